This design comes from an exercise in tuning for small area on the open sky130 flow, not from production work. Where RTL was checked, it was by simulation tests only, not by an equivalence proof against the original. The runs stand in the order in which they began. Some may have run side by side, so a run need not build on the results above it, and the first need not be the original design. Not every run is shown, and edits may drop behaviour that the tests do not exercise. The RTL of runs 2, 3 and 8 was laid out without a check of its function. The clock cells of runs 10 to 13 and 15 to 20 come from the design's own scripts or RTL, not from TritonCTS. The flow treats the clock pin as an ideal source. Dropping or thinning the clock tree relies on that and would not hold on a real chip. No activity file was given, so power comes from the tool's default toggle rates.

==> flow/design.v <==
`default_nettype none
package armPkg;
    localparam int DATA_W = 32;
endpackage
`default_nettype wire
`timescale 1ns/1ns
`default_nettype none
module armMulticycle (
    input  logic        clk,
    input  logic        reset,
    input  logic [31:0] readData,
    output logic [31:0] adr,
    output logic [31:0] writeData,
    output logic        memWrite
);
    logic [4:0] ph;
    logic       boot;
    logic       w1;
    logic       ph0, ph31;
    assign ph0  = (ph == 5'd0);
    assign ph31 = (ph == 5'd31);
    logic [31:0] rf [0:14];
    logic [31:0] pcr;
    logic [31:0] adrr;
    logic [31:0] wd;
    logic [31:0] ir;
    logic [31:0] instr;
    logic        irLoad;
    assign irLoad = ~boot & ~w1 & ph0;
    assign instr  = irLoad ? readData : ir;
    logic [3:0] cond, cmd, rn, rd, rm, rb;
    logic [1:0] cls;
    logic       isDp, isMem, isBr, immBit, sBit, lBit;
    logic       isAnd, isOrr, isSub, isCmp, isAdd4;
    assign cond   = instr[31:28];
    assign cls    = instr[27:26];
    assign immBit = instr[25];
    assign cmd    = instr[24:21];
    assign sBit   = instr[20];
    assign lBit   = instr[20];
    assign rn     = instr[19:16];
    assign rd     = instr[15:12];
    assign rm     = instr[3:0];
    assign isDp   = (cls == 2'b00);
    assign isMem  = (cls == 2'b01);
    assign isBr   = (cls == 2'b10);
    assign isAnd  = isDp & (cmd == 4'b0000);
    assign isOrr  = isDp & (cmd == 4'b1100);
    assign isCmp  = (cmd == 4'b1010);
    assign isSub  = isDp & ((cmd == 4'b0010) | isCmp);
    assign isAdd4 = (cmd == 4'b0100);
    logic fn, fz, fc, fv;
    logic pass;
    always_comb begin
        case (cond)
            4'd0:  pass = fz;
            4'd1:  pass = ~fz;
            4'd2:  pass = fc;
            4'd3:  pass = ~fc;
            4'd4:  pass = fn;
            4'd5:  pass = ~fn;
            4'd6:  pass = fv;
            4'd7:  pass = ~fv;
            4'd8:  pass = fc & ~fz;
            4'd9:  pass = ~fc | fz;
            4'd10: pass = (fn == fv);
            4'd11: pass = (fn != fv);
            4'd12: pass = ~fz & (fn == fv);
            4'd13: pass = fz | (fn != fv);
            default: pass = 1'b1;
        endcase
    end
    logic c4, c8;
    logic c4in, c8in;
    logic k4;
    logic pcTap, s4, s8;
    assign pcTap = pcr[0];
    assign k4    = (ph == 5'd2);
    assign c4in  = ~ph0 & c4;
    assign c8in  = ~ph0 & c8;
    assign s4    = pcTap ^ k4 ^ c4in;
    assign s8    = s4 ^ k4 ^ c8in;
    logic [14:0] tap;
    logic        portA, portB;
    for (genvar g = 0; g < 15; g++) begin : gTap
        assign tap[g] = rf[g][0];
    end
    assign rb    = isMem ? rd : rm;
    assign portA = (isBr | (rn == 4'd15)) ? s8 : tap[rn];
    assign portB = (rb == 4'd15) ? s8 : tap[rb];
    logic [4:0] j;
    logic [4:0] bi;
    logic       immDp, immMem, immBr, immS;
    assign j      = ph + {instr[11:8], 1'b0};
    assign immDp  = (j[4:3] == 2'b00) & instr[j[2:0]];
    assign immMem = (ph[4:2] < 3'd3) & instr[ph[3:0]];
    assign bi     = ph - 5'd2;
    assign immBr  = (ph < 5'd2) ? 1'b0 : ((bi > 5'd23) ? instr[23] : instr[bi]);
    always_comb begin
        case (cls)
            2'b00:   immS = immDp;
            2'b01:   immS = immMem;
            default: immS = immBr;
        endcase
    end
    logic opB, bx, cin, cout, sum, res;
    logic cy, zacc;
    assign opB  = (isDp & ~immBit) ? portB : immS;
    assign bx   = opB ^ isSub;
    assign cin  = ph0 ? isSub : cy;
    assign sum  = portA ^ bx ^ cin;
    assign cout = (portA & bx) | (portA & cin) | (bx & cin);
    assign res  = isAnd ? (portA & opB) : (isOrr ? (portA | opB) : sum);
    logic run0;
    logic pcNext, pcIn, adrIn;
    logic we;
    logic wbit;
    assign run0   = ~boot & ~w1;
    assign pcNext = (isBr & pass) ? res : s4;
    assign pcIn   = boot ? 1'b0 : (w1 ? pcTap : pcNext);
    assign adrIn  = boot ? 1'b0 : (w1 ? pcTap : (isMem ? res : pcNext));
    assign we   = w1 ? (lBit & pass) : (run0 & isDp & pass & ~isCmp);
    assign wbit = w1 ? (ph0 ? readData[0] : wd[0]) : res;
    always_ff @(posedge clk) begin
        for (int i = 0; i < 15; i++) begin
            rf[i] <= {(we && rd == i[3:0]) ? wbit : rf[i][0], rf[i][31:1]};
        end
        pcr  <= {pcIn, pcr[31:1]};
        adrr <= {adrIn, adrr[31:1]};
        if (w1 && ph0) begin
            wd <= {readData[0], readData[31:1]};
        end else begin
            wd <= {portB, wd[31:1]};
        end
        ir   <= instr;
        c4   <= (pcTap & k4) | (pcTap & c4in) | (k4 & c4in);
        c8   <= (s4 & k4) | (s4 & c8in) | (k4 & c8in);
        cy   <= cout;
        zacc <= (~ph0 & zacc) | res;
    end
    logic flagWe;
    assign flagWe = run0 & ph31 & isDp & pass & (sBit | isCmp);
    always_ff @(posedge clk or posedge reset) begin
        if (reset) begin
            ph       <= 5'd0;
            boot     <= 1'b1;
            w1       <= 1'b0;
            memWrite <= 1'b0;
            fn       <= 1'b0;
            fz       <= 1'b0;
            fc       <= 1'b0;
            fv       <= 1'b0;
        end else begin
            ph       <= ph + 5'd1;
            memWrite <= run0 & ph31 & isMem & ~lBit & pass;
            if (ph31) begin
                boot <= 1'b0;
                w1   <= run0 & isMem;
            end
            if (flagWe) begin
                fn <= res;
                fz <= ~(zacc | res);
                if (isAdd4 | isSub) begin
                    fc <= cout;
                    fv <= cin ^ cout;
                end
            end
        end
    end
    assign adr       = adrr;
    assign writeData = wd;
endmodule
`default_nettype wire
==> flow/run.sh <==
#!/bin/bash
# synth_recipe.tcl (not shown) runs the flow's synth.tcl, then flattens the netlist and writes it again
# the make line also repeats each setting of config.mk as NAME=value (left out here)
make -C /OpenROAD-flow-scripts/flow DESIGN_CONFIG=/design/flow/config.mk WORK_HOME=/design/flow/orfs CLKGATE_MAP_FILE= SYNTH_SCRIPT=/design/flow/synth_recipe.tcl finish
==> flow/config.mk <==
export PLATFORM = sky130hd
export DESIGN_NAME = armMulticycle
export DESIGN_NICKNAME = armMulticycle
export VERILOG_FILES = /design/flow/design.v
export SDC_FILE = /design/flow/constraint.sdc
export NUM_CORES = 4
export LEC_CHECK = 0
export CAP_MARGIN = 20
export CORE_MARGIN = 2
export CORE_UTILIZATION = 40
export SLEW_MARGIN = 20
==> flow/constraint.sdc <==
create_clock -name core_clock -period 8.0 [get_ports {clk}]
set_input_delay 1.6000 -clock core_clock [delete_from_list [all_inputs] [get_ports {clk}]]
set_output_delay 1.6000 -clock core_clock [all_outputs]
set_load 0.01 [all_outputs]
==> results list, run 1 <==
* Largest net degree at the start of global routing: 32
* Post-CTS sizing: 0
- The most numerous cell type found on the critical path is sky130_fd_sc_hd__mux2_2.
- Area of the mapped netlist: 0.0160 mm^2
* Worst-case setup margin in the final layout: 1.79 ns
* Number of H-tree levels: 2
* DRC violations left: 0
- Summed over all instances, the cell type with the most area after synthesis is sky130_fd_sc_hd__dfxtp_1.
- Clock buffer count from CTS: 57
- The number of setup buffers added after CTS is 0.
- Overall power consumption after layout is estimated at between 6 and 7 mW.
- Once placement completed, the tool counted placed cells totaling 1704.
* Net count reported at finish: ~1300
- Row count: 73
* Fraction of power consumed by the clock network: 0.456
* CP Capture Type: flip-flop
* Synth Instances: approximately 1100
- Internal portion of total power: 5.10 mW
- Worst Max-Slew Pin Slew: around 1.0 ns
- Leakage power figure: between 8 and 9 nW
- The path with the worst hold slack has its endpoint at rf[2][0].
* Overall die area: around 0.042 mm^2
* Clock Sinks: between 600 and 700
- Counting flops and latches in the post-synthesis netlist gives 624.
- CP Max Fanout: 25
* Post-Syn Nets: between 1000 and 1500
* Maximum buffer depth of the clock tree: 3
* Maximum capacitance violations: 0
- After routing, the total negative slack on setup checks comes to 0 ns.
- The worst register-to-register path ends at rf[1][31].
* Minimum setup slack among reg-to-reg paths: around 1.8 ns
- Hold wc startpoint: rf[2][1]
* Number of antenna violations at the first check in global routing: 0
- The first detailed-routing pass ran for 5 iterations.
- The number of global-route vias before repair is between 8000 and 9000.
- Of the total power, registers draw 0.508.
- Slowest Stage Delay on Critical Path: 0.80 ns
- Post-route fraction of the period consumed by the critical path: 0.776
- Global Route Usage Sum: 0.137
- Time the worst path needs with I/O delays and setup: 6.21 ns
- Max Clock Freq: 161 MHz
* HPWL Detailed: 18.2 mm
- Final setup viols: 0
- Clk Tree Root Cell: sky130_fd_sc_hd__clkbuf_16
* Effective utilization at floorplan: 0.405
* Final instance count without filler cells: about 1800
- The max-slew violation count is 0.
* Max-slew headroom at the worst pin: 0.311
* Total number of vias: between 8000 and 9000
- Before CTS, the worst setup slack after placement is 1.82 ns.
* Count of cell types in the netlist: 73
- Of the total power, the share spent switching nets is 0.201.
- Number of buffers added to fix hold violations after cts: 0
* Horizontal die dimension: a little over 200 um
* Via density per instance: between 4 and 5
- The floorplan step set the die height to between 200 and 250 um.
* Sequence of cells on the critical path: inv_1 -> ha_1 -> or4b_1 -> nor2_4 -> buf_4 -> mux2i_2 -> mux2_2 -> o22ai_2 -> o211a_1 -> or2_2 -> nor2_1 -> xnor2_1 -> fa_1 -> a21o_1 -> o31a_1 -> a31oi_1 -> a41o_1 -> mux2_2
- DRC marker count from the first detailed-route iteration: between 400 and 500
* Number of inserted filler cells in the final layout: 3430
- After floorplanning, the core was sized to cover 0.0396 mm^2.
* Aggregate global routing overflow: 0
- Averaged over all synthesized cells, the footprint is approximately 15 um^2.
- In this run the power density over the cells is about 320 mW/mm^2.
* Placer Congestion: between 0.8 and 0.9
- For this design the top-level I/O count stands at 99.
- Port buffer count: 98
- R2r startpoint: ph[0]
- Area contributors post-synth: sky130_fd_sc_hd__dfxtp_1, sky130_fd_sc_hd__mux2_2, sky130_fd_sc_hd__mux2i_1
- The repair_antennas step left the layout with diodes totalling 0.
* End-of-flow core utilization: 0.497
- Synthesis-to-layout area growth: 22.8%
- Routed Antenna Nets: 0
- Top cells by count, synth: sky130_fd_sc_hd__dfxtp_1, sky130_fd_sc_hd__nand2_1, sky130_fd_sc_hd__mux2_2
* Unrepaired setup endpoints after global routing: no
- For this run, the leading register cell type out of synthesis is sky130_fd_sc_hd__dfxtp_1.
- STA classifies the critical path startpoint as a flip-flop.
- VDD sags by at most 0.201 mV.
* Share of power burned in combinational logic: 0.037
- Most numerous cell in the Yosys netlist: sky130_fd_sc_hd__dfxtp_1
* CTS clk-pin slew, worst paths: around 0.07 ns
* Largest clock skew in the final design: between 0.02 and 0.025 ns
- Async SR Flop Fraction: 0.0192
- STA puts the critical path data required time at roughly 8.5 ns.
- The slowest stage of the critical path is the sky130_fd_sc_hd__or4b_1 cell.
- After detailed routing, the average wire length per cell comes to between 15 and 20 um.
- Clock tree from TritonCTS: built
- Counting cells, the worst reg-to-reg path comes to 18.
* Worst skew pair latency: roughly 0.58 ns
- Count of flip-flops with a built-in enable after synthesis: 0
* Hold depth: 0
* First-pass GRT wire length: between 40 and 50 mm
* Data arrival time of the critical path: approximately 6.7 ns
- Fraction of final layout cells with drive strength greater than 1: 0.150
- Aggregate routed wire length: 27.8 mm
- The share of synthesized area in the top cell type comes to 0.764.
- Type of the most critical hold path: flip-flop to flip-flop
- Sw power: about 1.3 mW
- Part of the Yosys area used for sequential elements: 0.783
* Outcome: timing/DRC/antenna clean
- Yosys Warn Count: 2
- The final-report hold violation count is 0.
- Class of the most critical setup path: flip-flop to flip-flop
[layout make-up]
class                      instances  area, um^2  area share
multi-input combinational        413        3200       0.163
timing repair buffer             104        1030      0.0521
inverter                          38         143     0.00724
sequential                       624       12600       0.638
clock buffer                      74        1630      0.0829
tap                              525         657      0.0334
clock inverter                    34         474      0.0241
[worst max-delay path: cells and delay by family (launching register included)]
kind | cells | cell delay, ns
buffers and inverters | 2 | 0.68
adder cells (fa/ha/maj) | 2 | 0.76
AO/OA/AOI/OAI | 6 | 1.16
AND/OR/NAND/NOR | 4 | 1.55
flip-flops | 1 | 0.57
multiplexers | 3 | 1.21
XOR/XNOR | 1 | 0.10
[routing by layer]
metal	part of all wire	global-route usage
met1	0.49	0.187
met3	0.048	0.0336
met4	0.028	0.0572
met5	0	0
met2	0.43	0.207
[how the worst max path moves through the flow]
stage          startpoint   endpoint  slack, ns  depth (start not counted)
2_1_floorplan       ph[1]  rf[4][31]       2.43                         26
3_3_place_gp        ph[1]  rf[9][31]       2.04                         20
3_5_place_dp        ph[1]  rf[1][31]       1.82                         20
4_1_cts             ph[1]  rf[6][31]       1.79                         20
5_1_grt             ph[0]  rf[1][31]       1.38                         18
6_report            ph[0]  rf[1][31]       1.79                         18
[cells in the final DEF, fill, tap and decap left out, types with 4 or more instances in the layout]
| cell | n |
|---|---|
| sky130_fd_sc_hd__dfxtp_1 | 612 |
| sky130_fd_sc_hd__clkdlybuf4s50_1 | 98 |
| sky130_fd_sc_hd__nand2_1 | 73 |
| sky130_fd_sc_hd__mux2_2 | 59 |
| sky130_fd_sc_hd__clkbuf_16 | 59 |
| sky130_fd_sc_hd__inv_1 | 38 |
| sky130_fd_sc_hd__mux2i_1 | 33 |
| sky130_fd_sc_hd__nor2_1 | 29 |
| sky130_fd_sc_hd__nand3_1 | 19 |
| sky130_fd_sc_hd__a21oi_1 | 18 |
| sky130_fd_sc_hd__o21ai_0 | 15 |
| sky130_fd_sc_hd__clkinv_2 | 13 |
| sky130_fd_sc_hd__mux4_2 | 11 |
| sky130_fd_sc_hd__ha_1 | 11 |
| sky130_fd_sc_hd__dfrtp_1 | 11 |
| sky130_fd_sc_hd__nor4_1 | 10 |
| sky130_fd_sc_hd__bufinv_16 | 10 |
| sky130_fd_sc_hd__clkbuf_8 | 10 |
| sky130_fd_sc_hd__nand4_1 | 9 |
| sky130_fd_sc_hd__a21o_1 | 8 |
| sky130_fd_sc_hd__xnor2_1 | 7 |
| sky130_fd_sc_hd__nor3_1 | 7 |
| sky130_fd_sc_hd__clkinvlp_4 | 7 |
| sky130_fd_sc_hd__o211ai_1 | 6 |
| sky130_fd_sc_hd__nand2b_1 | 6 |
| sky130_fd_sc_hd__buf_4 | 6 |
| sky130_fd_sc_hd__xor2_1 | 5 |
| sky130_fd_sc_hd__o22ai_1 | 5 |
| sky130_fd_sc_hd__clkbuf_1 | 5 |
| sky130_fd_sc_hd__or2_2 | 4 |
| sky130_fd_sc_hd__a31oi_1 | 4 |
| sky130_fd_sc_hd__and2_1 | 4 |
| sky130_fd_sc_hd__fa_1 | 4 |
[kinds of logic after synthesis]
| family | Yosys count | share of synthesized area |
|---|---|---|
| AOI/OAI and AO/OA | 99 | 0.0447 |
| xor gates and xnor gates | 12 | 0.00655 |
| and+or+nand+nor | 183 | 0.0566 |
| adders and majority gates | 15 | 0.0136 |
| DFF | 624 | 0.783 |
| muxes | 104 | 0.0783 |
| buffers and inverters | 64 | 0.0173 |
[power by group through the flow]
stage	Sequential, mW	Combinational [mW]	Clock (mW)
final	3.24	0.234	2.91
after global routing	3.25	0.250	3.12
after CTS	3.24	0.234	2.99
after detailed placement	3.31	0.233	0
after global placement	3.31	0.233	0
after floorplan	3.32	0.0955	0
[stage by stage]
step                hold slack, ns  instance area, um^2
global placement             0.310                17600
floorplan                    0.310                16000
detailed placement           0.312                17600
global route                 0.310                19700
finish                       0.307                19700
CTS                          0.309                19700
[state kept, by name (all words and copies together) (netlist names), 5 cells and up]
signal,cells
adrr,32
wd,32
rf,480
pcr,32
ir,32
ph,5
==> run 2: changes to the inputs <==
--- a/flow/design.v
+++ b/flow/design.v
@@ -14,7 +14,8 @@
     output logic        memWrite
 );
     logic [4:0] ph;
-    logic       boot;
+    logic       first;
+    logic       pcz;
     logic       w1;
     logic       ph0, ph31;
     assign ph0  = (ph == 5'd0);
@@ -26,7 +27,7 @@
     logic [31:0] ir;
     logic [31:0] instr;
     logic        irLoad;
-    assign irLoad = ~boot & ~w1 & ph0;
+    assign irLoad = ~first & ~w1 & ph0;
     assign instr  = irLoad ? readData : ir;
     logic [3:0] cond, cmd, rn, rd, rm, rb;
     logic [1:0] cls;
@@ -74,7 +75,7 @@
     logic c4in, c8in;
     logic k4;
     logic pcTap, s4, s8;
-    assign pcTap = pcr[0];
+    assign pcTap = pcr[0] & ~pcz;
     assign k4    = (ph == 5'd2);
     assign c4in  = ~ph0 & c4;
     assign c8in  = ~ph0 & c8;
@@ -115,10 +116,10 @@
     logic pcNext, pcIn, adrIn;
     logic we;
     logic wbit;
-    assign run0   = ~boot & ~w1;
+    assign run0   = ~first & ~w1;
     assign pcNext = (isBr & pass) ? res : s4;
-    assign pcIn   = boot ? 1'b0 : (w1 ? pcTap : pcNext);
-    assign adrIn  = boot ? 1'b0 : (w1 ? pcTap : (isMem ? res : pcNext));
+    assign pcIn   = w1 ? pcTap : pcNext;
+    assign adrIn  = ~first & (w1 ? pcTap : (isMem ? res : pcNext));
     assign we   = w1 ? (lBit & pass) : (run0 & isDp & pass & ~isCmp);
     assign wbit = w1 ? (ph0 ? readData[0] : wd[0]) : res;
     always_ff @(posedge clk) begin
@@ -126,7 +127,6 @@
             rf[i] <= {(we && rd == i[3:0]) ? wbit : rf[i][0], rf[i][31:1]};
         end
         pcr  <= {pcIn, pcr[31:1]};
-        adrr <= {adrIn, adrr[31:1]};
         if (w1 && ph0) begin
             wd <= {readData[0], readData[31:1]};
         end else begin
@@ -142,8 +142,10 @@
     assign flagWe = run0 & ph31 & isDp & pass & (sBit | isCmp);
     always_ff @(posedge clk or posedge reset) begin
         if (reset) begin
-            ph       <= 5'd0;
-            boot     <= 1'b1;
+            ph       <= 5'd31;
+            first    <= 1'b1;
+            pcz      <= 1'b1;
+            adrr     <= 32'd0;
             w1       <= 1'b0;
             memWrite <= 1'b0;
             fn       <= 1'b0;
@@ -152,10 +154,12 @@
             fv       <= 1'b0;
         end else begin
             ph       <= ph + 5'd1;
+            first    <= 1'b0;
+            adrr     <= {adrIn, adrr[31:1]};
             memWrite <= run0 & ph31 & isMem & ~lBit & pass;
-            if (ph31) begin
-                boot <= 1'b0;
-                w1   <= run0 & isMem;
+            if (ph31 && !first) begin
+                pcz <= 1'b0;
+                w1  <= run0 & isMem;
             end
             if (flagWe) begin
                 fn <= res;
==> flow/flow/run.sh (new file) <==
#!/bin/bash
# Standard ORFS layout with lighter port buffers and a leaner clock tree.
set -euo pipefail
export BUFFER_PORTS_ARGS="-buffer_cell sky130_fd_sc_hd__buf_1"
export CTS_ARGS="-sink_clustering_enable -repair_clock_nets -dont_use_dummy_load -buf_list {sky130_fd_sc_hd__clkbuf_16} -sink_clustering_size 30 -sink_clustering_max_diameter 80"
bash standard.sh > orfs_flow.log 2>&1
==> flow/standard.sh (new file) <==
#!/bin/bash
# synth_recipe.tcl (not shown) runs the flow's synth.tcl, then flattens the netlist and writes it again
# the make line also repeats each setting of config.mk as NAME=value (left out here)
make -C /OpenROAD-flow-scripts/flow DESIGN_CONFIG=/design/flow/config.mk WORK_HOME=/design/flow/orfs CLKGATE_MAP_FILE= SYNTH_SCRIPT=/design/flow/synth_recipe.tcl "${@:-finish}"
removed: flow/run.sh
==> run 2 against run 1 <==
Net effect: fmax shrank 2.8%; die area is essentially flat; total power shrank 26%; critical endpoint is now rf[13][31]; largest cell class unchanged.
==> results list, run 2 <==
- Hold depth: 0
* Count of flip-flops with a built-in enable after synthesis: 0
* Number of post-CTS setup repair buffers: 0
- The analysis attributes to net switching a power of around 0.95 mW.
* Worst Max-Slew Pin Slew: 0.955 ns
* Final setup viols: 0
- Among all flip-flop cells after synthesis, the most frequent one is sky130_fd_sc_hd__dfxtp_1.
* Outcome: timing/DRC/antenna clean
* Met3 capacity usage during global routing: 0.0198
* Post-route fraction of the period consumed by the critical path: 0.798
- Post-CTS sizing: 0
* Bufs and invs on worst path: 2
- Via count of the first global-routing pass: about 7500
- Row count: 73
* Data arrival time of the critical path: between 6 and 7 ns
- Subtracting the final worst setup slack from the clock period gives ~6.4 ns.
* Top cells by count, synth: sky130_fd_sc_hd__dfxtp_1, sky130_fd_sc_hd__nand2_1, sky130_fd_sc_hd__mux2_2
- Post-synthesis sequential element count: approximately 630
* Clock buffer count from CTS: 26
- For the worst-skew pair, the clock arrives at the later sink with an insertion delay of 0.57 ns.
- Power Density: approximately 270 mW/mm^2
- Most numerous cell in the Yosys netlist: sky130_fd_sc_hd__dfxtp_1
- Class of the most critical setup path: flip-flop to flip-flop
- Of the total power, combinational logic draws 0.030.
- Type of the most critical hold path: flip-flop to flip-flop
- The worst register-to-register path has a depth of 20.
* Via density per instance: about 4.5
* Total cell area at the placement stage: 0.0169 mm^2
- Of the total power, registers draw 0.669.
- Max Clock Freq: 157 MHz
- The initial antenna violation count was 0.
- Across all register-to-register paths, the minimum setup slack is about 1.6 ns.
* Diodes inserted: 0
- Count of cell types in the netlist: between 70 and 80
- Area contributors post-synth: sky130_fd_sc_hd__dfxtp_1, sky130_fd_sc_hd__dfrtp_1, sky130_fd_sc_hd__mux2_2
- Number of placed I/O pins: between 90 and 100
- The worst register-to-register path ends at rf[13][31].
- rf holds more flip-flops than any other register.
* Per-instance average area after synthesis: around 15 um^2
- Of the total power, the share spent switching nets is 0.200.
- The cell count after synthesis came out at between 1000 and 1500.
- The count of buffers added on input and output ports is 98.
* Number of hold violations in the final report: 0
* Count of final max-slew check failures: 0
- Placer Congestion: 0.866
- In the global route stage, met2 resource usage came out at 0.182.
- The cell sitting at the root of the clock tree is a sky130_fd_sc_hd__clkbuf_16.
- VDD sags by at most approximately 0.16 mV.
* Clock tree from TritonCTS: built
* Overall die area: between 0.04 and 0.05 mm^2
* Top library cells by usage in the layout, fill and taps aside: sky130_fd_sc_hd__dfxtp_1, sky130_fd_sc_hd__buf_1, sky130_fd_sc_hd__nand2_1
* First-pass GRT wire length: approximately 40 mm
* Area share of the largest cell type after synthesis: 0.723
* CP Max Fanout: 42
- Area of the mapped netlist: 0.0161 mm^2
- Aggregate global routing overflow: 0
* Hold wc startpoint: rf[7][2]
* Routed Antenna Nets: 0
* Max-slew headroom at the worst pin: 0.363
* DRC marker count from the first detailed-route iteration: ~530
- The clock net in this run drives a total of 625 sinks.
* R2r startpoint: ph[1]
- Leaving out fill and tap cells, the most frequent cell in the layout is sky130_fd_sc_hd__dfxtp_1.
* DRC violations left: 0
- The HPWL after detailed placement is approximately 17 mm.
- Total number of vias: between 7000 and 8000
- Net count reported at finish: 1222
- Vertical extent of the die: around 200 um
- Internal portion of total power: about 3.8 mW
* Global Route Usage Sum: 0.121
* CP Capture Type: flip-flop
- CP max-delay cell: sky130_fd_sc_hd__nor4b_4
- End-of-flow core utilization: 0.444
* Leakage power figure: about 7.1 nW
- Aggregate routed wire length: approximately 25 mm
- Across the routed clock network, the largest skew measured is about 0.055 ns.
- The first detailed-routing pass ran for 7 iterations.
- Yosys Warn Count: 2
- Slowest Stage Delay on Critical Path: about 0.77 ns
* Effective utilization at floorplan: 0.405
- STA puts the critical path data required time at ~8.4 ns.
- For the final routed database, the setup TNS stands at 0 ns.
* Number of H-tree levels: 1
- For this design, the CTS-stage hold fixing added 0 buffers.
- Fraction of final layout cells with drive strength greater than 1: 0.0905
* Unrepaired setup endpoints after global routing: no
- Final instance area: 0.0176 mm^2
* Met1 layer usage reported by global route: 0.179
- The biggest area contributor in the post-synthesis netlist is sky130_fd_sc_hd__dfxtp_1.
- Clock-pin slew was measured on the worst setup and hold paths at about 0.10 ns.
- In this design, the largest share of critical-path delay is due to simple AND/OR/NAND/NOR gates.
- The register with the most flip-flops in the layout has between 400 and 500 of them.
- The share of the Yosys chip area taken by registers is 0.794.
* Horizontal die dimension: between 200 and 250 um
* Synthesis-to-layout area growth: 9.55%
- Largest net degree at the start of global routing: 46
- Critical Path Source Type: flip-flop
- Worst hold endpoint: rf[7][1]
- Layer carrying the most global-route usage: met2
* Sequence of cells on the critical path: clkinv_1 -> ha_1 -> nor4b_4 -> nand2_4 -> mux2i_1 -> inv_1 -> ha_1 -> a21o_1 -> a21oi_1 -> xnor2_1 -> xnor2_1 -> a211o_1 -> o32ai_1 -> nand4b_1 -> nand2_1 -> xor2_1 -> fa_1 -> o31ai_1 -> nor4b_4 -> o31ai_1
- Fraction of power consumed by the clock network: 0.301
- Counting along the longest clock path gives a buffer depth of 3.
* Async SR Flop Fraction: 0.0720
- Post-Syn Nets: roughly 1100
* Detailed-route wire length per cell: about 15 um
* Maximum capacitance violations: 0
* Core Box Area: ~0.040 mm^2
[run 2: final cells by class]
class	instances	area, um^2
Fill cell	3598	22100
Sequential cell	625	12700
Multi-Input combinational cell	392	3040
Tap cell	525	657
Clock buffer	26	651
Timing Repair Buffer	101	390
Inverter	27	101
[run 2: metrics by stage]
| step | total power, mW | hold slack [ns] | worst slack (ns) | cells |
|---|---|---|---|---|
| global placement | 3.37 | 0.310 | 1.80 | 1670 |
| floorplan | 3.32 | 0.310 | 2.76 | 1070 |
| detailed placement | 3.38 | 0.312 | 1.59 | 1670 |
| global route | 4.92 | 0.263 | 0.983 | 1696 |
| finish | 4.73 | 0.271 | 1.62 | 1696 |
| CTS | 4.79 | 0.272 | 1.58 | 1696 |
[run 2: how the worst max path moves through the flow]
stage                     start         end  cells past startpoint
after detailed placement  ph[0]   rf[7][31]                     20
after floorplan           ph[1]   rf[4][31]                     23
after global routing      ph[1]  rf[13][31]                     20
after CTS                 ph[1]  rf[13][31]                     20
final                     ph[1]  rf[13][31]                     20
after global placement    ph[0]  rf[12][31]                     20
[run 2: cells by family (layout without fill, tap and decap cells)]
family / Yosys count / in the layout / synth area share
buf+inv: 53 / 154 / 0.0166
flops: 625 / 625 / 0.794
compound gates: 107 / 107 / 0.0485
xor+xnor: 13 / 13 / 0.00709
simple gates: 178 / 178 / 0.0592
fa+ha+maj: 15 / 15 / 0.0136
mux: 78 / 78 / 0.0606
other cells: 1 / 1 / 0.000234
[run 2: worst register-to-register path, delay by kind of cell, from the launching register on]
family	cells	cell delay, ns
xor gates and xnor gates	3	0.45
buffers and inverters	2	0.36
AOI/OAI and AO/OA	6	1.09
adders and majority gates	3	0.98
muxes	1	0.51
and+or+nand+nor	5	2.32
DFF	1	0.48
[run 2: power by group through the flow]
stage          Combinational (mW)  Sequential (mW)  Clock, mW
2_1_floorplan              0.0888             3.24          0
4_1_cts                     0.144             3.16       1.49
6_report                    0.143             3.16       1.42
5_1_grt                     0.159             3.17       1.59
3_3_place_gp                0.141             3.23          0
3_5_place_dp                0.143             3.23          0
[run 2: layer usage]
| layer | part of all wire | up-vias |
|---|---|---|
| li1 | - | 3761 |
| met1 | 0.50 | 3630 |
| met2 | 0.42 | 166 |
| met3 | 0.049 | 48 |
| met4 | 0.026 | 0 |
| met5 | 0 | - |
==> run 3: changes to the inputs <==
==> flow/flow/run.sh (replaced) <==
#!/bin/bash
# Standard ORFS layout with lighter port buffers and a leaner clock tree.
set -euo pipefail
export BUFFER_PORTS_ARGS="-buffer_cell sky130_fd_sc_hd__buf_1"
export CTS_ARGS="-sink_clustering_enable -repair_clock_nets -dont_use_dummy_load -buf_list {sky130_fd_sc_hd__clkbuf_8 sky130_fd_sc_hd__clkbuf_16} -sink_clustering_size 20 -sink_clustering_max_diameter 60"
bash standard.sh > orfs_flow.log 2>&1
==> run 3 against run 2 <==
Net effect: still clean; final cell count is 0.88% higher; critical path depth unchanged; die area is the same; setup slack better by 0.041 ns; via count grew 1.4%; clock power up 27%; final area up 2.1%; total power up 8.2%; hold slack gained 0.016 ns; non-clock buffer count unchanged; first-iteration DRC count is 15% lower; critical endpoint is now rf[7][31].
==> results list, run 3 <==
- The flow ran to the end and the layout has no timing, DRC or antenna violations.
- Worst skew pair latency: approximately 0.55 ns
- Clock-pin slew was measured on the worst setup and hold paths at around 0.080 ns.
- After synthesis, the cell types taking the most area are sky130_fd_sc_hd__dfxtp_1, sky130_fd_sc_hd__dfrtp_1, sky130_fd_sc_hd__mux2_2.
- The share of synthesized area in the top cell type comes to 0.723.
- The share of the Yosys chip area taken by registers is 0.794.
- In the post-synthesis netlist, the cell with the most instances is sky130_fd_sc_hd__dfxtp_1.
* Predominant post-synthesis flop cell: sky130_fd_sc_hd__dfxtp_1
- The die is approximately 200 um wide.
* Clk Tree Root Cell: sky130_fd_sc_hd__clkbuf_16
- Worst-case setup margin in the final layout: around 1.7 ns
- Detailed-route wire length per cell: about 15 um
* Maximum capacitance violations: 0
* Count of flip-flops with a built-in enable after synthesis: 0
* Most common cell after layout, fill and taps aside: sky130_fd_sc_hd__dfxtp_1
- Counting distinct cell types in the post-synthesis netlist gives around 80.
- In this run the count of I/O pins placed on the die edge is 99.
* Yosys Warn Count: 2
* Total cell area at the placement stage: between 0.015 and 0.02 mm^2
* Synthesis-to-layout area growth: 11.9%
- TritonCTS built the clock tree.
- Diodes inserted: 0
- In this run the worst setup path begins at ph[1].
- Detailed placement ended at an HPWL of about 17 mm.
- Global routing finished with a remaining overflow of 0.
- After clock tree synthesis, the setup repair step added 0 buffers.
- Maximum buffer depth of the clock tree: 3
- The first routing iteration left roughly 450 violations.
- The routed design has ~25 mm of wire.
- In the routed layout, each cell is associated on average with a via count of about 4.5.
* Flip-flop count of the largest register, all copies and words added: 480
- Count of final max-slew check failures: 0
- Type of the most critical hold path: flip-flop to flip-flop
- Largest net degree at the start of global routing: 46
- Top library cells by usage in the layout, fill and taps aside: sky130_fd_sc_hd__dfxtp_1, sky130_fd_sc_hd__buf_1, sky130_fd_sc_hd__nand2_1
- The worst register-to-register path begins at ph[1].
- The first global-routing pass estimated roughly 41 mm of wire.
- Top cells by count, synth: sky130_fd_sc_hd__dfxtp_1, sky130_fd_sc_hd__nand2_1, sky130_fd_sc_hd__mux2_2
* Synth Instances: ~1100
* Overall die area: between 0.04 and 0.05 mm^2
* Class of the most critical setup path: flip-flop to flip-flop
- Post-synthesis sequential element count: roughly 630
* Number of buffers added to fix hold violations after cts: 0
- The initialized floorplan defines 73 standard-cell rows.
- The average instance in the mapped netlist occupies 15.0 um^2.
- Total number of vias: 7715
* Final instance area: approximately 0.018 mm^2
- Post-Syn Nets: ~1100
- Counting I/O delays and the setup requirement, the final critical path takes ~6.3 ns.
- At the placement stage, the worst setup path has a slack of between 1.5 and 2 ns.
- For this run, the post-layout net count is between 1000 and 1500.
* Largest clock skew in the final design: 0.0443 ns
* Detailed-routing iteration count for the pre-antenna-repair pass: 5
- The register with the most flip-flops in the final layout is rf.
- The final-report hold violation count is 0.
- Critical Path Source Type: flip-flop
* Number of H-tree levels: 2
- For the worst setup path, the data arrival time is roughly 6.7 ns.
* Worst vdd ir: 0.207 mV
- For the pin with the worst max-slew slack, the measured transition is between 0.9 and 1 ns.
- The number of global-route vias before repair is between 7000 and 8000.
- The initial utilization of the core area, before any placement, comes to 0.405.
- Input and output buffers added on the ports amount to slightly below 100.
- In this run the most critical hold path is launched from rf[14][17].
- Once detail routing completed, the nets flagged for antenna violations numbered 0.
- Derived from the worst setup path, the maximum achievable clock frequency is roughly 160 MHz.
- Max-slew headroom at the worst pin: 0.360
- In this run the vertical extent of the chip is 204 um.
* Leakage power figure: between 7 and 8 nW
- Data required, critical path: 8.39 ns
* Fraction of final layout cells with drive strength greater than 1: 0.102
- Final setup viols: 0
- DRC violations left: 0
* Clock buffer count from CTS: 41
- The core region is around 0.040 mm^2.
* Unrepaired setup endpoints after global routing: no
* Clock Sinks: approximately 630
* Async SR Flop Fraction: 0.0720
- At the end of routability-driven placement, the weighted congestion stood at a little under 0.9.
- In this run the worst path has a maximum fanout of 42.
- Power spread over the standard cell area amounts to 285 mW/mm^2.
* CP Capture Type: flip-flop
- The cell area that synthesis handed to floorplanning was approximately 0.016 mm^2.
* Global Route Usage Sum: 0.125
- After routing, the total negative slack on setup checks comes to 0 ns.
- The initial antenna violation count is 0.
- Of all cell types, the one taking the most synthesized area is sky130_fd_sc_hd__dfxtp_1.
- Post-CTS sizing: 0
- Of the available clock period, the critical path in the final layout requires 0.793.
==> run 3: critical path, cell delays in order, from the launching register on <==
cell                       delay [ns]
sky130_fd_sc_hd__dfstp_2         0.47
sky130_fd_sc_hd__clkinv_1        0.25
sky130_fd_sc_hd__ha_1            0.21
sky130_fd_sc_hd__nor4b_4         0.77
sky130_fd_sc_hd__nand2_4         0.53
sky130_fd_sc_hd__mux2i_1         0.48
sky130_fd_sc_hd__inv_1           0.12
sky130_fd_sc_hd__ha_1            0.30
sky130_fd_sc_hd__a21o_1          0.15
sky130_fd_sc_hd__a21oi_1         0.17
sky130_fd_sc_hd__xnor2_1         0.16
sky130_fd_sc_hd__xnor2_1         0.08
sky130_fd_sc_hd__a211o_1         0.27
sky130_fd_sc_hd__o32ai_1         0.19
sky130_fd_sc_hd__nand4b_1        0.22
sky130_fd_sc_hd__nand2_1         0.09
sky130_fd_sc_hd__xor2_1          0.21
sky130_fd_sc_hd__fa_1            0.48
sky130_fd_sc_hd__o31ai_1         0.12
sky130_fd_sc_hd__nor4b_4         0.68
sky130_fd_sc_hd__o31ai_1         0.20
==> run 3: kinds of logic after synthesis <==
kind of cell	after synthesis	synth area share
compound gates	107	0.0485
xor+xnor	13	0.00709
fa+ha+maj	15	0.0136
buf+inv	53	0.0166
flops	625	0.794
mux	78	0.0606
other cells	1	0.000234
simple gates	178	0.0592
==> run 3: power by group <==
group / switching (mW) / internal [mW]
combinational: 0.0897 / 0.0531
clock: 0.908 / 0.907
sequential: 0.0175 / 3.14
total: 1.01 / 4.10
==> run 3: path summary, 6_finish.rpt <==
| path | cells past startpoint | slack (ns) | to |
|---|---|---|---|
| max in group asynchronous | 2 | 6.14 | adrr[31] |
| min in group asynchronous | 2 | 1.25 | adrr[17] |
| max | 20 | 1.66 | rf[7][31] |
| min | 0 | 0.29 | rf[14][16] |
| max reg2reg | 20 | 1.66 | rf[7][31] |
| min reg2reg | 0 | 0.29 | rf[14][16] |
==> run 3: area by class of cell <==
cell class	instances	area (um^2)
inverter	27	101
timing repair buffer	101	390
fill	3572	21700
sequential	625	12700
multi-input combinational	392	3040
tap	525	657
clock buffer	41	1030
==> run 3: per-layer routing <==
| metal | vias up | GRT usage | wire length (um) |
|---|---|---|---|
| met1 | 3688 | 0.177 | 12700 |
| met4 | 0 | 0.0463 | 673 |
| met3 | 51 | 0.0300 | 1340 |
| met5 | - | 0 | 0 |
| li1 | 3803 | - | - |
| met2 | 173 | 0.186 | 10800 |
==> run 3: per-stage QoR <==
step / hold slack, ns / instances / total power [mW] / utilization
finish: 0.287 / 1711 / 5.12 / 0.453
floorplan: 0.310 / 1070 / 3.32 / -
global placement: 0.310 / 1670 / 3.37 / 0.427
detailed placement: 0.312 / 1670 / 3.38 / 0.427
CTS: 0.288 / 1711 / 5.20 / 0.453
global route: 0.290 / 1711 / 5.33 / 0.453
==> run 4: changes to the inputs <==
--- a/flow/design.v
+++ b/flow/design.v
@@ -33,7 +33,7 @@
     logic [1:0] cls;
     logic       isDp, isMem, isBr, immBit, sBit, lBit;
     logic       isAnd, isOrr, isSub, isCmp, isAdd4;
-    assign cond   = instr[31:28];
+    assign cond   = readData[31:28];
     assign cls    = instr[27:26];
     assign immBit = instr[25];
     assign cmd    = instr[24:21];
@@ -52,23 +52,26 @@
     assign isAdd4 = (cmd == 4'b0100);
     logic fn, fz, fc, fv;
     logic pass;
+    logic passNow;
+    logic passReg;
+    assign pass = irLoad ? passNow : passReg;
     always_comb begin
         case (cond)
-            4'd0:  pass = fz;
-            4'd1:  pass = ~fz;
-            4'd2:  pass = fc;
-            4'd3:  pass = ~fc;
-            4'd4:  pass = fn;
-            4'd5:  pass = ~fn;
-            4'd6:  pass = fv;
-            4'd7:  pass = ~fv;
-            4'd8:  pass = fc & ~fz;
-            4'd9:  pass = ~fc | fz;
-            4'd10: pass = (fn == fv);
-            4'd11: pass = (fn != fv);
-            4'd12: pass = ~fz & (fn == fv);
-            4'd13: pass = fz | (fn != fv);
-            default: pass = 1'b1;
+            4'd0:  passNow = fz;
+            4'd1:  passNow = ~fz;
+            4'd2:  passNow = fc;
+            4'd3:  passNow = ~fc;
+            4'd4:  passNow = fn;
+            4'd5:  passNow = ~fn;
+            4'd6:  passNow = fv;
+            4'd7:  passNow = ~fv;
+            4'd8:  passNow = fc & ~fz;
+            4'd9:  passNow = ~fc | fz;
+            4'd10: passNow = (fn == fv);
+            4'd11: passNow = (fn != fv);
+            4'd12: passNow = ~fz & (fn == fv);
+            4'd13: passNow = fz | (fn != fv);
+            default: passNow = 1'b1;
         endcase
     end
     logic c4, c8;
@@ -89,21 +92,20 @@
     assign rb    = isMem ? rd : rm;
     assign portA = (isBr | (rn == 4'd15)) ? s8 : tap[rn];
     assign portB = (rb == 4'd15) ? s8 : tap[rb];
-    logic [4:0] j;
-    logic [4:0] bi;
-    logic       immDp, immMem, immBr, immS;
-    assign j      = ph + {instr[11:8], 1'b0};
-    assign immDp  = (j[4:3] == 2'b00) & instr[j[2:0]];
-    assign immMem = (ph[4:2] < 3'd3) & instr[ph[3:0]];
-    assign bi     = ph - 5'd2;
-    assign immBr  = (ph < 5'd2) ? 1'b0 : ((bi > 5'd23) ? instr[23] : instr[bi]);
+    logic [4:0]  immK;
+    logic [4:0]  idx;
+    logic [31:0] immVec;
+    logic        immS;
     always_comb begin
         case (cls)
-            2'b00:   immS = immDp;
-            2'b01:   immS = immMem;
-            default: immS = immBr;
+            2'b00:   immK = {instr[11:8], 1'b0};
+            2'b01:   immK = 5'd0;
+            default: immK = 5'd30;
         endcase
     end
+    assign idx    = ph + immK;
+    assign immVec = {2'b00, {6{instr[23]}}, instr[23:0]};
+    assign immS   = immVec[idx] & (isBr | (isMem ? (idx < 5'd12) : (idx < 5'd8)));
     logic opB, bx, cin, cout, sum, res;
     logic cy, zacc;
     assign opB  = (isDp & ~immBit) ? portB : immS;
@@ -132,7 +134,8 @@
         end else begin
             wd <= {portB, wd[31:1]};
         end
-        ir   <= instr;
+        ir      <= instr;
+        passReg <= pass;
         c4   <= (pcTap & k4) | (pcTap & c4in) | (k4 & c4in);
         c8   <= (s4 & k4) | (s4 & c8in) | (k4 & c8in);
         cy   <= cout;
==> flow/flow/run.sh (replaced) <==
#!/bin/bash
# Standard ORFS layout with lighter port buffers and a leaner clock tree.
set -euo pipefail
export BUFFER_PORTS_ARGS="-buffer_cell sky130_fd_sc_hd__buf_1"
export CTS_ARGS="-sink_clustering_enable -repair_clock_nets -dont_use_dummy_load -buf_list {sky130_fd_sc_hd__clkbuf_16} -root_buf sky130_fd_sc_hd__clkbuf_8 -sink_clustering_size 36 -sink_clustering_max_diameter 80"
bash standard.sh > orfs_flow.log 2>&1
--- a/flow/config.mk
+++ b/flow/config.mk
@@ -5,6 +5,7 @@
 export SDC_FILE = /design/flow/constraint.sdc
 export NUM_CORES = 4
 export LEC_CHECK = 0
+export ABC_AREA = 1
 export CAP_MARGIN = 20
 export CORE_MARGIN = 2
 export CORE_UTILIZATION = 40
==> run 4 against run 3 <==
Net effect: clock power fell by 27%; non-clock buffer count fell by 1; synthesized area down 2.9%; critical path depth increased by 14; final cell count increased by 7.5%; register-to-register slack improved by 0.18 ns; critical path type unchanged; largest cell class unchanged; largest power group unchanged.
==> results list, run 4 <==
- Most numerous cell in the Yosys netlist: sky130_fd_sc_hd__dfxtp_1
- Number of placed I/O pins: 99
- Clk Tree Root Cell: sky130_fd_sc_hd__clkbuf_8
* Worst vdd ir: 0.136 mV
- The register with the most flip-flops in the layout has 480 of them.
* Post-Syn Nets: between 1000 and 1500
* Routed Antenna Nets: 0
* Fraction of final layout cells with drive strength greater than 1: 0.0568
- Top library cells by usage in the layout, fill and taps aside: sky130_fd_sc_hd__dfxtp_1, sky130_fd_sc_hd__nand2_1, sky130_fd_sc_hd__buf_1
- Number of H-tree levels: 1
- Area of the mapped netlist: ~0.016 mm^2
* CP max-delay cell: sky130_fd_sc_hd__dfstp_2
- Once layout is complete, the cells apart from fillers number about 1800.
- Max Clock Freq: 162 MHz
- Synthesis inferred between 600 and 700 register bits.
- Per-instance average area after synthesis: 12.8 um^2
* Port buffer count: around 100
- Class of the most critical setup path: flip-flop to flip-flop
* Xor/xnor share of the synthesized area: 0.00394
- After clock tree synthesis, the clock-pin slew on the worst setup and hold paths is between 0.1 and 0.15 ns.
- Along the worst path, the maximum fanout reaches 25.
- OpenSTA, run right after detailed placement, puts the worst setup slack at about 1.8 ns.
- Register ranked first by flip-flop count: rf
- In this run the standard cell core region covers 0.0386 mm^2.
* DRC violations left: 0
- Count of flip-flops with a built-in enable after synthesis: 0
* First-pass GRT wire length: slightly below 40 mm
- Total number of vias: 7833
- Of the post-synthesis cell area, the part taken by muxes is 0.
* Detailed-route wire length per cell: 13.3 um
- Via count of the first global-routing pass: just over 7000
* Largest clock skew in the final design: roughly 0.074 ns
* Via density per instance: around 4.3
- TritonCTS built the clock tree.
- Worst Max-Slew Pin Slew: about 0.93 ns
- For this configuration, the core starts out at a cell density of 0.404.
* Number of antenna violations at the first check in global routing: 0
* Count of final max-slew check failures: 0
* Part of the Yosys area used for sequential elements: 0.814
* Number of hold violations in the final report: 0
- The library cell used most frequently in the layout, excluding fill and tap cells, is sky130_fd_sc_hd__dfxtp_1.
- Leakage power figure: 7.32 nW
- Largest net degree at the start of global routing: 50
- The initialized floorplan defines around 70 standard-cell rows.
- Setup violations remaining at the end of the flow were counted as 0.
- Maximum capacitance violations: 0
* Time the worst path needs with I/O delays and setup: between 6 and 7 ns
- Vertical extent of the die: slightly above 200 um
* Aggregate global routing overflow: 0
- The number of clock buffers added by TritonCTS is 24.
* Clock Sinks: just over 600
- DRC marker count from the first detailed-route iteration: between 300 and 400
* Slowest Stage Delay on Critical Path: between 0.7 and 0.8 ns
* Global Route Usage Sum: 0.120
- The number of setup buffers added after CTS is 0.
- STA puts the critical path data arrival time at 6.71 ns.
* Post-route fraction of the period consumed by the critical path: 0.770
- For the worst-skew pair, the clock arrives at the later sink with an insertion delay of 0.65 ns.
- Sorting the synthesized cells by how often they occur yields sky130_fd_sc_hd__dfxtp_1, sky130_fd_sc_hd__nand2_1, sky130_fd_sc_hd__nand3_1.
* Adder-cell share of the synthesized area: 0.0108
* Accumulated negative setup slack: 0 ns
* Data required, critical path: around 8.6 ns
- After synthesis, the largest family of logic cells by area is simple AND/OR/NAND/NOR gates.
- HPWL Detailed: roughly 17 mm
* Critical Path Source Type: flip-flop
* Count of cell types in the netlist: 39
* Detailed-routing iteration count for the pre-antenna-repair pass: 6
* Synth Instances: 1214
- Aggregate routed wire length: ~24 mm
- Area contributors post-synth: sky130_fd_sc_hd__dfxtp_1, sky130_fd_sc_hd__dfrtp_1, sky130_fd_sc_hd__nand2_1
- The tightest min-delay check is of the flip-flop to flip-flop type.
* Synthesized-area fraction occupied by and/or/nand/nor cells: 0.114
- Horizontal die dimension: around 200 um
* Cell total after placement: ~1800
- Fin Hold WS: 0.273 ns
- Across all setup checks in the final design, the least slack found is approximately 1.8 ns.
* CP Capture Type: flip-flop
* Number of buffers added to fix hold violations after cts: 0
- Outcome: timing/DRC/antenna clean
* Async SR Flop Fraction: 0.0723
* Maximum buffer depth of the clock tree: 3
- Cell taking the most area after synthesis: sky130_fd_sc_hd__dfxtp_1
- Predominant post-synthesis flop cell: sky130_fd_sc_hd__dfxtp_1
* Power Density: 276 mW/mm^2
- From synthesis to final layout, the design area changed by 9.48%.
- Headroom to the max-slew limit came out at 0.379.
* Overall die area: a little over 0.04 mm^2
- Yosys Warn Count: 2
- Net count reported at finish: approximately 1400
- Of the post-synthesis cell area, the dominant cell type holds 0.741.
- Post-CTS sizing: 0
* Unrepaired setup endpoints after global routing: no
- Routability-driven placement finished with a final weighted congestion of a little under 0.9.
* Compound-gate portion of the synthesized area: 0.0288
## run 4: metal layers
metal	track usage	wire length, um	vias up	part of all wire
li1	-	-	4000	-
met4	0.0291	517	0	0.021
met5	0	0	-	0
met2	0.171	9660	170	0.39
met1	0.187	13100	3630	0.54
met3	0.0219	1160	33	0.047
## run 4: final cells by class
type | count | area (um^2)
antenna | 1 | 2.50
fill | 3605 | 21500
timing repair buffer | 100 | 383
clock buffer | 24 | 567
multi-input combinational | 491 | 2460
inverter | 83 | 312
tap | 518 | 648
sequential | 622 | 12700
## run 4: kinds of logic (layout without fill, tap and decap cells)
group           Yosys count  after routing
buf+inv                 101            207
compound gates           81             81
other cells               1              2
simple gates            391            391
fa+ha+maj                11             11
flops                   622            622
xor+xnor                  7              7
## run 4: path summary, 6_finish.rpt
| kind | start | endpoint | slack, ns | cells past startpoint |
|---|---|---|---|---|
| worst max-delay path | ph[0] | rf[3][31] | 1.84 | 34 |
| worst min-delay path | rf[8][24] | rf[8][23] | 0.27 | 0 |
| worst max register to register | ph[0] | rf[3][31] | 1.84 | 34 |
| worst min register to register | rf[8][24] | rf[8][23] | 0.27 | 0 |
| max in group asynchronous | reset | w1 | 6.28 | 2 |
| min in group asynchronous | reset | adrr[1] | 1.13 | 2 |
## run 4: worst max-delay path: cells and delay by family (launching register included)
kind,cells,cell delay (ns)
AO/OA/AOI/OAI,3,0.39
XOR/XNOR,1,0.21
adder cells (fa/ha/maj),4,1.55
buffers and inverters,6,1.11
flip-flops,1,0.71
AND/OR/NAND/NOR,20,2.13
## run 4: power breakdown
part,internal [mW],switching [mW]
combinational,0.0634,0.135
clock,0.502,0.828
sequential,3.15,0.0237
total,3.71,0.987
## run 4: per-stage QoR
step                 util  cell area (um^2)  power (mW)
finish              0.442             17100        4.70
global route        0.442             17100        4.90
CTS                 0.442             17100        4.76
global placement    0.428             16500        3.44
detailed placement  0.428             16500        3.44
floorplan               -             15600        3.37
==> run 5: changes to the inputs <==
==> flow/flow/run.sh (replaced) <==
#!/bin/bash
# Standard ORFS layout with lighter port buffers and a leaner clock tree.
set -euo pipefail
export BUFFER_PORTS_ARGS="-buffer_cell sky130_fd_sc_hd__buf_1"
export CTS_ARGS="-sink_clustering_enable -repair_clock_nets -dont_use_dummy_load -buf_list {sky130_fd_sc_hd__clkbuf_16} -sink_clustering_size 30 -sink_clustering_max_diameter 80"
bash standard.sh > orfs_flow.log 2>&1
==> run 5 against run 4 <==
Net effect: sequential power about the same; clock power increased by 9%; total power increased by 2.6%; still clean; highest routed layer unchanged; core utilization increased by 0.28 points; critical path type unchanged; die area unchanged; first-iteration DRC count decreased by 4.0%.
==> results list, run 5 <==
- Once the clock tree was built, the resizer swapped 0 gates to a different size.
- Time the worst path needs with I/O delays and setup: ~6.2 ns
- Setup violations remaining at the end of the flow were counted as 0.
* Number of post-CTS setup repair buffers: 0
- Worst setup slack before clock tree synthesis: between 1.5 and 2 ns
- The worst setup path is captured at a flip-flop.
- For the worst flop-to-flop path, the logic depth is 34.
* Worst vdd ir: about 0.16 mV
- Dividing the detail-routed wire length by the instance count gives 13.4 um.
- After routing the design area is 0.0172 mm^2.
* Number of placed I/O pins: between 90 and 100
* Power Density: 281 mW/mm^2
* Cell taking the most area after synthesis: sky130_fd_sc_hd__dfxtp_1
- Combinational family with the most area after synthesis: simple AND/OR/NAND/NOR gates
- Compound-gate portion of the synthesized area: 0.0288
- The finished layout holds around 1800 standard cells, fillers aside.
- The worst register-to-register path ends at rf[11][31].
- For this configuration, the core starts out at a cell density of 0.404.
- Dividing the final minimum period by the clock period gives 0.772.
- Of the total synthesized cell area, the portion taken by AND, OR, NAND and NOR gates is 0.114.
* Area of the multi-input gates: roughly 0.0025 mm^2
- Top Layer Used: met4
- For the final database, setup skew stands at roughly 0.086 ns.
- Most frequent CP cell: sky130_fd_sc_hd__inv_1
* Clock buffer count from CTS: 27
* HPWL Detailed: between 15 and 20 mm
- Predominant post-synthesis flop cell: sky130_fd_sc_hd__dfxtp_1
* Class of the most critical setup path: flip-flop to flip-flop
- The synthesized design contains 0 enable-type register cells.
- Xor/xnor share of the synthesized area: 0.00394
* CP Max Fanout: 25
* Met1 wire length: 13.1 mm
- Synthesis produced a netlist with a net count of 1259.
- Synth Instances: 1214
- Most common cell after layout, fill and taps aside: sky130_fd_sc_hd__dfxtp_1
- Critical Path Source Type: flip-flop
- Global Route Usage Sum: 0.120
- Number of inserted filler cells in the final layout: 3576
- At the worst endpoint, the required time is 8.48 ns.
- The initial antenna violation count is 0.
* Total Power: 4.82 mW
- In this run the tool buffered the top-level ports with between 90 and 100 buffer cells.
* Vertical extent of the die: approximately 200 um
* CTS clk-pin slew, worst paths: 0.11 ns
- The largest individual stage delay along the critical path comes from the cell sky130_fd_sc_hd__dfstp_2.
- The die covers about 0.041 mm^2.
* Aggregate routed wire length: about 25 mm
* Mux share of post-synthesis cell area: 0
- The first global-routing pass estimated between 30 and 40 mm of wire.
- DRC marker count from the first detailed-route iteration: 383
- Along the worst hold path, the cell count comes to 0.
* Total cell area at the placement stage: between 0.015 and 0.02 mm^2
* Maximum capacitance violations: 0
* Minimum setup slack among reg-to-reg paths: 1.83 ns
- Flip-flop count of the largest register, all copies and words added: between 400 and 500
- The total area inside the core boundary comes to 0.0386 mm^2.
* Worst Max-Slew Pin Slew: 0.944 ns
- Storage cell area: 0.0127 mm^2
- The final layout contains 1370 nets.
- For this run, the register share of the synthesized area comes to 0.814.
- Clk Tree Root Cell: sky130_fd_sc_hd__clkbuf_16
- Max Clock Freq: around 160 MHz
* Max-slew headroom at the worst pin: 0.370
- Clock tree from TritonCTS: built
* Count of cell types in the netlist: 39
- The mapped netlist covers around 0.016 mm^2.
- In this run the horizontal extent of the chip is 201 um.
* Via count of the first global-routing pass: about 7300
- Hold wc startpoint: rf[9][10]
* Async SR Flop Fraction: 0.0723
- Count of final max-slew check failures: 0
- Routed Antenna Nets: 0
- Yosys instantiated no cell more often than sky130_fd_sc_hd__dfxtp_1.
- The repair_antennas step left the layout with diodes totalling 0.
- In the layout the commonest cells are sky130_fd_sc_hd__dfxtp_1, sky130_fd_sc_hd__nand2_1, sky130_fd_sc_hd__buf_1.
- The analysis attributes to cell leakage a power of 7.37 nW.
* Largest net degree at the start of global routing: 50
- In the routed design, unresolved DRC markers number 0.
* Accumulated negative setup slack: 0 ns
* Area contributors post-synth: sky130_fd_sc_hd__dfxtp_1, sky130_fd_sc_hd__dfrtp_1, sky130_fd_sc_hd__nand2_1
* Number of hold violations in the final report: 0
- Maximum buffer depth of the clock tree: 3
* Area share of the largest cell type after synthesis: 0.741
- R2r startpoint: ph[0]
- Row count: 72
- Clock Sinks: between 600 and 700
* Type of the most critical hold path: flip-flop to flip-flop
- Fraction of final layout cells with drive strength greater than 1: 0.0590
* Cell total after placement: around 1800
* Total number of vias: ~8000
- Dividing the detail-routed via count by the number of cells gives around 4.3.
- In the detailed route, the total length drawn on met2 is a little under 10 mm.
- Sorting the synthesized cells by how often they occur yields sky130_fd_sc_hd__dfxtp_1, sky130_fd_sc_hd__nand2_1, sky130_fd_sc_hd__nand3_1.
- Number of H-tree levels: 1
* Outcome: timing/DRC/antenna clean
* Detailed-routing iteration count for the pre-antenna-repair pass: 5
* Adder-cell share of the synthesized area: 0.0108
- In this run the mean area of a mapped cell was about 13 um^2.
- The congestion estimate from routability-driven global placement came to 0.867.
- Worst skew pair latency: 0.59 ns
* Worst hold endpoint: rf[9][9]
- Slowest Stage Delay on Critical Path: 0.71 ns
* Met3 routed wirelength: about 1.3 mm
- Register ranked first by flip-flop count: rf
* Yosys Warn Count: 2
- Number of buffers added to fix hold violations after cts: 0
* Synthesis-to-layout area growth: 10.2%
- Synthesis inferred around 620 register bits.
* Unrepaired setup endpoints after global routing: no
- Worst-case setup margin in the final layout: about 1.8 ns
* Data arrival time of the critical path: roughly 6.7 ns
- The total overflow left after global routing is 0.
run 5: cell count changes in the layout (fill, tap and decap cells not counted):
cell / change
sky130_fd_sc_hd__clkbuf_16: +6
sky130_fd_sc_hd__clkbuf_8: -3
sky130_fd_sc_hd__diode_2: -1
run 5: routing by layer:
layer / up-vias / global-route usage
met2: 167 / 0.170
met3: 41 / 0.0214
li1: 4007 / -
met1: 3636 / 0.189
met5: - / 0
met4: 0 / 0.0310
run 5: cell families (layout without fill, tap and decap cells):
kind of cell / after synthesis / count (layout)
compound gates: 81 / 81
xor+xnor: 7 / 7
other cells: 1 / 1
fa+ha+maj: 11 / 11
simple gates: 391 / 391
buf+inv: 101 / 210
flops: 622 / 622
run 5: layout make-up:
type                            count  area share
Tap cell                          518      0.0378
Clock buffer                       27      0.0394
Timing Repair Buffer              100      0.0223
Inverter                           83      0.0182
Sequential cell                   622       0.739
Multi-Input combinational cell    491       0.143
run 5: report_power, final:
part | internal [mW] | switching, mW | total (mW)
Clock | 0.603 | 0.851 | 1.45
Sequential | 3.15 | 0.0238 | 3.17
Combinational | 0.0634 | 0.135 | 0.198
run 5: per-stage QoR:
| step | hold WS (ns) | utilization |
|---|---|---|
| 6_report | 0.287 | 0.445 |
| 5_1_grt | 0.294 | 0.445 |
| 4_1_cts | 0.281 | 0.445 |
| 3_5_place_dp | 0.312 | 0.428 |
| 3_3_place_gp | 0.310 | 0.428 |
| 2_1_floorplan | 0.310 | - |
run 5: worst max path at each step:
| stage | end | cells after the start | from |
|---|---|---|---|
| 3_3_place_gp | rf[7][31] | 34 | ph[0] |
| 5_1_grt | rf[11][31] | 34 | ph[0] |
| 4_1_cts | rf[11][31] | 34 | ph[0] |
| 6_report | rf[11][31] | 34 | ph[0] |
| 2_1_floorplan | rf[4][31] | 30 | readData[27] |
| 3_5_place_dp | rf[7][31] | 34 | ph[0] |
run 5: worst max-delay path: cells and delay by family (launching register included):
| family | cells | cell delay (ns) |
|---|---|---|
| flops | 1 | 0.71 |
| xor+xnor | 1 | 0.21 |
| simple gates | 20 | 2.12 |
| buf+inv | 6 | 1.10 |
| fa+ha+maj | 4 | 1.54 |
| compound gates | 3 | 0.42 |
==> run 6: changes to the inputs <==
==> flow/flow/run.sh (replaced) <==
#!/bin/bash
# ORFS layout with an area-oriented ABC mapping script, light port buffers
# and a lean clock tree. Each tool's output goes to a log in this folder.
set -euo pipefail
W=$PWD
rm -rf "$W/orfs_scripts"
cp -r "$FLOW_HOME/scripts" "$W/orfs_scripts"
cp "$W/flow/abc_area.script" "$W/orfs_scripts/abc_area.script"
export BUFFER_PORTS_ARGS="-buffer_cell sky130_fd_sc_hd__buf_1"
export CTS_ARGS="-sink_clustering_enable -repair_clock_nets -dont_use_dummy_load -buf_list {sky130_fd_sc_hd__clkbuf_16} -sink_clustering_size 30 -sink_clustering_max_diameter 80"
bash standard.sh SCRIPTS_DIR="$W/orfs_scripts" synth > "$W/synth.log" 2>&1
bash standard.sh SCRIPTS_DIR="$W/orfs_scripts" > "$W/orfs_flow.log" 2>&1
==> flow/flow/abc_area.script (new file) <==
strash
&get -n
&fraig -x
&put
scorr
dc2
strash
&get -n
&dch -f
&nf -R 1000
&put
==> run 6 against run 5 <==
Net effect: sequential power grew 3%; via count shrank 17%; critical path depth shrank 9; critical path type unchanged; largest cell class unchanged; largest power group unchanged.
==> results list, run 6 <==
* Total number of vias: between 6000 and 7000
* Worst Max-Slew Pin Slew: ~1.0 ns
- The critical path contains buffers and inverters numbering 2 combined.
- Routed Antenna Nets: 0
- The region available for standard cell placement spans 0.0367 mm^2.
- The final-report hold violation count was 0.
* Placer Congestion: ~0.79
* Critical register-to-register path endpoint: rf[2][31]
- Relative to the synthesized area, the layout overhead comes to 10.8%.
- R2r startpoint: ph[0]
- The analysis attributes to cell leakage a power of 6.71 nW.
- In this run the power density over the cells is 297 mW/mm^2.
* Yosys Warn Count: 2
* Met3 capacity usage during global routing: 0.0213
- Summed over all failing endpoints, the final setup total negative slack is 0 ns.
- In the global route stage, met2 resource usage came out at 0.169.
* Part of the Yosys area used for sequential elements: 0.850
- Clock Sinks: approximately 620
- Flip-flop count of the largest register, all copies and words added: 480
* Post-route fraction of the period consumed by the critical path: 0.855
* Number of inserted filler cells in the final layout: 3237
- Max Clock Freq: ~150 MHz
- Of the total power, combinational logic draws 0.053.
* Clock buffer count from CTS: 25
- Of the total power, the clock network draws 0.281.
- After floorplanning, the core was divided into 70 placement rows.
- First-pass GRT wire length: roughly 33 mm
- End-of-flow core utilization: 0.451
- Leaving out fill and tap cells, the most frequent cell in the layout is sky130_fd_sc_hd__dfxtp_1.
- Post-CTS sizing: 0
- Final setup viols: 0
- The run finished with no timing, DRC or antenna violations.
- Time the worst path needs with I/O delays and setup: just under 7 ns
- Data arrival time of the critical path: 7.32 ns
- In the synthesized netlist the dominant register cell turns out to be sky130_fd_sc_hd__dfxtp_1.
- Horizontal die dimension: a little under 200 um
* Overall die area: just under 0.04 mm^2
- Clock skew on the completed layout was measured at approximately 0.049 ns.
* CTS clk-pin slew, worst paths: 0.10 ns
* Detailed-routing iteration count for the pre-antenna-repair pass: 4
- After the last flow step, the layout net total stands at 1097.
- In this run the post-CTS setup repair buffer count came out at 0.
- Buffers placed on the I/O ports in this run total 98.
- Aggregate routed wire length: 21.0 mm
- By area the synthesized netlist is led by sky130_fd_sc_hd__dfxtp_1, sky130_fd_sc_hd__dfrtp_1, sky130_fd_sc_hd__mux2_1.
- TritonCTS built the clock tree.
- Type of the most critical hold path: flip-flop to flip-flop
* Data required, critical path: about 8.5 ns
* Total Power: between 4 and 5 mW
- For this block, the initial DRC count from the detailed router was 223.
- Of the total power, registers draw 0.666.
* Worst vdd ir: about 0.15 mV
- After detailed routing, the number of remaining DRC violations is 0.
* Synth Instances: between 900 and 1000
* Clk Tree Root Cell: sky130_fd_sc_hd__clkbuf_16
* Count of final max-slew check failures: 0
* Detailed-route wire length per cell: 13.8 um
- The worst setup path is of the flip-flop to flip-flop kind.
- Post-synthesis sequential element count: approximately 620
- Summing all multi-input logic gate instances after layout gives between 0.002 and 0.0025 mm^2.
* Top library cells by usage in the layout, fill and taps aside: sky130_fd_sc_hd__dfxtp_1, sky130_fd_sc_hd__buf_1, sky130_fd_sc_hd__mux2_1
- The startpoint identified for the worst hold timing path is rf[7][23].
- Maximum capacitance violations: 0
- Async SR Flop Fraction: 0.0723
- For the worst-skew pair, the clock arrives at the later sink with an insertion delay of around 0.55 ns.
* Area of the mapped netlist: approximately 0.015 mm^2
- Cell total after placement: roughly 1500
- Ranked by flip-flop count, first place goes to rf.
- Global Route Usage Sum: 0.108
* Storage cell area: 0.0127 mm^2
* Slowest Stage Delay on Critical Path: ~0.86 ns
- Aggregate global routing overflow: 0
- Pin placement for this block handled between 90 and 100 I/O pins.
* Effective utilization at floorplan: 0.407
- Headroom to the max-slew limit came out at 0.319.
* Number of antenna violations at the first check in global routing: 0
- Along the worst hold path, the cell count comes to 0.
* Internal portion of total power: 3.88 mW
* Sw power: about 1.0 mW
- For flop-to-flop paths, the worst setup slack is between 1 and 1.5 ns.
* Post-Syn Nets: 969
* Most frequent CP cell: sky130_fd_sc_hd__nand2_1
* Count of flip-flops with a built-in enable after synthesis: 0
* Fraction of final layout cells with drive strength greater than 1: 0.0400
- Counting along the longest clock path gives a buffer depth of 3.
- Averaged over all synthesized cells, the footprint is ~16 um^2.
- Area share of the largest cell type after synthesis: 0.774
- In this run, post-CTS hold repair placed 0 buffers.
- Hold timing on the final database bottoms out at a slack of ~0.32 ns.
* CP Max Fanout: 17
- Unrepaired setup endpoints after global routing: no
- Measured in cells, the most critical reg-to-reg path has a length of 25.
- Cell taking the most area after synthesis: sky130_fd_sc_hd__dfxtp_1
- In the post-synthesis netlist, the cell with the most instances is sky130_fd_sc_hd__dfxtp_1.
- After detailed routing, the number of vias per cell comes to roughly 4.3.
- Met1 layer usage reported by global route: 0.154
* Layer carrying the most global-route usage: met2
* Top cells by count, synth: sky130_fd_sc_hd__dfxtp_1, sky130_fd_sc_hd__mux2_1, sky130_fd_sc_hd__dfrtp_1
- The worst setup path is launched from a flip-flop.
* Vertical extent of the die: about 200 um
* Family of cells with the greatest summed delay on the critical path: adder cells
- The largest individual stage delay along the critical path comes from the cell sky130_fd_sc_hd__fa_1.
- Of the total power, the share spent switching nets is 0.210.
* Via count of the first global-routing pass: ~6300
* Worst hold endpoint: rf[7][22]
- Entering global routing, the biggest net connects 46 pins.
- The worst setup path is captured at a flip-flop.
- Final instance count without filler cells: between 1500 and 2000
- The wire-length estimate of the detail-placed layout is between 10 and 15 mm.
- Count of cell types in the netlist: 38
* Number of H-tree levels: 1
[run 6: cell count changes after synthesis, moves of 9 or more]
cell and delta:
sky130_fd_sc_hd__a21oi_1 +14, sky130_fd_sc_hd__clkinv_1 +23, sky130_fd_sc_hd__inv_1 -78, sky130_fd_sc_hd__mux2_1 +64
sky130_fd_sc_hd__mux2i_1 +20, sky130_fd_sc_hd__nand2_1 -189, sky130_fd_sc_hd__nand2_2 -13, sky130_fd_sc_hd__nand3_1 -77
sky130_fd_sc_hd__nor2_1 -9, sky130_fd_sc_hd__o21ai_0 -17, sky130_fd_sc_hd__o21ai_1 -11
[run 6: worst max path at each step]
stage | depth (start not counted) | startpoint | to | slack (ns)
floorplan | 24 | ph[0] | rf[10][31] | 1.83
global placement | 25 | ph[0] | rf[10][31] | 1.40
detailed placement | 25 | ph[0] | rf[2][31] | 1.26
CTS | 25 | ph[0] | rf[1][31] | 1.16
global route | 25 | ph[0] | rf[1][31] | 0.51
finish | 25 | ph[0] | rf[2][31] | 1.16
[run 6: layer usage]
layer  vias up  part of all wire
li1       3272                 -
met1      3068              0.51
met2       140              0.42
met3        30             0.052
met4         0             0.021
met5         -                 0
[run 6: area by class of cell]
cell class	count	share of cell area
clock buffers	25	0.0378
diodes	1	0.000151
inverters	23	0.00530
multi-input cells	279	0.131
repair buffers	101	0.0236
well taps	468	0.0354
flip-flops and latches	622	0.767
[run 6: power by group through the flow]
| stage | clock (mW) | sequential, mW | combinational, mW |
|---|---|---|---|
| floorplan | 0 | 3.35 | 0.143 |
| global placement | 0 | 3.34 | 0.261 |
| detailed placement | 0 | 3.34 | 0.265 |
| CTS | 1.43 | 3.27 | 0.266 |
| global route | 1.54 | 3.28 | 0.295 |
| finish | 1.38 | 3.27 | 0.262 |
[run 6: worst register-to-register path, cell delays in order, from the launching register on]
cell and delay [ns]:
sky130_fd_sc_hd__dfstp_2 0.61, sky130_fd_sc_hd__clkinv_1 0.23, sky130_fd_sc_hd__ha_1 0.26, sky130_fd_sc_hd__nand2_1 0.10, sky130_fd_sc_hd__nor2_1 0.10, sky130_fd_sc_hd__nand2_1 0.10, sky130_fd_sc_hd__buf_4 0.24, sky130_fd_sc_hd__mux2i_1 0.56
sky130_fd_sc_hd__o21ai_0 0.20, sky130_fd_sc_hd__ha_1 0.25, sky130_fd_sc_hd__fa_1 0.86, sky130_fd_sc_hd__mux4_2 0.39, sky130_fd_sc_hd__nand2_1 0.08, sky130_fd_sc_hd__o31ai_1 0.08, sky130_fd_sc_hd__o211ai_1 0.10, sky130_fd_sc_hd__a21oi_1 0.09
sky130_fd_sc_hd__a311oi_1 0.30, sky130_fd_sc_hd__a21o_1 0.16, sky130_fd_sc_hd__xor2_1 0.21, sky130_fd_sc_hd__fa_1 0.45, sky130_fd_sc_hd__a21oi_1 0.17, sky130_fd_sc_hd__o21ai_0 0.12, sky130_fd_sc_hd__a21oi_1 0.38, sky130_fd_sc_hd__nand2_1 0.10
sky130_fd_sc_hd__nand3_1 0.39, sky130_fd_sc_hd__mux2_1 0.24
[run 6: metrics by stage]
step	setup WS [ns]	instance area (um^2)
finish	1.16	16500
global route	0.511	16500
CTS	1.16	16500
detailed placement	1.26	15900
global placement	1.40	15900
floorplan	1.83	14900
[run 6: logic make-up after synthesis]
logic type               share of synthesized area
buffers and inverters                      0.00578
XOR/XNOR                                   0.00645
AO/OA/AOI/OAI                               0.0266
AND/OR/NAND/NOR                             0.0293
multiplexers                                0.0707
adder cells (fa/ha/maj)                     0.0112
flip-flops                                   0.850
other                                     0.000251
==> run 7: changes to the inputs <==
==> flow/flow/run.sh (replaced) <==
#!/bin/bash
# ORFS layout with an area-oriented ABC mapping script, light port buffers
# and a lean clock tree. Each tool's output goes to a log in this folder.
set -euo pipefail
W=$PWD
rm -rf "$W/orfs_scripts"
cp -r "$FLOW_HOME/scripts" "$W/orfs_scripts"
cp "$W/flow/abc_area.script" "$W/orfs_scripts/abc_area.script"
export BUFFER_PORTS_ARGS="-buffer_cell sky130_fd_sc_hd__buf_1"
export CTS_ARGS="-sink_clustering_enable -repair_clock_nets -dont_use_dummy_load -buf_list {sky130_fd_sc_hd__clkbuf_16} -sink_clustering_size 36 -sink_clustering_max_diameter 60"
bash standard.sh SCRIPTS_DIR="$W/orfs_scripts" synth > "$W/synth.log" 2>&1
bash standard.sh SCRIPTS_DIR="$W/orfs_scripts" > "$W/orfs_flow.log" 2>&1
--- a/flow/config.mk
+++ b/flow/config.mk
@@ -8,5 +8,6 @@
 export ABC_AREA = 1
 export CAP_MARGIN = 20
 export CORE_MARGIN = 2
-export CORE_UTILIZATION = 40
+export CORE_UTILIZATION = 70
+export PLACE_DENSITY = 0.8
 export SLEW_MARGIN = 20
==> run 7 against run 6 <==
Net effect: clock skew up 0.0098 ns; core utilization increased by 33 points; sequential power hardly changed; wire length up 11%; non-clock buffer count increased by 1; hold slack got worse by 0.040 ns; highest routed layer unchanged.
==> results list, run 7 <==
* Outcome: timing/DRC/antenna clean
- For the final routed database, the setup TNS stands at 0 ns.
- Cell taking the most area after synthesis: sky130_fd_sc_hd__dfxtp_1
- In the global route stage, overall resource usage came out at 0.209.
- Number of antenna violations at the first check in global routing: 0
* Data required, critical path: ~8.4 ns
* Diodes inserted: 0
- Area share of the largest cell type after synthesis: 0.774
* Most numerous cell in the Yosys netlist: sky130_fd_sc_hd__dfxtp_1
* CTS clk-pin slew, worst paths: between 0.1 and 0.15 ns
- The initial utilization of the core area, before any placement, comes to 0.713.
- Register ranked first by flip-flop count: rf
- For the pin with the worst max-slew slack, the measured transition is just under 0.9 ns.
- In this run the core area contains 53 standard-cell rows.
- The synthesized design contains 0 enable-type register cells.
- For this block, the via count after detailed routing is between 6000 and 7000.
- The floorplan step set the die width to around 150 um.
* Area of the mapped netlist: roughly 0.015 mm^2
* Vertical extent of the die: about 150 um
- The worst setup path is of the flip-flop to flip-flop kind.
- Core Box Area: ~0.021 mm^2
* CP Capture Type: flip-flop
- Once the clock tree was built, the resizer swapped 0 gates to a different size.
* Yosys Warn Count: 2
- In the routed layout, each cell is associated on average with a via count of between 5 and 6.
- Leakage power figure: around 6.7 nW
- In this run the post-CTS setup repair buffer count came out at 0.
* DRC marker count from the first detailed-route iteration: 361
- Per-instance average area after synthesis: 16.2 um^2
- Worst vdd ir: 0.324 mV
- In this design, the stage delay of the slowest critical-path cell is 0.64 ns.
- For this run the aggregate overflow at the end of global routing stands at 0.
* Critical Path Source Type: flip-flop
* Placer Congestion: ~0.84
- Type of the most critical hold path: flip-flop to flip-flop
- Max Clock Freq: 151 MHz
- Largest net degree at the start of global routing: 46
- Clock tree synthesis found a total of between 600 and 700 sinks.
- Synthesis-to-layout area growth: 9.16%
- Setup violations remaining at the end of the flow were counted as 0.
* Post-synthesis sequential element count: 622
- Net count reported at finish: roughly 1100
- Flip-flop count of the largest register, all copies and words added: 480
- Maximum buffer depth of the clock tree: 3
- In the routed design, unresolved DRC markers number 0.
- Most frequent CP cell: sky130_fd_sc_hd__a21oi_1
- Setup repair after global routing left no endpoint under its margin.
- At the worst endpoint, the arrival time is 7.05 ns.
- The die covers ~0.023 mm^2.
- Of the total synthesized cell area, the portion taken by XOR and XNOR cells is 0.00645.
- Maximum capacitance violations: 0
* Clk Tree Root Cell: sky130_fd_sc_hd__clkbuf_16
* Time the worst path needs with I/O delays and setup: around 6.6 ns
- Number of placed I/O pins: 99
* Number of H-tree levels: 1
- The max-slew violation count came to 0.
* Most common cell after layout, fill and taps aside: sky130_fd_sc_hd__dfxtp_1
- Top cells by count, synth: sky130_fd_sc_hd__dfxtp_1, sky130_fd_sc_hd__mux2_1, sky130_fd_sc_hd__dfrtp_1
* HPWL Detailed: around 15 mm
* Number of hold violations in the final report: 0
* Area contributors post-synth: sky130_fd_sc_hd__dfxtp_1, sky130_fd_sc_hd__dfrtp_1, sky130_fd_sc_hd__mux2_1
- In this run, distinct cell masters in the synthesized netlist total 38.
* Routed Antenna Nets: 0
- The most used flip-flop cell after synthesis is sky130_fd_sc_hd__dfxtp_1.
* Detailed-route wire length per cell: 17.5 um
- Counting every instance in the synthesized netlist gives roughly 920.
* Fraction of final layout cells with drive strength greater than 1: 0.0400
- First-pass GRT wire length: between 30 and 40 mm
- TritonCTS built the clock tree.
- Compound-gate portion of the synthesized area: 0.0266
- The slowest stage of the critical path belongs to the cell sky130_fd_sc_hd__fa_1.
* Port buffer count: 98
- Of all nets on the critical path, the largest fanout is 17.
* Max-slew headroom at the worst pin: 0.410
- With fillers left out, the area of the finished cells amounts to between 0.015 and 0.02 mm^2.
* Mux share of post-synthesis cell area: 0.0707
* Post-Syn Nets: between 900 and 1000
* Largest clock skew in the final design: about 0.06 ns
- Of the total synthesized cell area, the portion taken by full adders, half adders and majority gates is 0.0112.
- Total cell area at the placement stage: approximately 0.016 mm^2
- In this run, CTS created clock tree buffers numbering 25.
- Of the available clock period, the critical path in the final layout requires 0.825.
- End-of-flow core utilization: 0.778
- Top library cells by usage in the layout, fill and taps aside: sky130_fd_sc_hd__dfxtp_1, sky130_fd_sc_hd__buf_1, sky130_fd_sc_hd__mux2_1
- Power spread over the standard cell area amounts to 303 mW/mm^2.
* Number of inserted filler cells in the final layout: 1170
- For this run, the register share of the synthesized area comes to 0.850.
* Detailed-routing iteration count for the pre-antenna-repair pass: 4
- By area, the combinational part of the netlist is dominated by multiplexers.
- Of the total synthesized cell area, the portion taken by AND, OR, NAND and NOR gates is 0.0293.
- Aggregate routed wire length: roughly 23 mm
- Buffers inserted to repair hold after CTS numbered 0.
- The number of global-route vias before repair was about 6600.
* Worst skew pair latency: roughly 0.56 ns
- For this run, asynchronously set or reset flops after synthesis account for 0.0723.
[run 7: cell count changes in the layout (fill, tap and decap cells not counted)]
cell                       before  now
sky130_fd_sc_hd__clkinv_2       1    0
sky130_fd_sc_hd__buf_4          3    4
sky130_fd_sc_hd__clkinv_1      22   23
sky130_fd_sc_hd__diode_2        1    0
[run 7: cell families (layout without fill, tap and decap cells)]
kind of cell,Yosys count,after routing
muxes,90,90
AOI/OAI and AO/OA,70,70
buffers and inverters,23,150
DFF,622,622
adders and majority gates,11,11
other,1,1
and+or+nand+nor,96,96
xor gates and xnor gates,11,11
[run 7: layout make-up]
class | instances | area [um^2] | share of cell area
flip-flops and latches | 622 | 12700 | 0.778
inverters | 23 | 86.3 | 0.00530
well taps | 275 | 344 | 0.0211
clock buffers | 25 | 626 | 0.0384
multi-input cells | 279 | 2160 | 0.132
repair buffers | 102 | 398 | 0.0244
[run 7: metal layers]
layer / routed length [um] / GRT usage
met1: 10700 / 0.298
met2: 10900 / 0.343
met3: 1210 / 0.0314
met4: 467 / 0.0500
met5: 0 / 0
[run 7: path summary, 6_finish.rpt]
kind / start / endpoint / slack [ns] / cells after the start
setup / recovery: ph[0] / rf[11][31] / 1.40 / 26
hold / removal: rf[0][24] / rf[0][23] / 0.28 / 0
max in group asynchronous: reset / ph[3] / 6.43 / 3
setup reg to reg: ph[0] / rf[11][31] / 1.40 / 26
hold reg to reg: rf[0][24] / rf[0][23] / 0.28 / 0
min in group asynchronous: reset / fz / 1.16 / 3
[run 7: through the flow]
stage	instances	hold slack [ns]	worst slack [ns]	power, mW
detailed placement	1301	0.312	1.41	3.61
global placement	1301	0.311	1.58	3.59
finish	1326	0.276	1.40	4.94
CTS	1326	0.281	1.43	4.97
global route	1326	0.274	0.726	5.12
floorplan	924	0.310	1.83	3.49
[run 7: power by group]
part           leakage, nW  internal [mW]  switching, mW
logic                 1.15         0.0916          0.172
registers             5.26           3.22         0.0527
clock network        0.308          0.563          0.834
total                 6.71           3.88           1.06
[run 7: critical path, delay by kind of cell, from the launching register on]
family | cells | cell delay, ns
muxes | 2 | 0.57
buffers and inverters | 3 | 0.74
adders and majority gates | 4 | 1.55
AOI/OAI and AO/OA | 11 | 2.03
DFF | 1 | 0.61
xor gates and xnor gates | 1 | 0.20
and+or+nand+nor | 5 | 0.82
==> run 8: changes to the inputs <==
--- a/flow/design.v
+++ b/flow/design.v
@@ -92,20 +92,22 @@
     assign rb    = isMem ? rd : rm;
     assign portA = (isBr | (rn == 4'd15)) ? s8 : tap[rn];
     assign portB = (rb == 4'd15) ? s8 : tap[rb];
-    logic [4:0]  immK;
-    logic [4:0]  idx;
-    logic [31:0] immVec;
-    logic        immS;
+    logic       dStream;
+    logic       bd1, bd2;
+    logic [4:0] j;
+    logic       immDp, immMem, immBr, immS;
+    assign dStream = ph0 ? readData[0] : wd[0];
+    assign immMem  = (ph < 5'd12) & dStream;
+    assign immBr   = (ph >= 5'd2) & bd2;
+    assign j       = ph + {instr[11:8], 1'b0};
+    assign immDp   = (j[4:3] == 2'b00) & instr[j[2:0]];
     always_comb begin
         case (cls)
-            2'b00:   immK = {instr[11:8], 1'b0};
-            2'b01:   immK = 5'd0;
-            default: immK = 5'd30;
+            2'b00:   immS = immDp;
+            2'b01:   immS = immMem;
+            default: immS = immBr;
         endcase
     end
-    assign idx    = ph + immK;
-    assign immVec = {2'b00, {6{instr[23]}}, instr[23:0]};
-    assign immS   = immVec[idx] & (isBr | (isMem ? (idx < 5'd12) : (idx < 5'd8)));
     logic opB, bx, cin, cout, sum, res;
     logic cy, zacc;
     assign opB  = (isDp & ~immBit) ? portB : immS;
@@ -123,16 +125,20 @@
     assign pcIn   = w1 ? pcTap : pcNext;
     assign adrIn  = ~first & (w1 ? pcTap : (isMem ? res : pcNext));
     assign we   = w1 ? (lBit & pass) : (run0 & isDp & pass & ~isCmp);
-    assign wbit = w1 ? (ph0 ? readData[0] : wd[0]) : res;
+    assign wbit = w1 ? dStream : res;
     always_ff @(posedge clk) begin
         for (int i = 0; i < 15; i++) begin
             rf[i] <= {(we && rd == i[3:0]) ? wbit : rf[i][0], rf[i][31:1]};
         end
         pcr  <= {pcIn, pcr[31:1]};
-        if (w1 && ph0) begin
-            wd <= {readData[0], readData[31:1]};
+        if (ph0) begin
+            wd <= {portB, readData[31:1]};
         end else begin
             wd <= {portB, wd[31:1]};
+        end
+        bd1  <= dStream;
+        if (ph < 5'd25 || ph == 5'd31) begin
+            bd2 <= bd1;
         end
         ir      <= instr;
         passReg <= pass;
==> flow/flow/run.sh (replaced) <==
#!/bin/bash
# ORFS layout with an area-oriented ABC mapping script, light port buffers
# and a lean clock tree. Each tool's output goes to a log in this folder.
set -euo pipefail
W=$PWD
rm -rf "$W/orfs_scripts"
cp -r "$FLOW_HOME/scripts" "$W/orfs_scripts"
cp "$W/flow/abc_area.script" "$W/orfs_scripts/abc_area.script"
export BUFFER_PORTS_ARGS="-buffer_cell sky130_fd_sc_hd__buf_1"
export CTS_ARGS="-sink_clustering_enable -repair_clock_nets -dont_use_dummy_load -buf_list {sky130_fd_sc_hd__clkbuf_16} -sink_clustering_size 30 -sink_clustering_max_diameter 80"
bash standard.sh SCRIPTS_DIR="$W/orfs_scripts" synth > "$W/synth.log" 2>&1
bash standard.sh SCRIPTS_DIR="$W/orfs_scripts" > "$W/orfs_flow.log" 2>&1
--- a/flow/config.mk
+++ b/flow/config.mk
@@ -8,6 +8,5 @@
 export ABC_AREA = 1
 export CAP_MARGIN = 20
 export CORE_MARGIN = 2
-export CORE_UTILIZATION = 70
-export PLACE_DENSITY = 0.8
+export CORE_UTILIZATION = 40
 export SLEW_MARGIN = 20
==> run 8 against run 7 <==
Net effect: critical path depth down 6; count of clock-buffer cells in the layout up 2; wire length down 15%; register-to-register slack better by 0.27 ns; setup slack better by 0.27 ns; final area up 1.2%; core utilization down 33 points; sequential share of layout area down 0.58 points; via count down 5.1%; hold slack worse by 0.032 ns; still clean.
==> results list, run 8 <==
- The flow ran to the end and the layout has no timing, DRC or antenna violations.
- Worst setup slack before clock tree synthesis: approximately 1.4 ns
- Time the worst path needs with I/O delays and setup: ~6.3 ns
- More flip-flops sit in one register than any other, and that register is rf.
- At the pin with the least slew margin, the transition time is ~0.96 ns.
- After floorplanning, the core was sized to cover 0.0365 mm^2.
- Max Clock Freq: 158 MHz
- Data arrival time of the critical path: just under 7 ns
- First-pass GRT wire length: 32.2 mm
* Routed Antenna Nets: 0
- Clk Tree Root Cell: sky130_fd_sc_hd__clkbuf_16
* Net count reported at finish: about 1100
- VDD sags by at most about 0.2 mV.
* Met3 capacity usage during global routing: 0.0207
- The number of nets in the synthesized netlist is roughly 950.
* Data required, critical path: between 8 and 9 ns
- In the finished design, the share of the clock period the worst path needs comes to 0.791.
- The detailed router placed roughly 6300 vias in this run.
- The number of global-route vias before repair is around 6200.
- Row count: 70
* Aggregate routed wire length: 19.8 mm
* Count of final max-slew check failures: 0
- The most used flip-flop cell after synthesis is sky130_fd_sc_hd__dfxtp_1.
- Post-CTS sizing: 0
* Met2 usage: 0.150
* Port buffer count: between 90 and 100
* Max-slew headroom at the worst pin: 0.360
- Placer Congestion: 0.801
- Most numerous cell in the Yosys netlist: sky130_fd_sc_hd__dfxtp_1
* Vertical extent of the die: slightly below 200 um
- Via density per instance: 4.22
- Area contributors post-synth: sky130_fd_sc_hd__dfxtp_1, sky130_fd_sc_hd__dfrtp_1, sky130_fd_sc_hd__mux2_1
- Area share of the largest cell type after synthesis: 0.780
- Maximum buffer depth of the clock tree: 3
- For the final routed database, the setup TNS stands at 0 ns.
* Power Density: 295 mW/mm^2
* Largest clock skew in the final design: about 0.077 ns
- Diodes inserted: 0
- The cell area that synthesis handed to floorplanning was about 0.015 mm^2.
- Detailed-route wire length per cell: about 13 um
* Post-synthesis sequential element count: 624
- The layer flagged by global routing as most heavily used is met1.
* DRC marker count from the first detailed-route iteration: 253
* Worst skew pair latency: 0.57 ns
- From synthesis to final layout, the design area changed by 11.2%.
- Synthesis produced a netlist whose cell count is 905.
- The initial antenna violation count is 0.
- The path class of the tightest hold or removal check is flip-flop to flip-flop.
- Hold repair after CTS inserted 0 buffers.
- Class of the most critical setup path: flip-flop to flip-flop
- CTS clk-pin slew, worst paths: 0.10 ns
* Overall die area: 0.0386 mm^2
- Number of placed I/O pins: between 90 and 100
- Summed over all instances, the cell type with the most area after synthesis is sky130_fd_sc_hd__dfxtp_1.
- In this run the static leakage power is between 6 and 7 nW.
* Fraction of final layout cells with drive strength greater than 1: 0.0416
- The die is 197 um wide.
- In the global route stage, overall resource usage came out at 0.103.
- Number of hold violations in the final report: 0
* Met1 layer usage reported by global route: 0.156
- DRC violations left: 0
- Per-instance average area after synthesis: 16.4 um^2
- Max-cap violations in this run came to 0.
- Clock tree synthesis inserted a total of 27 buffers.
* Critical Path Source Type: flip-flop
- Detailed placement finished with a half-perimeter wire length of about 13 mm.
- Entering global routing, the biggest net connects 46 pins.
* Number of post-CTS setup repair buffers: 0
* Top cells by count, synth: sky130_fd_sc_hd__dfxtp_1, sky130_fd_sc_hd__mux2_1, sky130_fd_sc_hd__dfrtp_1
- The worst setup path is captured at a flip-flop.
* Part of the Yosys area used for sequential elements: 0.859
* Flip-flop count of the largest register, all copies and words added: 480
- Leaving out fill and tap cells, the most frequent cell in the layout is sky130_fd_sc_hd__dfxtp_1.
- Clock Sinks: about 620
- Yosys mapped a number of flops with a built-in enable equal to 1.
- Top library cells by usage in the layout, fill and taps aside: sky130_fd_sc_hd__dfxtp_1, sky130_fd_sc_hd__buf_1, sky130_fd_sc_hd__mux2_1
- The initial utilization of the core area, before any placement, comes to 0.406.
- TritonCTS built the clock tree.
* Worst-case setup margin in the final layout: between 1.5 and 2 ns
- In this run the number of H-tree levels came out at 1.
- Yosys Warn Count: 2
* Number of inserted filler cells in the final layout: 3222
- Detailed-routing iteration count for the pre-antenna-repair pass: 4
- After synthesis, the share of flip-flops with an asynchronous set or reset is 0.0721.
- Of all nets on the critical path, the largest fanout is 15.
- Setup violations remaining at the end of the flow were counted as 0.
* Aggregate global routing overflow: 0
- Setup repair after global routing left no endpoint under its margin.
* Count of cell types in the netlist: 40
==> run 8: logic make-up after synthesis <==
| kind of cell | synth area share |
|---|---|
| mux | 0.0668 |
| buf+inv | 0.00633 |
| compound gates | 0.0250 |
| xor+xnor | 0.00650 |
| fa+ha+maj | 0.0105 |
| simple gates | 0.0257 |
| other cells | 0.000253 |
| flops | 0.859 |
==> run 8: final timing paths <==
path                       cells past startpoint  slack (ns)    endpoint        from
hold reg to reg                                0        0.24  rf[13][12]  rf[13][13]
setup reg to reg                              20        1.67  rf[11][31]       ph[2]
hold / removal                                 0        0.24  rf[13][12]  rf[13][13]
min in group asynchronous                      2        1.22          fc       reset
max in group asynchronous                      2        6.14    adrr[24]       reset
setup / recovery                              20        1.67  rf[11][31]       ph[2]
==> run 8: critical path: stages, from the launching register on <==
cell and delay (ns):
sky130_fd_sc_hd__dfstp_2 0.41, sky130_fd_sc_hd__nor3_1 0.52, sky130_fd_sc_hd__nand3_2 0.36, sky130_fd_sc_hd__mux2i_1 0.40, sky130_fd_sc_hd__and2_0 0.60, sky130_fd_sc_hd__nor2_1 0.10, sky130_fd_sc_hd__a21oi_1 0.56, sky130_fd_sc_hd__mux2_1 0.39
sky130_fd_sc_hd__a21oi_1 0.15, sky130_fd_sc_hd__o21ai_0 0.10, sky130_fd_sc_hd__nand2_1 0.09, sky130_fd_sc_hd__o22ai_1 0.10, sky130_fd_sc_hd__mux2_1 0.35, sky130_fd_sc_hd__xor2_1 0.19, sky130_fd_sc_hd__fa_1 0.48, sky130_fd_sc_hd__o22ai_1 0.17
sky130_fd_sc_hd__a21oi_1 0.06, sky130_fd_sc_hd__o21ai_0 0.49, sky130_fd_sc_hd__o21ai_0 0.16, sky130_fd_sc_hd__buf_4 0.21, sky130_fd_sc_hd__mux2_1 0.32
==> run 8: layer usage <==
metal  vias to the layer above  wire length, um  part of all wire
li1                       3198                -                 -
met1                      2973            10500              0.53
met2                       138             7860              0.40
met3                        32              952             0.048
met4                         0              496             0.025
met5                         -                0                 0
==> run 8: layout make-up <==
class / count / area (um^2) / area share
flip-flops and latches: 624 / 12700 / 0.772
multi-input cells: 256 / 2010 / 0.122
clock buffers: 27 / 676 / 0.0410
well taps: 468 / 586 / 0.0355
repair buffers: 101 / 390 / 0.0237
inverters: 25 / 93.8 / 0.00569
==> run 8: power breakdown <==
part	internal (mW)	switching (mW)
Sequential	3.20	0.0365
Combinational	0.0704	0.121
Clock	0.604	0.834
==> run 8: per-stage QoR <==
| stage | hold WS (ns) | power (mW) | util | instance area (um^2) | cells |
|---|---|---|---|---|---|
| 3_3_place_gp | 0.310 | 3.50 | 0.433 | 15800 | 1474 |
| 6_report | 0.244 | 4.87 | 0.451 | 16500 | 1501 |
| 5_1_grt | 0.243 | 5.07 | 0.451 | 16500 | 1501 |
| 4_1_cts | 0.241 | 4.94 | 0.451 | 16500 | 1501 |
| 2_1_floorplan | 0.310 | 3.42 | - | 14800 | 905 |
| 3_5_place_dp | 0.312 | 3.50 | 0.433 | 15800 | 1474 |
==> run 9: changes to the inputs <==
--- a/flow/design.v
+++ b/flow/design.v
@@ -27,8 +27,9 @@
     logic [31:0] ir;
     logic [31:0] instr;
     logic        irLoad;
-    assign irLoad = ~first & ~w1 & ph0;
-    assign instr  = irLoad ? readData : ir;
+    logic ldI, ldIn, ldW, ldWn;
+    assign irLoad = ldI;
+    assign instr  = ({32{ldI}} & readData) | ({32{ldIn}} & ir);
     logic [3:0] cond, cmd, rn, rd, rm, rb;
     logic [1:0] cls;
     logic       isDp, isMem, isBr, immBit, sBit, lBit;
@@ -131,11 +132,11 @@
             rf[i] <= {(we && rd == i[3:0]) ? wbit : rf[i][0], rf[i][31:1]};
         end
         pcr  <= {pcIn, pcr[31:1]};
-        if (ph0) begin
-            wd <= {portB, readData[31:1]};
-        end else begin
-            wd <= {portB, wd[31:1]};
-        end
+        wd   <= {portB, ({31{ldW}} & readData[31:1]) | ({31{ldWn}} & wd[31:1])};
+        ldI  <= ph31 & ~(run0 & isMem);
+        ldIn <= ~(ph31 & ~(run0 & isMem));
+        ldW  <= ph31;
+        ldWn <= ~ph31;
         bd1  <= dStream;
         if (ph < 5'd25 || ph == 5'd31) begin
             bd2 <= bd1;
==> run 9 against run 8 <==
Net effect: hold slack improved by 0.047 ns; non-clock buffer count rose by 2; synthesized area fell by 0.41%; register-to-register slack improved by 0.86 ns; clock power barely moved; final area fell by 0.45%; still clean on timing, DRC and antenna; core utilization fell by 0.20 points; via count rose by 3.6%; die area fell by 0.40%.
==> results list, run 9 <==
* Detailed-routing iteration count for the pre-antenna-repair pass: 4
- Layer carrying the most global-route usage: met1
- The area growth from synthesis to layout is 11.1%.
* Met3 capacity usage during global routing: 0.0205
- For the worst-skew pair, the clock arrives at the later sink with an insertion delay of between 0.5 and 0.6 ns.
- HPWL Detailed: roughly 14 mm
- Clock Sinks: 628
* CP Capture Type: flip-flop
- Data arrival time of the critical path: roughly 6.4 ns
- TritonCTS built the clock tree.
* Max-slew headroom at the worst pin: 0.365
- Aggregate routed wire length: 20.9 mm
- The initial utilization of the core area, before any placement, comes to 0.404.
- Type of the most critical hold path: flip-flop to flip-flop
* Maximum buffer depth of the clock tree: 3
- sky130_fd_sc_hd__dfxtp_1 takes more of the synthesized area than any other cell.
* Slowest Stage Delay on Critical Path: about 0.55 ns
* Fraction of final layout cells with drive strength greater than 1: 0.0413
- Routed Antenna Nets: 0
- Synth Instances: 912
- For this run, the leading register cell type out of synthesis is sky130_fd_sc_hd__dfxtp_1.
- DRC marker count from the first detailed-route iteration: 253
- Flip-flop count of the largest register, all copies and words added: 480
* Number of antenna violations at the first check in global routing: 0
* Area of the mapped netlist: ~0.015 mm^2
- By area the synthesized netlist is led by sky130_fd_sc_hd__dfxtp_1, sky130_fd_sc_hd__dfrtp_1, sky130_fd_sc_hd__a22o_1.
* Data required, critical path: between 8 and 9 ns
- For this design the ratio of total power to cell area is ~290 mW/mm^2.
- Setup repair after global routing left no endpoint under its margin.
- Most common cell after layout, fill and taps aside: sky130_fd_sc_hd__dfxtp_1
* Maximum capacitance violations: 0
* Final setup viols: 0
- Number of post-CTS setup repair buffers: 0
- Port buffer count: 98
- Max Clock Freq: around 170 MHz
- Post-CTS sizing: 0
- The worst setup path is of the input pin to flip-flop kind.
- Core Box Area: 0.0365 mm^2
- At the pin with the least slew margin, the transition time is approximately 0.95 ns.
* Top cells by count, synth: sky130_fd_sc_hd__dfxtp_1, sky130_fd_sc_hd__a22o_1, sky130_fd_sc_hd__nand2_1
- After floorplanning, the core was divided into 70 placement rows.
- Dividing the final minimum period by the clock period gives 0.739.
- Entering global routing, the biggest net connects 46 pins.
* Largest clock skew in the final design: 0.0330 ns
- Part of the Yosys area used for sequential elements: 0.868
* DRC violations left: 0
* Async SR Flop Fraction: 0.0717
- Post-Syn Nets: 956
- Clock buffer count from CTS: 26
- Via density per instance: between 4 and 5
- The run finished with no timing, DRC or antenna violations.
- For the final routed database, the setup TNS stands at 0 ns.
- Number of buffers added to fix hold violations after cts: 0
* Net count reported at finish: around 1100
* Number of placed I/O pins: about 100
* First-pass GRT wire length: approximately 33 mm
* Final instance area: 0.0164 mm^2
- Placer Congestion: 0.775
- CTS clk-pin slew, worst paths: roughly 0.1 ns
- In this run the clock root is driven by a sky130_fd_sc_hd__clkbuf_16.
* Per-instance average area after synthesis: between 15 and 20 um^2
* Aggregate global routing overflow: 0
- The number of antenna diodes in the final layout is 0.
* Top library cells by usage in the layout, fill and taps aside: sky130_fd_sc_hd__dfxtp_1, sky130_fd_sc_hd__buf_1, sky130_fd_sc_hd__a22o_1
- In this run the vertical extent of the chip is just under 200 um.
- For this run, the total global-route usage over all layers was measured as 0.108.
- Number of inserted filler cells in the final layout: between 3000 and 4000
- Time the worst path needs with I/O delays and setup: approximately 5.9 ns
- Yosys mapped a number of flops with a built-in enable equal to 1.
* Count of cell types in the netlist: 43
- Of the post-synthesis cell area, the dominant cell type holds 0.789.
- CP max-delay cell: sky130_fd_sc_hd__o21ai_0
- Number of hold violations in the final report: 0
* Total number of vias: ~6600
- Leakage power figure: 6.67 nW
- Via count of the first global-routing pass: 6252
* Detailed-route wire length per cell: approximately 14 um
* Met2 usage: 0.162
- The worst-case IR drop observed on VDD is around 0.15 mV.
- Bufs and invs on worst path: 3
* Horizontal die dimension: between 150 and 200 um
- After synthesis the netlist holds a flip-flop and latch count of between 600 and 700.
- Most numerous cell in the Yosys netlist: sky130_fd_sc_hd__dfxtp_1
* Count of final max-slew check failures: 0
- Met1 layer usage reported by global route: 0.162
* Number of H-tree levels: 1
- Yosys Warn Count: 2
- The floorplan step defined a die boundary enclosing approximately 0.038 mm^2.
- Total cell area at the placement stage: between 0.015 and 0.02 mm^2
- rf holds more flip-flops than any other register.
* Critical Path Source Type: input pin
- Family of cells with the greatest summed delay on the critical path: compound AO/OA/AOI/OAI gates
* Sequence of cells on the critical path: buf_1 -> a22oi_1 -> clkinv_1 -> nor2_1 -> buf_4 -> nand2_1 -> o21ai_1 -> mux2_1 -> a21oi_1 -> o21ai_0 -> nand2_1 -> o22ai_1 -> o31a_1 -> xor2_1 -> fa_1 -> o32ai_1 -> a21oi_1 -> o21ai_0 -> mux2i_2 -> mux2_1
- Of all nets on the critical path, the largest fanout is 15.
run 9: cell count changes after synthesis, sizes merged, moves of 7 or more:
cell and delta:
mux2i -12, a22o +46, nor2 -9, mux2 -47
nand2 +12, a22oi +13, nand3 -7, a21oi +8
run 9: routing by layer:
layer / vias to the layer above / wire, um
li1: 3271 / -
met1: 3125 / 10800
met2: 146 / 8620
met3: 27 / 1020
met4: 0 / 412
met5: - / 0
run 9: cell type report:
| class | count | area [um^2] | area share |
|---|---|---|---|
| Multi-Input combinational cell | 253 | 1840 | 0.112 |
| Clock buffer | 26 | 651 | 0.0396 |
| Inverter | 31 | 116 | 0.00709 |
| Tap cell | 468 | 586 | 0.0357 |
| Sequential cell | 628 | 12800 | 0.781 |
| Timing Repair Buffer | 103 | 405 | 0.0247 |
run 9: cells by family after synthesis:
kind of cell,after synthesis,synth area share
flops,628,0.868
compound gates,118,0.0578
simple gates,86,0.0258
buf+inv,31,0.00788
mux,28,0.0231
fa+ha+maj,10,0.0105
xor+xnor,10,0.00686
other cells,1,0.000254
run 9: path summary, 6_finish.rpt:
path                               from   endpoint  slack (ns)  cells after the start
setup / recovery           readData[27]  rf[4][31]        2.09                     20
hold / removal                rf[0][16]  rf[0][15]        0.29                      0
setup reg to reg                  ph[0]  rf[4][31]        2.53                     19
hold reg to reg               rf[0][16]  rf[0][15]        0.29                      0
max in group asynchronous         reset         fn        6.15                      2
min in group asynchronous         reset   adrr[22]        1.22                      2
run 9: report_power, final:
group / internal, mW / leakage [nW] / total (mW) / switching [mW]
clock network: 0.584 / 0.320 / 1.42 / 0.833
logic: 0.0434 / 1.03 / 0.116 / 0.0729
registers: 3.17 / 5.32 / 3.19 / 0.0182
total: 3.79 / 6.67 / 4.72 / 0.924
run 9: stage by stage:
step	hold slack, ns	worst slack [ns]	total power [mW]	std cells	utilization
2_1_floorplan	0.310	2.04	3.32	912	-
3_3_place_gp	0.310	1.25	3.37	1483	0.431
3_5_place_dp	0.312	1.38	3.37	1483	0.431
4_1_cts	0.292	1.95	4.78	1509	0.449
5_1_grt	0.289	1.65	4.91	1509	0.449
6_report	0.291	2.09	4.72	1509	0.449
==> run 10: changes to the inputs <==
==> flow/flow/run.sh (replaced) <==
#!/bin/bash
# ORFS layout with an area-oriented ABC mapping script, light port buffers
# and a two-level clock tree of its own (flow/cts.tcl in place of ORFS's
# cts.tcl). Each tool's output goes to a log in this folder.
set -euo pipefail
W=$PWD
rm -rf "$W/orfs_scripts"
cp -r "$FLOW_HOME/scripts" "$W/orfs_scripts"
cp "$W/flow/abc_area.script" "$W/orfs_scripts/abc_area.script"
cp "$W/flow/cts.tcl" "$W/orfs_scripts/cts.tcl"
export BUFFER_PORTS_ARGS="-buffer_cell sky130_fd_sc_hd__buf_1"
bash standard.sh SCRIPTS_DIR="$W/orfs_scripts" synth > "$W/synth.log" 2>&1
bash standard.sh SCRIPTS_DIR="$W/orfs_scripts" > "$W/orfs_flow.log" 2>&1
==> flow/flow/cts.tcl (new file) <==
# Clock tree stage: a two-level tree built directly instead of TritonCTS.
# The flip-flops are split into compact groups of at most CTS_GROUP_SIZE
# (columns by x, then rows by y); each group gets one leaf clock buffer at
# its centre, and one root buffer drives all the leaves from the clock port.
# Then the usual post-CTS legalisation and timing repair.
utl::set_metrics_stage "cts__{}"
source $::env(SCRIPTS_DIR)/load.tcl
erase_non_stage_variables cts
load_design 3_place.odb 3_place.sdc
source_step_tcl PRE CTS

set_dont_use $::env(DONT_USE_CELLS)

set group_size 31
if { [info exists ::env(CTS_GROUP_SIZE)] } {
  set group_size $::env(CTS_GROUP_SIZE)
}
set buf_name sky130_fd_sc_hd__clkbuf_16

set db [ord::get_db]
set block [ord::get_db_block]
set master [$db findMaster $buf_name]
set clk_port [lindex [$block getBTerms] 0]
foreach bt [$block getBTerms] {
  if { [$bt getName] == "clk" } { set clk_port $bt }
}
set clk_net [$clk_port getNet]

# Sinks: every clock pin on the clock net
set sinks {}
foreach it [$clk_net getITerms] {
  set inst [$it getInst]
  set bb [$inst getBBox]
  set x [expr { ([$bb xMin] + [$bb xMax]) / 2 }]
  set y [expr { ([$bb yMin] + [$bb yMax]) / 2 }]
  lappend sinks [list $x $y $it]
}
set n [llength $sinks]
set k [expr { ($n + $group_size - 1) / $group_size }]
set cols [expr { int(sqrt($k) + 0.5) }]
if { $cols < 1 } { set cols 1 }
puts "Clock tree: $n sinks, $k groups in $cols columns"

# Groups per column, as even as possible
set per_col {}
for { set c 0 } { $c < $cols } { incr c } {
  lappend per_col [expr { $k / $cols + ($c < $k % $cols ? 1 : 0) }]
}

set by_x [lsort -integer -index 0 $sinks]
set groups {}
set start 0
for { set c 0 } { $c < $cols } { incr c } {
  set kc [lindex $per_col $c]
  # sinks in this column, proportional to its number of groups
  if { $c == $cols - 1 } {
    set cnt [expr { $n - $start }]
  } else {
    set cnt [expr { ($n * $kc + $k - 1) / $k }]
    if { $start + $cnt > $n } { set cnt [expr { $n - $start }] }
  }
  set col [lsort -integer -index 1 [lrange $by_x $start [expr { $start + $cnt - 1 }]]]
  set start [expr { $start + $cnt }]
  set s 0
  for { set g 0 } { $g < $kc } { incr g } {
    set m [expr { ($cnt - $s) / ($kc - $g) + (($cnt - $s) % ($kc - $g) ? 1 : 0) }]
    lappend groups [lrange $col $s [expr { $s + $m - 1 }]]
    set s [expr { $s + $m }]
  }
}

# Root buffer at the centre of the sinks, driven by the clock port
set sx 0
set sy 0
foreach s $sinks {
  set sx [expr { $sx + [lindex $s 0] }]
  set sy [expr { $sy + [lindex $s 1] }]
}
set root [odb::dbInst_create $block $master "clkbuf_root"]
$root setLocation [expr { $sx / $n }] [expr { $sy / $n }]
$root setPlacementStatus PLACED
set root_net [odb::dbNet_create $block "clknet_root"]
$root_net setSigType CLOCK
[$root findITerm A] connect $clk_net
[$root findITerm X] connect $root_net

set i 0
foreach grp $groups {
  if { [llength $grp] == 0 } { continue }
  set gx 0
  set gy 0
  foreach s $grp {
    set gx [expr { $gx + [lindex $s 0] }]
    set gy [expr { $gy + [lindex $s 1] }]
  }
  set gn [llength $grp]
  set leaf [odb::dbInst_create $block $master "clkbuf_leaf_$i"]
  $leaf setLocation [expr { $gx / $gn }] [expr { $gy / $gn }]
  $leaf setPlacementStatus PLACED
  set leaf_net [odb::dbNet_create $block "clknet_leaf_$i"]
  $leaf_net setSigType CLOCK
  [$leaf findITerm A] connect $root_net
  [$leaf findITerm X] connect $leaf_net
  foreach s $grp {
    set it [lindex $s 2]
    $it disconnect
    $it connect $leaf_net
  }
  incr i
}
puts "Clock tree: $i leaf buffers"

set_propagated_clock [all_clocks]

set_placement_padding -global \
  -left $::env(CELL_PAD_IN_SITES_DETAIL_PLACEMENT) \
  -right $::env(CELL_PAD_IN_SITES_DETAIL_PLACEMENT)
detailed_placement
estimate_parasitics -placement

repair_timing_helper
detailed_placement
check_placement -verbose

report_metrics 4 "cts final"

source_step_tcl POST CTS

orfs_write_db $::env(RESULTS_DIR)/4_1_cts.odb
orfs_write_sdc $::env(RESULTS_DIR)/4_cts.sdc
==> run 10 against run 9 <==
Net effect: first-iteration DRC count rose by 49%; sequential power barely moved; hold slack improved by 0.032 ns; synthesized area did not move; clock power fell by 9%; critical endpoint unchanged; flip-flop and latch count did not move; global-route usage fell by 0.36 points; clock skew fell by 0.020 ns.
==> results list, run 10 <==
- After synthesis, the most frequently instantiated cells are sky130_fd_sc_hd__dfxtp_1, sky130_fd_sc_hd__a22o_1, sky130_fd_sc_hd__nand2_1.
- The final layout contains about 1100 nets.
* Synth Instances: roughly 910
- Unrepaired setup endpoints after global routing: no
- Async SR Flop Fraction: 0.0717
* Synthesis-to-layout area growth: 10.5%
* Count of final max-slew check failures: 0
- For this configuration, the core starts out at a cell density of 0.404.
- Yosys mapped a number of flops with a built-in enable equal to 1.
- Worst Max-Slew Pin Slew: approximately 0.94 ns
* Global Route Usage Sum: 0.105
- Along the worst hold path, the cell count comes to 0.
- Total cell area at the placement stage: between 0.015 and 0.02 mm^2
* Post-Syn Nets: 956
- The synthesized netlist occupies a cell area of 0.0148 mm^2.
- Detailed-route wire length per cell: ~14 um
* Critical register-to-register path endpoint: rf[4][31]
* Number of inserted filler cells in the final layout: between 3000 and 4000
- The run finished with no timing, DRC or antenna violations.
- The worst setup path is launched from an input pin.
- Number of placed I/O pins: 99
- Storage cell area: ~0.013 mm^2
- DRC marker count from the first detailed-route iteration: approximately 380
* Horizontal die dimension: ~200 um
- The number of buffers and inverters on the critical path is 3.
- Ranked by flip-flop count, first place goes to rf.
- DRC violations left: 0
- In this run the tightest slew margin relative to its limit is 0.371.
- Traced cell by cell, the critical path runs through buf_1 -> a22oi_1 -> clkinv_1 -> nor2_1 -> buf_4 -> nand2_1 -> o21ai_1 -> mux2_1 -> a21oi_1 -> o21ai_0 -> nand2_1 -> o22ai_1 -> o31a_1 -> xor2_1 -> fa_1 -> o32ai_1 -> a21oi_1 -> o21ai_0 -> mux2i_2 -> mux2_1.
- Row count: 70
- Met1 layer usage reported by global route: 0.161
- The register with the most flip-flops in the layout has 480 of them.
* CP Max Fanout: 15
- Layer carrying the most global-route usage: met1
- Final instance area: 0.0163 mm^2
- Of the total power, the clock network draws 0.282.
- Entering global routing, the biggest net connects 46 pins.
- Worst vdd ir: approximately 0.14 mV
- The die is a little under 200 um tall.
- The first global-routing pass estimated 33.1 mm of wire.
- The most used flip-flop cell after synthesis is sky130_fd_sc_hd__dfxtp_1.
* Leakage power figure: approximately 6.6 nW
- Per-instance average area after synthesis: about 16 um^2
* Area share of the largest cell type after synthesis: 0.789
- Cell internal power was estimated by the tool at roughly 3.7 mW.
- Cell taking the most area after synthesis: sky130_fd_sc_hd__dfxtp_1
- In the final layout, the share of cells above drive strength 1 is 0.0376.
- Minimum setup slack among reg-to-reg paths: between 2 and 2.5 ns
- Number of hold violations in the final report: 0
* CP Capture Type: flip-flop
- Detailed placement ended at an HPWL of about 14 mm.
- Maximum capacitance violations: 0
- Area contributors post-synth: sky130_fd_sc_hd__dfxtp_1, sky130_fd_sc_hd__dfrtp_1, sky130_fd_sc_hd__a22o_1
- Largest clock skew in the final design: 0.0127 ns
- In the final layout, the multi-input gates occupy around 0.0018 mm^2.
* Count of cell types in the netlist: 43
- Final setup viols: 0
* Diodes inserted: 0
- Total Power: 4.60 mW
* Max Clock Freq: around 170 MHz
* Family of cells with the greatest summed delay on the critical path: compound AO/OA/AOI/OAI gates
- The path class of the tightest hold or removal check is flip-flop to flip-flop.
- Number of post-CTS setup repair buffers: 0
* Most numerous cell in the Yosys netlist: sky130_fd_sc_hd__dfxtp_1
- CP max-delay cell: sky130_fd_sc_hd__o21ai_0
- The worst hold path begins at rf[14][29].
- After clock tree synthesis, the clock-pin slew on the worst setup and hold paths is approximately 0.12 ns.
- Core Box Area: approximately 0.037 mm^2
* Overall die area: about 0.038 mm^2
* Detailed-routing iteration count for the pre-antenna-repair pass: 4
* Met2 usage: 0.161
- Reg2Reg Depth: 19
* Top library cells by usage in the layout, fill and taps aside: sky130_fd_sc_hd__dfxtp_1, sky130_fd_sc_hd__buf_1, sky130_fd_sc_hd__a22o_1
* Power Density: ~280 mW/mm^2
- Data arrival time of the critical path: between 6 and 7 ns
* Post-route fraction of the period consumed by the critical path: 0.742
- R2r startpoint: ph[0]
* Yosys Warn Count: 2
- Routability-driven placement finished with a final weighted congestion of a little under 0.8.
* Port buffer count: between 90 and 100
- Most common cell after layout, fill and taps aside: sky130_fd_sc_hd__dfxtp_1
* Data required, critical path: between 8 and 9 ns
- Sw power: ~0.90 mW
- After clock tree synthesis, the flow added hold-fix buffers numbering 0.
- End-of-flow core utilization: 0.447
- The worst hold path terminates at rf[14][28].
- For this run, global-route usage on met3 was measured as 0.0120.
- Seq pwr share: 0.693
- The worst path needs between 5 and 6 ns of the cycle, external delays included.
* Class of the most critical setup path: input pin to flip-flop
* Via density per instance: approximately 4.3
- Net switching fraction of the power: 0.195
- For this block, the routed nets add up to roughly 21 mm of wire.
* Post-synthesis sequential element count: between 600 and 700
- Number of antenna violations at the first check in global routing: 0
- In this design, the stage delay of the slowest critical-path cell is 0.55 ns.
- Setup total negative slack on the finished layout was measured at 0 ns.
- The number of global-route vias before repair is between 6000 and 7000.
- Part of the Yosys area used for sequential elements: 0.868
- The detail route stage leaves a number of antenna-violating nets equal to 0.
- Aggregate global routing overflow: 0
- Post-CTS sizing: 0
* Total number of vias: 6537
* Worst skew pair latency: 0.55 ns
* Share of power burned in combinational logic: 0.025
## run 10: cells by family after synthesis
family,count (synthesis),synth area share
flip-flops,628,0.868
AO/OA/AOI/OAI,118,0.0578
AND/OR/NAND/NOR,86,0.0258
buffers and inverters,31,0.00788
multiplexers,28,0.0231
adder cells (fa/ha/maj),10,0.0105
XOR/XNOR,10,0.00686
other,1,0.000254
## run 10: metal layers
layer,vias up,share of wire
li1,3259,-
met1,3110,0.52
met2,138,0.42
met3,30,0.048
met4,0,0.020
met5,-,0
## run 10: metrics by stage
stage	setup WS (ns)	instances	hold slack, ns
2_1_floorplan	2.04	912	0.310
3_3_place_gp	1.25	1483	0.310
3_5_place_dp	1.38	1483	0.312
4_1_cts	1.97	1505	0.327
5_1_grt	1.66	1505	0.330
6_report	2.06	1505	0.323
## run 10: layout make-up
class / count / area share
Multi-Input combinational cell: 253 / 0.113
Buffer: 22 / 0.0337
Inverter: 31 / 0.00713
Timing Repair Buffer: 103 / 0.0249
Tap cell: 468 / 0.0359
Sequential cell: 628 / 0.786
## run 10: worst max-delay path by stage
stage                  from  depth (start not counted)   endpoint  slack (ns)
3_5_place_dp   readData[27]                         20  rf[4][31]        1.38
3_3_place_gp   readData[26]                         18  rf[8][31]        1.25
6_report       readData[27]                         20  rf[4][31]        2.06
2_1_floorplan  readData[27]                         17  rf[0][31]        2.04
5_1_grt        readData[27]                         20  rf[4][31]        1.66
4_1_cts        readData[27]                         20  rf[4][31]        1.97
## run 10: power by group through the flow
stage	registers (mW)	logic, mW	clock network (mW)
4_1_cts	3.19	0.117	1.35
6_report	3.19	0.116	1.29
5_1_grt	3.19	0.130	1.46
2_1_floorplan	3.26	0.0611	0
3_3_place_gp	3.26	0.115	0
3_5_place_dp	3.26	0.116	0
==> run 11: changes to the inputs <==
--- a/flow/flow/cts.tcl
+++ b/flow/flow/cts.tcl
@@ -11,7 +11,7 @@
 
 set_dont_use $::env(DONT_USE_CELLS)
 
-set group_size 31
+set group_size 33
 if { [info exists ::env(CTS_GROUP_SIZE)] } {
   set group_size $::env(CTS_GROUP_SIZE)
 }
@@ -76,7 +76,7 @@
   set sx [expr { $sx + [lindex $s 0] }]
   set sy [expr { $sy + [lindex $s 1] }]
 }
-set root [odb::dbInst_create $block $master "clkbuf_root"]
+set root [odb::dbInst_create $block [$db findMaster sky130_fd_sc_hd__clkbuf_8] "clkbuf_root"]
 $root setLocation [expr { $sx / $n }] [expr { $sy / $n }]
 $root setPlacementStatus PLACED
 set root_net [odb::dbNet_create $block "clknet_root"]
==> run 11 against run 10 <==
Net effect: clock skew grew 0.0085 ns; clock power about the same; die area is the same; largest cell class unchanged; total power down 0.53%; still clean; wire length rose by 0.38%; setup slack better by 0.19 ns; synthesized cell count did not move; critical endpoint is now rf[11][31]; via count shrank 0.89%.
==> results list, run 11 <==
* Outcome: timing/DRC/antenna clean
- Number of post-CTS setup repair buffers: 0
* Data arrival time of the critical path: 6.34 ns
- The most used flip-flop cell after synthesis is sky130_fd_sc_hd__dfxtp_1.
* Top library cells by usage in the layout, fill and taps aside: sky130_fd_sc_hd__dfxtp_1, sky130_fd_sc_hd__buf_1, sky130_fd_sc_hd__a22o_1
- The die is approximately 200 um tall.
* Unrepaired setup endpoints after global routing: no
- The detail route stage leaves a number of antenna-violating nets equal to 0.
* Maximum capacitance violations: 0
* Placer Congestion: 0.775
- CP Max Fanout: 15
- Diodes inserted: 0
- The worst setup path is captured at a flip-flop.
- The later pin in the worst-skew pair is clocked with a latency of about 0.71 ns.
- Count of final max-slew check failures: 0
* Largest net degree at the start of global routing: 46
- Count of flip-flops with a built-in enable after synthesis: 1
- Detailed-routing iteration count for the pre-antenna-repair pass: 4
- By count the netlist is led by sky130_fd_sc_hd__dfxtp_1, sky130_fd_sc_hd__a22o_1, sky130_fd_sc_hd__nand2_1.
* Aggregate global routing overflow: 0
- Number of buffers added to fix hold violations after cts: 0
* DRC violations left: 0
* Post-route fraction of the period consumed by the critical path: 0.719
- Area of the mapped netlist: around 0.015 mm^2
- The initial antenna violation count is 0.
- Ranked by flip-flop count, first place goes to rf.
- Type of the most critical hold path: flip-flop to flip-flop
* End-of-flow core utilization: 0.446
- Accumulated negative setup slack: 0 ns
- Part of the Yosys area used for sequential elements: 0.868
* Power Density: 281 mW/mm^2
- In the final layout, the share of cells above drive strength 1 is 0.0367.
- The initial utilization of the core area, before any placement, comes to 0.404.
- Counting flops with an async set or reset pin after synthesis yields a share of 0.0717.
* Overall die area: 0.0385 mm^2
- Counting distinct cell types in the post-synthesis netlist gives 43.
- Area share of the largest cell type after synthesis: 0.789
* Yosys Warn Count: 2
- Max-slew headroom at the worst pin: 0.364
- During placement, the flow inserted port buffers numbering a little under 100.
- Detailed-route wire length per cell: around 14 um
* Total number of vias: around 6500
- Worst vdd ir: roughly 0.16 mV
- Time the worst path needs with I/O delays and setup: between 5 and 6 ns
* Per-instance average area after synthesis: ~16 um^2
* Post-Syn Nets: ~960
- In this run, the number of DRC markers left after iteration 0 of detailed routing was 216.
- After floorplanning, the core was divided into 70 placement rows.
- Minimum setup slack among reg-to-reg paths: roughly 2.5 ns
* Data required, critical path: 8.59 ns
- Synthesis-to-layout area growth: 10.2%
- Most common cell after layout, fill and taps aside: sky130_fd_sc_hd__dfxtp_1
* Post-synthesis sequential element count: 628
- Core Box Area: approximately 0.037 mm^2
- Post-CTS sizing: 0
* Critical Path Source Type: input pin
* Net count reported at finish: 1082
* Number of hold violations in the final report: 0
* Global Route Usage Sum: 0.104
- Flip-flop count of the largest register, all copies and words added: 480
* Cell taking the most area after synthesis: sky130_fd_sc_hd__dfxtp_1
* Class of the most critical setup path: input pin to flip-flop
* First-pass GRT wire length: 32.9 mm
- Horizontal die dimension: 196 um
- Most numerous cell in the Yosys netlist: sky130_fd_sc_hd__dfxtp_1
- HPWL Detailed: between 10 and 15 mm
* Final setup viols: 0
* Leakage power figure: between 6 and 7 nW
- Area contributors post-synth: sky130_fd_sc_hd__dfxtp_1, sky130_fd_sc_hd__dfrtp_1, sky130_fd_sc_hd__a22o_1
- Via count of the first global-routing pass: 6133
* Largest clock skew in the final design: ~0.021 ns
* Synth Instances: just over 900
- Number of placed I/O pins: slightly below 100
- Max Clock Freq: 174 MHz
- After detailed routing, the total wire length is between 20 and 25 mm.
- Clock-pin slew was measured on the worst setup and hold paths at around 0.12 ns.
- Worst Max-Slew Pin Slew: around 0.95 ns
- Using the TritonRoute via totals, the vias-per-cell ratio works out to 4.31.
[run 11: cell counts after synthesis]
No cell type changed its count.
[run 11: final timing paths]
check / startpoint / endpoint / cells after the start
worst min register to register: rf[11][4] / rf[11][3] / 0
worst max-delay path: readData[27] / rf[11][31] / 20
worst max register to register: ph[0] / rf[11][31] / 19
max in group asynchronous: reset / adrr[8] / 2
worst min-delay path: rf[11][4] / rf[11][3] / 0
min in group asynchronous: reset / adrr[22] / 2
[run 11: power by group]
part	internal [mW]	switching [mW]	total, mW
clock	0.453	0.816	1.27
sequential	3.17	0.0182	3.19
combinational	0.0434	0.0729	0.116
total	3.66	0.907	4.57
[run 11: area by class of cell]
class	instances	area, um^2
Buffer	21	514
Fill cell	3273	20200
Inverter	31	116
Multi-Input combinational cell	253	1840
Sequential cell	628	12800
Tap cell	468	586
Timing Repair Buffer	103	405
[run 11: critical path, stage by stage]
cell and delay (ns):
sky130_fd_sc_hd__buf_1 0.08, sky130_fd_sc_hd__a22oi_1 0.27, sky130_fd_sc_hd__clkinv_1 0.18, sky130_fd_sc_hd__nor2_1 0.13, sky130_fd_sc_hd__buf_4 0.20, sky130_fd_sc_hd__nand2_1 0.07, sky130_fd_sc_hd__o21ai_1 0.45, sky130_fd_sc_hd__mux2_1 0.38
sky130_fd_sc_hd__a21oi_1 0.14, sky130_fd_sc_hd__o21ai_0 0.09, sky130_fd_sc_hd__nand2_1 0.09, sky130_fd_sc_hd__o22ai_1 0.10, sky130_fd_sc_hd__o31a_1 0.34, sky130_fd_sc_hd__xor2_1 0.22, sky130_fd_sc_hd__fa_1 0.45, sky130_fd_sc_hd__o32ai_1 0.16
sky130_fd_sc_hd__a21oi_1 0.07, sky130_fd_sc_hd__o21ai_0 0.55, sky130_fd_sc_hd__mux2i_2 0.38, sky130_fd_sc_hd__mux2_1 0.39
[run 11: kinds of logic after synthesis]
| family | after synthesis | synth area share |
|---|---|---|
| adders and majority gates | 10 | 0.0105 |
| other | 1 | 0.000254 |
| xor gates and xnor gates | 10 | 0.00686 |
| muxes | 28 | 0.0231 |
| and+or+nand+nor | 86 | 0.0258 |
| AOI/OAI and AO/OA | 118 | 0.0578 |
| DFF | 628 | 0.868 |
| buffers and inverters | 31 | 0.00788 |
[run 11: per-layer routing]
| metal | track usage | share of wire | vias to the layer above |
|---|---|---|---|
| met4 | 0.0216 | 0.023 | 0 |
| met1 | 0.160 | 0.52 | 3058 |
| li1 | - | - | 3256 |
| met5 | 0 | 0 | - |
| met3 | 0.0108 | 0.045 | 29 |
| met2 | 0.159 | 0.41 | 136 |
[run 11: metrics by stage]
step	setup slack (ns)	cell area (um^2)	cells	hold slack, ns	total power, mW
3_3_place_gp	1.25	15800	1483	0.310	3.37
4_1_cts	2.13	16300	1504	0.330	4.62
2_1_floorplan	2.04	14800	912	0.310	3.32
6_report	2.25	16300	1504	0.324	4.57
3_5_place_dp	1.38	15800	1483	0.312	3.37
5_1_grt	1.81	16300	1504	0.338	4.74
==> run 12: changes to the inputs <==
--- a/flow/design.v
+++ b/flow/design.v
@@ -15,13 +15,11 @@
 );
     logic [4:0] ph;
     logic       first;
-    logic       pcz;
     logic       w1;
     logic       ph0, ph31;
     assign ph0  = (ph == 5'd0);
     assign ph31 = (ph == 5'd31);
     logic [31:0] rf [0:14];
-    logic [31:0] pcr;
     logic [31:0] adrr;
     logic [31:0] wd;
     logic [31:0] ir;
@@ -32,7 +30,7 @@
     assign instr  = ({32{ldI}} & readData) | ({32{ldIn}} & ir);
     logic [3:0] cond, cmd, rn, rd, rm, rb;
     logic [1:0] cls;
-    logic       isDp, isMem, isBr, immBit, sBit, lBit;
+    logic       isDp, isMem, isBr, immBit, sBit, lBit, rd15;
     logic       isAnd, isOrr, isSub, isCmp, isAdd4;
     assign cond   = readData[31:28];
     assign cls    = instr[27:26];
@@ -43,6 +41,7 @@
     assign rn     = instr[19:16];
     assign rd     = instr[15:12];
     assign rm     = instr[3:0];
+    assign rd15   = (rd == 4'd15);
     assign isDp   = (cls == 2'b00);
     assign isMem  = (cls == 2'b01);
     assign isBr   = (cls == 2'b10);
@@ -78,13 +77,14 @@
     logic c4, c8;
     logic c4in, c8in;
     logic k4;
-    logic pcTap, s4, s8;
-    assign pcTap = pcr[0] & ~pcz;
+    logic pcTap, s4, s8, m4;
+    assign pcTap = adrr[0];
     assign k4    = (ph == 5'd2);
     assign c4in  = ~ph0 & c4;
     assign c8in  = ~ph0 & c8;
     assign s4    = pcTap ^ k4 ^ c4in;
     assign s8    = s4 ^ k4 ^ c8in;
+    assign m4    = wd[0] ^ k4 ^ c8in;
     logic [14:0] tap;
     logic        portA, portB;
     for (genvar g = 0; g < 15; g++) begin : gTap
@@ -118,35 +118,49 @@
     assign cout = (portA & bx) | (portA & cin) | (bx & cin);
     assign res  = isAnd ? (portA & opB) : (isOrr ? (portA | opB) : sum);
     logic run0;
-    logic pcNext, pcIn, adrIn;
+    logic doW1;
+    logic pcNext, adrIn;
     logic we;
     logic wbit;
     assign run0   = ~first & ~w1;
+    assign doW1   = pass & ~(lBit & rd15);
     assign pcNext = (isBr & pass) ? res : s4;
-    assign pcIn   = w1 ? pcTap : pcNext;
-    assign adrIn  = ~first & (w1 ? pcTap : (isMem ? res : pcNext));
-    assign we   = w1 ? (lBit & pass) : (run0 & isDp & pass & ~isCmp);
-    assign wbit = w1 ? dStream : res;
+    always_comb begin
+        if (first) begin
+            adrIn = 1'b0;
+        end else if (w1) begin
+            adrIn = (~lBit & rd15) ? m4 : portB;
+        end else if (isMem & doW1) begin
+            adrIn = res;
+        end else begin
+            adrIn = pcNext;
+        end
+    end
+    assign we   = w1 ? 1'b1 : (run0 & pass & (isDp ? ~isCmp : isMem));
+    assign wbit = w1 ? (lBit ? dStream : wd[0]) : (isMem ? s4 : res);
     always_ff @(posedge clk) begin
         for (int i = 0; i < 15; i++) begin
             rf[i] <= {(we && rd == i[3:0]) ? wbit : rf[i][0], rf[i][31:1]};
         end
-        pcr  <= {pcIn, pcr[31:1]};
-        wd   <= {portB, ({31{ldW}} & readData[31:1]) | ({31{ldWn}} & wd[31:1])};
-        ldI  <= ph31 & ~(run0 & isMem);
-        ldIn <= ~(ph31 & ~(run0 & isMem));
-        ldW  <= ph31;
-        ldWn <= ~ph31;
-        bd1  <= dStream;
+        wd      <= {portB, ({31{ldW}} & readData[31:1]) | ({31{ldWn}} & wd[31:1])};
+        ldI     <= ph31 & ~(run0 & isMem & doW1);
+        ldIn    <= ~(ph31 & ~(run0 & isMem & doW1));
+        ldW     <= ph31 & ~(run0 & isMem & ~lBit & pass);
+        ldWn    <= ~(ph31 & ~(run0 & isMem & ~lBit & pass));
+        ir      <= instr;
+        passReg <= pass;
+        bd1     <= dStream;
         if (ph < 5'd25 || ph == 5'd31) begin
             bd2 <= bd1;
         end
-        ir      <= instr;
-        passReg <= pass;
-        c4   <= (pcTap & k4) | (pcTap & c4in) | (k4 & c4in);
-        c8   <= (s4 & k4) | (s4 & c8in) | (k4 & c8in);
-        cy   <= cout;
-        zacc <= (~ph0 & zacc) | res;
+        c4      <= (pcTap & k4) | (pcTap & c4in) | (k4 & c4in);
+        if (w1) begin
+            c8 <= ~wd[0] & (k4 | c8in);
+        end else begin
+            c8 <= (s4 & k4) | (s4 & c8in) | (k4 & c8in);
+        end
+        cy      <= cout;
+        zacc    <= (~ph0 & zacc) | res;
     end
     logic flagWe;
     assign flagWe = run0 & ph31 & isDp & pass & (sBit | isCmp);
@@ -154,7 +168,6 @@
         if (reset) begin
             ph       <= 5'd31;
             first    <= 1'b1;
-            pcz      <= 1'b1;
             adrr     <= 32'd0;
             w1       <= 1'b0;
             memWrite <= 1'b0;
@@ -168,8 +181,7 @@
             adrr     <= {adrIn, adrr[31:1]};
             memWrite <= run0 & ph31 & isMem & ~lBit & pass;
             if (ph31 && !first) begin
-                pcz <= 1'b0;
-                w1  <= run0 & isMem;
+                w1 <= run0 & isMem & doW1;
             end
             if (flagWe) begin
                 fn <= res;
--- a/flow/flow/cts.tcl
+++ b/flow/flow/cts.tcl
@@ -11,7 +11,7 @@
 
 set_dont_use $::env(DONT_USE_CELLS)
 
-set group_size 33
+set group_size 31
 if { [info exists ::env(CTS_GROUP_SIZE)] } {
   set group_size $::env(CTS_GROUP_SIZE)
 }
@@ -76,7 +76,7 @@
   set sx [expr { $sx + [lindex $s 0] }]
   set sy [expr { $sy + [lindex $s 1] }]
 }
-set root [odb::dbInst_create $block [$db findMaster sky130_fd_sc_hd__clkbuf_8] "clkbuf_root"]
+set root [odb::dbInst_create $block $master "clkbuf_root"]
 $root setLocation [expr { $sx / $n }] [expr { $sy / $n }]
 $root setPlacementStatus PLACED
 set root_net [odb::dbNet_create $block "clknet_root"]
==> run 12 against run 11 <==
Net effect: first-iteration DRC count increased by 70%; combinational power increased by 25%; sequential share of layout area decreased by 1.2 points; fmax decreased by 7.8%; largest cell class unchanged; highest routed layer unchanged.
==> results list, run 12 <==
- Outcome: timing/DRC/antenna clean
* Fraction of power consumed by the clock network: 0.280
- Derived from the worst setup path, the maximum achievable clock frequency is ~160 MHz.
- Fraction of final layout cells with drive strength greater than 1: 0.0332
* Max-slew headroom at the worst pin: 0.562
- Number of hold violations in the final report: 0
- Worst skew pair latency: between 0.5 and 0.6 ns
- Final setup viols: 0
- The smallest clock period supported by the final layout is computed as between 6 and 7 ns.
* End-of-flow core utilization: 0.451
- Seq pwr share: 0.688
* Cell total after placement: 1458
- Worst Max-Slew Pin Slew: between 0.6 and 0.7 ns
* Aggregate global routing overflow: 0
- The critical path goes through buf_1 -> a22oi_1 -> clkinv_1 -> nor2_1 -> nor2_1 -> a21oi_1 -> nor2_1 -> nor3_1 -> nor3_1 -> a31oi_1 -> mux2_1 -> a41oi_1 -> o31ai_1 -> xnor2_1 -> fa_1 -> o32ai_1 -> a21oi_1 -> o21ai_0 -> clkinv_1 -> o21ai_0 -> nand2_1 -> mux2_1.
* Most numerous cell in the Yosys netlist: sky130_fd_sc_hd__dfxtp_1
* Top cells by count, synth: sky130_fd_sc_hd__dfxtp_1, sky130_fd_sc_hd__a22o_1, sky130_fd_sc_hd__nand2_1
- Total cell area at the placement stage: 0.0151 mm^2
- The routed layout has 6477 vias.
- Post-route fraction of the period consumed by the critical path: 0.780
- Compared with the post-synthesis result, the final layout area differs by 10.5%.
- Hold timing on the final database bottoms out at a slack of 0.320 ns.
- The floorplan step set the die width to slightly below 200 um.
- Final instance count without filler cells: around 1500
- In this run the count of I/O pins placed on the die edge is around 100.
* Most common cell after layout, fill and taps aside: sky130_fd_sc_hd__dfxtp_1
* Adder-cell share of the synthesized area: 0.0109
- Across all setup checks in the final design, the least slack found is ~1.8 ns.
- DRC violations left: 0
- After synthesis the netlist holds a flip-flop and latch count of approximately 600.
- In this run the core area contains 68 standard-cell rows.
* Largest clock skew in the final design: 0.0155 ns
- Class of the most critical setup path: input pin to flip-flop
* Unrepaired setup endpoints after global routing: no
- Synthesis instantiated 47 different standard cells from the library.
- The number of global-route vias before repair was around 6200.
- After synthesis, the largest family of logic cells by area is compound AO/OA/AOI/OAI gates.
- In this run the static leakage power is 6.36 nW.
- Xor/xnor share of the synthesized area: 0.00847
- CTS clk-pin slew, worst paths: roughly 0.11 ns
* Worst setup slack before clock tree synthesis: about 1.2 ns
* Compound-gate portion of the synthesized area: 0.0662
* Post-Syn Nets: roughly 950
- Mux share of post-synthesis cell area: 0.0182
- The slowest stage of the critical path belongs to the cell sky130_fd_sc_hd__a21oi_1.
- Counting flops with a built-in enable in the synthesized netlist gives 1.
- Sw power: 0.888 mW
- For this design, the CTS-stage hold fixing added 0 buffers.
* Accumulated negative setup slack: 0 ns
- Before antenna repair, the detailed router went through 6 iterations.
- Predominant post-synthesis flop cell: sky130_fd_sc_hd__dfxtp_1
* Register ranked first by flip-flop count: rf
- Dividing total power by cell area gives a power density of ~280 mW/mm^2.
* Vertical extent of the die: between 150 and 200 um
- Top library cells by usage in the layout, fill and taps aside: sky130_fd_sc_hd__dfxtp_1, sky130_fd_sc_hd__buf_1, sky130_fd_sc_hd__a22o_1
* Net count reported at finish: between 1000 and 1500
- Of the total power, combinational logic draws 0.033.
- Bufs and invs on worst path: 3
- Post-CTS sizing: 0
- Entering global routing, the biggest net connects 45 pins.
- The setup check on the worst reg-to-reg path leaves a slack of 2.20 ns.
- Count of final max-slew check failures: 0
- Of all nets on the critical path, the largest fanout is 15.
- After routing the design area is roughly 0.016 mm^2.
* Type of the most critical hold path: flip-flop to flip-flop
* Async SR Flop Fraction: 0.0739
- Cell taking the most area after synthesis: sky130_fd_sc_hd__dfxtp_1
- Data required, critical path: approximately 8.4 ns
- Once detailed placement completed, the half-perimeter wirelength came to about 14 mm.
- Yosys Warn Count: 2
- Diodes inserted: 0
- Number of antenna violations at the first check in global routing: 0
- The die covers 0.0370 mm^2.
* Detailed-route wire length per cell: 14.2 um
- Effective utilization at floorplan: 0.409
- The first global-routing pass estimated ~33 mm of wire.
- Number of post-CTS setup repair buffers: 0
* Via density per instance: around 4.4
* Slowest Stage Delay on Critical Path: ~0.53 ns
* Regs by FF count: rf x480, adrr x32, wd x32
- Synth Instances: 902
* Total Power: about 4.4 mW
- Synthesized-area fraction occupied by and/or/nand/nor cells: 0.0303
- Of the synthesized area, sequential elements account for 0.857.
* Number of inserted filler cells in the final layout: approximately 3100
* Port buffer count: a little under 100
* Aggregate routed wire length: between 20 and 25 mm
- Flip-flop count of the largest register, all copies and words added: 480
- The worst setup path is captured at a flip-flop.
* Placer Congestion: 0.848
- Global Route Usage Sum: 0.110
* DRC marker count from the first detailed-route iteration: between 300 and 400
- Internal portion of total power: ~3.5 mW
- Critical Path Source Type: input pin
* Data arrival time of the critical path: 6.66 ns
- Of the total power, the share spent switching nets is 0.200.
- Area contributors post-synth: sky130_fd_sc_hd__dfxtp_1, sky130_fd_sc_hd__dfrtp_1, sky130_fd_sc_hd__a22o_1
- The total area inside the core boundary comes to approximately 0.035 mm^2.
- Broken down by cell family, the worst path's largest delay share belongs to compound AO/OA/AOI/OAI gates.
- Worst vdd ir: between 0.15 and 0.2 mV
* Per-instance average area after synthesis: 15.7 um^2
- Routed Antenna Nets: 0
- In this design, the critical path's most frequently occurring cell is sky130_fd_sc_hd__nor2_1.
- The tool flagged a number of max-cap violations equal to 0.
* Area share of the largest cell type after synthesis: 0.776
- Area of the mapped netlist: around 0.014 mm^2
## run 12: power by group through the flow
stage | Clock, mW | Sequential (mW) | Combinational [mW]
global route | 1.39 | 3.05 | 0.165
finish | 1.24 | 3.05 | 0.145
CTS | 1.29 | 3.05 | 0.147
detailed placement | 0 | 3.12 | 0.147
global placement | 0 | 3.11 | 0.146
floorplan | 0 | 3.12 | 0.0774
## run 12: cell families (layout without fill, tap and decap cells)
group                    after synthesis  count (layout)
flip-flops                           595             595
AO/OA/AOI/OAI                        131             131
multiplexers                          21              21
XOR/XNOR                              12              12
adder cells (fa/ha/maj)               10              10
other                                  1               1
AND/OR/NAND/NOR                       99              99
buffers and inverters                 33             155
## run 12: path summary, 6_finish.rpt
kind | to | startpoint | cells after the start
max | rf[14][31] | readData[27] | 22
min | rf[8][0] | rf[8][1] | 0
max in group asynchronous | ph[3] | reset | 3
max reg2reg | rf[14][31] | ldIn | 22
min in group asynchronous | adrr[9] | reset | 3
min reg2reg | rf[8][0] | rf[8][1] | 0
## run 12: layout make-up
| class | instances | area (um^2) | area share |
|---|---|---|---|
| plain buffers | 21 | 526 | 0.0335 |
| multi-input cells | 274 | 1910 | 0.122 |
| flip-flops and latches | 595 | 12200 | 0.775 |
| inverters | 32 | 120 | 0.00767 |
| well taps | 455 | 569 | 0.0363 |
| repair buffers | 102 | 398 | 0.0254 |
## run 12: worst register-to-register path: cells and delay by family, from the launching register on
kind | cells | cell delay (ns)
AND/OR/NAND/NOR | 6 | 1.26
adder cells (fa/ha/maj) | 1 | 0.44
flip-flops | 1 | 0.47
multiplexers | 2 | 0.58
buffers and inverters | 3 | 0.62
XOR/XNOR | 1 | 0.19
AO/OA/AOI/OAI | 9 | 2.11
## run 12: metal layers
| layer | share of wire | vias up | wire length, um | track usage |
|---|---|---|---|---|
| met4 | 0.029 | 0 | 600 | 0.0294 |
| li1 | - | 3227 | - | - |
| met2 | 0.41 | 130 | 8690 | 0.171 |
| met1 | 0.51 | 3086 | 10800 | 0.163 |
| met5 | 0 | - | 0 | 0 |
| met3 | 0.044 | 34 | 928 | 0.0118 |
==> run 13: changes to the inputs <==
--- a/flow/flow/cts.tcl
+++ b/flow/flow/cts.tcl
@@ -11,7 +11,7 @@
 
 set_dont_use $::env(DONT_USE_CELLS)
 
-set group_size 31
+set group_size 36
 if { [info exists ::env(CTS_GROUP_SIZE)] } {
   set group_size $::env(CTS_GROUP_SIZE)
 }
@@ -76,7 +76,7 @@
   set sx [expr { $sx + [lindex $s 0] }]
   set sy [expr { $sy + [lindex $s 1] }]
 }
-set root [odb::dbInst_create $block $master "clkbuf_root"]
+set root [odb::dbInst_create $block [$db findMaster sky130_fd_sc_hd__clkbuf_8] "clkbuf_root"]
 $root setLocation [expr { $sx / $n }] [expr { $sy / $n }]
 $root setPlacementStatus PLACED
 set root_net [odb::dbNet_create $block "clknet_root"]
--- a/flow/config.mk
+++ b/flow/config.mk
@@ -8,5 +8,6 @@
 export ABC_AREA = 1
 export CAP_MARGIN = 20
 export CORE_MARGIN = 2
-export CORE_UTILIZATION = 40
+export CORE_UTILIZATION = 70
+export PLACE_DENSITY = 0.8
 export SLEW_MARGIN = 20
==> run 13 against run 12 <==
Net effect: clock skew is 0.0017 ns lower; synthesized cell count stayed put; setup slack better by 0.11 ns; combinational power hardly changed; wire length is 5.2% higher; final cell count shrank 13%; clock power shrank 7%; synthesized area unchanged; first-iteration DRC count shrank 3.8%; sequential power barely moved; largest power group unchanged.
==> results list, run 13 <==
* Net count reported at finish: between 1000 and 1500
- Via density per instance: 5.07
- Counting flops with an async set or reset pin after synthesis yields a share of 0.0739.
- Compound-gate portion of the synthesized area: 0.0662
- Aggregate global routing overflow: 0
- CP Max Fanout: 15
- Class of the most critical setup path: input pin to flip-flop
- Area share of the largest cell type after synthesis: 0.776
- Row count: 52
* Number of post-CTS setup repair buffers: 0
* First-pass GRT wire length: ~35 mm
- Of the total power, registers draw 0.702.
- The die is between 100 and 150 um tall.
- Worst setup slack before clock tree synthesis: between 1 and 1.5 ns
* Worst vdd ir: 0.198 mV
- Among all cell types in the netlist, the one instantiated most often is sky130_fd_sc_hd__dfxtp_1.
- Regs by FF count: rf x480, adrr x32, wd x32
- Cell total after placement: about 1300
- Before antenna repair, the detailed router went through 4 iterations.
- For this design the top-level I/O count stands at ~100.
* End-of-flow core utilization: 0.766
* Number of antenna violations at the first check in global routing: 0
* Post-Syn Nets: 946
- Detailed-route wire length per cell: 17.1 um
- The register with the most flip-flops in the layout has 480 of them.
* Internal portion of total power: 3.47 mW
- Critical Path Source Type: input pin
- By area the synthesized netlist is led by sky130_fd_sc_hd__dfxtp_1, sky130_fd_sc_hd__dfrtp_1, sky130_fd_sc_hd__a22o_1.
- Maximum capacitance violations: 0
- Type of the most critical hold path: flip-flop to flip-flop
- DRC marker count from the first detailed-route iteration: 353
- Number of hold violations in the final report: 0
- Synthesis produced roughly 900 cells.
- The share of total power dissipated in the clock network is 0.265.
* Power Density: about 280 mW/mm^2
- The clock arrives with 0.0138 ns of skew.
- Ranked by flip-flop count, first place goes to rf.
- The worst setup path is captured at a flip-flop.
- After synthesis, the mean cell area works out to 15.7 um^2.
* Final instance count without filler cells: approximately 1300
* HPWL Detailed: approximately 14 mm
- In this run, distinct cell masters in the synthesized netlist total 47.
- Overall die area: between 0.02 and 0.025 mm^2
* Predominant post-synthesis flop cell: sky130_fd_sc_hd__dfxtp_1
- In this run the cell area of the synthesized design comes to between 0.01 and 0.015 mm^2.
- During synthesis, Yosys emitted a total of 2 warnings.
- Global Route Usage Sum: 0.205
- After routing, the total negative slack on setup checks comes to 0 ns.
* Synthesis-to-layout area growth: 8.20%
- Number of inserted filler cells in the final layout: between 1000 and 1500
- CTS clk-pin slew, worst paths: 0.12 ns
- Data required, critical path: 8.53 ns
- Post-CTS repair changed the size of 0 cells.
- Of the total power, the share spent switching nets is 0.202.
- Final setup viols: 0
- Core Box Area: roughly 0.020 mm^2
- Via count of the first global-routing pass: approximately 6600
- In the synthesized netlist, the cells that appear most often are sky130_fd_sc_hd__dfxtp_1, sky130_fd_sc_hd__a22o_1, sky130_fd_sc_hd__nand2_1.
- At the pin with the least slew margin, the transition time is 0.608 ns.
- The die is 146 um wide.
- Max-slew headroom at the worst pin: 0.595
- Summed over all nets, the switching power comes to slightly below 0.9 mW.
- Port buffer count: 98
- Of the total synthesized cell area, the portion taken by XOR and XNOR cells is 0.00847.
- After synthesis, the share of cell area in mux cells is 0.0182.
- Data arrival time of the critical path: about 6.7 ns
* Share of power burned in combinational logic: 0.033
* Count of final max-slew check failures: 0
- Leakage power figure: around 6.3 nW
* Combinational family with the most area after synthesis: compound AO/OA/AOI/OAI gates
- The number of antenna diodes in the final layout is 0.
* Aggregate routed wire length: about 22 mm
- The smallest clock period supported by the final layout is computed as between 6 and 7 ns.
- The initial utilization of the core area, before any placement, comes to 0.708.
* Outcome: timing/DRC/antenna clean
- Of the total synthesized cell area, the portion taken by AND, OR, NAND and NOR gates is 0.0303.
* DRC violations left: 0
* Routed Antenna Nets: 0
- The largest total area in the synthesized netlist belongs to sky130_fd_sc_hd__dfxtp_1.
- Count of flip-flops with a built-in enable after synthesis: 1
- The congestion estimate from routability-driven global placement came to roughly 0.83.
- Fin Hold WS: about 0.34 ns
- Total number of vias: 6542
* Post-synthesis sequential element count: between 500 and 600
- In the final layout, the share of cells above drive strength 1 is 0.0304.
- Of the total synthesized cell area, the portion taken by full adders, half adders and majority gates is 0.0109.
- Worst skew pair latency: between 0.6 and 0.7 ns
* Top library cells by usage in the layout, fill and taps aside: sky130_fd_sc_hd__dfxtp_1, sky130_fd_sc_hd__buf_1, sky130_fd_sc_hd__a22o_1
- Worst-case setup margin in the final layout: ~1.9 ns
- Number of buffers added to fix hold violations after cts: 0
- Entering global routing, the biggest net connects 45 pins.
- Unrepaired setup endpoints after global routing: no
- Part of the Yosys area used for sequential elements: 0.857
- Derived from the worst setup path, the maximum achievable clock frequency is roughly 160 MHz.
- Of the available clock period, the critical path in the final layout requires 0.765.
* Most common cell after layout, fill and taps aside: sky130_fd_sc_hd__dfxtp_1
## run 13: critical path, cell delays in order
cell and delay (ns):
sky130_fd_sc_hd__buf_1 0.09, sky130_fd_sc_hd__a22oi_1 0.35, sky130_fd_sc_hd__clkinv_1 0.19, sky130_fd_sc_hd__nor2_1 0.46, sky130_fd_sc_hd__nor2_1 0.11, sky130_fd_sc_hd__a21oi_1 0.48
sky130_fd_sc_hd__nor2_1 0.09, sky130_fd_sc_hd__nor3_1 0.19, sky130_fd_sc_hd__nor3_1 0.07, sky130_fd_sc_hd__a31oi_1 0.16, sky130_fd_sc_hd__mux2_1 0.15, sky130_fd_sc_hd__a41oi_1 0.06
sky130_fd_sc_hd__o31ai_1 0.38, sky130_fd_sc_hd__xnor2_1 0.19, sky130_fd_sc_hd__fa_1 0.44, sky130_fd_sc_hd__o32ai_1 0.15, sky130_fd_sc_hd__a21oi_1 0.08, sky130_fd_sc_hd__o21ai_0 0.28
sky130_fd_sc_hd__clkinv_1 0.17, sky130_fd_sc_hd__o21ai_0 0.19, sky130_fd_sc_hd__nand2_1 0.32, sky130_fd_sc_hd__mux2_1 0.45
## run 13: power groups by stage
stage	clock, mW	combinational [mW]	sequential, mW
after floorplan	0	0.0774	3.12
after global placement	0	0.140	3.11
after detailed placement	0	0.143	3.12
after CTS	1.17	0.144	3.05
after global routing	1.26	0.160	3.06
final	1.15	0.144	3.05
## run 13: final cells by class
cell class	count	area (um^2)	area share
flip-flops and latches	595	12200	0.792
well taps	270	338	0.0220
multi-input cells	274	1910	0.124
plain buffers	18	439	0.0286
inverters	32	120	0.00783
repair buffers	101	390	0.0254
## run 13: worst paths after layout
path,startpoint,endpoint,slack [ns],cells after the start
worst min-delay path,rf[4][23],rf[4][22],0.34,0
worst max-delay path,readData[27],rf[4][31],1.88,22
worst min register to register,rf[4][23],rf[4][22],0.34,0
min in group asynchronous,reset,adrr[0],1.05,3
max in group asynchronous,reset,ph[2],6.56,3
worst max register to register,ldI,rf[4][31],2.35,22
## run 13: kinds of logic after synthesis
family,after synthesis
AO/OA/AOI/OAI,131
XOR/XNOR,12
adder cells (fa/ha/maj),10
buffers and inverters,33
flip-flops,595
multiplexers,21
other,1
AND/OR/NAND/NOR,99
## run 13: layer usage
layer  global-route usage  share of wire
met1                0.292           0.46
met2                0.351           0.48
met3               0.0209          0.041
met4               0.0413          0.025
met5                    0              0
## run 13: stage by stage
step	cell area [um^2]	total power, mW
after floorplan	14200	3.20
after global placement	14900	3.25
after detailed placement	14900	3.26
after CTS	15300	4.37
after global routing	15300	4.48
final	15300	4.34
==> run 14: changes to the inputs <==
--- a/flow/config.mk
+++ b/flow/config.mk
@@ -8,6 +8,6 @@
 export ABC_AREA = 1
 export CAP_MARGIN = 20
 export CORE_MARGIN = 2
-export CORE_UTILIZATION = 70
-export PLACE_DENSITY = 0.8
+export CORE_UTILIZATION = 85
+export PLACE_DENSITY = 0.9
 export SLEW_MARGIN = 20
==> run 14 against run 13 <==
Net effect: synthesized area stayed put; the flow now stops in detailed placement; synthesized cell count stayed put.
==> results list, run 14 <==
- Outcome: did not finish
- It got as far as detailed placement and failed there.
- The tool reported: "[ERROR DPL-0033] detailed placement checks failed during check placement".
- Yosys instantiated no cell more often than sky130_fd_sc_hd__dfxtp_1.
- Synthesized-area fraction occupied by and/or/nand/nor cells: 0.0303
- Ranked by instance count, the synthesized netlist is headed by sky130_fd_sc_hd__dfxtp_1, sky130_fd_sc_hd__a22o_1, sky130_fd_sc_hd__nand2_1.
- Count of flip-flops with a built-in enable after synthesis: 1
- Horizontal die dimension: between 100 and 150 um
* Post-synthesis sequential element count: around 600
* Placer Congestion: 0.847
- Per-instance average area after synthesis: 15.7 um^2
* Number of placed I/O pins: 99
- Cell taking the most area after synthesis: sky130_fd_sc_hd__dfxtp_1
* Mux share of post-synthesis cell area: 0.0182
- HPWL Detailed: approximately 25 mm
- Of the total synthesized cell area, the portion taken by XOR and XNOR cells is 0.00847.
- Counting flops with an async set or reset pin after synthesis yields a share of 0.0739.
- The number of different library cells used by synthesis comes to 47.
- After synthesis, the largest family of logic cells by area is compound AO/OA/AOI/OAI gates.
- Post-Syn Nets: 946
* Adder-cell share of the synthesized area: 0.0109
- The complex-gate fraction of the synthesized area is 0.0662.
- The initial utilization of the core area, before any placement, comes to 0.861.
* Part of the Yosys area used for sequential elements: 0.857
- Area of the mapped netlist: between 0.01 and 0.015 mm^2
* Area contributors post-synth: sky130_fd_sc_hd__dfxtp_1, sky130_fd_sc_hd__dfrtp_1, sky130_fd_sc_hd__a22o_1
- The share of synthesized area in the top cell type comes to 0.776.
- For this run, the number of Yosys warnings is 2.
* Port buffer count: 98
* Vertical extent of the die: approximately 130 um
* Row count: 47
- Synthesis produced about 900 cells.
- Predominant post-synthesis flop cell: sky130_fd_sc_hd__dfxtp_1
run 14: cell counts after synthesis:
No cell type changed its count.
run 14: worst max path at each step:
stage	start	end	slack, ns
global placement	readData[27]	rf[1][31]	1.61
floorplan	readData[27]	rf[0][31]	2.32
run 14: power by group through the flow:
stage	logic, mW	clock network [mW]	registers [mW]
after global placement	0.139	0	3.11
after floorplan	0.0774	0	3.12
run 14: cells by family after synthesis:
kind of cell    after synthesis
buf+inv                      33
compound gates              131
fa+ha+maj                    10
other cells                   1
mux                          21
simple gates                 99
flops                       595
xor+xnor                     12
run 14: metrics by stage:
step / hold WS, ns / instances / total power, mW / setup slack, ns / instance area, um^2
after floorplan: 0.310 / 902 / 3.20 / 2.32 / 14200
after global placement: 0.310 / 1222 / 3.25 / 1.61 / 14800
==> run 15: changes to the inputs <==
--- a/flow/config.mk
+++ b/flow/config.mk
@@ -8,6 +8,6 @@
 export ABC_AREA = 1
 export CAP_MARGIN = 20
 export CORE_MARGIN = 2
-export CORE_UTILIZATION = 85
-export PLACE_DENSITY = 0.9
+export CORE_UTILIZATION = 75
+export PLACE_DENSITY = 0.85
 export SLEW_MARGIN = 20
==> run 15 against run 14 <==
Net effect: now clean on timing, DRC and antenna; synthesized area stayed put; synthesized cell count stayed put.
==> results list, run 15 <==
* Outcome: timing/DRC/antenna clean
- Minimum setup slack among reg-to-reg paths: about 2.2 ns
- Counting instances in the post-synthesis netlist gives the leading cell types as sky130_fd_sc_hd__dfxtp_1, sky130_fd_sc_hd__a22o_1, sky130_fd_sc_hd__nand2_1.
* Total cell area at the placement stage: 0.0149 mm^2
- The die is 142 um wide.
- Synthesis-to-layout area growth: 7.90%
- Critical Path Source Type: input pin
* Type of the most critical hold path: flip-flop to flip-flop
- Unrepaired setup endpoints after global routing: no
- The congestion estimate from routability-driven global placement came to roughly 0.9.
* Worst vdd ir: roughly 0.22 mV
- CP Max Fanout: 15
- Number of hold violations in the final report: 0
* Post-CTS sizing: 0
- After clock tree synthesis, the flow added hold-fix buffers numbering 0.
* Core Box Area: about 0.019 mm^2
- The die covers between 0.02 and 0.025 mm^2.
* Post-route fraction of the period consumed by the critical path: 0.786
* Global Route Usage Sum: 0.241
- Number of inserted filler cells in the final layout: 862
- Dividing total power by cell area gives a power density of about 280 mW/mm^2.
- Clock latency on the worst-skew pair, taken at its later pin, is 0.65 ns.
- Via density per instance: ~5.4
- Regs by FF count: rf x480, adrr x32, wd x32
- Count of final max-slew check failures: 0
- Yosys Warn Count: 2
* HPWL Detailed: between 10 and 15 mm
- The finished cells cover ~0.015 mm^2.
- After clock tree synthesis, the clock-pin slew on the worst setup and hold paths is around 0.12 ns.
* DRC marker count from the first detailed-route iteration: between 500 and 600
- Part of the Yosys area used for sequential elements: 0.857
- Async SR Flop Fraction: 0.0739
* First-pass GRT wire length: about 38 mm
- In this run the remaining antenna-violating nets after routing total 0.
- The routed layout has around 7000 vias.
* Worst Max-Slew Pin Slew: roughly 0.75 ns
- Max-slew headroom at the worst pin: 0.497
* Aggregate routed wire length: approximately 25 mm
* Register ranked first by flip-flop count: rf
- Count of flip-flops with a built-in enable after synthesis: 1
- Maximum capacitance violations: 0
- Worst hold endpoint: rf[11][0]
* DRC violations left: 0
* Area of the mapped netlist: about 0.014 mm^2
* Cell taking the most area after synthesis: sky130_fd_sc_hd__dfxtp_1
- The number of nets handed over by synthesis was 946.
- The worst setup path is of the input pin to flip-flop kind.
- Hold wc startpoint: rf[11][1]
- Per-instance average area after synthesis: about 16 um^2
- The library cell used most frequently in the layout, excluding fill and tap cells, is sky130_fd_sc_hd__dfxtp_1.
* Flip-flop count of the largest register, all copies and words added: 480
* Number of placed I/O pins: 99
- From bottom edge to top edge, the die measures 142 um.
- Aggregate global routing overflow: 0
* Time the worst path needs with I/O delays and setup: roughly 6.3 ns
* Number of post-CTS setup repair buffers: 0
- After routing, the total negative slack on setup checks comes to 0 ns.
- Detailed-routing iteration count for the pre-antenna-repair pass: 5
- At the worst endpoint, the required time is between 8 and 9 ns.
- Setup violations remaining at the end of the flow were counted as 0.
- Leakage power figure: approximately 6.3 nW
- Port buffer count: around 100
* Area share of the largest cell type after synthesis: 0.776
- Critical register-to-register path endpoint: rf[8][31]
- Effective utilization at floorplan: 0.761
- Top library cells by usage in the layout, fill and taps aside: sky130_fd_sc_hd__dfxtp_1, sky130_fd_sc_hd__buf_1, sky130_fd_sc_hd__a22o_1
- Max Clock Freq: 159 MHz
- Fraction of final layout cells with drive strength greater than 1: 0.0304
* Predominant post-synthesis flop cell: sky130_fd_sc_hd__dfxtp_1
* Count of cell types in the netlist: 47
- Entering global routing, the biggest net connects 36 pins.
- Detailed-route wire length per cell: a little under 20 um
* Synth Instances: 902
- In this run the critical register-to-register path is launched from ldI.
* Data arrival time of the critical path: approximately 6.8 ns
* Net count reported at finish: 1066
- Most numerous cell in the Yosys netlist: sky130_fd_sc_hd__dfxtp_1
- Hold depth: 0
* Reg2Reg Depth: 22
* Row count: 50
- The initial antenna violation count was 2.
- The number of global-route vias before repair came to about 7000.
- Post-synthesis sequential element count: roughly 600
* Largest clock skew in the final design: ~0.014 ns
- By area the synthesized netlist is led by sky130_fd_sc_hd__dfxtp_1, sky130_fd_sc_hd__dfrtp_1, sky130_fd_sc_hd__a22o_1.
- CP Capture Type: flip-flop
==> run 15: cell counts after synthesis <==
Identical to the previous run, type by type.
==> run 15: worst max path at each step <==
stage / startpoint / cells past startpoint / slack, ns / endpoint
floorplan: readData[27] / 21 / 2.32 / rf[0][31]
detailed placement: readData[27] / 22 / 1.32 / rf[6][31]
finish: readData[27] / 22 / 1.71 / rf[8][31]
CTS: readData[27] / 22 / 1.84 / rf[8][31]
global route: readData[27] / 22 / 1.27 / rf[6][31]
global placement: readData[27] / 22 / 1.66 / rf[3][31]
==> run 15: per-layer routing <==
layer,global-route usage,vias up,part of all wire
li1,-,3221,-
met1,0.328,3246,0.43
met2,0.422,283,0.49
met3,0.0236,83,0.055
met4,0.0647,2,0.032
met5,0,-,0.00045
==> run 15: critical path: stages <==
cell,delay [ns]
sky130_fd_sc_hd__buf_1,0.09
sky130_fd_sc_hd__a22oi_1,0.33
sky130_fd_sc_hd__clkinv_1,0.20
sky130_fd_sc_hd__nor2_1,0.50
sky130_fd_sc_hd__nor2_1,0.13
sky130_fd_sc_hd__a21oi_1,0.51
sky130_fd_sc_hd__nor2_1,0.11
sky130_fd_sc_hd__nor3_1,0.22
sky130_fd_sc_hd__nor3_1,0.08
sky130_fd_sc_hd__a31oi_1,0.16
sky130_fd_sc_hd__mux2_1,0.15
sky130_fd_sc_hd__a41oi_1,0.06
sky130_fd_sc_hd__o31ai_1,0.38
sky130_fd_sc_hd__xnor2_1,0.20
sky130_fd_sc_hd__fa_1,0.44
sky130_fd_sc_hd__o32ai_1,0.15
sky130_fd_sc_hd__a21oi_1,0.08
sky130_fd_sc_hd__o21ai_0,0.30
sky130_fd_sc_hd__clkinv_1,0.16
sky130_fd_sc_hd__o21ai_0,0.19
sky130_fd_sc_hd__nand2_1,0.32
sky130_fd_sc_hd__mux2_1,0.44
==> run 15: layout make-up <==
| type | count | area, um^2 | area share |
|---|---|---|---|
| Buffer | 18 | 439 | 0.0287 |
| Multi-Input combinational cell | 274 | 1910 | 0.125 |
| Tap cell | 234 | 293 | 0.0191 |
| Timing Repair Buffer | 101 | 390 | 0.0255 |
| Inverter | 32 | 120 | 0.00785 |
| Antenna cell | 1 | 2.50 | 0.000164 |
| Sequential cell | 595 | 12200 | 0.794 |
==> run 15: report_power, final <==
| group | total, mW | switching, mW | internal, mW |
|---|---|---|---|
| Clock | 1.16 | 0.768 | 0.391 |
| Combinational | 0.151 | 0.0956 | 0.0549 |
| Sequential | 3.05 | 0.0266 | 3.02 |
==> run 15: cell families after synthesis <==
logic type | Yosys count | share of synthesized area
simple gates | 99 | 0.0303
buf+inv | 33 | 0.00900
compound gates | 131 | 0.0662
other cells | 1 | 0.000264
fa+ha+maj | 10 | 0.0109
xor+xnor | 12 | 0.00847
mux | 21 | 0.0182
flops | 595 | 0.857
==> run 15: per-stage QoR <==
| stage | hold WS (ns) | cells | worst slack, ns | util | power (mW) |
|---|---|---|---|---|---|
| after global routing | 0.331 | 1254 | 1.27 | 0.821 | 4.47 |
| after global placement | 0.310 | 1236 | 1.66 | 0.797 | 3.25 |
| after CTS | 0.329 | 1254 | 1.84 | 0.821 | 4.36 |
| after floorplan | 0.310 | 902 | 2.32 | - | 3.20 |
| after detailed placement | 0.312 | 1236 | 1.32 | 0.797 | 3.26 |
| final | 0.330 | 1255 | 1.71 | 0.821 | 4.36 |
==> run 16: changes to the inputs <==
--- a/flow/flow/cts.tcl
+++ b/flow/flow/cts.tcl
@@ -11,7 +11,7 @@
 
 set_dont_use $::env(DONT_USE_CELLS)
 
-set group_size 36
+set group_size 34
 if { [info exists ::env(CTS_GROUP_SIZE)] } {
   set group_size $::env(CTS_GROUP_SIZE)
 }
--- a/flow/config.mk
+++ b/flow/config.mk
@@ -8,6 +8,6 @@
 export ABC_AREA = 1
 export CAP_MARGIN = 20
 export CORE_MARGIN = 2
-export CORE_UTILIZATION = 75
-export PLACE_DENSITY = 0.85
+export CORE_UTILIZATION = 70
+export PLACE_DENSITY = 0.8
 export SLEW_MARGIN = 20
==> run 16 against run 15 <==
Net effect: final cell count grew 2.9%; critical path depth is the same; combinational power shrank 5%; highest routed layer is now met4; still clean on timing, DRC and antenna; wire length shrank 8.2%; largest power group unchanged; die area grew 6.9%; flip-flop and latch count is the same; critical path type unchanged; core utilization shrank 5.4 points.
==> results list, run 16 <==
- Aggregate global routing overflow: 0
- Sequence of cells on the critical path: buf_1 -> a22oi_1 -> clkinv_1 -> nor2_1 -> nor2_1 -> a21oi_1 -> nor2_1 -> nor3_1 -> nor3_1 -> a31oi_1 -> mux2_1 -> a41oi_1 -> o31ai_1 -> xnor2_1 -> fa_1 -> o32ai_1 -> a21oi_1 -> o21ai_0 -> clkinv_1 -> o21ai_0 -> nand2_1 -> mux2_1
* Top cells by count, synth: sky130_fd_sc_hd__dfxtp_1, sky130_fd_sc_hd__a22o_1, sky130_fd_sc_hd__nand2_1
- Data arrives at the worst endpoint at about 6.7 ns.
- Summing all non-filler instances in the final layout gives an area of ~0.015 mm^2.
- The flow ran to the end and the layout has no timing, DRC or antenna violations.
* Most common cell after layout, fill and taps aside: sky130_fd_sc_hd__dfxtp_1
* Async SR Flop Fraction: 0.0739
- Horizontal die dimension: between 100 and 150 um
- Port buffer count: ~100
- Sorting the synthesized cells by area gives the leading types as sky130_fd_sc_hd__dfxtp_1, sky130_fd_sc_hd__dfrtp_1, sky130_fd_sc_hd__a22o_1.
- Setup repair after global routing left no endpoint under its margin.
* Diodes inserted: 0
- Yosys mapped a number of flops with a built-in enable equal to 1.
- Post-route fraction of the period consumed by the critical path: 0.766
- Xor/xnor share of the synthesized area: 0.00847
- The die covers around 0.021 mm^2.
- Mux share of post-synthesis cell area: 0.0182
* Via count of the first global-routing pass: ~6700
* Fin Hold WS: between 0.3 and 0.4 ns
- At the end of the flow, the number of nets in the layout was 1067.
- Of the cells placed in the final design, the portion with a size suffix greater than 1 is 0.0313.
- The complex-gate fraction of the synthesized area came to 0.0662.
- Yosys Warn Count: 2
- The critical path is of the input pin to flip-flop type.
* Routed Antenna Nets: 0
- Synthesized-area fraction occupied by and/or/nand/nor cells: 0.0303
* Total cell area at the placement stage: 0.0149 mm^2
- CP max-delay cell: sky130_fd_sc_hd__a21oi_1
- Entering global routing, the biggest net connects 45 pins.
- IR analysis of the VDD net gives a maximum drop of between 0.2 and 0.3 mV.
- Detailed-routing iteration count for the pre-antenna-repair pass: 4
- Maximum capacitance violations: 0
* Slowest Stage Delay on Critical Path: between 0.4 and 0.5 ns
- For this configuration, the core starts out at a cell density of 0.708.
* Number of buffers added to fix hold violations after cts: 0
- Top library cells by usage in the layout, fill and taps aside: sky130_fd_sc_hd__dfxtp_1, sky130_fd_sc_hd__buf_1, sky130_fd_sc_hd__a22o_1
- Counting flops and latches in the post-synthesis netlist gives ~600.
- Post-Syn Nets: 946
- Pin placement for this block handled around 100 I/O pins.
- The tightest min-delay check is of the flip-flop to flip-flop type.
* Adder-cell share of the synthesized area: 0.0109
- Derived from the worst setup path, the maximum achievable clock frequency is between 150 and 200 MHz.
* Number of hold violations in the final report: 0
- Final setup viols: 0
* CP Capture Type: flip-flop
- Dividing total power by cell area gives a power density of ~290 mW/mm^2.
- CP Max Fanout: 15
- After clock tree synthesis, the setup repair step added 0 buffers.
- Critical Path Source Type: input pin
- The cell count after synthesis came out at ~900.
- Core Box Area: between 0.02 and 0.025 mm^2
* Cell total after placement: roughly 1300
- Routability-driven placement finished with a final weighted congestion of 0.835.
- Final instance count without filler cells: 1291
* Register ranked first by flip-flop count: rf
- By area, the combinational part of the netlist is dominated by compound AO/OA/AOI/OAI gates.
- For this block, the initial DRC count from the detailed router was ~260.
- Data required, critical path: about 8.5 ns
- Count of final max-slew check failures: 0
* Row count: between 50 and 60
- Total number of vias: roughly 6600
* Count of cell types in the netlist: 47
* Part of the Yosys area used for sequential elements: 0.857
- After detailed routing, the number of remaining DRC violations is 0.
- Subtracting the final worst setup slack from the clock period gives approximately 6.1 ns.
- Clock-pin slew was measured on the worst setup and hold paths at between 0.1 and 0.15 ns.
- Vertical extent of the die: 146 um
- Leakage power figure: between 6 and 7 nW
* Per-instance average area after synthesis: 15.7 um^2
- Dividing the detail-routed wire length by the instance count gives 17.5 um.
* Most frequent CP cell: sky130_fd_sc_hd__nor2_1
- Regs by FF count: rf x480, adrr x32, wd x32
* Synthesis-to-layout area growth: 8.37%
* Predominant post-synthesis flop cell: sky130_fd_sc_hd__dfxtp_1
- Worst Max-Slew Pin Slew: 0.614 ns
- After clock tree synthesis, the repair step resized 0 gates.
- The share of synthesized area in the top cell type comes to 0.776.
- Dividing the detail-routed via count by the number of cells gives about 5.1.
- First-pass GRT wire length: 35.6 mm
- Cell taking the most area after synthesis: sky130_fd_sc_hd__dfxtp_1
* Global Route Usage Sum: 0.208
* End-of-flow core utilization: 0.767
* Most numerous cell in the Yosys netlist: sky130_fd_sc_hd__dfxtp_1
* Area of the mapped netlist: approximately 0.014 mm^2
- The wire-length estimate of the detail-placed layout is between 10 and 15 mm.
- Max-slew headroom at the worst pin: 0.590
- Adding up every negative setup slack in the final design gives 0 ns.
- After detailed routing, the total wire length is roughly 23 mm.
- Across the routed clock network, the largest skew measured is between 0.01 and 0.015 ns.
- Number of antenna violations at the first check in global routing: 0
- At the later pin of the worst-skew pair, clock insertion delay measures ~0.65 ns.
* Flip-flop count of the largest register, all copies and words added: 480
==> run 16: cell counts after synthesis <==
Identical to the previous run, type by type.
==> run 16: worst paths after layout <==
path,from,slack [ns],depth (start not counted),end
setup / recovery,readData[27],1.87,22,rf[4][31]
min in group asynchronous,reset,1.05,3,adrr[21]
max in group asynchronous,reset,6.56,3,ph[0]
hold reg to reg,rf[13][1],0.33,0,rf[13][0]
setup reg to reg,ldI,2.35,22,rf[4][31]
hold / removal,rf[13][1],0.33,0,rf[13][0]
==> run 16: final cells by class <==
type	count	area, um^2
sequential	595	12200
buffer	19	464
tap	270	338
timing repair buffer	101	390
inverter	32	120
multi-input combinational	274	1910
fill	1204	4670
==> run 16: power breakdown <==
group,switching (mW),leakage [nW],internal (mW),total (mW)
logic,0.0890,1.06,0.0549,0.144
clock network,0.777,0.229,0.412,1.19
registers,0.0260,5.05,3.02,3.05
total,0.892,6.33,3.49,4.38
==> run 16: cells by family after synthesis <==
family	after synthesis
other	1
AND/OR/NAND/NOR	99
buffers and inverters	33
flip-flops	595
multiplexers	21
AO/OA/AOI/OAI	131
adder cells (fa/ha/maj)	10
XOR/XNOR	12
==> run 16: metal layers <==
| layer | vias to the layer above | wire length, um | track usage |
|---|---|---|---|
| met4 | 0 | 494 | 0.0417 |
| met1 | 3162 | 10500 | 0.295 |
| met3 | 36 | 822 | 0.0163 |
| met5 | - | 0 | 0 |
| li1 | 3224 | - | - |
| met2 | 151 | 10800 | 0.362 |
==> run 16: per-stage QoR <==
step / power [mW] / setup slack [ns]
after floorplan: 3.20 / 2.32
after global placement: 3.25 / 1.57
after detailed placement: 3.26 / 1.31
after CTS: 4.39 / 1.97
after global routing: 4.51 / 1.32
final: 4.38 / 1.87
==> run 16: worst max-delay path, delay by kind of cell <==
kind / cells / cell delay (ns)
mux: 2 / 0.60
simple gates: 6 / 1.26
fa+ha+maj: 1 / 0.44
buf+inv: 3 / 0.45
xor+xnor: 1 / 0.19
compound gates: 9 / 2.12
==> run 17: changes to the inputs <==
--- a/flow/design.v
+++ b/flow/design.v
@@ -170,7 +170,6 @@
             first    <= 1'b1;
             adrr     <= 32'd0;
             w1       <= 1'b0;
-            memWrite <= 1'b0;
             fn       <= 1'b0;
             fz       <= 1'b0;
             fc       <= 1'b0;
@@ -179,7 +178,6 @@
             ph       <= ph + 5'd1;
             first    <= 1'b0;
             adrr     <= {adrIn, adrr[31:1]};
-            memWrite <= run0 & ph31 & isMem & ~lBit & pass;
             if (ph31 && !first) begin
                 w1 <= run0 & isMem & doW1;
             end
@@ -193,6 +191,7 @@
             end
         end
     end
+    assign memWrite  = w1 & ph0 & ~ir[20];
     assign adr       = adrr;
     assign writeData = wd;
 endmodule
==> run 17 against run 16 <==
Net effect: via count down 1.4%; synthesized cell count down 1.1%; wire length up 0.70%; largest power group unchanged; sequential power about the same; final cell count down 0.62%; critical path depth down 2; first-iteration DRC count up 25%; combinational power up 7%.
==> results list, run 17 <==
* Total cell area at the placement stage: 0.0149 mm^2
- At the worst endpoint, the arrival time is roughly 6.0 ns.
- The count of nets left with antenna violations once routing finished came out at 0.
- The finished cells cover 0.0154 mm^2.
- The die is between 100 and 150 um wide.
* Number of hold violations in the final report: 0
- Outcome: timing/DRC/antenna clean
- Count of final max-slew check failures: 0
- Number of buffers added to fix hold violations after cts: 0
- Setup violations remaining at the end of the flow were counted as 0.
* Largest clock skew in the final design: roughly 0.015 ns
- The number of global-route vias before repair was 6458.
- The congestion estimate from routability-driven global placement came to between 0.8 and 0.9.
- Vertical extent of the die: approximately 150 um
- In this run the post-CTS setup repair buffer count came out at 0.
- Critical Path Source Type: input pin
- Final instance count without filler cells: 1283
- Global Route Usage Sum: 0.209
* Area contributors post-synth: sky130_fd_sc_hd__dfxtp_1, sky130_fd_sc_hd__dfrtp_1, sky130_fd_sc_hd__a22o_1
* CP Capture Type: flip-flop
- Summing over every cut layer, the via total after detailed routing is about 6500.
- The top cell types in the final layout, fill and taps aside, are sky130_fd_sc_hd__dfxtp_1, sky130_fd_sc_hd__buf_1, sky130_fd_sc_hd__a22o_1.
- Worst Max-Slew Pin Slew: a little over 0.9 ns
- Time the worst path needs with I/O delays and setup: about 5.4 ns
* Async SR Flop Fraction: 0.0724
* CP Max Fanout: 15
- The final layout contains roughly 1100 nets.
* Class of the most critical setup path: input pin to flip-flop
- After synthesis the cells add up to 0.0142 mm^2.
- Flip-flop count of the largest register, all copies and words added: 480
- DRC marker count from the first detailed-route iteration: about 320
- Most common cell after layout, fill and taps aside: sky130_fd_sc_hd__dfxtp_1
* First-pass GRT wire length: between 30 and 40 mm
* Maximum capacitance violations: 0
- Port buffer count: 98
- Among all flip-flop cells after synthesis, the most frequent one is sky130_fd_sc_hd__dfxtp_1.
* Regs by FF count: rf x480, adrr x32, wd x32
- The clock reaches the later pin of the worst-skew pair after between 0.6 and 0.7 ns.
- Counting every instance in the synthesized netlist gives between 800 and 900.
- After synthesis, the netlist uses 46 different library cells.
- Max-slew headroom at the worst pin: 0.386
* Data required, critical path: roughly 8.6 ns
* Post-Syn Nets: between 900 and 1000
- Row generation in the floorplan step produced 52 rows.
* Area share of the largest cell type after synthesis: 0.778
* Post-synthesis sequential element count: 594
- Post-CTS sizing: 0
- Including well taps, the total number of placed cells is 1264.
* Yosys Warn Count: 2
- HPWL Detailed: 14.5 mm
* Largest net degree at the start of global routing: 44
* Number of antenna violations at the first check in global routing: 0
- Dividing the detail-routed via count by the number of cells gives 5.05.
- Most numerous cell in the Yosys netlist: sky130_fd_sc_hd__dfxtp_1
- After synthesis, the mean cell area works out to 15.9 um^2.
- The repair_antennas step left the layout with diodes totalling 0.
- Top cells by count, synth: sky130_fd_sc_hd__dfxtp_1, sky130_fd_sc_hd__a22o_1, sky130_fd_sc_hd__dfrtp_1, sky130_fd_sc_hd__nand2_1, sky130_fd_sc_hd__nor2_1
- Core Box Area: 0.0200 mm^2
- Clock-pin slew was measured on the worst setup and hold paths at 0.12 ns.
* Aggregate global routing overflow: 0
- Of the synthesized area, sequential elements account for 0.856.
* Overall die area: ~0.021 mm^2
* Count of flip-flops with a built-in enable after synthesis: 1
* Power Density: between 200 and 300 mW/mm^2
- Unrepaired setup endpoints after global routing: no
- Cell taking the most area after synthesis: sky130_fd_sc_hd__dfxtp_1
* DRC violations left: 0
- Summed over all cells, the static leakage comes to approximately 6.3 nW.
* Number of placed I/O pins: between 90 and 100
- The pre-antenna-repair detailed-routing pass consisted of 5 iterations.
* Type of the most critical hold path: flip-flop to flip-flop
- More flip-flops sit in one register than any other, and that register is rf.
- Effective utilization at floorplan: 0.707
* Worst vdd ir: around 0.19 mV
- Static timing analysis puts the maximum clock frequency at approximately 190 MHz.
* Aggregate routed wire length: 22.7 mm
* Detailed-route wire length per cell: approximately 18 um
* Accumulated negative setup slack: 0 ns
* Post-route fraction of the period consumed by the critical path: 0.675
* Synthesis-to-layout area growth: 8.49%
- Fraction of final layout cells with drive strength greater than 1: 0.0346
==> run 17: layer usage <==
layer | share of wire | vias to the layer above | track usage
li1 | - | 3195 | -
met2 | 0.49 | 147 | 0.363
met1 | 0.45 | 3111 | 0.298
met4 | 0.019 | 0 | 0.0374
met5 | 0 | - | 0
met3 | 0.040 | 27 | 0.0178
==> run 17: cells by family after synthesis <==
group	after synthesis	share of synthesized area
AOI/OAI and AO/OA	124	0.0634
xor gates and xnor gates	12	0.00839
adders and majority gates	10	0.0110
buffers and inverters	26	0.00716
DFF	594	0.856
muxes	25	0.0220
other	1	0.000265
and+or+nand+nor	100	0.0316
==> run 17: area by class of cell <==
cell class / instances / area [um^2]
Sequential cell: 594 / 12100
Fill cell: 1205 / 4680
Multi-Input combinational cell: 272 / 1940
Buffer: 19 / 464
Timing Repair Buffer: 103 / 405
Tap cell: 270 / 338
Inverter: 25 / 93.8
==> run 17: power by group <==
group / switching (mW) / total (mW) / internal, mW
clock network: 0.772 / 1.18 / 0.411
registers: 0.0301 / 3.05 / 3.02
logic: 0.0925 / 0.154 / 0.0615
total: 0.895 / 4.39 / 3.49
==> run 17: path summary, 6_finish.rpt <==
path	from	to	slack [ns]	cells past startpoint
max reg2reg	ph[0]	rf[2][31]	2.64	22
min in group asynchronous	reset	w1	1.03	3
min reg2reg	rf[12][1]	rf[12][0]	0.32	0
max in group asynchronous	reset	first	6.60	3
max	readData[26]	rf[2][31]	2.60	20
min	rf[12][1]	rf[12][0]	0.32	0
==> run 17: metrics by stage <==
stage / total power, mW / setup slack, ns / hold slack (ns) / util
final: 4.39 / 2.60 / 0.324 / 0.767
after global routing: 4.51 / 2.18 / 0.334 / 0.767
after CTS: 4.41 / 2.64 / 0.329 / 0.767
after detailed placement: 3.27 / 1.96 / 0.312 / 0.743
after global placement: 3.26 / 2.09 / 0.310 / 0.743
after floorplan: 3.20 / 2.36 / 0.310 / -
==> run 17: critical path, stage by stage <==
cell and delay (ns):
sky130_fd_sc_hd__buf_1 0.09, sky130_fd_sc_hd__a22oi_1 0.32, sky130_fd_sc_hd__nor2_1 0.09, sky130_fd_sc_hd__buf_4 0.19, sky130_fd_sc_hd__o21ai_0 0.72, sky130_fd_sc_hd__mux2i_1 0.27, sky130_fd_sc_hd__nand2_1 0.07, sky130_fd_sc_hd__a31oi_1 0.17
sky130_fd_sc_hd__mux2i_1 0.15, sky130_fd_sc_hd__a22oi_1 0.28, sky130_fd_sc_hd__xnor2_1 0.19, sky130_fd_sc_hd__fa_1 0.44, sky130_fd_sc_hd__o21ba_1 0.23, sky130_fd_sc_hd__a31oi_1 0.05, sky130_fd_sc_hd__a41oi_1 0.19, sky130_fd_sc_hd__a21oi_1 0.11
sky130_fd_sc_hd__o21ai_0 0.16, sky130_fd_sc_hd__o21ai_0 0.10, sky130_fd_sc_hd__buf_4 0.20, sky130_fd_sc_hd__mux2_1 0.32
==> run 18: changes to the inputs <==
--- a/flow/design.v
+++ b/flow/design.v
@@ -26,8 +26,11 @@
     logic [31:0] instr;
     logic        irLoad;
     logic ldI, ldIn, ldW, ldWn;
-    assign irLoad = ldI;
-    assign instr  = ({32{ldI}} & readData) | ({32{ldIn}} & ir);
+    logic [31:0] rdInstr;
+    logic        passNow;
+    assign irLoad  = ldI;
+    assign rdInstr = {readData[31:28], readData[27:26] | {2{~passNow}}, readData[25:0]};
+    assign instr   = ({32{ldI}} & rdInstr) | ({32{ldIn}} & ir);
     logic [3:0] cond, cmd, rn, rd, rm, rb;
     logic [1:0] cls;
     logic       isDp, isMem, isBr, immBit, sBit, lBit, rd15;
@@ -51,10 +54,6 @@
     assign isSub  = isDp & ((cmd == 4'b0010) | isCmp);
     assign isAdd4 = (cmd == 4'b0100);
     logic fn, fz, fc, fv;
-    logic pass;
-    logic passNow;
-    logic passReg;
-    assign pass = irLoad ? passNow : passReg;
     always_comb begin
         case (cond)
             4'd0:  passNow = fz;
@@ -123,8 +122,8 @@
     logic we;
     logic wbit;
     assign run0   = ~first & ~w1;
-    assign doW1   = pass & ~(lBit & rd15);
-    assign pcNext = (isBr & pass) ? res : s4;
+    assign doW1   = ~(lBit & rd15);
+    assign pcNext = isBr ? res : s4;
     always_comb begin
         if (first) begin
             adrIn = 1'b0;
@@ -136,7 +135,7 @@
             adrIn = pcNext;
         end
     end
-    assign we   = w1 ? 1'b1 : (run0 & pass & (isDp ? ~isCmp : isMem));
+    assign we   = w1 ? 1'b1 : (run0 & (isDp ? ~isCmp : isMem));
     assign wbit = w1 ? (lBit ? dStream : wd[0]) : (isMem ? s4 : res);
     always_ff @(posedge clk) begin
         for (int i = 0; i < 15; i++) begin
@@ -145,10 +144,9 @@
         wd      <= {portB, ({31{ldW}} & readData[31:1]) | ({31{ldWn}} & wd[31:1])};
         ldI     <= ph31 & ~(run0 & isMem & doW1);
         ldIn    <= ~(ph31 & ~(run0 & isMem & doW1));
-        ldW     <= ph31 & ~(run0 & isMem & ~lBit & pass);
-        ldWn    <= ~(ph31 & ~(run0 & isMem & ~lBit & pass));
+        ldW     <= ph31 & ~(run0 & isMem & ~lBit);
+        ldWn    <= ~(ph31 & ~(run0 & isMem & ~lBit));
         ir      <= instr;
-        passReg <= pass;
         bd1     <= dStream;
         if (ph < 5'd25 || ph == 5'd31) begin
             bd2 <= bd1;
@@ -163,7 +161,7 @@
         zacc    <= (~ph0 & zacc) | res;
     end
     logic flagWe;
-    assign flagWe = run0 & ph31 & isDp & pass & (sBit | isCmp);
+    assign flagWe = run0 & ph31 & isDp & (sBit | isCmp);
     always_ff @(posedge clk or posedge reset) begin
         if (reset) begin
             ph       <= 5'd31;
==> run 18 against run 17 <==
Net effect: still clean on timing, DRC and antenna; critical path depth grew 10; synthesized area decreased by 0.25%; first-iteration DRC count grew 7.2%; sequential share of layout area grew 0.082 points; final area shrank 0.27%; die area is 0.24% lower; clock skew decreased by 0.0031 ns; fmax is 20% lower; via count down 0.46%; hold slack better by 0.0050 ns; wire length shrank 5.5%; synthesized cell count grew 0.22%; critical path type unchanged.
==> results list, run 18 <==
- At the end of the flow, the number of nets in the layout was 1061.
- Data arrival time of the critical path: between 7 and 8 ns
* Per-instance average area after synthesis: 15.8 um^2
- Following the worst setup path forward leads to its endpoint at rf[14][31].
- Once the clock tree was built, the resizer swapped 0 gates to a different size.
- The max-slew violation count was 0.
- In the global route stage, overall resource usage came out at 0.199.
- The floorplan step defined a die boundary enclosing 0.0213 mm^2.
- The min-delay analysis places its worst path in the category flip-flop to flip-flop.
- Internal power comes to ~3.5 mW.
* Number of inserted filler cells in the final layout: roughly 1100
- CTS clk-pin slew, worst paths: 0.12 ns
- Yosys mapped a number of flops with a built-in enable equal to 1.
- Data required, critical path: approximately 8.6 ns
- Summed over all nets, the half-perimeter wirelength after detailed placement is ~14 mm.
- Setup violations remaining at the end of the flow were counted as 0.
* Largest clock skew in the final design: about 0.012 ns
* DRC violations left: 0
* Detailed-route wire length per cell: about 17 um
* Net switching fraction of the power: 0.204
* Post-route fraction of the period consumed by the critical path: 0.846
- The library cell used most frequently in the layout, excluding fill and tap cells, is sky130_fd_sc_hd__dfxtp_1.
- Slowest Stage Delay on Critical Path: approximately 0.70 ns
* Port buffer count: 98
- Sw power: slightly below 0.9 mW
- Routability-driven placement finished with a final weighted congestion of between 0.9 and 1.
- In the post-synthesis netlist, the biggest area contributors are sky130_fd_sc_hd__dfxtp_1, sky130_fd_sc_hd__dfrtp_1, sky130_fd_sc_hd__a22o_1.
* Top library cells by usage in the layout, fill and taps aside: sky130_fd_sc_hd__dfxtp_1, sky130_fd_sc_hd__buf_1, sky130_fd_sc_hd__a22o_1
- Largest net degree at the start of global routing: 44
- Number of placed I/O pins: 99
* CP Capture Type: flip-flop
- Static timing analysis puts the maximum clock frequency at ~150 MHz.
* Via count of the first global-routing pass: ~6400
- Counting flops per register, the top entry is rf.
- Startpoint of the worst setup timing path: readData[29]
- Across the VDD grid, the largest voltage drop is between 0.2 and 0.25 mV.
- The setup check on the worst reg-to-reg path leaves a slack of approximately 1.9 ns.
- Routed Antenna Nets: 0
- Of the post-synthesis cell area, the dominant cell type holds 0.778.
- For this run, the register share of the synthesized area comes to 0.857.
- Worst Max-Slew Pin Slew: approximately 0.98 ns
- Fraction of final layout cells with drive strength greater than 1: 0.0345
- Yosys instantiated no cell more often than sky130_fd_sc_hd__dfxtp_1.
- Unrepaired setup endpoints after global routing: no
- DRC marker count from the first detailed-route iteration: 344
- Post-Syn Nets: between 900 and 1000
- Buffers added to address setup during post-CTS repair amount to 0.
- Critical Path Source Type: input pin
- For this run the aggregate overflow at the end of global routing stands at 0.
* Fraction of power consumed by the clock network: 0.269
- For this configuration, the core starts out at a cell density of 0.719.
* Power Density: 285 mW/mm^2
- Adding up every negative setup slack in the final design gives 0 ns.
* CP Max Fanout: 15
* Diodes inserted: 0
- The final-report hold violation count is 0.
- For this block, the via count after detailed routing is roughly 6500.
* Worst skew pair latency: between 0.6 and 0.7 ns
- Number of buffers added to fix hold violations after cts: 0
- Row count: between 50 and 60
- The initial antenna violation count was 0.
* Maximum capacitance violations: 0
* Async SR Flop Fraction: 0.0725
* CP max-delay cell: sky130_fd_sc_hd__a21boi_0
- Fin Hold WS: 0.329 ns
- Post-synthesis sequential element count: a little under 600
- By count the netlist is led by sky130_fd_sc_hd__dfxtp_1, sky130_fd_sc_hd__a22o_1, sky130_fd_sc_hd__nand2_1.
- The most used flip-flop cell after synthesis is sky130_fd_sc_hd__dfxtp_1.
- Measured along the x axis, the die boundary spans about 150 um.
- The register with the most flip-flops in the layout has 480 of them.
- R2r startpoint: fn
- The largest registers in the layout are rf x480, adrr x32, wd x32.
- Share of power burned in combinational logic: 0.037
* Cell taking the most area after synthesis: sky130_fd_sc_hd__dfxtp_1
- The number of different library cells used by synthesis comes to between 40 and 50.
- Of the total power, registers draw 0.694.
* First-pass GRT wire length: between 30 and 40 mm
- In this run the critical register-to-register path is captured at rf[14][31].
* Yosys Warn Count: 2
- Leakage power figure: 6.34 nW
- Core Box Area: ~0.02 mm^2
- For this block, the routed nets add up to roughly 21 mm of wire.
- Detailed-routing iteration count for the pre-antenna-repair pass: 6
- Class of the most critical setup path: input pin to flip-flop
- Using the TritonRoute via totals, the vias-per-cell ratio works out to around 5.0.
- Reg2Reg Depth: 28
* Outcome: timing/DRC/antenna clean
- Vertical extent of the die: roughly 150 um
* Synth Instances: slightly below 900
- Synthesis-to-layout area growth: 8.47%
- Area of the mapped netlist: 0.0141 mm^2
- For the finished layout, the period the worst path requires is a little under 7 ns.
* Max-slew headroom at the worst pin: 0.340
[run 18: cell count changes after synthesis, sizes merged, moves of 3 or more]
cell / previous run / this run
a22o: 50 / 46
nor2: 26 / 34
o21ai: 16 / 19
nand2: 37 / 43
nand3: 6 / 3
or3: 4 / 1
nand2b: 6 / 2
nor3: 11 / 3
xor2: 3 / 6
[run 18: worst min-delay path by stage]
stage                     startpoint          to  slack, ns  depth (start not counted)
after global routing      rf[11][15]  rf[11][14]       0.34                          0
after CTS                 rf[13][20]  rf[13][19]       0.33                          0
after global placement    rf[11][16]  rf[11][15]       0.31                          0
final                       rf[3][4]    rf[3][3]       0.33                          0
after detailed placement   rf[3][21]   rf[3][20]       0.31                          0
after floorplan             rf[0][1]    rf[0][0]       0.31                          0
[run 18: logic make-up after synthesis]
logic type,share of synthesized area
other,0.000265
flip-flops,0.857
buffers and inverters,0.00771
AO/OA/AOI/OAI,0.0663
AND/OR/NAND/NOR,0.0285
adder cells (fa/ha/maj),0.0110
multiplexers,0.0220
XOR/XNOR,0.00744
[run 18: layout make-up]
| cell class | instances | area [um^2] | area share |
|---|---|---|---|
| Sequential cell | 593 | 12100 | 0.790 |
| Multi-Input combinational cell | 273 | 1910 | 0.125 |
| Buffer | 19 | 464 | 0.0303 |
| Timing Repair Buffer | 103 | 405 | 0.0265 |
| Tap cell | 265 | 332 | 0.0216 |
| Inverter | 27 | 101 | 0.00661 |
[run 18: critical path, delay by kind of cell]
kind	cells	cell delay, ns
AO/OA/AOI/OAI	14	2.65
multiplexers	2	0.86
buffers and inverters	5	0.82
AND/OR/NAND/NOR	6	0.65
adder cells (fa/ha/maj)	1	0.44
XOR/XNOR	2	0.28
[run 18: power by group through the flow]
stage                     combinational, mW  clock [mW]  sequential, mW
after floorplan                      0.0827           0            3.11
after global placement                0.157           0            3.10
after detailed placement              0.161           0            3.10
after CTS                             0.163        1.19            3.04
after global routing                  0.182        1.29            3.04
final                                 0.163        1.18            3.03
[run 18: stage by stage]
step | util | setup WS [ns] | power, mW | cells | instance area (um^2)
after global routing | 0.780 | 0.630 | 4.51 | 1280 | 15300
after global placement | 0.756 | 1.01 | 3.26 | 1261 | 14900
after floorplan | - | 1.16 | 3.19 | 894 | 14100
after CTS | 0.779 | 1.38 | 4.39 | 1280 | 15300
after detailed placement | 0.756 | 0.729 | 3.26 | 1261 | 14900
final | 0.780 | 1.23 | 4.37 | 1280 | 15300
[run 18: metal layers]
layer  wire (um)  GRT usage  part of all wire  vias to the layer above
met5           0          0                 0                        -
met4         449     0.0364             0.021                        0
met3        1050     0.0213             0.049                       31
met2        9780      0.333              0.46                      156
met1       10200      0.292              0.47                     3049
li1            -          -                 -                     3214
==> run 19: changes to the inputs <==
--- a/flow/design.v
+++ b/flow/design.v
@@ -93,14 +93,15 @@
     assign portA = (isBr | (rn == 4'd15)) ? s8 : tap[rn];
     assign portB = (rb == 4'd15) ? s8 : tap[rb];
     logic       dStream;
-    logic       bd1, bd2;
+    logic       wdIn;
     logic [4:0] j;
     logic       immDp, immMem, immBr, immS;
     assign dStream = ph0 ? readData[0] : wd[0];
     assign immMem  = (ph < 5'd12) & dStream;
-    assign immBr   = (ph >= 5'd2) & bd2;
+    assign immBr   = (ph >= 5'd26) ? instr[23] : ((ph >= 5'd2) & wd[30]);
+    assign wdIn    = isMem ? portB : dStream;
     assign j       = ph + {instr[11:8], 1'b0};
-    assign immDp   = (j[4:3] == 2'b00) & instr[j[2:0]];
+    assign immDp   = (j[4:3] == 2'b00) & (ph0 ? readData[{instr[9:8], 1'b0}] : wd[{instr[11:8], 1'b0}]);
     always_comb begin
         case (cls)
             2'b00:   immS = immDp;
@@ -141,16 +142,12 @@
         for (int i = 0; i < 15; i++) begin
             rf[i] <= {(we && rd == i[3:0]) ? wbit : rf[i][0], rf[i][31:1]};
         end
-        wd      <= {portB, ({31{ldW}} & readData[31:1]) | ({31{ldWn}} & wd[31:1])};
+        wd      <= {wdIn, ({31{ldW}} & readData[31:1]) | ({31{ldWn}} & wd[31:1])};
         ldI     <= ph31 & ~(run0 & isMem & doW1);
         ldIn    <= ~(ph31 & ~(run0 & isMem & doW1));
         ldW     <= ph31 & ~(run0 & isMem & ~lBit);
         ldWn    <= ~(ph31 & ~(run0 & isMem & ~lBit));
         ir      <= instr;
-        bd1     <= dStream;
-        if (ph < 5'd25 || ph == 5'd31) begin
-            bd2 <= bd1;
-        end
         c4      <= (pcTap & k4) | (pcTap & c4in) | (k4 & c4in);
         if (w1) begin
             c8 <= ~wd[0] & (k4 | c8in);
==> run 19 against run 18 <==
Net effect: total power shrank 1.4%; synthesized area shrank 0.72%; final area shrank 0.66%; clock power is essentially flat; die area shrank 0.70%; hold slack lost 0.00093 ns; critical endpoint is now rf[6][31].
==> results list, run 19 <==
* Post-CTS sizing: 0
- Row count: between 50 and 60
- For this design the ratio of total power to cell area is around 280 mW/mm^2.
* Final setup viols: 0
- Outcome: timing/DRC/antenna clean
- Async SR Flop Fraction: 0.0733
- Port buffer count: roughly 100
- Type of the most critical hold path: flip-flop to flip-flop
- The analysis attributes to cell leakage a power of between 6 and 7 nW.
- Post-synthesis sequential element count: 587
- Dividing the detail-routed via count by the number of cells gives roughly 5.1.
* Overall die area: between 0.02 and 0.025 mm^2
- Largest clock skew in the final design: between 0.015 and 0.02 ns
* Fraction of final layout cells with drive strength greater than 1: 0.0422
- Buffers added to address setup during post-CTS repair amount to 0.
- The max-slew violation count came to 0.
- The largest registers in the layout are rf x480, adrr x32, wd x32.
- First-pass GRT wire length: approximately 35 mm
- Once routing completed, OpenROAD measured the worst setup slack at between 1 and 1.5 ns.
- Most common cell after layout, fill and taps aside: sky130_fd_sc_hd__dfxtp_1
- In this run the vertical extent of the chip is 146 um.
- Part of the Yosys area used for sequential elements: 0.854
- Horizontal die dimension: about 150 um
- Class of the most critical setup path: input pin to flip-flop
* Number of inserted filler cells in the final layout: approximately 1100
- For this design, the CTS-stage hold fixing added 0 buffers.
- In this run the remaining antenna-violating nets after routing total 0.
- Compared with the post-synthesis result, the final layout area differs by 8.53%.
- Accumulated negative setup slack: 0 ns
* Area contributors post-synth: sky130_fd_sc_hd__dfxtp_1, sky130_fd_sc_hd__dfrtp_1, sky130_fd_sc_hd__a22o_1
- DRC violations left: 0
- The Yosys step of the flow raised 2 warnings.
- STA classifies the critical path startpoint as an input pin.
- Yosys instantiated no cell more often than sky130_fd_sc_hd__dfxtp_1.
* Total number of vias: between 6000 and 7000
- The first TritonRoute pass finished after 4 iterations.
- 99 I/O pins were placed.
- Effective utilization at floorplan: 0.716
* Data required, critical path: roughly 8.6 ns
- In the layout the commonest cells are sky130_fd_sc_hd__dfxtp_1, sky130_fd_sc_hd__buf_1, sky130_fd_sc_hd__a22o_1.
- Flip-flop count of the largest register, all copies and words added: 480
* Per-instance average area after synthesis: 16.0 um^2
* Predominant post-synthesis flop cell: sky130_fd_sc_hd__dfxtp_1
- Largest net degree at the start of global routing: between 40 and 50
* Aggregate global routing overflow: 0
- Worst setup slack before clock tree synthesis: roughly 0.8 ns
* Data arrival time of the critical path: 7.18 ns
* Core Box Area: 0.0196 mm^2
* Count of flip-flops with a built-in enable after synthesis: 0
- Setup repair after global routing left no endpoint under its margin.
- The congestion estimate from routability-driven global placement came to about 0.91.
- Register ranked first by flip-flop count: rf
* Synth Instances: approximately 880
* Max-slew headroom at the worst pin: 0.354
- Via count of the first global-routing pass: approximately 6400
- Max Clock Freq: around 150 MHz
- The worst setup path is captured at a flip-flop.
* CTS clk-pin slew, worst paths: approximately 0.11 ns
- Global Route Usage Sum: 0.204
- Number of antenna violations at the first check in global routing: 0
- The smallest clock period supported by the final layout is computed as 6.59 ns.
* Final instance count without filler cells: between 1000 and 1500
- Detailed placement finished with a half-perimeter wire length of between 10 and 15 mm.
- Worst vdd ir: 0.202 mV
- Post-route fraction of the period consumed by the critical path: 0.824
* Net count reported at finish: roughly 1000
- Across the run, the number of max-cap violations was 0.
* Top cells by count, synth: sky130_fd_sc_hd__dfxtp_1, sky130_fd_sc_hd__a22o_1, sky130_fd_sc_hd__dfrtp_1
- Summing internal, switching and leakage power gives ~4.3 mW.
- Number of hold violations in the final report: 0
- Area share of the largest cell type after synthesis: 0.777
- Cell taking the most area after synthesis: sky130_fd_sc_hd__dfxtp_1
- CP Max Fanout: 16
- The detailed router finished its first iteration with around 270 violations.
* Aggregate routed wire length: about 22 mm
* Worst skew pair latency: approximately 0.65 ns
* Worst Max-Slew Pin Slew: roughly 0.97 ns
- Summing every instance area after synthesis gives 0.0140 mm^2.
- Diodes inserted: 0
- Cell total after placement: 1242
- In this run, distinct cell masters in the synthesized netlist total between 40 and 50.
* Post-Syn Nets: 917
- Detailed-route wire length per cell: between 15 and 20 um
run 19: cell count changes after synthesis, sizes merged, moves of 3 or more:
cell,previous run,this run
nand2,43,26
a21oi,24,13
mux4,3,10
a22o,46,40
dfxtp,549,544
o21ai,19,24
nand3,3,6
o21a,0,3
run 19: layout make-up:
type	count	area [um^2]	area share
repair buffers	103	405	0.0266
multi-input cells	258	1930	0.127
inverters	29	109	0.00715
flip-flops and latches	587	12000	0.787
well taps	265	332	0.0218
plain buffers	19	464	0.0305
run 19: worst max-delay path, cell delays in order:
cell and delay [ns]:
sky130_fd_sc_hd__buf_1 0.21, sky130_fd_sc_hd__a21oi_1 0.11, sky130_fd_sc_hd__a311oi_1 0.33, sky130_fd_sc_hd__xor2_1 0.11
sky130_fd_sc_hd__o211a_1 0.21, sky130_fd_sc_hd__a311oi_1 0.40, sky130_fd_sc_hd__o21ai_0 0.14, sky130_fd_sc_hd__nand2_1 0.27
sky130_fd_sc_hd__nor2_1 0.07, sky130_fd_sc_hd__buf_4 0.20, sky130_fd_sc_hd__o21ai_0 0.16, sky130_fd_sc_hd__buf_4 0.18
sky130_fd_sc_hd__mux4_2 0.51, sky130_fd_sc_hd__a21oi_1 0.15, sky130_fd_sc_hd__a22oi_1 0.07, sky130_fd_sc_hd__a41oi_1 0.26
sky130_fd_sc_hd__o21ai_0 0.20, sky130_fd_sc_hd__xnor2_1 0.18, sky130_fd_sc_hd__fa_1 0.51, sky130_fd_sc_hd__o32ai_1 0.08
sky130_fd_sc_hd__a21oi_1 0.15, sky130_fd_sc_hd__nor2_1 0.06, sky130_fd_sc_hd__a21oi_1 0.40, sky130_fd_sc_hd__o21ai_0 0.13
sky130_fd_sc_hd__o21ai_0 0.09, sky130_fd_sc_hd__buf_4 0.22, sky130_fd_sc_hd__mux2_1 0.16
run 19: cell families (layout without fill, tap and decap cells):
logic type / Yosys count / count (layout) / share of synthesized area
other cells: 1 / 1 / 0.000267
fa+ha+maj: 8 / 8 / 0.00874
mux: 31 / 31 / 0.0327
buf+inv: 30 / 151 / 0.00830
xor+xnor: 12 / 12 / 0.00749
compound gates: 120 / 120 / 0.0619
simple gates: 86 / 86 / 0.0269
flops: 587 / 587 / 0.854
run 19: path summary, 6_finish.rpt:
| check | slack (ns) | cells past startpoint | end | from |
|---|---|---|---|---|
| hold reg to reg | 0.33 | 0 | rf[12][6] | rf[12][7] |
| hold / removal | 0.33 | 0 | rf[12][6] | rf[12][7] |
| setup / recovery | 1.41 | 27 | rf[6][31] | readData[30] |
| setup reg to reg | 2.04 | 26 | rf[6][31] | fn |
| min in group asynchronous | 1.05 | 3 | fz | reset |
| max in group asynchronous | 6.58 | 3 | ph[0] | reset |
run 19: per-layer routing:
metal,part of all wire,vias to the layer above,GRT usage
met2,0.46,202,0.338
met5,0,-,0
li1,-,3156,-
met3,0.049,41,0.0185
met4,0.025,0,0.0441
met1,0.47,3072,0.300
run 19: per-stage QoR:
stage	utilization	hold slack [ns]	area, um^2
6_report	0.777	0.328	15200
5_1_grt	0.777	0.330	15200
4_1_cts	0.777	0.329	15200
3_5_place_dp	0.753	0.312	14800
3_3_place_gp	0.753	0.311	14800
2_1_floorplan	-	0.310	14000
run 19: power breakdown:
part,total [mW],switching (mW),internal [mW]
Combinational,0.147,0.0900,0.0569
Clock,1.16,0.753,0.411
Sequential,3.00,0.0270,2.98
Total,4.31,0.870,3.44
==> run 20: changes to the inputs <==
--- a/flow/design.v
+++ b/flow/design.v
@@ -29,9 +29,10 @@
     logic [31:0] rdInstr;
     logic        passNow;
     assign irLoad  = ldI;
-    assign rdInstr = {readData[31:28], readData[27:26] | {2{~passNow}}, readData[25:0]};
+    assign rdInstr = {readData[31:28], readData[27:26] | {2{~passNow}}, readData[25:4],
+                      readData[25] ? readData[11:8] : readData[3:0]};
     assign instr   = ({32{ldI}} & rdInstr) | ({32{ldIn}} & ir);
-    logic [3:0] cond, cmd, rn, rd, rm, rb;
+    logic [3:0] cond, cmd, rn, rd, rm, rot, rb;
     logic [1:0] cls;
     logic       isDp, isMem, isBr, immBit, sBit, lBit, rd15;
     logic       isAnd, isOrr, isSub, isCmp, isAdd4;
@@ -44,6 +45,7 @@
     assign rn     = instr[19:16];
     assign rd     = instr[15:12];
     assign rm     = instr[3:0];
+    assign rot    = instr[3:0];
     assign rd15   = (rd == 4'd15);
     assign isDp   = (cls == 2'b00);
     assign isMem  = (cls == 2'b01);
@@ -100,8 +102,8 @@
     assign immMem  = (ph < 5'd12) & dStream;
     assign immBr   = (ph >= 5'd26) ? instr[23] : ((ph >= 5'd2) & wd[30]);
     assign wdIn    = isMem ? portB : dStream;
-    assign j       = ph + {instr[11:8], 1'b0};
-    assign immDp   = (j[4:3] == 2'b00) & (ph0 ? readData[{instr[9:8], 1'b0}] : wd[{instr[11:8], 1'b0}]);
+    assign j       = ph + {rot, 1'b0};
+    assign immDp   = (j[4:3] == 2'b00) & (ph0 ? readData[{rot[1:0], 1'b0}] : wd[{rot, 1'b0}]);
     always_comb begin
         case (cls)
             2'b00:   immS = immDp;
==> run 20 against run 19 <==
Net effect: largest power group unchanged; critical path type unchanged; highest routed layer unchanged; still clean on timing, DRC and antenna; flip-flop and latch count shrank 4; via count up 0.96%; synthesized cell count is 1.6% higher.
==> results list, run 20 <==
* Outcome: timing/DRC/antenna clean
- Setup repair after global routing left no endpoint under its margin.
* Number of antenna violations at the first check in global routing: 0
- Entering global routing, the biggest net connects 44 pins.
- In the finished design, the share of the clock period the worst path needs comes to 0.830.
- The first global-routing pass estimated 35.8 mm of wire.
- Most common cell after layout, fill and taps aside: sky130_fd_sc_hd__dfxtp_1
- Minimum setup slack among reg-to-reg paths: about 2 ns
* Number of buffers added to fix hold violations after cts: 0
- Reg2Reg Depth: 22
- The largest registers in the layout are rf x480, adrr x32, wd x32.
* Area of the mapped netlist: 0.0140 mm^2
- DRC marker count from the first detailed-route iteration: roughly 300
* Horizontal die dimension: around 150 um
- Critical Path Source Type: input pin
- Synthesis-to-layout area growth: 8.61%
- The netlist uses 49 different library cells.
* Leakage power figure: 6.22 nW
- Counting flops with an async set or reset pin after synthesis yields a share of 0.0738.
- Register ranked first by flip-flop count: rf
- Detailed-routing iteration count for the pre-antenna-repair pass: 4
- The worst hold path passes through 0 cells.
* Fraction of final layout cells with drive strength greater than 1: 0.0366
- The number of antenna diodes in the final layout is 0.
- The worst hold path belongs to the class flip-flop to flip-flop.
* Aggregate routed wire length: around 23 mm
- For the worst-skew pair, the clock arrives at the later sink with an insertion delay of 0.67 ns.
- The congestion estimate from routability-driven global placement came to 0.879.
- The share of total power dissipated in combinational logic is 0.038.
- CTS clk-pin slew, worst paths: ~0.12 ns
- Effective utilization at floorplan: 0.716
* Number of hold violations in the final report: 0
- 99 I/O pins were placed.
- Overall die area: around 0.021 mm^2
- Detailed-route wire length per cell: approximately 18 um
* Worst Max-Slew Pin Slew: 0.750 ns
- The share of the Yosys chip area taken by registers is 0.851.
* Top cells by count, synth: sky130_fd_sc_hd__dfxtp_1, sky130_fd_sc_hd__nand2_1, sky130_fd_sc_hd__dfrtp_1
- The critical path is of the input pin to flip-flop type.
* Data arrival time of the critical path: 7.25 ns
- Largest clock skew in the final design: approximately 0.021 ns
* Via density per instance: approximately 5.1
* Internal portion of total power: about 3.4 mW
* Total number of vias: 6533
- Count of flip-flops with a built-in enable after synthesis: 0
- Time the worst path needs with I/O delays and setup: 6.64 ns
- Cell taking the most area after synthesis: sky130_fd_sc_hd__dfxtp_1
* Post-Syn Nets: 931
- Row count: 51
- Of the total power, registers draw 0.691.
- Maximum capacitance violations: 0
- Across every metal layer, demand over resource in global routing totals 0.212.
- Final instance count without filler cells: 1276
- Setup violations remaining at the end of the flow were counted as 0.
- Once detail routing completed, the nets flagged for antenna violations numbered 0.
- Of the total power, the share spent switching nets is 0.206.
- The max-slew violation count came to 0.
* CP Max Fanout: 15
- Timing would allow up to approximately 150 MHz.
- Per-instance average area after synthesis: about 16 um^2
* Yosys Warn Count: 2
- After detailed routing, the number of remaining DRC violations is 0.
- By instance count, the leading cell after synthesis is sky130_fd_sc_hd__dfxtp_1.
- After synthesis, the cell types taking the most area are sky130_fd_sc_hd__dfxtp_1, sky130_fd_sc_hd__dfrtp_1, sky130_fd_sc_hd__a22o_1.
* Synth Instances: just under 900
- Summed over all nets, the switching power comes to ~0.89 mW.
* Number of post-CTS setup repair buffers: 0
* Post-synthesis sequential element count: 583
- Of the post-synthesis cell area, the dominant cell type holds 0.774.
- Port buffer count: between 90 and 100
- STA puts the critical path data required time at 8.61 ns.
- Vertical extent of the die: between 100 and 150 um
* Post-CTS sizing: 0
* Flip-flop count of the largest register, all copies and words added: between 400 and 500
- Among all flip-flop cells after synthesis, the most frequent one is sky130_fd_sc_hd__dfxtp_1.
* Aggregate global routing overflow: 0
* HPWL Detailed: around 14 mm
- Once placement completed, the tool counted placed cells totaling ~1300.
* Core Box Area: 0.0195 mm^2
- After the last flow step, the layout net total stands at approximately 1100.
* Via count of the first global-routing pass: about 6500
* Power Density: about 290 mW/mm^2
* Fraction of power consumed by the clock network: 0.271
* Top library cells by usage in the layout, fill and taps aside: sky130_fd_sc_hd__dfxtp_1, sky130_fd_sc_hd__buf_1, sky130_fd_sc_hd__nand2_1
* CP Capture Type: flip-flop
- IR analysis of the VDD net gives a maximum drop of about 0.30 mV.
- Max-slew headroom at the worst pin: 0.495
- Summed over all failing endpoints, the final setup total negative slack is 0 ns.
[run 20: worst paths after layout]
kind                              to    startpoint
min in group asynchronous    adrr[0]         reset
setup / recovery           rf[6][31]  readData[31]
hold reg to reg             rf[9][0]      rf[9][1]
hold / removal              rf[9][0]      rf[9][1]
setup reg to reg           rf[6][31]            fn
max in group asynchronous      ph[3]         reset
[run 20: power by group through the flow]
stage / clock, mW / combinational, mW / sequential [mW]
6_report: 1.17 / 0.165 / 2.99
5_1_grt: 1.27 / 0.183 / 3.00
4_1_cts: 1.19 / 0.165 / 2.99
3_5_place_dp: 0 / 0.163 / 3.05
3_3_place_gp: 0 / 0.160 / 3.05
2_1_floorplan: 0 / 0.0928 / 3.06
[run 20: cells by family (layout without fill, tap and decap cells)]
| family | Yosys count | in the layout | synth area share |
|---|---|---|---|
| muxes | 38 | 38 | 0.0324 |
| AOI/OAI and AO/OA | 123 | 123 | 0.0621 |
| DFF | 583 | 583 | 0.851 |
| other | 1 | 1 | 0.000268 |
| and+or+nand+nor | 103 | 103 | 0.0319 |
| adders and majority gates | 8 | 8 | 0.00878 |
| buffers and inverters | 21 | 143 | 0.00591 |
| xor gates and xnor gates | 12 | 12 | 0.00752 |
[run 20: area by class of cell]
class | count | area, um^2
Fill cell | 1127 | 4350
Multi-Input combinational cell | 285 | 2000
Timing Repair Buffer | 104 | 413
Buffer | 19 | 464
Sequential cell | 583 | 11900
Tap cell | 265 | 332
Inverter | 20 | 75.1
[run 20: per-stage QoR]
stage	util	area, um^2	setup slack (ns)	total power, mW	hold WS (ns)
after floorplan	-	14000	1.50	3.15	0.310
after global placement	0.753	14700	0.708	3.21	0.310
after detailed placement	0.753	14700	0.468	3.22	0.312
after CTS	0.777	15200	1.14	4.34	0.331
after global routing	0.777	15200	0.833	4.45	0.335
final	0.777	15200	1.36	4.33	0.330
[run 20: metal layers]
layer,part of all wire,global-route usage
met1,0.46,0.303
met2,0.47,0.361
met3,0.053,0.0239
met4,0.017,0.0377
met5,0,0
[run 20: critical path: stages]
cell	delay (ns)
sky130_fd_sc_hd__buf_1	0.23
sky130_fd_sc_hd__a21oi_1	0.13
sky130_fd_sc_hd__a311oi_1	0.32
sky130_fd_sc_hd__xor2_1	0.11
sky130_fd_sc_hd__o211a_1	0.21
sky130_fd_sc_hd__a311oi_1	0.35
sky130_fd_sc_hd__o21ai_0	0.20
sky130_fd_sc_hd__nand2_1	0.29
sky130_fd_sc_hd__nor2_1	0.10
sky130_fd_sc_hd__o21ai_1	0.57
sky130_fd_sc_hd__mux2i_1	0.15
sky130_fd_sc_hd__mux4_2	0.48
sky130_fd_sc_hd__mux2i_1	0.28
sky130_fd_sc_hd__mux2i_1	0.17
sky130_fd_sc_hd__xor2_1	0.18
sky130_fd_sc_hd__fa_1	0.52
sky130_fd_sc_hd__clkinv_1	0.05
sky130_fd_sc_hd__a32oi_1	0.19
sky130_fd_sc_hd__o21ai_0	0.12
sky130_fd_sc_hd__a21o_1	0.25
sky130_fd_sc_hd__o21ai_0	0.10
sky130_fd_sc_hd__a21o_1	0.43
sky130_fd_sc_hd__mux2_1	0.22

-- re-timing with driven ports --
Ports are ideal in the flow. The routed layouts listed here were re-timed in OpenROAD. Step 1: set_driving_cell puts a clkbuf_16 on clk and a buf_2 on each other input, an assumption about the parent block. Step 2 adds t to the input delays and takes it off the output delays; t is the mean of the earliest and latest rising clock arrival at the registers after step 1. Input paths then give back, and output paths get back, about the clock's delay inside the block. Three values: ideal ports, drivers, drivers and shift; two values: the first two.
run	shift t [ns]	setup slack, ns	latest minus earliest clock arrival (ns)	worst data-port slew with drivers (ns)
run 1	0.619	1.794 / 1.794 / 1.794	0.028 / 0.028	0.04
run 2	0.597	1.617 / 1.617 / 1.617	0.055 / 0.054	0.05
run 3	0.576	1.658 / 1.658 / 1.658	0.044 / 0.045	0.05
run 4	0.660	1.837 / 1.837 / 1.837	0.074 / 0.074	0.06
run 5	0.599	1.827 / 1.827 / 1.827	0.087 / 0.087	0.06
run 6	0.575	1.161 / 1.161 / 1.161	0.049 / 0.049	0.04
run 7	0.578	1.397 / 1.397 / 1.352	0.062 / 0.063	0.04
run 8	0.575	1.669 / 1.669 / 1.366	0.077 / 0.078	0.04
run 9	0.583	2.087 / 2.106 / 1.522	0.041 / 0.041	0.07
run 10	0.588	2.064 / 2.083 / 1.495	0.018 / 0.018	0.08
run 11	0.743	2.251 / 2.271 / 1.528	0.021 / 0.022	0.08
run 12	0.572	1.763 / 1.784 / 1.212	0.016 / 0.016	0.04
run 13	0.680	1.877 / 1.893 / 1.212	0.015 / 0.015	0.05
run 15	0.676	1.712 / 1.725 / 1.049	0.016 / 0.016	0.05
run 16	0.684	1.868 / 1.883 / 1.199	0.014 / 0.014	0.05
run 17	0.688	2.601 / 2.618 / 1.930	0.017 / 0.018	0.05
run 18	0.691	1.229 / 1.233 / 0.543	0.014 / 0.013	0.05
run 19	0.681	1.412 / 1.428 / 0.747	0.020 / 0.019	0.04
run 20	0.694	1.363 / 1.378 / 0.684	0.022 / 0.022	0.04
After both steps every run listed still meets setup and hold. The setup slack of run 11, which loses most, moves by +0.020 ns with the drivers and by -0.723 ns with both steps.
